What follows belongs to an exercise in optimizing a design on an open flow for small area; a production flow would make more cautious choices.
Where RTL was checked, it was by simulation tests only, not by an equivalence proof against the original.
The runs stand in the order in which they began. Some may have run side by side, so a run need not build on the results above it, and the first need not be the original design.
The series may have gaps, and a smaller design here may also do less where the tests do not look.
The RTL of runs 2 to 4, 7, 9, 15, 25 and 26 was laid out without a check of its function.
The clock port is modelled as an ideal driver; clocking choices that lean on that would not hold on a real chip.

## flow/design.v

```verilog
module mips_multicycle_core #(
  parameter int unsigned ADDR_W   = 10,
  parameter logic [31:0] RESET_PC = 32'h0000_0000,
  parameter int unsigned CNT_W    = 32
) (
  input  logic              clk,
  input  logic              rst,
  output logic              mem_req,
  output logic              mem_we,
  output logic [ADDR_W-1:0] mem_addr,
  output logic [31:0]       mem_wdata,
  input  logic [31:0]       mem_rdata,
  input  logic              mem_ready,
  input  logic [4:0]        dbg_reg_addr,
  output logic [31:0]       dbg_reg_data,
  output logic [31:0]       pc_out,
  output logic              halted,
  output logic [CNT_W-1:0]  instr_count
);
  localparam bit EXT_OPS = 1'b0;
  localparam logic [5:0] OP_RTYPE = 6'h00, OP_J   = 6'h02, OP_BEQ = 6'h04, OP_BNE = 6'h05;
  localparam logic [5:0] OP_ADDI  = 6'h08, OP_ORI = 6'h0D, OP_LW  = 6'h23, OP_SW  = 6'h2B;
  localparam logic [5:0] FN_ADD = 6'h20, FN_SUB = 6'h22, FN_AND = 6'h24;
  localparam logic [5:0] FN_OR  = 6'h25, FN_NOR = 6'h27, FN_SLT = 6'h2A;
  typedef enum logic [3:0] {
    S_FETCH, S_DECODE, S_MEMADR, S_MEMRD, S_MEMWB, S_MEMWR, S_EXEC,
    S_ALUWB, S_ADDIEX, S_ADDIWB, S_BRANCH, S_JUMP, S_HALT
  } state_t;
  state_t           state, state_next;
  logic [31:0]      pc, ir, a, b, alu_out, mdr;
  logic [31:0]      rf [32];
  logic [CNT_W-1:0] cnt;
  logic [5:0]  opcode, funct;
  logic [4:0]  rs, rt, rd;
  logic [31:0] imm_sext, imm_zext;
  logic [31:0] alu_r, imm_r;
  logic        branch_taken, retire, rf_we;
  logic [4:0]  rf_waddr;
  logic [31:0] rf_wdata;
  assign opcode   = ir[31:26];
  assign rs       = ir[25:21];
  assign rt       = ir[20:16];
  assign rd       = ir[15:11];
  assign funct    = ir[5:0];
  assign imm_sext = {{16{ir[15]}}, ir[15:0]};
  assign imm_zext = {16'h0000, ir[15:0]};
  function automatic logic funct_legal(input logic [5:0] f);
    case (f)
      FN_ADD, FN_SUB, FN_AND, FN_OR, FN_SLT: funct_legal = 1'b1;
      FN_NOR:  funct_legal = EXT_OPS;
      default: funct_legal = 1'b0;
    endcase
  endfunction
  always_comb begin
    case (funct)
      FN_SUB:  alu_r = a - b;
      FN_AND:  alu_r = a & b;
      FN_OR:   alu_r = a | b;
      FN_NOR:  alu_r = ~(a | b);
      FN_SLT:  alu_r = {31'b0, $signed(a) < $signed(b)};
      default: alu_r = a + b;
    endcase
  end
  assign imm_r        = (EXT_OPS && opcode == OP_ORI) ? (a | imm_zext) : (a + imm_sext);
  assign branch_taken = (EXT_OPS && opcode == OP_BNE) ? (a != b) : (a == b);
  always_ff @(posedge clk) begin
    if (rst) state <= S_FETCH;
    else     state <= state_next;
  end
  always_comb begin
    state_next = state;
    retire     = 1'b0;
    case (state)
      S_FETCH:  if (mem_ready) state_next = S_DECODE;
      S_DECODE: begin
        case (opcode)
          OP_RTYPE:     state_next = funct_legal(funct) ? S_EXEC : S_HALT;
          OP_LW, OP_SW: state_next = S_MEMADR;
          OP_ADDI:      state_next = S_ADDIEX;
          OP_ORI:       state_next = EXT_OPS ? S_ADDIEX : S_HALT;
          OP_BEQ:       state_next = S_BRANCH;
          OP_BNE:       state_next = EXT_OPS ? S_BRANCH : S_HALT;
          OP_J:         state_next = S_JUMP;
          default:      state_next = S_HALT;
        endcase
      end
      S_MEMADR: state_next = (opcode == OP_LW) ? S_MEMRD : S_MEMWR;
      S_MEMRD:  if (mem_ready) state_next = S_MEMWB;
      S_MEMWR:  if (mem_ready) begin
        retire     = 1'b1;
        state_next = S_FETCH;
      end
      S_EXEC:   state_next = S_ALUWB;
      S_ADDIEX: state_next = S_ADDIWB;
      S_MEMWB, S_ALUWB, S_ADDIWB, S_BRANCH, S_JUMP: begin
        retire     = 1'b1;
        state_next = S_FETCH;
      end
      S_HALT:   state_next = S_HALT;
      default:  state_next = S_FETCH;
    endcase
  end
  always_comb begin
    rf_we    = 1'b0;
    rf_waddr = rt;
    rf_wdata = alu_out;
    case (state)
      S_MEMWB:  begin rf_we = 1'b1; rf_wdata = mdr; end
      S_ALUWB:  begin rf_we = 1'b1; rf_waddr = rd; end
      S_ADDIWB: rf_we = 1'b1;
      default:  rf_we = 1'b0;
    endcase
  end
  always_ff @(posedge clk) begin
    if (rst) begin
      pc      <= RESET_PC;
      ir      <= '0;
      a       <= '0;
      b       <= '0;
      alu_out <= '0;
      mdr     <= '0;
      cnt     <= '0;
      for (int i = 0; i < 32; i++) rf[i] <= '0;
    end else begin
      case (state)
        S_FETCH:  if (mem_ready) begin
          ir <= mem_rdata;
          pc <= pc + 32'd4;
        end
        S_DECODE: begin
          a       <= rf[rs];
          b       <= rf[rt];
          alu_out <= pc + {imm_sext[29:0], 2'b00};
        end
        S_MEMADR: alu_out <= a + imm_sext;
        S_MEMRD:  if (mem_ready) mdr <= mem_rdata;
        S_EXEC:   alu_out <= alu_r;
        S_ADDIEX: alu_out <= imm_r;
        S_BRANCH: if (branch_taken) pc <= alu_out;
        S_JUMP:   pc <= {pc[31:28], ir[25:0], 2'b00};
        default:  ;
      endcase
      if (rf_we && rf_waddr != 5'd0) rf[rf_waddr] <= rf_wdata;
      if (retire) cnt <= cnt + CNT_W'(1);
    end
  end
  assign mem_req      = (state == S_FETCH) || (state == S_MEMRD) || (state == S_MEMWR);
  assign mem_we       = (state == S_MEMWR);
  assign mem_addr     = (state == S_FETCH) ? pc[ADDR_W+1:2] : alu_out[ADDR_W+1:2];
  assign mem_wdata    = b;
  assign dbg_reg_data = (dbg_reg_addr == 5'd0) ? 32'd0 : rf[dbg_reg_addr];
  assign pc_out       = pc;
  assign halted       = (state == S_HALT);
  assign instr_count  = cnt;
endmodule
```

## flow/run.sh

```bash
#!/bin/bash
# synth_recipe.tcl (not shown) runs the flow's synth.tcl, then flattens the netlist and writes it again
# the make line also repeats each setting of config.mk as NAME=value (left out here)
make -C /OpenROAD-flow-scripts/flow DESIGN_CONFIG=/design/flow/config.mk WORK_HOME=/design/flow/orfs CLKGATE_MAP_FILE= SYNTH_SCRIPT=/design/flow/synth_recipe.tcl finish
```

## flow/config.mk

```make
export PLATFORM = sky130hd
export DESIGN_NAME = mips_multicycle_core
export DESIGN_NICKNAME = mips_multicycle_core
export VERILOG_FILES = /design/flow/design.v
export SDC_FILE = /design/flow/constraint.sdc
export NUM_CORES = 4
export LEC_CHECK = 0
export CAP_MARGIN = 20
export CORE_MARGIN = 2
export CORE_UTILIZATION = 40
export SLEW_MARGIN = 20
```

## flow/constraint.sdc

```tcl
create_clock -name core_clock -period 10.0 [get_ports {clk}]
set_input_delay 2.0000 -clock core_clock [delete_from_list [all_inputs] [get_ports {clk}]]
set_output_delay 2.0000 -clock core_clock [all_outputs]
set_load 0.01 [all_outputs]
```

==> flow_metrics.py, run 1 <==
metrics = {
    "run": {
        "maxCapViolCount": 0,
    },
    "floorplan": {
        "rows": 161,
        "core_area_sq_mm": 0.193,
        "die_h_um": 445,
        "dieWidth_um": 445,
        "initial_core_util_pct": 40.3,
        "die_area_sq_mm": 0.198,
        "ioPinCount": 181,
    },
    "route": {
        "drt_iter0_drc": 9726,
        "routed_via_density": 6.79,
        "wirelength_um": 307000,
        "wl_per_cell_um": 35.5,
        "post-route-drc-count": 0,
        "highest_layer": "met5",
        "drtPass1Iterations": 6,
        "vias": 58700,
        "met3WireLength_um": 42600,
        "antenna_left": 0,
        "wl_met2_um": 136000,
        "wl_met1_um": 109000,
    },
    "timing": {
        "final_hold_viol_count": 0,
        "rsz0062_at_grt": "no",
        "fin_skew_ps": 29.2,
        "tightest_slew_ps": 1160,
        "fin_crit_ps": 7550,
        "max_freq_mhz": 132,
        "setup_viol": 0,
        "relSlewSlack_pct": 22.9,
        "finalSetupTns_ps": 0,
        "maxSlewViolCount": 0,
        "fin_crit_sh_pct": 75.5,
    },
    "clock_tree": {
        "h-tree-depth": 4,
        "cts_tree": "built",
        "cts-root-buf": "clkbuf_16",
        "insertion_delay_ps": 820,
        "clockBufferDepth": 3,
        "postCtsSetupRepairBufs": 0,
        "cts.repair.resized": 0,
        "cts_sinks": 1252,
        "cts_hold_buffers": 0,
        "cts_buffers": 142,
        "clk_pin_slew_worst_paths_ps": 60,
    },
    "grt": {
        "antenna_found_initial": 9,
        "grt_pass1_wl_um": 431000,
        "track_usage_pct": 30.7,
        "grt-ovfl-total": 0,
        "grt_max_degree": 131,
        "first_global_vias": 56700,
    },
    "logic_synthesis": {
        "async_flop_share_pct": 0,
        "yosysTopAreaCell": "edfxtp_1",
        "synthFlopType": "edfxtp_1",
        "synth_seq_cells": 1252,
        "synth_sequential_area_ratio_pct": 45.4,
        "synth_edf_count": 1024,
        "ys_types": 103,
        "syn_area_sq_mm": 0.0777,
        "yosysWarnings": 1,
        "synthCells": 6050,
        "syn_avg_cell_area_sq_um": 12.8,
        "synth_area_leaders": "edfxtp_1 40%, mux4_2 28%, nor2_1 6.4%, dfxtp_1 5.9%, ha_1 2.5%",
        "synth_top_area_share_pct": 39.6,
    },
    "finish": {
        "final_cell_mix": "1313 x nor2_1, 1024 x edfxtp_1, 960 x mux4_2",
        "drive_gt1_share_pct": 25.1,
        "fin_nets": 6204,
        "area_growth_pct": 12.1,
        "layout_commonest_cell": "nor2_1",
    },
    "critical_path": {
        "crit_arrival_ps": 5550,
        "end_kind": "output port",
        "cp.required_ps": 8000,
        "worstPathMaxFanout": 67,
        "r2r_cells": 8,
        "setup.worst_path.class": "in -> out",
        "startpoint_type": "input port",
        "r2r_slack_ps": 4460,
    },
    "hold_path": {
        "hp-class": "reg -> reg",
        "holdPathStages": 2,
    },
    "status": {
        "outcome": "finished clean",
    },
    "placement": {
        "port_buffers": 180,
        "gp_congestion": 0.965,
        "place_hpwl_um": 186000,
    },
}
-- path summary, 6_finish.rpt --
kind,start,end
max reg2reg,state[2],rf[11][22]
min,mdr[30],mdr[30]
min reg2reg,mdr[30],mdr[30]
max,dbg_reg_addr[0],dbg_reg_data[0]
-- cells by family (layout without fill, tap and decap cells) --
| group | Yosys count | count (layout) | synth area share [%] |
|---|---|---|---|
| and+or+nand+nor | 1877 | 1877 | 9.96 |
| DFF | 1252 | 1252 | 45.4 |
| muxes | 1114 | 1114 | 29.8 |
| AOI/OAI and AO/OA | 825 | 825 | 7.03 |
| buffers and inverters | 691 | 727 | 3.67 |
| adders and majority gates | 162 | 162 | 2.65 |
| xor gates and xnor gates | 128 | 128 | 1.44 |
| other | 1 | 33 | 0.00482 |
-- routing by layer --
metal,track usage [%],up-vias
li1,-,23300
met1,40.1,29800
met2,46.3,4678
met3,9.27,922
met4,15.9,8
met5,0,-
-- metrics by stage --
stage	util (%)	hold slack [ps]	area [sq um]	worst slack (ps)	cells
after CTS	45.1	468	87000	2410	8637
final	45.2	468	87100	2450	8644
after floorplan	-	436	77900	3860	6081
after global placement	42.6	452	82200	2440	8377
after global routing	45.2	495	87100	2300	8644
after detailed placement	42.7	459	82200	2420	8378
-- worst max-delay path, cell delays in order --
cell	delay [ps]
buf_8	390
buf_12	500
mux4_2	590
mux4_2	460
mux2i_1	780
nor2_1	100
clkdlybuf4s50_1	520
-- Yosys cell counts, drive strengths merged (78+ instances only) --
master,count
mux2i,142
mux4,960
nor2,1320
ha,158
a211oi,104
a21oi,266
o21ai,164
dfxtp,228
nand2,285
inv,122
clkbuf,403
xnor2,78
buf,166
edfxtp,1024
-- final cells by class --
cell class                 count  area [sq um]
fill                       17100        106000
multi-input combinational   4138         40100
sequential                  1252         35400
clock buffer                 172          3740
timing repair buffer         346          3270
tap                         2526          3160
clock inverter                87           985
inverter                     122           458
antenna                        1          2.50
-- flip-flops by register name, indices dropped and copies added, names as in the netlist --
signal / count
rf: 1024
a: 32
alu_out: 32
b: 32
cnt: 32
ir: 32
mdr: 32
pc: 32
state: 4
Power of run 1 is not shown: the default activity estimate is doubtful for this run.
==> inputs of run 2 (changes only) <==
==> flow/design.v (replaced) <==
module mmc_ao222n (input logic [2:0] s, input logic [2:0] d, output logic yn);
  assign yn = ~((s[0] & d[0]) | (s[1] & d[1]) | (s[2] & d[2]));
endmodule
module mmc_nand11 (input logic [10:0] a, output logic y);
  assign y = ~(&a);
endmodule
module mmc_mux33 (
  input  logic [32:0]      sel,
  input  logic [33*32-1:0] d,
  output logic [31:0]      y
);
  for (genvar i = 0; i < 32; i++) begin : g_bit
    logic [10:0] yn;
    for (genvar g = 0; g < 11; g++) begin : g_grp
      mmc_ao222n u_ao (.s(sel[3*g +: 3]),
                       .d({d[32*(3*g+2)+i], d[32*(3*g+1)+i], d[32*(3*g)+i]}), .yn(yn[g]));
    end
    mmc_nand11 u_or (.a(yn), .y(y[i]));
  end
endmodule
module mips_multicycle_core #(
  parameter int unsigned ADDR_W   = 10,
  parameter logic [31:0] RESET_PC = 32'h0000_0000,
  parameter int unsigned CNT_W    = 32
) (
  input  logic              clk,
  input  logic              rst,
  output logic              mem_req,
  output logic              mem_we,
  output logic [ADDR_W-1:0] mem_addr,
  output logic [31:0]       mem_wdata,
  input  logic [31:0]       mem_rdata,
  input  logic              mem_ready,
  input  logic [4:0]        dbg_reg_addr,
  output logic [31:0]       dbg_reg_data,
  output logic [31:0]       pc_out,
  output logic              halted,
  output logic [CNT_W-1:0]  instr_count
);
  localparam int NS = 33;
  localparam logic [5:0] SL_PC = 6'd0, SL_CNT = 6'd32;
  localparam logic [5:0] OP_RTYPE = 6'h00, OP_J = 6'h02, OP_BEQ = 6'h04;
  localparam logic [5:0] OP_ADDI  = 6'h08, OP_LW = 6'h23, OP_SW = 6'h2B;
  localparam logic [5:0] FN_ADD = 6'h20, FN_SUB = 6'h22, FN_AND = 6'h24;
  localparam logic [5:0] FN_OR  = 6'h25, FN_SLT = 6'h2A;
  typedef enum logic [3:0] {
    S_CLR, S_FETCH, S_DEC, S_SH, S_WB, S_MEM, S_PCW, S_HALT1, S_HALT2, S_HALT
  } state_t;
  state_t        state;
  logic [NS*32-1:0] ring;      
  logic [5:0]    q;            
  logic [31:0]   acc, ir;
  logic [4:0]    bc;           
  logic          cy;           
  logic          pcpass;       
  logic          pcinc_p, cntinc_p;
  logic [5:0] opc, fn;
  logic [4:0] rs, rt, rd;
  logic is_r, is_j, is_beq, is_addi, is_lw, is_sw, is_mem, legal;
  logic f_sub, f_and, f_or, f_slt;
  assign opc = ir[31:26];
  assign fn  = ir[5:0];
  assign rs  = ir[25:21];
  assign rt  = ir[20:16];
  assign rd  = ir[15:11];
  assign is_r    = (opc == OP_RTYPE);
  assign is_j    = (opc == OP_J);
  assign is_beq  = (opc == OP_BEQ);
  assign is_addi = (opc == OP_ADDI);
  assign is_lw   = (opc == OP_LW);
  assign is_sw   = (opc == OP_SW);
  assign is_mem  = is_lw | is_sw;
  assign f_sub   = (fn == FN_SUB);
  assign f_and   = (fn == FN_AND);
  assign f_or    = (fn == FN_OR);
  assign f_slt   = (fn == FN_SLT);
  assign legal   = (is_r & ((fn == FN_ADD) | f_sub | f_and | f_or | f_slt)) |
                   is_j | is_beq | is_addi | is_lw | is_sw;
  logic [5:0]  ms;        
  logic        ms_v;      
  logic [6:0]  pdiff;
  logic [5:0]  pos;
  logic [31:0] mm;
  always_comb begin
    ms   = SL_PC;
    ms_v = 1'b1;
    case (state)
      S_DEC:   begin ms = {1'b0, rs}; ms_v = (rs != 5'd0); end
      S_SH, S_MEM: begin ms = {1'b0, rt}; ms_v = (rt != 5'd0); end
      S_HALT2: ms = SL_CNT;
      S_HALT:  begin ms = {1'b0, dbg_reg_addr}; ms_v = (dbg_reg_addr != 5'd0); end
      S_CLR:   ms_v = 1'b0;
      default: ;
    endcase
    if (rst) ms_v = 1'b0;
  end
  assign pdiff = {1'b0, ms} - {1'b0, q};
  assign pos   = pdiff[6] ? 6'(pdiff + 7'd33) : pdiff[5:0];
  logic [NS-1:0] msel;
  always_comb
    for (int j = 0; j < NS; j++) msel[j] = ms_v && (pos == 6'(j));
  mmc_mux33 u_mm (.sel(msel), .d(ring), .y(mm));
  logic [4:0] k;
  logic       a, b, bx, sum, cout, res, cnext, ibit, sub_m, last;
  assign k = pcpass ? (bc - 5'd2) : bc;
  assign a = acc[0];
  always_comb begin
    if (pcpass && bc < 5'd2)               ibit = 1'b0;
    else if (!is_j && k >= 5'd16)          ibit = ir[15];
    else                                   ibit = ir[k];
    b     = (!pcpass && (is_r || is_beq)) ? mm[bc] : ibit;
    if (pcpass && is_j) b = 1'b0;
    sub_m = !pcpass && is_r && (f_sub || f_slt);
    bx    = b ^ sub_m;
    sum   = a ^ bx ^ cy;
    cout  = (a & bx) | (a & cy) | (bx & cy);
    res   = sum;
    cnext = cout;
    if (pcpass) begin
      if (is_j) res = (bc < 5'd2) ? 1'b0 : (bc < 5'd28) ? ibit : a;
    end else if (is_beq) begin
      cnext = cy & ~(a ^ b);
    end else if (is_r) begin
      if (f_and)      res = a & b;
      else if (f_or)  res = a | b;
      else if (f_slt) begin
        res = 1'b0;
        if (bc == 5'd31) cnext = (a ^ b) ? a : sum;
      end
    end
  end
  assign last = (!pcpass && is_mem) ? (bc == 5'(ADDR_W + 1)) : (bc == 5'd31);
  logic [5:0] tslot;
  logic       tskip, wr_acc, inc_pc, inc_cnt;
  logic [31:0] wword, tap, tap_inc;
  always_comb begin
    if (pcpass)    begin tslot = SL_PC;        tskip = 1'b0; end
    else if (is_r) begin tslot = {1'b0, rd};   tskip = (rd == 5'd0); end
    else           begin tslot = {1'b0, rt};   tskip = (rt == 5'd0); end
  end
  assign tap     = ring[31:0];
  assign wr_acc  = (state == S_CLR) || (state == S_WB && !tskip && q == tslot);
  assign inc_pc  = pcinc_p  && (q == SL_PC);
  assign inc_cnt = cntinc_p && (q == SL_CNT);
  assign tap_inc = tap + {29'd0, inc_pc, 1'b0, inc_cnt};
  assign wword   = {acc[31:1], acc[0] | (state == S_WB && !pcpass && is_r && f_slt && cy)};
  always_ff @(posedge clk) begin
    ring <= {(wr_acc ? wword : tap_inc), ring[NS*32-1:32]};
  end
  logic fetch_go;
  assign fetch_go = (state == S_FETCH) && !pcinc_p && !cntinc_p;
  always_ff @(posedge clk) begin
    if (rst) begin
      state    <= S_CLR;
      q        <= '0;
      pcinc_p  <= 1'b0;
      cntinc_p <= 1'b0;
      acc      <= mm;             
    end else begin
      q <= (q == 6'd32) ? 6'd0 : q + 6'd1;
      if (inc_pc)  pcinc_p  <= 1'b0;
      if (inc_cnt) cntinc_p <= 1'b0;
      case (state)
        S_CLR: if (q == 6'd32) state <= S_FETCH;
        S_FETCH: if (fetch_go && mem_ready) begin
          ir      <= mem_rdata;
          pcinc_p <= 1'b1;
          state   <= S_DEC;
        end
        S_DEC: begin
          if (!legal) state <= S_HALT1;
          else begin
            cntinc_p <= 1'b1;
            if (is_j) state <= S_PCW;
            else begin
              acc    <= mm;
              bc     <= '0;
              cy     <= (is_r && (f_sub || f_slt)) || is_beq;
              pcpass <= 1'b0;
              state  <= S_SH;
            end
          end
        end
        S_PCW: if (!pcinc_p) begin
          acc    <= mm;
          bc     <= '0;
          cy     <= 1'b0;
          pcpass <= 1'b1;
          state  <= S_SH;
        end
        S_SH: begin
          acc <= {res, acc[31:1]};
          bc  <= bc + 5'd1;
          cy  <= cnext;
          if (last) begin
            if (pcpass)      state <= S_WB;
            else if (is_mem) state <= S_MEM;
            else if (is_beq) state <= cnext ? S_PCW : S_FETCH;
            else             state <= S_WB;
          end
        end
        S_WB: if (tskip || q == tslot) state <= S_FETCH;
        S_MEM: if (mem_ready) begin
          if (is_lw) begin
            acc   <= mem_rdata;
            state <= S_WB;
          end else state <= S_FETCH;
        end
        S_HALT1: if (!pcinc_p) begin
          acc   <= mm;
          state <= S_HALT2;
        end
        S_HALT2: begin
          ir    <= mm;
          state <= S_HALT;
        end
        default: ;
      endcase
    end
  end
  assign mem_req      = fetch_go || (state == S_MEM);
  assign mem_we       = (state == S_MEM) && is_sw;
  assign mem_addr     = (state == S_FETCH) ? mm[ADDR_W+1:2] : acc[31:32-ADDR_W];
  assign mem_wdata    = mm;
  assign dbg_reg_data = mm;
  assign pc_out       = acc;
  assign halted       = (state == S_HALT);
  assign instr_count  = CNT_W'(ir);
endmodule
--- a/flow/config.mk
+++ b/flow/config.mk
@@ -10,2 +10,4 @@
 export CORE_UTILIZATION = 40
 export SLEW_MARGIN = 20
+export SYNTH_HIERARCHICAL = 1
+export SYNTH_MINIMUM_KEEP_SIZE = 0
==> run 2 against run 1 <==
Design area is 52% lower. Critical path type unchanged. Die area is 57% lower. Register-to-register slack worse by 3500 ps. Synthesized cell count is 61% lower.
==> flow_metrics.py, run 2 <==
metrics = {
    "logic_synthesis": {
        "synthCells": 2377,
        "syn_avg_cell_area_sq_um": 14.0,
        "yosysWarnings": 7,
        "synthFlopType": "dfxtp_1",
        "synth_area_leaders": "dfxtp_1 64%, a222oi_1 11%, edfxtp_1 6.4%, mux2_2 1.5%, nand4_1 1.3%",
        "syn_area_sq_mm": 0.0332,
        "yosysTopAreaCell": "dfxtp_1",
        "post-synth-top-count-cell": "dfxtp_1",
        "synth_top_area_share_pct": 64.4,
        "async_flop_share_pct": 0,
        "synth_sequential_area_ratio_pct": 70.8,
        "ys_types": 73,
        "synth_common_cells": "1068 x dfxtp_1, 352 x a222oi_1, 83 x nand2_1",
        "synth_seq_cells": 1139,
        "synth_edf_count": 71,
    },
    "clock_tree": {
        "cts_buffers": 105,
        "cts-root-buf": "clkbuf_16",
        "clk_pin_slew_worst_paths_ps": 80,
        "cts_tree": "built",
        "cts_sinks": 1139,
        "clockBufferDepth": 3,
        "h-tree-depth": 3,
        "insertion_delay_ps": 680,
    },
    "finish": {
        "layoutNonFillerInstCount": 3932,
        "final_util_pct": 51.0,
        "drive_gt1_share_pct": 18.0,
        "final_cell_mix": "1068 x dfxtp_1, 352 x a222oi_1, 179 x clkdlybuf4s50_1",
        "layout_commonest_cell": "dfxtp_1",
        "reg_top3": "ring x1056, acc x32, ir x32",
        "fin_nets": 2828,
        "regMostFlops": "ring",
        "area_growth_pct": 26.0,
        "largest_register_ffs": 1056,
        "finalInstanceArea_sq_mm": 0.0418,
    },
    "floorplan": {
        "die_h_um": 292,
        "rows": 105,
        "die_area_sq_mm": 0.0853,
        "core_area_sq_mm": 0.0821,
        "dieWidth_um": 292,
        "initial_core_util_pct": 40.4,
        "ioPinCount": 181,
    },
    "route": {
        "vias": 23800,
        "antenna_left": 0,
        "wirelength_um": 116000,
        "post-route-drc-count": 0,
        "drtPass1Iterations": 9,
        "routed_via_density": 6.06,
        "wl_per_cell_um": 29.5,
        "drt_iter0_drc": 3546,
    },
    "grt": {
        "track_usage_pct": 26.3,
        "grt-ovfl-total": 0,
        "grt_max_degree": 47,
        "gr-usage-met3_pct": 5.85,
        "grt_use_met1_pct": 36.6,
        "first_global_vias": 23600,
        "antenna_found_initial": 4,
        "grt_util_met2_pct": 40.6,
        "grt_pass1_wl_um": 165000,
        "busiest_layer": "met2",
    },
    "critical_path": {
        "r2r_slack_ps": 950,
        "end_kind": "output port",
        "setup.worst_path.class": "in -> out",
        "crit_arrival_ps": 7800,
        "cp.required_ps": 8000,
        "r2r_cells": 30,
        "startpoint_type": "input port",
        "crit_start": "dbg_reg_addr[0]",
        "timing.rr.end": "acc[31]",
        "r2r-start": "state[0]",
        "worstPathMaxFanout": 8,
    },
    "placement": {
        "gp_congestion": 0.909,
        "port_buffers": 180,
        "placed_area_sq_mm": 0.0379,
        "place_hpwl_um": 79900,
        "dp_cells": 3723,
    },
    "timing": {
        "finalSetupTns_ps": 0,
        "fin_crit_sh_pct": 98.0,
        "final_hold_viol_count": 0,
        "rsz0062_at_grt": "no",
        "max_freq_mhz": 102,
        "relSlewSlack_pct": 29.2,
        "maxSlewViolCount": 0,
        "fin_crit_ps": 9800,
        "fin_skew_ps": 26.5,
        "tightest_slew_ps": 1060,
        "setup_viol": 0,
    },
    "hold_path": {
        "holdPathEnd": "ring[797]",
        "holdPathStages": 0,
        "hp-class": "reg -> reg",
        "worstHoldStart": "ring[829]",
    },
    "status": {
        "outcome": "finished clean",
    },
    "run": {
        "maxCapViolCount": 0,
    },
}
## run 2: logic make-up (layout without fill, tap and decap cells)
family,Yosys count,in the layout,share of synthesized area [%]
XOR/XNOR,48,48,1.27
flip-flops,1139,1139,70.8
adder cells (fa/ha/maj),20,20,0.799
other,0,2,0
buffers and inverters,99,579,1.69
multiplexers,107,107,4.29
AND/OR/NAND/NOR,428,431,6.82
AO/OA/AOI/OAI,536,536,14.3
## run 2: worst max-delay path by stage
stage	to	slack, ps	cells past startpoint
2_1_floorplan	acc[31]	280	27
3_3_place_gp	mem_addr[6]	-320	22
3_5_place_dp	mem_addr[6]	-130	22
4_1_cts	mem_addr[8]	40	21
5_1_grt	mem_addr[6]	30	24
6_report	mem_addr[6]	200	24
## run 2: Yosys stat by module (local to each module, per instance), a selection
module	cells	flip-flops and latches	area (sq um)
mips_multicycle_core	1897	1139	28900
mmc_nand11	4	0	23.8
mmc_ao222n	1	0	10.0
## run 2: area by class of cell
type	count	area, sq um
Timing Repair Buffer	360	3640
Inverter	20	75.1
Multi-Input combinational cell	1142	9450
Sequential cell	1139	23500
Tap cell	1070	1340
Antenna cell	2	5.00
Clock inverter	41	509
Clock buffer	158	3310
Fill cell	6791	40300
## run 2: metrics by stage
step                      hold slack [ps]  worst slack (ps)
after floorplan                       330               282
after global placement                332              -317
after detailed placement              335              -129
after CTS                             339              41.7
after global routing                  340              25.2
final                                 338               195
## run 2: routing by layer
metal  vias to the layer above  part of all wire [%]  wire length, um
met1                     12100                    43            50400
met5                         -                 0.024               28
met2                      1253                    44            51400
li1                      10300                     -                -
met4                         4                   2.9             3390
met3                       182                   9.3            10800
## run 2: worst max-delay path: stages
cell	delay [ps]
clkdlybuf4s50_1	440
a22o_1	230
a21oi_1	120
ha_1	180
inv_1	60
fa_1	390
a21o_1	190
a21o_1	210
a211oi_2	280
nor2_1	170
and3_1	220
a31oi_2	230
buf_4	160
nand2b_2	170
buf_4	200
nor3_4	60
buf_12	150
buf_4	160
a222oi_1	470
nand3_1	270
or3_4	510
buf_4	180
mux2_2	250
clkdlybuf4s50_1	480
## run 2: repair_timing
action                                  4_1_cts  5_1_grt
endpoints found under the hold margin         0        0
pin swaps                                     0       10
hold buffers                                  0        0
gates cloned                                  0        3
endpoints found under the setup margin        6       32
setup buffers                                 0        4
gates resized for setup                       2       11
Power of run 2 is not shown: the default activity estimate is doubtful for this run.
==> inputs of run 3 (changes only) <==
--- a/flow/design.v
+++ b/flow/design.v
@@ -18,4 +18,9 @@
     mmc_nand11 u_or (.a(yn), .y(y[i]));
   end
+endmodule
+module mmc_rwbit (input logic t, input logic c, input logic w, input logic wr,
+                  output logic d, output logic co);
+  assign co = t & c;
+  assign d  = wr ? w : (t ^ c);
 endmodule
 module mips_multicycle_core #(
@@ -47,15 +52,14 @@
     S_CLR, S_FETCH, S_DEC, S_SH, S_WB, S_MEM, S_PCW, S_HALT1, S_HALT2, S_HALT
   } state_t;
-  state_t        state;
+  state_t           state;
   logic [NS*32-1:0] ring;      
-  logic [5:0]    q;            
-  logic [31:0]   acc, ir;
-  logic [4:0]    bc;           
-  logic          cy;           
-  logic          pcpass;       
-  logic          pcinc_p, cntinc_p;
+  logic [5:0]       q;         
+  logic [31:0]      acc, ir;
+  logic             cy;        
+  logic             pcpass;    
+  logic             pcinc_p, cntinc_p;
   logic [5:0] opc, fn;
   logic [4:0] rs, rt, rd;
-  logic is_r, is_j, is_beq, is_addi, is_lw, is_sw, is_mem, legal;
+  logic is_r, is_j, is_beq, is_lw, is_sw, is_mem, legal;
   logic f_sub, f_and, f_or, f_slt;
   assign opc = ir[31:26];
@@ -67,5 +71,4 @@
   assign is_j    = (opc == OP_J);
   assign is_beq  = (opc == OP_BEQ);
-  assign is_addi = (opc == OP_ADDI);
   assign is_lw   = (opc == OP_LW);
   assign is_sw   = (opc == OP_SW);
@@ -76,19 +79,20 @@
   assign f_slt   = (fn == FN_SLT);
   assign legal   = (is_r & ((fn == FN_ADD) | f_sub | f_and | f_or | f_slt)) |
-                   is_j | is_beq | is_addi | is_lw | is_sw;
-  logic [5:0]  ms;        
-  logic        ms_v;      
-  logic [6:0]  pdiff;
-  logic [5:0]  pos;
-  logic [31:0] mm;
+                   is_j | is_beq | (opc == OP_ADDI) | is_lw | is_sw;
+  logic [5:0]    ms;        
+  logic          ms_v;      
+  logic [6:0]    pdiff;
+  logic [5:0]    pos;
+  logic [NS-1:0] msel;
+  logic [31:0]   mm;
   always_comb begin
     ms   = SL_PC;
     ms_v = 1'b1;
     case (state)
-      S_DEC:   begin ms = {1'b0, rs}; ms_v = (rs != 5'd0); end
+      S_DEC:       begin ms = {1'b0, rs}; ms_v = (rs != 5'd0); end
       S_SH, S_MEM: begin ms = {1'b0, rt}; ms_v = (rt != 5'd0); end
-      S_HALT2: ms = SL_CNT;
-      S_HALT:  begin ms = {1'b0, dbg_reg_addr}; ms_v = (dbg_reg_addr != 5'd0); end
-      S_CLR:   ms_v = 1'b0;
+      S_HALT2:     ms = SL_CNT;
+      S_HALT:      begin ms = {1'b0, dbg_reg_addr}; ms_v = (dbg_reg_addr != 5'd0); end
+      S_CLR:       ms_v = 1'b0;
       default: ;
     endcase
@@ -97,17 +101,17 @@
   assign pdiff = {1'b0, ms} - {1'b0, q};
   assign pos   = pdiff[6] ? 6'(pdiff + 7'd33) : pdiff[5:0];
-  logic [NS-1:0] msel;
   always_comb
     for (int j = 0; j < NS; j++) msel[j] = ms_v && (pos == 6'(j));
   mmc_mux33 u_mm (.sel(msel), .d(ring), .y(mm));
-  logic [4:0] k;
+  logic [4:0] bi, k;
   logic       a, b, bx, sum, cout, res, cnext, ibit, sub_m, last;
-  assign k = pcpass ? (bc - 5'd2) : bc;
-  assign a = acc[0];
+  assign bi = q[4:0];
+  assign k  = pcpass ? (bi - 5'd2) : bi;
+  assign a  = acc[0];
   always_comb begin
-    if (pcpass && bc < 5'd2)               ibit = 1'b0;
+    if (pcpass && bi < 5'd2)               ibit = 1'b0;
     else if (!is_j && k >= 5'd16)          ibit = ir[15];
     else                                   ibit = ir[k];
-    b     = (!pcpass && (is_r || is_beq)) ? mm[bc] : ibit;
+    b     = (!pcpass && (is_r || is_beq)) ? mm[bi] : ibit;
     if (pcpass && is_j) b = 1'b0;
     sub_m = !pcpass && is_r && (f_sub || f_slt);
@@ -118,5 +122,5 @@
     cnext = cout;
     if (pcpass) begin
-      if (is_j) res = (bc < 5'd2) ? 1'b0 : (bc < 5'd28) ? ibit : a;
+      if (is_j) res = (bi < 5'd2) ? 1'b0 : (bi < 5'd28) ? ibit : a;
     end else if (is_beq) begin
       cnext = cy & ~(a ^ b);
@@ -126,12 +130,13 @@
       else if (f_slt) begin
         res = 1'b0;
-        if (bc == 5'd31) cnext = (a ^ b) ? a : sum;
+        if (bi == 5'd31) cnext = (a ^ b) ? a : sum;
       end
     end
   end
-  assign last = (!pcpass && is_mem) ? (bc == 5'(ADDR_W + 1)) : (bc == 5'd31);
-  logic [5:0] tslot;
-  logic       tskip, wr_acc, inc_pc, inc_cnt;
-  logic [31:0] wword, tap, tap_inc;
+  assign last = (!pcpass && is_mem) ? (bi == 5'(ADDR_W + 1)) : (bi == 5'd31);
+  logic [5:0]  tslot;
+  logic        tskip, wr_acc, inc_pc, inc_cnt;
+  logic [31:0] wword, rin;
+  logic [32:0] rc;
   always_comb begin
     if (pcpass)    begin tslot = SL_PC;        tskip = 1'b0; end
@@ -139,15 +144,20 @@
     else           begin tslot = {1'b0, rt};   tskip = (rt == 5'd0); end
   end
-  assign tap     = ring[31:0];
   assign wr_acc  = (state == S_CLR) || (state == S_WB && !tskip && q == tslot);
   assign inc_pc  = pcinc_p  && (q == SL_PC);
   assign inc_cnt = cntinc_p && (q == SL_CNT);
-  assign tap_inc = tap + {29'd0, inc_pc, 1'b0, inc_cnt};
   assign wword   = {acc[31:1], acc[0] | (state == S_WB && !pcpass && is_r && f_slt && cy)};
+  assign rc[0] = inc_cnt;
+  for (genvar i = 0; i < 32; i++) begin : g_rin
+    logic ci;
+    assign ci = (i == 2) ? (rc[i] | inc_pc) : rc[i];
+    mmc_rwbit u_rw (.t(ring[i]), .c(ci), .w(wword[i]), .wr(wr_acc), .d(rin[i]), .co(rc[i+1]));
+  end
   always_ff @(posedge clk) begin
-    ring <= {(wr_acc ? wword : tap_inc), ring[NS*32-1:32]};
-  end
-  logic fetch_go;
+    ring <= {rin, ring[NS*32-1:32]};
+  end
+  logic fetch_go, at_end;
   assign fetch_go = (state == S_FETCH) && !pcinc_p && !cntinc_p;
+  assign at_end   = (q == 6'd32);        
   always_ff @(posedge clk) begin
     if (rst) begin
@@ -158,9 +168,9 @@
       acc      <= mm;             
     end else begin
-      q <= (q == 6'd32) ? 6'd0 : q + 6'd1;
+      q <= at_end ? 6'd0 : q + 6'd1;
       if (inc_pc)  pcinc_p  <= 1'b0;
       if (inc_cnt) cntinc_p <= 1'b0;
       case (state)
-        S_CLR: if (q == 6'd32) state <= S_FETCH;
+        S_CLR: if (at_end) state <= S_FETCH;
         S_FETCH: if (fetch_go && mem_ready) begin
           ir      <= mem_rdata;
@@ -170,13 +180,14 @@
         S_DEC: begin
           if (!legal) state <= S_HALT1;
-          else begin
+          else if (is_j) begin
             cntinc_p <= 1'b1;
-            if (is_j) state <= S_PCW;
-            else begin
-              acc    <= mm;
-              bc     <= '0;
-              cy     <= (is_r && (f_sub || f_slt)) || is_beq;
-              pcpass <= 1'b0;
-              state  <= S_SH;
+            state    <= S_PCW;
+          end else begin
+            acc    <= mm;
+            cy     <= (is_r && (f_sub || f_slt)) || is_beq;
+            pcpass <= 1'b0;
+            if (at_end) begin
+              cntinc_p <= 1'b1;
+              state    <= S_SH;
             end
           end
@@ -184,12 +195,10 @@
         S_PCW: if (!pcinc_p) begin
           acc    <= mm;
-          bc     <= '0;
           cy     <= 1'b0;
           pcpass <= 1'b1;
-          state  <= S_SH;
+          if (at_end) state <= S_SH;
         end
         S_SH: begin
           acc <= {res, acc[31:1]};
-          bc  <= bc + 5'd1;
           cy  <= cnext;
           if (last) begin
--- a/flow/config.mk
+++ b/flow/config.mk
@@ -9,4 +9,5 @@
 export CORE_MARGIN = 2
 export CORE_UTILIZATION = 40
+export CTS_BUF_LIST = sky130_fd_sc_hd__clkbuf_2 sky130_fd_sc_hd__clkbuf_4
 export SLEW_MARGIN = 20
 export SYNTH_HIERARCHICAL = 1
==> run 3 against run 2 <==
Synthesized cell count fell by 2.6%. Non-clock buffer count is 3 lower. Critical path depth is 3 lower. Via count increased by 3.9%. Sequential share of layout area is 0.77 points higher. First-iteration DRC count grew 26%. Sequential cell count decreased by 5. Fmax down 0.87%. Wire length up 5.2%. Largest cell class unchanged.
==> flow_metrics.py, run 3 <==
metrics = {
    "status": {
        "outcome": "finished clean",
    },
    "route": {
        "vias": 24800,
        "antenna_left": 0,
        "wirelength_um": 122000,
        "post-route-drc-count": 0,
        "drt_iter0_drc": 4465,
        "wl_per_cell_um": 29.6,
        "drtPass1Iterations": 10,
        "routed_via_density": 6.00,
    },
    "placement": {
        "port_buffers": 180,
        "place_hpwl_um": 77700,
        "gp_congestion": 0.904,
    },
    "clock_tree": {
        "clk_pin_slew_worst_paths_ps": 70,
        "insertion_delay_ps": 1130,
        "cts-root-buf": "clkbuf_4",
        "cts_sinks": 1134,
        "clockBufferDepth": 4,
        "cts_tree": "built",
        "cts_buffers": 292,
        "cts_hold_buffers": 0,
        "h-tree-depth": 5,
    },
    "critical_path": {
        "setup.worst_path.class": "in -> out",
        "startpoint_type": "input port",
        "end_kind": "output port",
        "crit_arrival_ps": 7890,
        "r2r_cells": 36,
        "worstPathMaxFanout": 21,
        "cp.required_ps": 8000,
    },
    "floorplan": {
        "core_area_sq_mm": 0.0818,
        "ioPinCount": 181,
        "initial_core_util_pct": 40.2,
        "rows": 105,
        "die_h_um": 291,
        "dieWidth_um": 291,
        "die_area_sq_mm": 0.0846,
    },
    "logic_synthesis": {
        "yosysTopAreaCell": "dfxtp_1",
        "synthCells": 2316,
        "synthFlopType": "dfxtp_1",
        "syn_area_sq_mm": 0.0329,
        "post-synth-top-count-cell": "dfxtp_1",
        "synth_common_cells": "1068 x dfxtp_1, 357 x a222oi_1, 68 x nand4_1",
        "yosysWarnings": 7,
        "synth_top_area_share_pct": 64.9,
        "synth_area_leaders": "dfxtp_1 65%, a222oi_1 11%, edfxtp_1 6.0%, ha_1 1.7%, mux2_2 1.6%",
        "synth_seq_cells": 1134,
        "ys_types": 72,
        "async_flop_share_pct": 0,
        "synth_edf_count": 66,
        "synth_sequential_area_ratio_pct": 71.0,
        "syn_avg_cell_area_sq_um": 14.2,
    },
    "grt": {
        "grt_max_degree": 42,
        "grt_pass1_wl_um": 171000,
        "track_usage_pct": 27.8,
        "antenna_found_initial": 7,
        "grt-ovfl-total": 0,
        "first_global_vias": 25300,
    },
    "timing": {
        "fin_skew_ps": 98.1,
        "relSlewSlack_pct": 20.0,
        "tightest_slew_ps": 1190,
        "max_freq_mhz": 101,
        "fin_crit_sh_pct": 98.9,
        "final_hold_viol_count": 0,
        "maxSlewViolCount": 0,
        "rsz0062_at_grt": "yes",
        "fin_crit_ps": 9890,
        "finalHoldWorstSlack_ps": 273,
        "setup_viol": 0,
    },
    "hold_path": {
        "holdPathStages": 0,
        "hp-class": "reg -> reg",
    },
    "finish": {
        "multi_input_area_sq_mm": 0.00922,
        "final_cell_mix": "1068 x dfxtp_1, 422 x clkbuf_4, 357 x a222oi_1",
        "regMostFlops": "ring",
        "fin_nets": 2962,
        "area_growth_pct": 24.6,
        "drive_gt1_share_pct": 25.2,
        "reg_top3": "ring x1056, acc x32, ir x32",
        "ff_latch_area_sq_mm": 0.0234,
        "largest_register_ffs": 1056,
        "fillers": 7053,
        "layout_commonest_cell": "dfxtp_1",
    },
    "run": {
        "maxCapViolCount": 0,
    },
}
[run 3: cells by family after synthesis]
family,Yosys count,synth area share (%)
simple gates,349,5.70
fa+ha+maj,49,1.90
buf+inv,122,2.14
xor+xnor,21,0.623
mux,102,4.15
flops,1134,71.0
compound gates,539,14.5
[run 3: metal layers]
metal | up-vias | share of wire (%) | GRT usage, % | wire length, um
met2 | 1578 | 45 | 43.5 | 54700
met5 | - | 0.020 | 0 | 25
li1 | 10500 | - | - | -
met3 | 248 | 10 | 8.05 | 12800
met4 | 4 | 3.7 | 11.6 | 4460
met1 | 12400 | 41 | 36.0 | 50200
[run 3: worst paths after layout]
kind	start	to	slack [ps]
hold / removal	ring[454]	ring[422]	270
setup / recovery	dbg_reg_addr[0]	mem_addr[5]	110
hold reg to reg	ring[454]	ring[422]	270
setup reg to reg	q[4]	ring[1055]	1060
[run 3: layout make-up]
type                    instances  share of cell area [%]
diodes                          2                  0.0122
clock buffers                 422                    7.72
clock inverters                50                   0.848
inverters                      23                   0.211
multi-input cells            1066                    22.5
flip-flops and latches       1134                    57.0
well taps                    1070                    3.26
repair buffers                357                    8.50
[run 3: what timing repair did]
action / in CTS / in global routing
endpoints found under the hold margin: 0 / 0
setup endpoints to repair: 2 / 19
cloned: 2 / 4
resized for setup: 1 / 4
pin swaps: 2 / 7
setup buffers: 0 / 6
[run 3: critical path, cell delays in order]
cell             delay [ps]
clkdlybuf4s50_1         530
a222oi_1                390
ha_1                    240
inv_1                    60
fa_1                    380
a21o_1                  190
a21oi_1                 270
o21ai_1                 190
a2111oi_2               340
buf_4                   190
xnor2_1                 130
nand2_1                 280
buf_4                   250
nor2_4                  840
buf_12                  230
a222oi_1                 70
nand4_1                  90
or3_1                   200
buf_4                   270
mux2_2                  200
clkdlybuf4s50_1         530
[run 3: metrics by stage]
stage	cell area [sq um]	util (%)	setup WS [ps]	TNS, ps	instances
global placement	37400	45.6	2.96	0	3637
floorplan	32900	-	1060	0	2316
CTS	40900	50.0	152	0	4111
finish	41000	50.1	109	0	4124
detailed placement	37400	45.6	-0.353	-0.353	3637
global route	41000	50.1	-41.1	-44.8	4123
[run 3: Yosys stat by module, one instance, submodules excluded, a selection]
module / area, sq um / cells inside / flops+latches
mips_multicycle_core: 27800 / 1772 / 1134
mmc_rwbit: 27.5 / 2 / 0
mmc_nand11: 23.8 / 4 / 0
mmc_ao222n: 10.0 / 1 / 0
Power of run 3 is not shown: the default activity estimate is doubtful for this run.
==> inputs of run 4 (changes only) <==
--- a/flow/config.mk
+++ b/flow/config.mk
@@ -8,6 +8,9 @@
 export CAP_MARGIN = 20
 export CORE_MARGIN = 2
-export CORE_UTILIZATION = 40
-export CTS_BUF_LIST = sky130_fd_sc_hd__clkbuf_2 sky130_fd_sc_hd__clkbuf_4
+export CORE_UTILIZATION = 65
+export CTS_BUF_LIST = sky130_fd_sc_hd__clkbuf_8
+export CTS_CLUSTER_DIAMETER = 60
+export CTS_CLUSTER_SIZE = 14
+export PLACE_DENSITY = 0.75
 export SLEW_MARGIN = 20
 export SYNTH_HIERARCHICAL = 1
==> run 4 against run 3 <==
Sequential cell count unchanged. Global-route usage rose by 12 points. Fmax is 0.17% lower. Register-to-register slack about the same. Sequential share of layout area up 4.2 points. Clock skew down 40 ps. Final cell count shrank 19%. Area after synthesis did not move. Still clean. Largest cell class unchanged. Utilization is 26 points higher. Clock-buffer cell count is 330 lower.
==> flow_metrics.py, run 4 <==
metrics = {
    "status": {
        "outcome": "finished clean",
    },
    "timing": {
        "final_hold_viol_count": 0,
        "finalSetupTns_ps": 0,
        "maxSlewViolCount": 0,
        "max_freq_mhz": 101,
        "tightest_slew_ps": 1210,
        "fin_skew_ps": 58.6,
        "fin_crit_ps": 9910,
        "setup_viol": 0,
        "relSlewSlack_pct": 18.8,
        "fin_crit_sh_pct": 99.1,
        "rsz0062_at_grt": "no",
        "finalHoldWorstSlack_ps": 314,
    },
    "finish": {
        "fin_nets": 2731,
        "fillers": 3278,
        "drive_gt1_share_pct": 15.1,
        "layout_commonest_cell": "dfxtp_1",
        "regMostFlops": "ring",
        "reg_top3": "ring x1056, acc x32, ir x32",
        "final_cell_mix": "1068 x dfxtp_1, 357 x a222oi_1, 179 x clkdlybuf4s50_1",
        "area_growth_pct": 16.0,
        "finalInstanceArea_sq_mm": 0.0382,
        "largest_register_ffs": 1056,
    },
    "critical_path": {
        "worstPathMaxFanout": 23,
        "startpoint_type": "input port",
        "setup.worst_path.class": "in -> out",
        "cp.required_ps": 8000,
        "end_kind": "output port",
        "crit_arrival_ps": 7910,
    },
    "grt": {
        "grt-ovfl-total": 0,
        "track_usage_pct": 40.0,
        "grt_max_degree": 42,
        "grt_pass1_wl_um": 155000,
        "antenna_found_initial": 3,
        "first_global_vias": 23700,
    },
    "route": {
        "post-route-drc-count": 0,
        "drt_iter0_drc": 4671,
        "wl_per_cell_um": 33.0,
        "routed_via_density": 7.08,
        "wirelength_um": 110000,
        "antenna_left": 0,
        "drtPass1Iterations": 11,
        "vias": 23700,
    },
    "floorplan": {
        "die_area_sq_mm": 0.0525,
        "core_area_sq_mm": 0.0501,
        "initial_core_util_pct": 65.8,
        "rows": 82,
        "dieWidth_um": 229,
        "ioPinCount": 181,
        "die_h_um": 229,
    },
    "logic_synthesis": {
        "synth_seq_cells": 1134,
        "async_flop_share_pct": 0,
        "ys_types": 72,
        "synthCells": 2316,
        "synth_edf_count": 66,
        "synth_top_area_share_pct": 64.9,
        "syn_area_sq_mm": 0.0329,
        "synth_area_leaders": "dfxtp_1 65%, a222oi_1 11%, edfxtp_1 6.0%, ha_1 1.7%, mux2_2 1.6%",
        "syn_avg_cell_area_sq_um": 14.2,
        "post-synth-top-count-cell": "dfxtp_1",
        "synth_sequential_area_ratio_pct": 71.0,
        "yosysWarnings": 7,
        "synthFlopType": "dfxtp_1",
        "synth_common_cells": "1068 x dfxtp_1, 357 x a222oi_1, 68 x nand4_1",
        "yosysTopAreaCell": "dfxtp_1",
    },
    "placement": {
        "gp_congestion": 0.917,
        "place_hpwl_um": 68700,
        "placed_area_sq_mm": 0.0363,
        "port_buffers": 180,
    },
    "clock_tree": {
        "cts_sinks": 1134,
        "clockBufferDepth": 3,
        "cts-root-buf": "clkbuf_8",
        "cts_buffers": 92,
        "h-tree-depth": 3,
        "clk_pin_slew_worst_paths_ps": 90,
        "cts_tree": "built",
        "insertion_delay_ps": 760,
    },
    "run": {
        "maxCapViolCount": 0,
    },
    "hold_path": {
        "hp-class": "reg -> reg",
    },
}
run 4: worst paths after layout:
kind              cells after the start  slack [ps]           to       startpoint
hold reg to reg                       0         310    ring[883]        ring[915]
setup reg to reg                     38        1060   ring[1055]             q[1]
setup / recovery                     19          90  mem_addr[4]  dbg_reg_addr[0]
hold / removal                        0         310    ring[883]        ring[915]
run 4: worst max-delay path, stage by stage:
cell,delay [ps]
clkdlybuf4s50_1,420
a222oi_1,360
ha_1,250
inv_1,60
fa_1,420
a21o_1,200
a21oi_1,260
o21ai_1,140
a2111oi_2,350
buf_4,190
xnor2_1,200
o21ai_0,160
buf_4,230
nor2_4,940
a222oi_1,160
nand3_1,170
or3_1,540
mux2_2,280
clkdlybuf4s50_1,530
run 4: area by class of cell:
type / instances / area, sq um / share of cell area [%]
inverters: 23 / 86.3 / 0.226
diodes: 1 / 2.50 / 0.00655
multi-input cells: 1073 / 9260 / 24.2
repair buffers: 319 / 3230 / 8.44
flip-flops and latches: 1134 / 23400 / 61.2
clock buffers: 92 / 1270 / 3.31
well taps: 672 / 841 / 2.20
clock inverters: 27 / 163 / 0.426
run 4: logic make-up (layout without fill, tap and decap cells):
group           after synthesis  after routing  synth area share (%)
flops                      1134           1134                  71.0
simple gates                349            362                  5.70
other cells                   0              1                     0
compound gates              539            539                  14.5
xor+xnor                     21             21                 0.623
buf+inv                     122            461                  2.14
mux                         102            102                  4.15
fa+ha+maj                    49             49                  1.90
run 4: modules after synthesis, one instance, submodules excluded, excerpt:
module,cells,flip-flops and latches,area (sq um)
mmc_ao222n,1,0,10.0
mips_multicycle_core,1772,1134,27800
mmc_nand11,4,0,23.8
mmc_rwbit,2,0,27.5
run 4: timing repair:
| action | in CTS | in global routing |
|---|---|---|
| gates resized for setup | 0 | 3 |
| hold buffers | 0 | 0 |
| setup buffers | 0 | 21 |
| endpoints found under the setup margin | 0 | 21 |
run 4: per-layer routing:
layer / wire (um) / GRT usage (%) / part of all wire (%)
met5: 36 / 0 / 0.033
met4: 6650 / 21.2 / 6.0
met3: 13300 / 8.52 / 12
met2: 49500 / 62.5 / 45
met1: 40800 / 52.7 / 37
run 4: through the flow:
step                      util [%]  setup WS [ps]  instances
after floorplan                  -           1060       2316
after global placement        72.4           -199       3180
after detailed placement      72.6            108       3183
after CTS                     75.4            108       3302
after global routing          76.3           9.13       3340
final                         76.3           92.1       3341
Power of run 4 is not shown: the default activity estimate is doubtful for this run.
==> inputs of run 5 (changes only) <==
--- a/flow/design.v
+++ b/flow/design.v
@@ -2,18 +2,22 @@
   assign yn = ~((s[0] & d[0]) | (s[1] & d[1]) | (s[2] & d[2]));
 endmodule
+module mmc_ao22n (input logic [1:0] s, input logic [1:0] d, output logic yn);
+  assign yn = ~((s[0] & d[0]) | (s[1] & d[1]));
+endmodule
 module mmc_nand11 (input logic [10:0] a, output logic y);
   assign y = ~(&a);
 endmodule
-module mmc_mux33 (
-  input  logic [32:0]      sel,
-  input  logic [33*32-1:0] d,
+module mmc_mux32 (
+  input  logic [31:0]      sel,
+  input  logic [32*32-1:0] d,
   output logic [31:0]      y
 );
   for (genvar i = 0; i < 32; i++) begin : g_bit
     logic [10:0] yn;
-    for (genvar g = 0; g < 11; g++) begin : g_grp
+    for (genvar g = 0; g < 10; g++) begin : g_grp
       mmc_ao222n u_ao (.s(sel[3*g +: 3]),
                        .d({d[32*(3*g+2)+i], d[32*(3*g+1)+i], d[32*(3*g)+i]}), .yn(yn[g]));
     end
+    mmc_ao22n u_ao2 (.s(sel[31:30]), .d({d[32*31+i], d[32*30+i]}), .yn(yn[10]));
     mmc_nand11 u_or (.a(yn), .y(y[i]));
   end
@@ -43,6 +47,6 @@
   output logic [CNT_W-1:0]  instr_count
 );
-  localparam int NS = 33;
-  localparam logic [5:0] SL_PC = 6'd0, SL_CNT = 6'd32;
+  localparam int NS = 32;
+  localparam logic [4:0] SL_PC = 5'd0;
   localparam logic [5:0] OP_RTYPE = 6'h00, OP_J = 6'h02, OP_BEQ = 6'h04;
   localparam logic [5:0] OP_ADDI  = 6'h08, OP_LW = 6'h23, OP_SW = 6'h2B;
@@ -54,5 +58,7 @@
   state_t           state;
   logic [NS*32-1:0] ring;      
-  logic [5:0]       q;         
+  logic [4:0]       q;         
+  logic [31:0]      cr;        
+  logic             cc;        
   logic [31:0]      acc, ir;
   logic             cy;        
@@ -80,8 +86,7 @@
   assign legal   = (is_r & ((fn == FN_ADD) | f_sub | f_and | f_or | f_slt)) |
                    is_j | is_beq | (opc == OP_ADDI) | is_lw | is_sw;
-  logic [5:0]    ms;        
+  logic [4:0]    ms;        
   logic          ms_v;      
-  logic [6:0]    pdiff;
-  logic [5:0]    pos;
+  logic [4:0]    pos;
   logic [NS-1:0] msel;
   logic [31:0]   mm;
@@ -90,8 +95,7 @@
     ms_v = 1'b1;
     case (state)
-      S_DEC:       begin ms = {1'b0, rs}; ms_v = (rs != 5'd0); end
-      S_SH, S_MEM: begin ms = {1'b0, rt}; ms_v = (rt != 5'd0); end
-      S_HALT2:     ms = SL_CNT;
-      S_HALT:      begin ms = {1'b0, dbg_reg_addr}; ms_v = (dbg_reg_addr != 5'd0); end
+      S_DEC:       begin ms = rs; ms_v = (rs != 5'd0); end
+      S_SH, S_MEM: begin ms = rt; ms_v = (rt != 5'd0); end
+      S_HALT:      begin ms = dbg_reg_addr; ms_v = (dbg_reg_addr != 5'd0); end
       S_CLR:       ms_v = 1'b0;
       default: ;
@@ -99,12 +103,11 @@
     if (rst) ms_v = 1'b0;
   end
-  assign pdiff = {1'b0, ms} - {1'b0, q};
-  assign pos   = pdiff[6] ? 6'(pdiff + 7'd33) : pdiff[5:0];
+  assign pos = ms - q;
   always_comb
-    for (int j = 0; j < NS; j++) msel[j] = ms_v && (pos == 6'(j));
-  mmc_mux33 u_mm (.sel(msel), .d(ring), .y(mm));
+    for (int j = 0; j < NS; j++) msel[j] = ms_v && (pos == 5'(j));
+  mmc_mux32 u_mm (.sel(msel), .d(ring), .y(mm));
   logic [4:0] bi, k;
   logic       a, b, bx, sum, cout, res, cnext, ibit, sub_m, last;
-  assign bi = q[4:0];
+  assign bi = q;
   assign k  = pcpass ? (bi - 5'd2) : bi;
   assign a  = acc[0];
@@ -135,22 +138,20 @@
   end
   assign last = (!pcpass && is_mem) ? (bi == 5'(ADDR_W + 1)) : (bi == 5'd31);
-  logic [5:0]  tslot;
-  logic        tskip, wr_acc, inc_pc, inc_cnt;
+  logic [4:0]  tslot;
+  logic        tskip, wr_acc, inc_pc;
   logic [31:0] wword, rin;
-  logic [32:0] rc;
+  logic [32:2] rc;
   always_comb begin
     if (pcpass)    begin tslot = SL_PC;        tskip = 1'b0; end
-    else if (is_r) begin tslot = {1'b0, rd};   tskip = (rd == 5'd0); end
-    else           begin tslot = {1'b0, rt};   tskip = (rt == 5'd0); end
+    else if (is_r) begin tslot = rd;           tskip = (rd == 5'd0); end
+    else           begin tslot = rt;           tskip = (rt == 5'd0); end
   end
   assign wr_acc  = (state == S_CLR) || (state == S_WB && !tskip && q == tslot);
   assign inc_pc  = pcinc_p  && (q == SL_PC);
-  assign inc_cnt = cntinc_p && (q == SL_CNT);
   assign wword   = {acc[31:1], acc[0] | (state == S_WB && !pcpass && is_r && f_slt && cy)};
-  assign rc[0] = inc_cnt;
-  for (genvar i = 0; i < 32; i++) begin : g_rin
-    logic ci;
-    assign ci = (i == 2) ? (rc[i] | inc_pc) : rc[i];
-    mmc_rwbit u_rw (.t(ring[i]), .c(ci), .w(wword[i]), .wr(wr_acc), .d(rin[i]), .co(rc[i+1]));
+  assign rin[1:0] = wr_acc ? wword[1:0] : ring[1:0];
+  assign rc[2]    = inc_pc;
+  for (genvar i = 2; i < 32; i++) begin : g_rin
+    mmc_rwbit u_rw (.t(ring[i]), .c(rc[i]), .w(wword[i]), .wr(wr_acc), .d(rin[i]), .co(rc[i+1]));
   end
   always_ff @(posedge clk) begin
@@ -159,5 +160,11 @@
   logic fetch_go, at_end;
   assign fetch_go = (state == S_FETCH) && !pcinc_p && !cntinc_p;
-  assign at_end   = (q == 6'd32);        
+  assign at_end   = (q == 5'd31);        
+  logic cin;
+  assign cin = (q == 5'd0) ? cntinc_p : cc;
+  always_ff @(posedge clk) begin
+    cr <= {(state == S_CLR) ? 1'b0 : (cr[0] ^ cin), cr[31:1]};
+    cc <= cr[0] & cin;
+  end
   always_ff @(posedge clk) begin
     if (rst) begin
@@ -168,7 +175,7 @@
       acc      <= mm;             
     end else begin
-      q <= at_end ? 6'd0 : q + 6'd1;
+      q <= q + 5'd1;
       if (inc_pc)  pcinc_p  <= 1'b0;
-      if (inc_cnt) cntinc_p <= 1'b0;
+      if (q == 5'd0) cntinc_p <= 1'b0;
       case (state)
         S_CLR: if (at_end) state <= S_FETCH;
@@ -220,6 +227,6 @@
           state <= S_HALT2;
         end
-        S_HALT2: begin
-          ir    <= mm;
+        S_HALT2: if (q == 5'd0) begin
+          ir    <= cr;
           state <= S_HALT;
         end
==> flow/flow/run.sh (new file) <==
#!/bin/bash
# Standard layout, with small port buffers and power (size) recovery after global routing.
cp standard.sh standard_sh.log
ls -la > workdir_listing.log
export BUFFER_PORTS_ARGS="-buffer_cell sky130_fd_sc_hd__buf_1"
export RECOVER_POWER=100
bash standard.sh > standard_run.log 2>&1
==> flow/standard.sh (new file) <==
#!/bin/bash
# synth_recipe.tcl (not shown) runs the flow's synth.tcl, then flattens the netlist and writes it again
# the make line also repeats each setting of config.mk as NAME=value (left out here)
make -C /OpenROAD-flow-scripts/flow DESIGN_CONFIG=/design/flow/config.mk WORK_HOME=/design/flow/orfs CLKGATE_MAP_FILE= SYNTH_SCRIPT=/design/flow/synth_recipe.tcl "${@:-finish}"
removed: flow/run.sh
==> run 5 against run 4 <==
The layout now fails its checks (capacitance limit, slew limit). Sequential cell count unchanged. Clock skew shrank 27 ps. Sequential share of layout area rose by 4.0 points. Design area down 6.2%. Worst setup slack improved by 420 ps. First-iteration DRC count decreased by 2.9%. Clock-buffer cell count rose by 1.
==> flow_metrics.py, run 5 <==
metrics = {
    "route": {
        "vias": 23000,
        "met3WireLength_um": 13600,
        "drt_iter0_drc": 4536,
        "drtPass1Iterations": 10,
        "antenna_left": 0,
        "wirelength_um": 104000,
        "routed_via_density": 7.17,
        "highest_layer": "met4",
        "wl_met2_um": 45400,
        "post-route-drc-count": 0,
        "wl_per_cell_um": 32.6,
        "wl_met1_um": 39600,
    },
    "status": {
        "so_faults": "capacitance limit, slew limit",
        "outcome": "failed layout checks",
    },
    "floorplan": {
        "dieWidth_um": 228,
        "die_h_um": 228,
        "initial_core_util_pct": 65.6,
        "rows": 82,
        "core_area_sq_mm": 0.0499,
        "die_area_sq_mm": 0.0521,
        "ioPinCount": 181,
    },
    "critical_path": {
        "cp.required_ps": 8000,
        "crit_arrival_ps": 7490,
        "setup.worst_path.class": "in -> out",
        "startpoint_type": "input port",
        "worstPathMaxFanout": 20,
        "end_kind": "output port",
    },
    "logic_synthesis": {
        "synth_common_cells": "1068 x dfxtp_1, 320 x a222oi_1, 67 x nand4_1",
        "syn_area_sq_mm": 0.0327,
        "post-synth-top-count-cell": "dfxtp_1",
        "syn_avg_cell_area_sq_um": 14.5,
        "synth_edf_count": 66,
        "yosysWarnings": 7,
        "synth_area_leaders": "dfxtp_1 65%, a222oi_1 9.8%, edfxtp_1 6.1%, ha_1 1.6%, mux2_4 1.5%",
        "synthCells": 2256,
        "synth_top_area_share_pct": 65.4,
        "ys_types": 85,
        "synthFlopType": "dfxtp_1",
        "synth_sequential_area_ratio_pct": 71.5,
        "async_flop_share_pct": 0,
        "yosysTopAreaCell": "dfxtp_1",
        "synth_seq_cells": 1134,
    },
    "timing": {
        "relSlewSlack_pct": -98.0,
        "max_freq_mhz": 105,
        "fin_skew_ps": 31.7,
        "fin_crit_sh_pct": 94.9,
        "fin_crit_ps": 9490,
        "rsz0062_at_grt": "no",
        "final_hold_viol_count": 0,
        "tightest_slew_ps": 2970,
        "setup_viol": 0,
        "finalSetupTns_ps": 0,
        "maxSlewViolCount": 151,
    },
    "grt": {
        "grt-ovfl-total": 0,
        "track_usage_pct": 39.5,
        "grt_pass1_wl_um": 151000,
        "antenna_found_initial": 0,
        "grt_max_degree": 50,
        "first_global_vias": 22400,
    },
    "finish": {
        "largest_register_ffs": 1024,
        "area_growth_pct": 9.61,
        "fillers": 3412,
        "layoutNonFillerInstCount": 3205,
        "layout_commonest_cell": "dfxtp_1",
        "regMostFlops": "ring",
        "fin_nets": 2585,
        "drive_gt1_share_pct": 11.4,
        "final_cell_mix": "1068 x dfxtp_1, 320 x a222oi_1, 176 x buf_1",
    },
    "placement": {
        "gp_congestion": 1.01,
        "dp_cells": 3079,
        "port_buffers": 180,
        "place_hpwl_um": 66400,
    },
    "clock_tree": {
        "cts_hold_buffers": 0,
        "cts.repair.resized": 0,
        "cts_tree": "built",
        "cts_sinks": 1134,
        "cts_buffers": 92,
        "h-tree-depth": 3,
        "cts-root-buf": "clkbuf_8",
        "clockBufferDepth": 3,
        "insertion_delay_ps": 720,
        "clk_pin_slew_worst_paths_ps": 80,
        "postCtsSetupRepairBufs": 0,
    },
    "hold_path": {
        "hp-class": "reg -> reg",
    },
    "run": {
        "maxCapViolCount": 6,
    },
}
[run 5: final cells by class]
| cell class | instances | area (sq um) | share of cell area [%] |
|---|---|---|---|
| sequential | 1134 | 23400 | 65.2 |
| antenna | 1 | 2.50 | 0.00698 |
| inverter | 14 | 52.6 | 0.147 |
| tap | 672 | 841 | 2.35 |
| multi-input combinational | 1029 | 8970 | 25.0 |
| clock buffer | 93 | 1280 | 3.57 |
| timing repair buffer | 230 | 1170 | 3.28 |
| clock inverter | 32 | 153 | 0.426 |
[run 5: metal layers]
layer  global-route usage, %  vias to the layer above
met3                    9.28                      359
met2                    58.6                     1811
met4                    21.1                        0
li1                        -                     9443
met1                    54.0                    11400
met5                       0                        -
[run 5: worst paths after layout]
kind                                 startpoint     endpoint  slack (ps)  cells past startpoint
worst max-delay path            dbg_reg_addr[0]  mem_addr[1]         510                     18
worst min-delay path                  ring[329]    ring[297]         340                      0
worst max register to register         state[2]      acc[31]        1030                     29
worst min register to register        ring[329]    ring[297]         340                      0
[run 5: per-stage QoR]
step,util [%],instance area (sq um),hold slack [ps],setup slack (ps)
after floorplan,-,32700,326,1350
after global placement,69.3,34600,331,1140
after detailed placement,69.3,34600,335,1070
after CTS,72.2,36000,345,1160
after global routing,71.9,35800,344,452
final,71.9,35800,343,513
[run 5: kinds of logic after synthesis]
| logic type | after synthesis | synth area share [%] |
|---|---|---|
| AOI/OAI and AO/OA | 515 | 14.6 |
| xor gates and xnor gates | 14 | 0.398 |
| adders and majority gates | 44 | 1.73 |
| buffers and inverters | 93 | 1.51 |
| DFF | 1134 | 71.5 |
| muxes | 100 | 4.29 |
| and+or+nand+nor | 356 | 6.01 |
[run 5: per-module statistics from Yosys (local to each module, per instance), excerpt]
module	area [sq um]	flops+latches
mips_multicycle_core	27500	1134
mmc_ao222n	10.0	0
mmc_ao22n	12.5	0
mmc_nand11	23.8	0
mmc_rwbit	27.5	0
[run 5: worst max-delay path: stages]
cell and delay (ps):
buf_1 90, a22o_1 200, a21oi_1 130, ha_1 170, inv_1 60, fa_1 430
a21o_1 210, a21oi_1 200, xnor2_1 190, xnor2_1 190, or4_1 670, nor2_4 890
clkbuf_1 970, a222oi_1 210, nand4_1 150, or3_1 310, mux2_1 230, buf_1 160
Power of run 5 is not shown: the default activity estimate is doubtful for this run.
==> inputs of run 6 (changes only) <==
==> flow/run.sh (new file) <==
#!/bin/bash
# synth_recipe.tcl (not shown) runs the flow's synth.tcl, then flattens the netlist and writes it again
# the make line also repeats each setting of config.mk as NAME=value (left out here)
make -C /OpenROAD-flow-scripts/flow DESIGN_CONFIG=/design/flow/config.mk WORK_HOME=/design/flow/orfs CLKGATE_MAP_FILE= SYNTH_SCRIPT=/design/flow/synth_recipe.tcl finish
removed: flow/flow/run.sh
removed: flow/standard.sh
==> run 6 against run 5 <==
Critical endpoint is now mem_addr[5]. Fmax down 1.2%. Die area unchanged. Now clean on timing, DRC and antenna. Non-clock buffer count up 30. Final cell count up 1.1%. Area after synthesis unchanged. Clock-buffer cell count up 2. Highest routed layer unchanged. Worst hold slack worse by 28 ps. Via count down 1.5%. Worst setup slack worse by 120 ps.
==> flow_metrics.py, run 6 <==
metrics = {
    "logic_synthesis": {
        "async_flop_share_pct": 0,
        "yosysTopAreaCell": "dfxtp_1",
        "syn_area_sq_mm": 0.0327,
        "synth_area_leaders": "dfxtp_1 65%, a222oi_1 9.8%, edfxtp_1 6.1%, ha_1 1.6%, mux2_4 1.5%",
        "ys_types": 85,
        "syn_avg_cell_area_sq_um": 14.5,
        "synthFlopType": "dfxtp_1",
        "synth_seq_cells": 1134,
        "synth_edf_count": 66,
        "synth_top_area_share_pct": 65.4,
        "synth_sequential_area_ratio_pct": 71.5,
        "yosysWarnings": 7,
        "post-synth-top-count-cell": "dfxtp_1",
        "synthCells": 2256,
        "synth_common_cells": "1068 x dfxtp_1, 320 x a222oi_1, 67 x nand4_1",
    },
    "clock_tree": {
        "h-tree-depth": 3,
        "cts_buffers": 93,
        "insertion_delay_ps": 730,
        "cts.repair.resized": 0,
        "cts-root-buf": "clkbuf_8",
        "clk_pin_slew_worst_paths_ps": 90,
        "postCtsSetupRepairBufs": 0,
        "cts_hold_buffers": 0,
        "clockBufferDepth": 3,
        "cts_sinks": 1134,
        "cts_tree": "built",
    },
    "grt": {
        "grt_pass1_wl_um": 151000,
        "grt-ovfl-total": 0,
        "track_usage_pct": 39.3,
        "antenna_found_initial": 2,
        "first_global_vias": 22800,
        "grt_max_degree": 49,
    },
    "timing": {
        "max_freq_mhz": 104,
        "finalSetupTns_ps": 0,
        "final_hold_viol_count": 0,
        "rsz0062_at_grt": "no",
        "fin_crit_ps": 9600,
        "fin_skew_ps": 50.8,
        "setup_viol": 0,
        "maxSlewViolCount": 0,
        "tightest_slew_ps": 1110,
        "fin_crit_sh_pct": 96.0,
        "finalHoldWorstSlack_ps": 315,
        "relSlewSlack_pct": 25.6,
    },
    "finish": {
        "multi_input_area_sq_mm": 0.00910,
        "largest_register_ffs": 1024,
        "fin_nets": 2616,
        "drive_gt1_share_pct": 14.3,
        "final_cell_mix": "1068 x dfxtp_1, 320 x a222oi_1, 179 x clkdlybuf4s50_1",
        "fillers": 3291,
        "layout_commonest_cell": "dfxtp_1",
        "ff_latch_area_sq_mm": 0.0234,
        "area_growth_pct": 14.0,
        "regMostFlops": "ring",
    },
    "route": {
        "routed_via_density": 6.98,
        "drtPass1Iterations": 10,
        "wl_per_cell_um": 32.0,
        "antenna_left": 0,
        "wirelength_um": 104000,
        "vias": 22600,
        "drt_iter0_drc": 4145,
        "post-route-drc-count": 0,
    },
    "run": {
        "maxCapViolCount": 0,
    },
    "floorplan": {
        "rows": 82,
        "core_area_sq_mm": 0.0499,
        "die_h_um": 228,
        "initial_core_util_pct": 65.6,
        "die_area_sq_mm": 0.0521,
        "ioPinCount": 181,
        "dieWidth_um": 228,
    },
    "placement": {
        "place_hpwl_um": 68900,
        "port_buffers": 180,
        "gp_congestion": 0.926,
    },
    "critical_path": {
        "path_cells": "clkdlybuf4s50_1 > a22o_1 > a21oi_1 > ha_1 > inv_1 > fa_1 > a21o_1 > a21oi_1 > xnor2_1 > xor2_1 > or4_1 > nor2_4 > buf_4 > a222oi_1 > nand4_1 > or3_1 > mux2_2 > clkdlybuf4s50_1",
        "worstPathMaxFanout": 18,
        "r2r_cells": 35,
        "cpPeakStageDelay_ps": 690,
        "path_depth": 18,
        "startpoint_type": "input port",
        "critPathBufInv": 4,
        "setup.worst_path.class": "in -> out",
        "crit_arrival_ps": 7600,
        "cp_top_family": "simple AND/OR/NAND/NOR gates",
        "end_kind": "output port",
        "cp.required_ps": 8000,
        "cp_slowest_cell": "nor2_4",
    },
    "hold_path": {
        "holdPathStages": 0,
        "hp-class": "reg -> reg",
    },
    "status": {
        "outcome": "finished clean",
    },
}
run 6: cell counts after synthesis:
Identical to the previous run, type by type.
run 6: worst reg2reg max path: cells and delay by family, from the launching register on:
family                   cells  cell delay (ps)
multiplexers                 1              260
adder cells (fa/ha/maj)     31             7370
flip-flops                   1              360
AND/OR/NAND/NOR              2              440
buffers and inverters        1              340
run 6: layout make-up:
cell class | count | area share [%]
Inverter | 14 | 0.141
Clock inverter | 32 | 0.406
Multi-Input combinational cell | 1029 | 24.4
Sequential cell | 1134 | 62.7
Timing Repair Buffer | 260 | 6.58
Clock buffer | 95 | 3.51
Antenna cell | 3 | 0.0201
Tap cell | 672 | 2.26
run 6: final timing paths:
kind                                      start          end  slack, ps
worst max-delay path            dbg_reg_addr[0]  mem_addr[5]        400
worst min-delay path                  ring[416]    ring[384]        310
worst max register to register             q[0]   ring[1023]       1110
worst min register to register        ring[416]    ring[384]        310
run 6: through the flow:
step / util, % / instance area, sq um / setup WS, ps / std cells
final: 74.8 / 37300 / 398 / 3239
after global routing: 74.7 / 37300 / 201 / 3237
after CTS: 74.7 / 37300 / 504 / 3236
after detailed placement: 71.8 / 35800 / 527 / 3109
after global placement: 71.8 / 35800 / 168 / 3108
after floorplan: - / 32700 / 1350 / 2256
run 6: modules after synthesis, one instance, submodules excluded, excerpt:
module	cells inside	flops+latches	copies in the design
mmc_rwbit	2	0	30
mmc_ao22n	1	0	32
mmc_ao222n	1	0	320
mmc_nand11	4	0	32
mips_multicycle_core	1716	1134	1
run 6: cells by family after synthesis:
family / synth area share [%]
AO/OA/AOI/OAI: 14.6
XOR/XNOR: 0.398
adder cells (fa/ha/maj): 1.73
buffers and inverters: 1.51
flip-flops: 71.5
multiplexers: 4.29
AND/OR/NAND/NOR: 6.01
run 6: layer usage:
layer / wire [um] / part of all wire [%] / GRT usage [%]
met5: 0 / 0 / 0
met4: 5380 / 5.2 / 19.8
met3: 12400 / 12 / 10.9
met2: 46600 / 45 / 61.1
met1: 39400 / 38 / 50.7
Power of run 6 is not shown: the default activity estimate is doubtful for this run.
==> inputs of run 7 (changes only) <==
--- a/flow/design.v
+++ b/flow/design.v
@@ -8,17 +8,26 @@
   assign y = ~(&a);
 endmodule
+module mmc_dec32 (input logic [4:0] a, input logic v, output logic [31:0] sel);
+  always_comb
+    for (int j = 0; j < 32; j++) sel[j] = v && (a == 5'(j));
+endmodule
 module mmc_mux32 (
-  input  logic [31:0]      sel,
+  input  logic [4:0]       pos,
+  input  logic             v,
   input  logic [32*32-1:0] d,
   output logic [31:0]      y
 );
-  for (genvar i = 0; i < 32; i++) begin : g_bit
-    logic [10:0] yn;
-    for (genvar g = 0; g < 10; g++) begin : g_grp
-      mmc_ao222n u_ao (.s(sel[3*g +: 3]),
-                       .d({d[32*(3*g+2)+i], d[32*(3*g+1)+i], d[32*(3*g)+i]}), .yn(yn[g]));
+  for (genvar gb = 0; gb < 4; gb++) begin : g_byte
+    logic [31:0] sel;
+    mmc_dec32 u_dec (.a(pos), .v(v), .sel(sel));
+    for (genvar i = 8*gb; i < 8*gb + 8; i++) begin : g_bit
+      logic [10:0] yn;
+      for (genvar g = 0; g < 10; g++) begin : g_grp
+        mmc_ao222n u_ao (.s(sel[3*g +: 3]),
+                         .d({d[32*(3*g+2)+i], d[32*(3*g+1)+i], d[32*(3*g)+i]}), .yn(yn[g]));
+      end
+      mmc_ao22n u_ao2 (.s(sel[31:30]), .d({d[32*31+i], d[32*30+i]}), .yn(yn[10]));
+      mmc_nand11 u_or (.a(yn), .y(y[i]));
     end
-    mmc_ao22n u_ao2 (.s(sel[31:30]), .d({d[32*31+i], d[32*30+i]}), .yn(yn[10]));
-    mmc_nand11 u_or (.a(yn), .y(y[i]));
   end
 endmodule
@@ -89,5 +98,4 @@
   logic          ms_v;      
   logic [4:0]    pos;
-  logic [NS-1:0] msel;
   logic [31:0]   mm;
   always_comb begin
@@ -104,7 +112,5 @@
   end
   assign pos = ms - q;
-  always_comb
-    for (int j = 0; j < NS; j++) msel[j] = ms_v && (pos == 5'(j));
-  mmc_mux32 u_mm (.sel(msel), .d(ring), .y(mm));
+  mmc_mux32 u_mm (.pos(pos), .v(ms_v), .d(ring), .y(mm));
   logic [4:0] bi, k;
   logic       a, b, bx, sum, cout, res, cnext, ibit, sub_m, last;
==> flow/flow/run.sh (new file) <==
#!/bin/bash
# The standard layout, with the port buffers made of the smallest buffer cell.
export BUFFER_PORTS_ARGS="-buffer_cell sky130_fd_sc_hd__buf_1"
bash standard.sh > standard_run.log 2>&1
==> flow/standard.sh (new file) <==
#!/bin/bash
# synth_recipe.tcl (not shown) runs the flow's synth.tcl, then flattens the netlist and writes it again
# the make line also repeats each setting of config.mk as NAME=value (left out here)
make -C /OpenROAD-flow-scripts/flow DESIGN_CONFIG=/design/flow/config.mk WORK_HOME=/design/flow/orfs CLKGATE_MAP_FILE= SYNTH_SCRIPT=/design/flow/synth_recipe.tcl "${@:-finish}"
removed: flow/run.sh
==> run 7 against run 6 <==
First-iteration DRC count is 0.77% lower. Still clean on timing, DRC and antenna. Worst hold slack improved by 21 ps. Synthesized cell count up 4.6%. Worst setup slack improved by 440 ps. Clock skew down 24 ps. Global-route usage is 3.3 points lower. Sequential cell count unchanged.
==> flow_metrics.py, run 7 <==
metrics = {
    "clock_tree": {
        "cts_hold_buffers": 0,
        "cts.repair.resized": 0,
        "cts-root-buf": "clkbuf_8",
        "postCtsSetupRepairBufs": 0,
        "clockBufferDepth": 3,
        "clk_pin_slew_worst_paths_ps": 100,
        "cts_tree": "built",
        "cts_buffers": 91,
        "insertion_delay_ps": 720,
        "h-tree-depth": 3,
        "cts_sinks": 1134,
    },
    "route": {
        "wl_per_cell_um": 29.2,
        "drtPass1Iterations": 8,
        "post-route-drc-count": 0,
        "drt_iter0_drc": 4113,
        "wirelength_um": 96400,
        "vias": 22800,
        "routed_via_density": 6.90,
        "antenna_left": 0,
    },
    "logic_synthesis": {
        "synth_top_area_share_pct": 64.6,
        "synth_edf_count": 66,
        "post-synth-top-count-cell": "dfxtp_1",
        "synthFlopType": "dfxtp_1",
        "syn_area_sq_mm": 0.0331,
        "synthCells": 2359,
        "yosysWarnings": 8,
        "synth_area_leaders": "dfxtp_1 65%, a222oi_1 9.8%, edfxtp_1 6.0%, nor2_1 1.7%, ha_1 1.6%",
        "syn_avg_cell_area_sq_um": 14.0,
        "async_flop_share_pct": 0,
        "synth_sequential_area_ratio_pct": 70.6,
        "yosysTopAreaCell": "dfxtp_1",
        "ys_types": 75,
        "synth_seq_cells": 1134,
        "synth_common_cells": "1068 x dfxtp_1, 324 x a222oi_1, 152 x nor2_1",
    },
    "timing": {
        "relSlewSlack_pct": 24.8,
        "setup_viol": 0,
        "tightest_slew_ps": 1130,
        "rsz0062_at_grt": "no",
        "fin_crit_ps": 9170,
        "max_freq_mhz": 109,
        "maxSlewViolCount": 0,
        "finalSetupTns_ps": 0,
        "final_hold_viol_count": 0,
        "fin_skew_ps": 27.2,
        "finalHoldWorstSlack_ps": 336,
        "fin_crit_sh_pct": 91.7,
    },
    "run": {
        "maxCapViolCount": 0,
    },
    "floorplan": {
        "die_h_um": 230,
        "ioPinCount": 181,
        "rows": 82,
        "core_area_sq_mm": 0.0502,
        "initial_core_util_pct": 65.9,
        "dieWidth_um": 230,
        "die_area_sq_mm": 0.0527,
    },
    "finish": {
        "final_cell_mix": "1068 x dfxtp_1, 324 x a222oi_1, 179 x buf_1",
        "regMostFlops": "ring",
        "final_util_pct": 71.9,
        "layout_commonest_cell": "dfxtp_1",
        "largest_register_ffs": 1024,
        "area_growth_pct": 9.09,
        "drive_gt1_share_pct": 11.3,
        "fin_nets": 2684,
        "fillers": 3430,
    },
    "grt": {
        "grt_pass1_wl_um": 141000,
        "gr-usage-met3_pct": 9.50,
        "track_usage_pct": 36.0,
        "grt_use_met1_pct": 50.3,
        "antenna_found_initial": 3,
        "grt_util_met2_pct": 53.9,
        "busiest_layer": "met2",
        "grt_max_degree": 48,
        "grt-ovfl-total": 0,
        "first_global_vias": 22300,
    },
    "critical_path": {
        "cp_slowest_cell": "nor2_1",
        "end_kind": "flop",
        "crit_arrival_ps": 9750,
        "worstPathMaxFanout": 17,
        "setup.worst_path.class": "reg -> reg",
        "cpPeakStageDelay_ps": 660,
        "cp.required_ps": 10580,
        "startpoint_type": "flop",
    },
    "placement": {
        "gp_congestion": 0.993,
        "port_buffers": 180,
        "place_hpwl_um": 68500,
    },
    "status": {
        "outcome": "finished clean",
    },
    "hold_path": {
        "hp-class": "reg -> reg",
    },
}
-- run 7: cell count changes in the layout (fill, tap and decap cells not counted), sizes merged, moves of 6 or more --
cell and delta:
nand4bb +12, nor2 +86, buf +148, clkdlybuf4s50 -179, nand4b +12, nand3 -11, nand4 +6
-- run 7: layout make-up --
class	instances	area, sq um	share of cell area [%]
Clock inverter	25	170	0.472
Clock buffer	94	1290	3.59
Timing Repair Buffer	230	1070	2.97
Tap cell	672	841	2.33
Multi-Input combinational cell	1125	9270	25.7
Antenna cell	2	5.00	0.0139
Inverter	18	67.6	0.187
Sequential cell	1134	23400	64.8
-- run 7: metal layers --
| layer | up-vias | part of all wire, % | wire, um |
|---|---|---|---|
| li1 | 9778 | - | - |
| met1 | 11200 | 41 | 39100 |
| met2 | 1555 | 44 | 42300 |
| met3 | 248 | 12 | 11400 |
| met4 | 0 | 3.8 | 3630 |
| met5 | - | 0 | 0 |
-- run 7: worst paths after layout --
path	start	end	slack, ps	cells past startpoint
max	state[0]	state[2]	830	30
min	ring[345]	ring[313]	340	0
max reg2reg	state[0]	state[2]	830	30
min reg2reg	ring[345]	ring[313]	340	0
-- run 7: cell families (layout without fill, tap and decap cells) --
logic type / count (synthesis) / count (layout) / share of synthesized area (%)
AOI/OAI and AO/OA: 507 / 507 / 14.1
xor gates and xnor gates: 12 / 12 / 0.375
adders and majority gates: 44 / 44 / 1.71
buffers and inverters: 100 / 367 / 1.56
DFF: 1134 / 1134 / 70.6
muxes: 100 / 100 / 4.10
other: 0 / 2 / 0
and+or+nand+nor: 462 / 462 / 7.47
-- run 7: Yosys stat by module (local to each module, per instance), a selection --
module / flip-flops and latches / cell area, sq um
mmc_rwbit: 0 / 27.5
mmc_ao22n: 0 / 12.5
mmc_dec32: 0 / 234
mmc_ao222n: 0 / 10.0
mmc_nand11: 0 / 23.8
mips_multicycle_core: 1134 / 26900
-- run 7: stage by stage --
step | setup WS [ps] | cell area [sq um] | cells
global placement | 812 | 34600 | 3178
finish | 833 | 36100 | 3300
detailed placement | 648 | 34600 | 3178
CTS | 1030 | 36000 | 3297
global route | 353 | 36100 | 3300
floorplan | 1620 | 33100 | 2359
-- run 7: worst max-delay path, delay by kind of cell (launching register included) --
| family | cells | cell delay, ps |
|---|---|---|
| xor gates and xnor gates | 2 | 550 |
| AOI/OAI and AO/OA | 11 | 2740 |
| and+or+nand+nor | 11 | 3380 |
| DFF | 1 | 490 |
| buffers and inverters | 2 | 410 |
| adders and majority gates | 3 | 1260 |
| muxes | 1 | 140 |
Power of run 7 is not shown: the default activity estimate is doubtful for this run.
==> inputs of run 8 (changes only) <==
--- a/flow/design.v
+++ b/flow/design.v
@@ -8,26 +8,17 @@
   assign y = ~(&a);
 endmodule
-module mmc_dec32 (input logic [4:0] a, input logic v, output logic [31:0] sel);
-  always_comb
-    for (int j = 0; j < 32; j++) sel[j] = v && (a == 5'(j));
-endmodule
 module mmc_mux32 (
-  input  logic [4:0]       pos,
-  input  logic             v,
+  input  logic [31:0]      sel,
   input  logic [32*32-1:0] d,
   output logic [31:0]      y
 );
-  for (genvar gb = 0; gb < 4; gb++) begin : g_byte
-    logic [31:0] sel;
-    mmc_dec32 u_dec (.a(pos), .v(v), .sel(sel));
-    for (genvar i = 8*gb; i < 8*gb + 8; i++) begin : g_bit
-      logic [10:0] yn;
-      for (genvar g = 0; g < 10; g++) begin : g_grp
-        mmc_ao222n u_ao (.s(sel[3*g +: 3]),
-                         .d({d[32*(3*g+2)+i], d[32*(3*g+1)+i], d[32*(3*g)+i]}), .yn(yn[g]));
-      end
-      mmc_ao22n u_ao2 (.s(sel[31:30]), .d({d[32*31+i], d[32*30+i]}), .yn(yn[10]));
-      mmc_nand11 u_or (.a(yn), .y(y[i]));
+  for (genvar i = 0; i < 32; i++) begin : g_bit
+    logic [10:0] yn;
+    for (genvar g = 0; g < 10; g++) begin : g_grp
+      mmc_ao222n u_ao (.s(sel[3*g +: 3]),
+                       .d({d[32*(3*g+2)+i], d[32*(3*g+1)+i], d[32*(3*g)+i]}), .yn(yn[g]));
     end
+    mmc_ao22n u_ao2 (.s(sel[31:30]), .d({d[32*31+i], d[32*30+i]}), .yn(yn[10]));
+    mmc_nand11 u_or (.a(yn), .y(y[i]));
   end
 endmodule
@@ -98,4 +89,5 @@
   logic          ms_v;      
   logic [4:0]    pos;
+  logic [NS-1:0] msel;
   logic [31:0]   mm;
   always_comb begin
@@ -112,5 +104,7 @@
   end
   assign pos = ms - q;
-  mmc_mux32 u_mm (.pos(pos), .v(ms_v), .d(ring), .y(mm));
+  always_comb
+    for (int j = 0; j < NS; j++) msel[j] = ms_v && (pos == 5'(j));
+  mmc_mux32 u_mm (.sel(msel), .d(ring), .y(mm));
   logic [4:0] bi, k;
   logic       a, b, bx, sum, cout, res, cnext, ibit, sub_m, last;
==> run 8 against run 7 <==
Critical endpoint is now mem_addr[5]. Critical path type is now in -> out. First-iteration DRC count increased by 9.5%. Via count is 1.1% higher. Register-to-register slack improved by 570 ps. Sequential cell count unchanged.
==> flow_metrics.py, run 8 <==
metrics = {
    "status": {
        "outcome": "finished clean",
    },
    "run": {
        "maxCapViolCount": 0,
    },
    "floorplan": {
        "core_area_sq_mm": 0.0499,
        "initial_core_util_pct": 65.6,
        "die_area_sq_mm": 0.0521,
        "dieWidth_um": 228,
        "ioPinCount": 181,
        "die_h_um": 228,
        "rows": 82,
    },
    "timing": {
        "maxSlewViolCount": 0,
        "max_freq_mhz": 110,
        "fin_crit_ps": 9090,
        "setup_viol": 0,
        "fin_crit_sh_pct": 90.9,
        "fin_skew_ps": 30.2,
        "final_hold_viol_count": 0,
        "tightest_slew_ps": 1140,
        "finalSetupTns_ps": 0,
        "rsz0062_at_grt": "no",
        "relSlewSlack_pct": 24.1,
        "fin_ws_ps": 911,
    },
    "clock_tree": {
        "postCtsSetupRepairBufs": 0,
        "h-tree-depth": 3,
        "cts_buffers": 92,
        "cts_hold_buffers": 0,
        "insertion_delay_ps": 720,
        "clockBufferDepth": 3,
        "cts.repair.resized": 0,
        "clk_pin_slew_worst_paths_ps": 90,
        "cts-root-buf": "clkbuf_8",
        "cts_sinks": 1134,
        "cts_tree": "built",
    },
    "grt": {
        "track_usage_pct": 39.5,
        "grt_pass1_wl_um": 151000,
        "first_global_vias": 22400,
        "antenna_found_initial": 0,
        "grt_max_degree": 50,
        "grt-ovfl-total": 0,
    },
    "placement": {
        "gp_congestion": 1.01,
        "place_ws_ps": 1070,
        "place_hpwl_um": 66400,
        "dp_cells": 3079,
        "port_buffers": 180,
    },
    "logic_synthesis": {
        "synth_top_area_share_pct": 65.4,
        "async_flop_share_pct": 0,
        "synth_area_leaders": "dfxtp_1 65%, a222oi_1 9.8%, edfxtp_1 6.1%, ha_1 1.6%, mux2_4 1.5%",
        "synthFlopType": "dfxtp_1",
        "synthCells": 2256,
        "ys_types": 85,
        "synth_edf_count": 66,
        "yosysWarnings": 7,
        "syn_avg_cell_area_sq_um": 14.5,
        "syn_area_sq_mm": 0.0327,
        "yosysTopAreaCell": "dfxtp_1",
        "post-synth-top-count-cell": "dfxtp_1",
        "synth_seq_cells": 1134,
        "synth_common_cells": "1068 x dfxtp_1, 320 x a222oi_1, 67 x nand4_1",
        "synth_sequential_area_ratio_pct": 71.5,
    },
    "finish": {
        "layout_commonest_cell": "dfxtp_1",
        "layoutNonFillerInstCount": 3204,
        "area_growth_pct": 10.1,
        "multi_input_area_sq_mm": 0.00911,
        "n_antenna_cell": 0,
        "final_cell_mix": "1068 x dfxtp_1, 320 x a222oi_1, 179 x buf_1",
        "regMostFlops": "ring",
        "drive_gt1_share_pct": 13.2,
        "largest_register_ffs": 1024,
        "fin_nets": 2585,
        "fillers": 3369,
        "ff_latch_area_sq_mm": 0.0234,
    },
    "route": {
        "vias": 23000,
        "wirelength_um": 104000,
        "drtPass1Iterations": 10,
        "drt_iter0_drc": 4504,
        "post-route-drc-count": 0,
        "antenna_left": 0,
        "wl_per_cell_um": 32.5,
        "routed_via_density": 7.19,
    },
    "critical_path": {
        "worstPathMaxFanout": 19,
        "r2r_cells": 35,
        "startpoint_type": "input port",
        "crit_arrival_ps": 7090,
        "setup.worst_path.class": "in -> out",
        "cp.required_ps": 8000,
        "end_kind": "output port",
    },
    "hold_path": {
        "holdPathStages": 0,
        "hp-class": "reg -> reg",
    },
}
==> run 8: cell count changes in the layout (fill, tap and decap cells not counted), moves of 5 or more <==
cell	change
and3_1	-5
nand4_1	-6
nor2_1	-115
nor2_4	+28
nand3_1	+11
nand4bb_1	-12
nand4b_1	-12
buf_12	+12
buf_4	-11
==> run 8: per-stage QoR <==
stage               cell area, sq um  hold slack [ps]  util (%)
detailed placement             34600              335      69.3
CTS                            36000              345      72.2
finish                         36000              339      72.2
floorplan                      32700              326         -
global placement               34600              331      69.3
global route                   36000              344      72.2
==> run 8: metal layers <==
layer  up-vias  track usage (%)  wire, um
met3       371             9.28     13300
li1       9438                -         -
met5         -                0         0
met1     11400             54.0     39600
met2      1849             58.6     45200
met4         0             21.1      6070
==> run 8: worst max-delay path, stage by stage <==
cell,delay [ps]
buf_1,90
a22o_1,200
a21oi_1,130
ha_1,170
inv_1,60
fa_1,430
a21o_1,210
a21oi_1,200
xnor2_1,190
xor2_1,380
nand3_1,330
nor2_4,850
buf_4,550
a222oi_1,160
nand3_1,140
or3_1,470
mux2_2,310
buf_1,180
==> run 8: cells by family (layout without fill, tap and decap cells) <==
logic type,after synthesis,in the layout,synth area share (%)
XOR/XNOR,14,14,0.398
multiplexers,100,100,4.29
flip-flops,1134,1134,71.5
adder cells (fa/ha/maj),44,44,1.73
AND/OR/NAND/NOR,356,356,6.01
AO/OA/AOI/OAI,515,515,14.6
buffers and inverters,93,369,1.51
==> run 8: final cells by class <==
| cell class | instances | area share [%] |
|---|---|---|
| well taps | 672 | 2.34 |
| repair buffers | 230 | 3.34 |
| flip-flops and latches | 1134 | 64.9 |
| inverters | 14 | 0.146 |
| multi-input cells | 1029 | 25.3 |
| clock buffers | 93 | 3.56 |
| clock inverters | 32 | 0.424 |
==> run 8: modules after synthesis (local to each module, per instance), a selection <==
module                times used  flops+latches
mmc_ao222n                   320              0
mips_multicycle_core           1           1134
mmc_nand11                    32              0
mmc_ao22n                     32              0
mmc_rwbit                     30              0
==> run 8: final timing paths <==
check | end | slack, ps | start
min reg2reg | ring[96] | 340 | ring[128]
min | ring[96] | 340 | ring[128]
max | mem_addr[5] | 910 | dbg_reg_addr[0]
max reg2reg | ring[1023] | 1400 | q[0]
Power of run 8 is not shown: the default activity estimate is doubtful for this run.
==> inputs of run 9 (changes only) <==
--- a/flow/design.v
+++ b/flow/design.v
@@ -54,5 +54,5 @@
   localparam logic [5:0] FN_OR  = 6'h25, FN_SLT = 6'h2A;
   typedef enum logic [3:0] {
-    S_CLR, S_FETCH, S_DEC, S_SH, S_WB, S_MEM, S_PCW, S_HALT1, S_HALT2, S_HALT
+    S_CLR, S_FETCH0, S_FETCH, S_DEC, S_SH, S_WB, S_MEM, S_PCW, S_HALT1, S_HALT2, S_HALT
   } state_t;
   state_t           state;
@@ -89,5 +89,4 @@
   logic          ms_v;      
   logic [4:0]    pos;
-  logic [NS-1:0] msel;
   logic [31:0]   mm;
   always_comb begin
@@ -104,4 +103,5 @@
   end
   assign pos = ms - q;
+  logic [NS-1:0] msel;
   always_comb
     for (int j = 0; j < NS; j++) msel[j] = ms_v && (pos == 5'(j));
@@ -137,5 +137,5 @@
     end
   end
-  assign last = (!pcpass && is_mem) ? (bi == 5'(ADDR_W + 1)) : (bi == 5'd31);
+  assign last = (bi == 5'd31);
   logic [4:0]  tslot;
   logic        tskip, wr_acc, inc_pc;
@@ -159,10 +159,10 @@
   end
   logic fetch_go, at_end;
-  assign fetch_go = (state == S_FETCH) && !pcinc_p && !cntinc_p;
+  assign fetch_go = (state == S_FETCH);
   assign at_end   = (q == 5'd31);        
   logic cin;
   assign cin = (q == 5'd0) ? cntinc_p : cc;
   always_ff @(posedge clk) begin
-    cr <= {(state == S_CLR) ? 1'b0 : (cr[0] ^ cin), cr[31:1]};
+    if (state != S_HALT) cr <= {(state == S_CLR) ? 1'b0 : (cr[0] ^ cin), cr[31:1]};
     cc <= cr[0] & cin;
   end
@@ -179,6 +179,10 @@
       if (q == 5'd0) cntinc_p <= 1'b0;
       case (state)
-        S_CLR: if (at_end) state <= S_FETCH;
-        S_FETCH: if (fetch_go && mem_ready) begin
+        S_CLR: if (at_end) state <= S_FETCH0;
+        S_FETCH0: if (!pcinc_p && !cntinc_p) begin
+          acc   <= mm;
+          state <= S_FETCH;
+        end
+        S_FETCH: if (mem_ready) begin
           ir      <= mem_rdata;
           pcinc_p <= 1'b1;
@@ -212,14 +216,14 @@
             if (pcpass)      state <= S_WB;
             else if (is_mem) state <= S_MEM;
-            else if (is_beq) state <= cnext ? S_PCW : S_FETCH;
+            else if (is_beq) state <= cnext ? S_PCW : S_FETCH0;
             else             state <= S_WB;
           end
         end
-        S_WB: if (tskip || q == tslot) state <= S_FETCH;
+        S_WB: if (tskip || q == tslot) state <= S_FETCH0;
         S_MEM: if (mem_ready) begin
           if (is_lw) begin
             acc   <= mem_rdata;
             state <= S_WB;
-          end else state <= S_FETCH;
+          end else state <= S_FETCH0;
         end
         S_HALT1: if (!pcinc_p) begin
@@ -227,8 +231,5 @@
           state <= S_HALT2;
         end
-        S_HALT2: if (q == 5'd0) begin
-          ir    <= cr;
-          state <= S_HALT;
-        end
+        S_HALT2: if (q == 5'd31) state <= S_HALT;
         default: ;
       endcase
@@ -237,9 +238,9 @@
   assign mem_req      = fetch_go || (state == S_MEM);
   assign mem_we       = (state == S_MEM) && is_sw;
-  assign mem_addr     = (state == S_FETCH) ? mm[ADDR_W+1:2] : acc[31:32-ADDR_W];
+  assign mem_addr     = acc[ADDR_W+1:2];
   assign mem_wdata    = mm;
   assign dbg_reg_data = mm;
   assign pc_out       = acc;
   assign halted       = (state == S_HALT);
-  assign instr_count  = CNT_W'(ir);
-endmodule
+  assign instr_count  = CNT_W'(cr);
+endmodule
==> run 9 against run 8 <==
Sequential share of layout area is 1.6 points higher. Critical path depth is 1 lower. Worst setup slack gained 330 ps. Via count down 5.5%. Wire length decreased by 7.1%. Utilization up 0.59 points. Final cell count decreased by 2.3%. Critical endpoint is now dbg_reg_data[29].
==> flow_metrics.py, run 9 <==
metrics = {
    "logic_synthesis": {
        "synth_top_area_share_pct": 64.4,
        "synth_seq_cells": 1134,
        "synthCells": 2183,
        "synth_edf_count": 98,
        "async_flop_share_pct": 0,
        "synth_common_cells": "1036 x dfxtp_1, 320 x a222oi_1, 98 x edfxtp_1",
        "syn_avg_cell_area_sq_um": 14.8,
        "yosysTopAreaCell": "dfxtp_1",
        "post-synth-top-count-cell": "dfxtp_1",
        "synth_area_leaders": "dfxtp_1 64%, a222oi_1 9.9%, edfxtp_1 9.1%, ha_1 1.6%, mux2_4 1.5%",
        "synth_sequential_area_ratio_pct": 73.5,
        "syn_area_sq_mm": 0.0322,
        "ys_types": 67,
        "yosysWarnings": 7,
        "synthFlopType": "dfxtp_1",
    },
    "route": {
        "antenna_left": 0,
        "vias": 21800,
        "post-route-drc-count": 0,
        "wl_per_cell_um": 30.9,
        "drtPass1Iterations": 7,
        "drt_iter0_drc": 3814,
        "routed_via_density": 6.95,
        "wirelength_um": 96800,
    },
    "clock_tree": {
        "cts_hold_buffers": 0,
        "h-tree-depth": 3,
        "postCtsSetupRepairBufs": 0,
        "insertion_delay_ps": 720,
        "cts.repair.resized": 0,
        "cts_tree": "built",
        "cts_buffers": 92,
        "cts_sinks": 1134,
        "clockBufferDepth": 3,
        "clk_pin_slew_worst_paths_ps": 90,
        "cts-root-buf": "clkbuf_8",
    },
    "critical_path": {
        "worstPathMaxFanout": 25,
        "startpoint_type": "input port",
        "cpPeakStageDelay_ps": 1060,
        "crit_arrival_ps": 6760,
        "end_kind": "output port",
        "r2r_cells": 30,
        "cp_top_family": "simple AND/OR/NAND/NOR gates",
        "cp.required_ps": 8000,
        "cp_slowest_cell": "nor2_4",
        "setup.worst_path.class": "in -> out",
        "crit_start": "dbg_reg_addr[0]",
        "path_depth": 17,
        "critPathBufInv": 4,
        "r2r-start": "state[2]",
        "path_cells": "buf_1 > a22o_1 > a21oi_1 > ha_1 > inv_1 > fa_1 > a21o_1 > a21oi_1 > xor2_1 > xnor2_1 > nand3_1 > nor2_4 > buf_4 > a222oi_1 > nand4_1 > or3_1 > buf_1",
    },
    "status": {
        "outcome": "finished clean",
    },
    "grt": {
        "grt-ovfl-total": 0,
        "track_usage_pct": 37.5,
        "grt_max_degree": 43,
        "antenna_found_initial": 3,
        "first_global_vias": 21400,
        "grt_pass1_wl_um": 139000,
    },
    "hold_path": {
        "worstHoldStart": "ring[543]",
        "holdPathStages": 0,
        "hp-class": "reg -> reg",
    },
    "timing": {
        "tightest_slew_ps": 1230,
        "setup_viol": 0,
        "rsz0062_at_grt": "no",
        "fin_crit_ps": 8760,
        "finalSetupTns_ps": 0,
        "relSlewSlack_pct": 17.9,
        "finalHoldWorstSlack_ps": 342,
        "maxSlewViolCount": 0,
        "max_freq_mhz": 114,
        "fin_ws_ps": 1240,
        "final_hold_viol_count": 0,
        "fin_skew_ps": 35.5,
        "fin_crit_sh_pct": 87.6,
    },
    "finish": {
        "final_cell_mix": "1036 x dfxtp_1, 320 x a222oi_1, 179 x buf_1",
        "drive_gt1_share_pct": 11.3,
        "largest_register_ffs": 1024,
        "fin_nets": 2515,
        "layout_commonest_cell": "dfxtp_1",
        "regMostFlops": "ring",
        "area_growth_pct": 10.6,
    },
    "placement": {
        "place_hpwl_um": 62800,
        "gp_congestion": 0.996,
        "place_ws_ps": 709,
        "port_buffers": 180,
    },
    "floorplan": {
        "dieWidth_um": 227,
        "ioPinCount": 181,
        "core_area_sq_mm": 0.0490,
        "initial_core_util_pct": 65.8,
        "rows": 81,
        "die_h_um": 227,
        "die_area_sq_mm": 0.0513,
    },
    "run": {
        "maxCapViolCount": 0,
    },
}
run 9: changes by cell type after synthesis, sizes merged, moves of 5 or more:
| cell | change |
|---|---|
| nor2 | -10 |
| a21o | -5 |
| nand2 | +16 |
| buf | +5 |
| mux2 | -41 |
| mux2i | -6 |
| clkbuf | -10 |
| o211ai | -7 |
| dfxtp | -32 |
| edfxtp | +32 |
| or4b | -5 |
| xnor2 | +5 |
| o21ai | +5 |
run 9: final timing paths:
check	endpoint	slack, ps
worst max-delay path	dbg_reg_data[29]	1240
worst min-delay path	ring[511]	340
worst max register to register	cy	1400
worst min register to register	ring[511]	340
run 9: per-stage QoR:
stage | cell area, sq um | utilization [%] | instances
after CTS | 35600 | 72.7 | 3129
final | 35600 | 72.8 | 3131
after detailed placement | 34100 | 69.7 | 3000
after floorplan | 32200 | - | 2183
after global placement | 33900 | 69.3 | 2992
after global routing | 35600 | 72.8 | 3130
run 9: Yosys stat by module (local to each module, per instance), a selection:
module	area (sq um)	times used	flops+latches	cells
mmc_nand11	23.8	32	0	4
mips_multicycle_core	27000	1	1134	1643
mmc_ao22n	12.5	32	0	1
mmc_rwbit	27.5	30	0	2
mmc_ao222n	10.0	320	0	1
run 9: kinds of logic after synthesis:
family	after synthesis	share of synthesized area, %
DFF	1134	73.5
AOI/OAI and AO/OA	500	14.2
and+or+nand+nor	344	5.60
buffers and inverters	90	1.56
muxes	53	2.73
adders and majority gates	44	1.76
xor gates and xnor gates	18	0.571
run 9: cell type report:
type                            count  area [sq um]
Antenna cell                        1          2.50
Clock buffer                       93          1280
Clock inverter                     36           208
Fill cell                        3267         13300
Inverter                           16          60.1
Multi-Input combinational cell    959          8290
Sequential cell                  1134         23700
Tap cell                          664           831
Timing Repair Buffer              228          1270
run 9: routing by layer:
metal | up-vias | part of all wire [%] | track usage [%]
li1 | 9154 | - | -
met1 | 10800 | 39 | 50.7
met2 | 1506 | 44 | 56.8
met3 | 325 | 12 | 9.82
met4 | 0 | 4.9 | 17.3
met5 | - | 0 | 0
Power of run 9 is not shown: the default activity estimate is doubtful for this run.
==> inputs of run 10 (changes only) <==
--- a/flow/design.v
+++ b/flow/design.v
@@ -128,4 +128,5 @@
     end else if (is_beq) begin
       cnext = cy & ~(a ^ b);
+      if (bi == 5'd30) cnext = cnext & ~(acc[1] ^ mm[31]);
     end else if (is_r) begin
       if (f_and)      res = a & b;
@@ -137,5 +138,5 @@
     end
   end
-  assign last = (bi == 5'd31);
+  assign last = (bi == 5'd31) || (!pcpass && is_beq && bi == 5'd30);
   logic [4:0]  tslot;
   logic        tskip, wr_acc, inc_pc;
==> run 10 against run 9 <==
Worst hold slack got worse by 8.1 ps. Critical endpoint is now mem_wdata[31]. Fmax decreased by 2.8%. Highest routed layer unchanged. Sequential cell count unchanged. Wire length decreased by 1.8%. Non-clock buffer count decreased by 2. Clock skew increased by 0.77 ps. Sequential share of layout area increased by 0.14 points. Global-route usage decreased by 0.85 points. Critical path type is now reg -> out. Clock-buffer cell count increased by 2. Via count decreased by 0.26%. Worst setup slack got worse by 250 ps. Synthesized cell count increased by 0.60%.
==> flow_metrics.py, run 10 <==
metrics = {
    "critical_path": {
        "cp_slowest_cell": "nor2_4",
        "cp.required_ps": 8000,
        "crit_arrival_ps": 7010,
        "end_kind": "output port",
        "r2r-start": "state[3]",
        "worstPathMaxFanout": 22,
        "path_cells": "nand2b_1 > nor2_1 > a22o_1 > a21oi_1 > ha_1 > inv_1 > fa_1 > a21o_1 > a21oi_1 > xor2_1 > xnor2_1 > nand3_1 > nor2_4 > buf_4 > a222oi_1 > nand4_1 > or3_1 > buf_1",
        "r2r_slack_ps": 1290,
        "setup.worst_path.class": "reg -> out",
        "crit_top_cell": "a21oi_1",
        "startpoint_type": "flop",
        "r2r_cells": 32,
        "cpPeakStageDelay_ps": 960,
        "timing.rr.end": "state[2]",
    },
    "finish": {
        "regMostFlops": "ring",
        "area_growth_pct": 9.99,
        "layout_commonest_cell": "dfxtp_1",
        "fillers": 3269,
        "fin_nets": 2522,
        "multi_input_area_sq_mm": 0.00836,
        "drive_gt1_share_pct": 11.0,
        "ff_latch_area_sq_mm": 0.0237,
        "largest_register_ffs": 1024,
        "final_cell_mix": "1036 x dfxtp_1, 320 x a222oi_1, 179 x buf_1",
    },
    "timing": {
        "setup_viol": 0,
        "relSlewSlack_pct": 25.2,
        "maxSlewViolCount": 0,
        "fin_crit_ps": 9010,
        "tightest_slew_ps": 1120,
        "rsz0062_at_grt": "no",
        "finalSetupTns_ps": 0,
        "fin_ws_ps": 988,
        "final_hold_viol_count": 0,
        "fin_crit_sh_pct": 90.1,
        "max_freq_mhz": 111,
        "fin_skew_ps": 36.2,
    },
    "clock_tree": {
        "cts_sinks": 1134,
        "cts_buffers": 91,
        "cts_tree": "built",
        "insertion_delay_ps": 740,
        "postCtsSetupRepairBufs": 0,
        "h-tree-depth": 3,
        "cts-root-buf": "clkbuf_8",
        "cts_hold_buffers": 0,
        "cts.repair.resized": 0,
        "clockBufferDepth": 3,
        "clk_pin_slew_worst_paths_ps": 100,
    },
    "logic_synthesis": {
        "syn_avg_cell_area_sq_um": 14.7,
        "synth_area_leaders": "dfxtp_1 64%, a222oi_1 9.9%, edfxtp_1 9.1%, ha_1 1.7%, mux2_4 1.4%",
        "yosysTopAreaCell": "dfxtp_1",
        "ys_types": 75,
        "synthCells": 2196,
        "async_flop_share_pct": 0,
        "yosysWarnings": 7,
        "synthFlopType": "dfxtp_1",
        "synth_top_area_share_pct": 64.2,
        "synth_edf_count": 98,
        "synth_sequential_area_ratio_pct": 73.3,
        "syn_area_sq_mm": 0.0323,
        "synth_seq_cells": 1134,
        "post-synth-top-count-cell": "dfxtp_1",
        "synth_common_cells": "1036 x dfxtp_1, 320 x a222oi_1, 98 x edfxtp_1",
    },
    "route": {
        "routed_via_density": 6.92,
        "wl_per_cell_um": 30.3,
        "post-route-drc-count": 0,
        "drt_iter0_drc": 3855,
        "drtPass1Iterations": 9,
        "antenna_left": 0,
        "wirelength_um": 95100,
        "vias": 21700,
    },
    "floorplan": {
        "die_area_sq_mm": 0.0515,
        "rows": 81,
        "core_area_sq_mm": 0.0491,
        "die_h_um": 227,
        "initial_core_util_pct": 65.9,
        "ioPinCount": 181,
        "dieWidth_um": 227,
    },
    "grt": {
        "grt_util_met2_pct": 56.7,
        "gr-usage-met3_pct": 8.82,
        "grt_pass1_wl_um": 137000,
        "busiest_layer": "met2",
        "first_global_vias": 21400,
        "grt_use_met1_pct": 49.1,
        "track_usage_pct": 36.6,
        "grt_max_degree": 43,
        "grt-ovfl-total": 0,
        "antenna_found_initial": 1,
    },
    "hold_path": {
        "worstHoldStart": "ring[278]",
        "hp-class": "reg -> reg",
        "holdPathStages": 0,
        "holdPathEnd": "ring[246]",
    },
    "placement": {
        "place_hpwl_um": 59700,
        "gp_congestion": 0.929,
        "place_ws_ps": 1090,
        "port_buffers": 180,
    },
    "status": {
        "outcome": "finished clean",
    },
    "run": {
        "maxCapViolCount": 0,
    },
}
run 10: changes by cell type after synthesis, sizes merged, moves of 4 or more:
cell	change
nand2	-5
o2111ai	+4
buf	+5
nor2b	-7
nor2	+14
mux2i	+5
o21ai	+5
o221ai	+4
nand2b	+5
run 10: cell families after synthesis:
family,Yosys count,share of synthesized area (%)
AOI/OAI and AO/OA,506,14.3
xor gates and xnor gates,17,0.542
adders and majority gates,45,1.79
buffers and inverters,93,1.68
DFF,1134,73.3
muxes,57,2.83
and+or+nand+nor,344,5.61
run 10: Yosys stat by module (local to each module, per instance), a selection:
| module | cells inside | times used | cell area (sq um) |
|---|---|---|---|
| mips_multicycle_core | 1656 | 1 | 27100 |
| mmc_rwbit | 2 | 30 | 27.5 |
| mmc_nand11 | 4 | 32 | 23.8 |
| mmc_ao22n | 1 | 32 | 12.5 |
| mmc_ao222n | 1 | 320 | 10.0 |
run 10: worst max-delay path by stage:
stage                       endpoint            start  depth (start not counted)
global placement            state[2]  dbg_reg_addr[0]                         30
CTS                 dbg_reg_data[31]         state[3]                         18
global route        dbg_reg_data[31]         state[3]                         18
detailed placement          state[2]  dbg_reg_addr[0]                         30
floorplan                   state[2]  dbg_reg_addr[0]                         28
finish                 mem_wdata[31]         state[3]                         18
run 10: through the flow:
step	hold WS [ps]	instances	cell area, sq um	util (%)
global placement	332	3003	34000	69.3
detailed placement	335	3006	34100	69.5
global route	348	3136	35600	72.5
floorplan	330	2196	32300	-
finish	333	3137	35600	72.5
CTS	344	3133	35500	72.4
run 10: routing by layer:
metal,wire length [um],up-vias
li1,-,9175
met1,36500,10700
met2,43200,1518
met3,11100,273
met4,4240,0
met5,0,-
run 10: worst max-delay path: cells and delay by family (launching register included):
| kind | cells | cell delay, ps |
|---|---|---|
| and+or+nand+nor | 6 | 2520 |
| AOI/OAI and AO/OA | 5 | 950 |
| DFF | 1 | 830 |
| buffers and inverters | 3 | 810 |
| adders and majority gates | 2 | 590 |
| xor gates and xnor gates | 2 | 530 |
run 10: layout make-up:
cell class / instances / share of cell area [%]
antenna: 2 / 0.0141
clock buffer: 95 / 3.68
clock inverter: 32 / 0.373
inverter: 15 / 0.158
multi-input combinational: 969 / 23.5
sequential: 1134 / 66.6
tap: 664 / 2.34
timing repair buffer: 226 / 3.32
Power of run 10 is not shown: the default activity estimate is doubtful for this run.
==> inputs of run 11 (changes only) <==
==> flow/flow/run.sh (replaced) <==
#!/bin/bash
# The standard layout, with the port buffers made of the smallest buffer cell and
# clock tree synthesis without dummy loads.
export BUFFER_PORTS_ARGS="-buffer_cell sky130_fd_sc_hd__buf_1"
export CTS_ARGS="-sink_clustering_enable -repair_clock_nets -dont_use_dummy_load -sink_clustering_size 18 -sink_clustering_max_diameter 60 -buf_list sky130_fd_sc_hd__clkbuf_8"
bash standard.sh > standard_run.log 2>&1
==> run 11 against run 10 <==
Still clean on timing, DRC and antenna. Global-route usage barely moved. First-iteration DRC count down 2.8%. Sequential cell count unchanged. Sequential share of layout area rose by 0.80 points. Utilization decreased by 0.86 points. Wire length grew 0.31%. Non-clock buffer count unchanged.
==> flow_metrics.py, run 11 <==
metrics = {
    "grt": {
        "grt_pass1_wl_um": 137000,
        "antenna_found_initial": 1,
        "grt-ovfl-total": 0,
        "first_global_vias": 21300,
        "grt_max_degree": 43,
        "track_usage_pct": 36.6,
    },
    "placement": {
        "gp_congestion": 0.929,
        "port_buffers": 180,
        "place_ws_ps": 1090,
        "place_hpwl_um": 59700,
    },
    "finish": {
        "regMostFlops": "ring",
        "largest_register_ffs": 1024,
        "fin_nets": 2505,
        "final_cell_mix": "1036 x dfxtp_1, 320 x a222oi_1, 179 x buf_1",
        "drive_gt1_share_pct": 10.2,
        "final_util_pct": 71.6,
        "layout_commonest_cell": "dfxtp_1",
        "area_growth_pct": 8.68,
    },
    "logic_synthesis": {
        "synth_edf_count": 98,
        "synth_common_cells": "1036 x dfxtp_1, 320 x a222oi_1, 98 x edfxtp_1",
        "post-synth-top-count-cell": "dfxtp_1",
        "synthFlopType": "dfxtp_1",
        "synth.area.mux_share_pct": 2.83,
        "synthXorXnorAreaFrac_pct": 0.542,
        "yosysWarnings": 7,
        "synth_comb_area_leader": "compound AO/OA/AOI/OAI gates",
        "ys_types": 75,
        "synth_compound_area_share_pct": 14.3,
        "synth_top_area_share_pct": 64.2,
        "synthAdderAreaFrac_pct": 1.79,
        "synth_simple_gate_area_share_pct": 5.61,
        "synthCells": 2196,
        "syn_avg_cell_area_sq_um": 14.7,
        "syn_area_sq_mm": 0.0323,
        "async_flop_share_pct": 0,
        "yosysTopAreaCell": "dfxtp_1",
        "synth_area_leaders": "dfxtp_1 64%, a222oi_1 9.9%, edfxtp_1 9.1%, ha_1 1.7%, mux2_4 1.4%",
        "synth_seq_cells": 1134,
        "synth_sequential_area_ratio_pct": 73.3,
    },
    "route": {
        "post-route-drc-count": 0,
        "routed_via_density": 7.02,
        "vias": 21600,
        "wirelength_um": 95400,
        "drt_iter0_drc": 3746,
        "antenna_left": 0,
        "wl_per_cell_um": 30.9,
        "drtPass1Iterations": 8,
    },
    "timing": {
        "fin_crit_ps": 8960,
        "maxSlewViolCount": 0,
        "final_hold_viol_count": 0,
        "setup_viol": 0,
        "max_freq_mhz": 112,
        "finalSetupTns_ps": 0,
        "relSlewSlack_pct": 20.8,
        "rsz0062_at_grt": "no",
        "fin_skew_ps": 64.7,
        "finalHoldWorstSlack_ps": 319,
        "fin_crit_sh_pct": 89.6,
        "tightest_slew_ps": 1190,
        "fin_ws_ps": 1040,
    },
    "clock_tree": {
        "h-tree-depth": 3,
        "insertion_delay_ps": 710,
        "clk_pin_slew_worst_paths_ps": 100,
        "cts_hold_buffers": 0,
        "cts.repair.resized": 0,
        "clockBufferDepth": 3,
        "cts_buffers": 74,
        "postCtsSetupRepairBufs": 0,
        "cts-root-buf": "clkbuf_8",
        "cts_sinks": 1134,
        "cts_tree": "built",
    },
    "floorplan": {
        "rows": 81,
        "die_area_sq_mm": 0.0515,
        "initial_core_util_pct": 65.9,
        "die_h_um": 227,
        "dieWidth_um": 227,
        "ioPinCount": 181,
        "core_area_sq_mm": 0.0491,
    },
    "critical_path": {
        "path_depth": 18,
        "startpoint_type": "flop",
        "path_cells": "nand2b_1 > nor2_1 > a22o_1 > a21oi_1 > ha_1 > inv_1 > fa_1 > a21o_1 > a21oi_1 > xor2_1 > xnor2_1 > nand3_1 > nor2_4 > buf_4 > a222oi_1 > nand4_1 > or3_1 > buf_1",
        "setup.worst_path.class": "reg -> out",
        "cp_top_family": "simple AND/OR/NAND/NOR gates",
        "end_kind": "output port",
        "r2r_slack_ps": 1270,
        "crit_arrival_ps": 6960,
        "crit_top_cell": "a21oi_1",
        "cp_slowest_cell": "nor2_4",
        "cp.required_ps": 8000,
        "critPathBufInv": 3,
        "setup.worst_path.end": "mem_wdata[31]",
        "r2r_cells": 32,
        "crit_start": "state[3]",
        "cpPeakStageDelay_ps": 940,
        "timing.rr.end": "state[2]",
        "r2r-start": "state[3]",
        "worstPathMaxFanout": 22,
    },
    "hold_path": {
        "hp-class": "reg -> reg",
    },
    "status": {
        "outcome": "finished clean",
    },
    "run": {
        "maxCapViolCount": 0,
    },
}
## run 11: layer usage
metal,share of wire [%],GRT usage [%]
met1,39,49.5
met2,45,56.7
met5,0,0
met4,4.7,17.1
met3,11,8.13
## run 11: cell families after synthesis
kind of cell               count (synthesis)
DFF                                     1134
AOI/OAI and AO/OA                        506
and+or+nand+nor                          344
buffers and inverters                     93
muxes                                     57
adders and majority gates                 45
xor gates and xnor gates                  17
## run 11: Yosys stat by module, one instance, submodules excluded, excerpt
module                area (sq um)  copies in the design  flops+latches  cells
mips_multicycle_core         27100                     1           1134   1656
mmc_ao222n                    10.0                   320              0      1
mmc_ao22n                     12.5                    32              0      1
mmc_nand11                    23.8                    32              0      4
mmc_rwbit                     27.5                    30              0      2
## run 11: worst register-to-register path, delay by kind of cell, from the launching register on
| family | cells | cell delay (ps) |
|---|---|---|
| AOI/OAI and AO/OA | 11 | 2140 |
| buffers and inverters | 2 | 420 |
| muxes | 3 | 1150 |
| xor gates and xnor gates | 3 | 720 |
| and+or+nand+nor | 10 | 2330 |
| adders and majority gates | 3 | 1060 |
| DFF | 1 | 850 |
## run 11: worst min path at each step
stage / start / endpoint / depth (start not counted)
after floorplan: ring[192] / ring[160] / 0
after global placement: ring[577] / ring[545] / 0
after detailed placement: ring[637] / ring[605] / 0
after CTS: ring[926] / ring[894] / 0
after global routing: ring[443] / ring[411] / 0
final: ring[80] / ring[48] / 0
## run 11: final cells by class
| cell class | instances | area (sq um) |
|---|---|---|
| tap | 664 | 831 |
| clock buffer | 74 | 1020 |
| timing repair buffer | 226 | 1180 |
| inverter | 15 | 56.3 |
| multi-input combinational | 969 | 8360 |
| fill | 3316 | 13900 |
| sequential | 1134 | 23700 |
| antenna | 1 | 2.50 |
## run 11: metrics by stage
| step | std cells | cell area (sq um) |
|---|---|---|
| after global routing | 3083 | 35100 |
| after detailed placement | 3006 | 34100 |
| after floorplan | 2196 | 32300 |
| after global placement | 3003 | 34000 |
| after CTS | 3080 | 35100 |
| final | 3083 | 35100 |
Power of run 11 is not shown: the default activity estimate is doubtful for this run.
==> inputs of run 12 (changes only) <==
==> flow/flow/run.sh (replaced) <==
#!/bin/bash
# The standard layout, with the port buffers made of the smallest buffer cell, clock tree
# synthesis without dummy loads, and one
# extra step after clock tree synthesis: gates with timing slack are downsized (OpenROAD's
# power recovery), then slew and capacitance are repaired again before routing.
set -e
export BUFFER_PORTS_ARGS="-buffer_cell sky130_fd_sc_hd__buf_1"
export CTS_ARGS="-sink_clustering_enable -repair_clock_nets -dont_use_dummy_load -sink_clustering_size 18 -sink_clustering_max_diameter 60 -buf_list sky130_fd_sc_hd__clkbuf_8"
bash standard.sh cts > standard_cts.log 2>&1
openroad -no_init -exit flow/resize.tcl > resize.log 2>&1
bash standard.sh > standard_finish.log 2>&1
==> flow/flow/resize.tcl (new file) <==
# Downsize gates that have slack after clock tree synthesis, then repair slew/cap again.
set pdir $::env(FLOW_HOME)/platforms/sky130hd
set rdir orfs/results/sky130hd/mips_multicycle_core/base
read_liberty $pdir/lib/sky130_fd_sc_hd__tt_025C_1v80.lib
read_db $rdir/4_cts.odb
read_sdc $rdir/4_cts.sdc
source $pdir/setRC.tcl
set_propagated_clock [all_clocks]
set_dont_use {sky130_fd_sc_hd__probe_p_8 sky130_fd_sc_hd__probec_p_8 sky130_fd_sc_hd__lpflow_*}
estimate_parasitics -placement
report_design_area
report_worst_slack -max
repair_timing -recover_power 100 -match_cell_footprint -verbose
report_design_area
repair_design -slew_margin 20 -cap_margin 20 -match_cell_footprint -verbose
repair_timing -setup_margin 0 -hold_margin 0 -match_cell_footprint -verbose
detailed_placement
check_placement -verbose
report_design_area
report_worst_slack -max
report_worst_slack -min
write_db $rdir/4_cts.odb
==> run 12 against run 11 <==
Still clean. Sequential cell count is the same. Design area shrank 0.11%. Worst setup slack lost 430 ps. Utilization shrank 0.079 points. Non-clock buffer count grew 4. Global-route usage is the same. Via count grew 0.29%. Area after synthesis is the same. Wire length grew 0.12%. Final cell count grew 0.13%. Critical path depth is the same. Sequential share of layout area grew 0.075 points.
==> flow_metrics.py, run 12 <==
metrics = {
    "status": {
        "outcome": "finished clean",
    },
    "finish": {
        "final_cell_mix": "1036 x dfxtp_1, 320 x a222oi_1, 181 x buf_1",
        "drive_gt1_share_pct": 9.04,
        "largest_register_ffs": 1024,
        "layout_commonest_cell": "dfxtp_1",
        "regMostFlops": "ring",
        "fin_nets": 2509,
        "fillers": 3343,
        "area_growth_pct": 8.56,
    },
    "critical_path": {
        "startpoint_type": "flop",
        "cpPeakStageDelay_ps": 880,
        "cp_slowest_cell": "buf_1",
        "crit_arrival_ps": 7380,
        "worstPathMaxFanout": 22,
        "setup.worst_path.class": "reg -> out",
        "cp.required_ps": 8000,
        "end_kind": "output port",
        "path_cells": "nand2b_1 > nor2_1 > a22o_1 > a21oi_1 > ha_1 > inv_1 > fa_1 > a21o_1 > a21oi_1 > xor2_1 > xnor2_1 > nand3b_1 > nor2_4 > buf_1 > a222oi_1 > nand4_1 > or3_1 > buf_1",
    },
    "grt": {
        "grt_pass1_wl_um": 137000,
        "antenna_found_initial": 1,
        "first_global_vias": 21400,
        "grt_max_degree": 33,
        "grt-ovfl-total": 0,
        "track_usage_pct": 36.6,
    },
    "floorplan": {
        "ioPinCount": 181,
        "die_h_um": 227,
        "initial_core_util_pct": 65.9,
        "rows": 81,
        "dieWidth_um": 227,
        "die_area_sq_mm": 0.0515,
        "core_area_sq_mm": 0.0491,
    },
    "logic_synthesis": {
        "ys_types": 75,
        "syn_area_sq_mm": 0.0323,
        "syn_avg_cell_area_sq_um": 14.7,
        "synth_area_leaders": "dfxtp_1 64%, a222oi_1 9.9%, edfxtp_1 9.1%, ha_1 1.7%, mux2_4 1.4%",
        "synthFlopType": "dfxtp_1",
        "synth_seq_cells": 1134,
        "synthCells": 2196,
        "synth_top_area_share_pct": 64.2,
        "synth_common_cells": "1036 x dfxtp_1, 320 x a222oi_1, 98 x edfxtp_1",
        "yosysTopAreaCell": "dfxtp_1",
        "post-synth-top-count-cell": "dfxtp_1",
        "yosysWarnings": 7,
        "synth_sequential_area_ratio_pct": 73.3,
        "synth_edf_count": 98,
        "async_flop_share_pct": 0,
    },
    "route": {
        "wirelength_um": 95500,
        "vias": 21700,
        "wl_per_cell_um": 30.9,
        "drtPass1Iterations": 7,
        "routed_via_density": 7.03,
        "post-route-drc-count": 0,
        "antenna_left": 0,
        "drt_iter0_drc": 3818,
    },
    "run": {
        "maxCapViolCount": 0,
    },
    "clock_tree": {
        "cts_hold_buffers": 0,
        "clockBufferDepth": 3,
        "insertion_delay_ps": 720,
        "cts.repair.resized": 0,
        "clk_pin_slew_worst_paths_ps": 110,
        "cts_sinks": 1134,
        "cts-root-buf": "clkbuf_8",
        "cts_tree": "built",
        "postCtsSetupRepairBufs": 0,
        "cts_buffers": 74,
        "h-tree-depth": 3,
    },
    "placement": {
        "port_buffers": 180,
        "gp_congestion": 0.929,
        "place_hpwl_um": 59700,
    },
    "timing": {
        "relSlewSlack_pct": 24.8,
        "rsz0062_at_grt": "no",
        "fin_skew_ps": 70.5,
        "max_freq_mhz": 107,
        "fin_crit_ps": 9380,
        "fin_crit_sh_pct": 93.8,
        "setup_viol": 0,
        "tightest_slew_ps": 1130,
        "finalHoldWorstSlack_ps": 322,
        "maxSlewViolCount": 0,
        "final_hold_viol_count": 0,
        "finalSetupTns_ps": 0,
    },
    "hold_path": {
        "hp-class": "reg -> reg",
    },
}
-- run 12: cell counts after synthesis --
No cell type changed its count.
-- run 12: kinds of logic after synthesis --
kind of cell | share of synthesized area, %
DFF | 73.3
buffers and inverters | 1.68
and+or+nand+nor | 5.61
AOI/OAI and AO/OA | 14.3
muxes | 2.83
adders and majority gates | 1.79
xor gates and xnor gates | 0.542
-- run 12: critical path, delay by kind of cell (launching register included) --
family	cells	cell delay, ps
compound gates	5	1030
xor+xnor	2	380
fa+ha+maj	2	590
buf+inv	3	1240
flops	1	850
simple gates	6	2570
-- run 12: stage by stage --
step / cell area [sq um] / instances / setup WS (ps) / util (%)
floorplan: 32300 / 2196 / 1630 / -
global placement: 34000 / 3003 / 1190 / 69.3
detailed placement: 34100 / 3006 / 1090 / 69.5
CTS: 35100 / 3080 / 1190 / 71.5
global route: 35100 / 3087 / 325 / 71.5
finish: 35100 / 3087 / 615 / 71.5
-- run 12: area by class of cell --
type | count | area [sq um] | share of cell area (%)
Tap cell | 664 | 831 | 2.37
Timing Repair Buffer | 230 | 1260 | 3.59
Antenna cell | 1 | 2.50 | 0.00713
Clock buffer | 74 | 1020 | 2.90
Inverter | 15 | 56.3 | 0.160
Multi-Input combinational cell | 969 | 8240 | 23.5
Sequential cell | 1134 | 23700 | 67.5
-- run 12: routing by layer --
metal | vias up | track usage [%] | share of wire [%]
met1 | 10800 | 49.1 | 38
met5 | - | 0 | 0
li1 | 9105 | - | -
met4 | 0 | 17.5 | 4.9
met2 | 1517 | 56.7 | 45
met3 | 293 | 8.66 | 12
-- run 12: final timing paths --
kind | endpoint | start | depth (start not counted) | slack (ps)
worst min-delay path | ring[411] | ring[443] | 0 | 320
worst max register to register | state[2] | state[3] | 32 | 810
worst min register to register | ring[411] | ring[443] | 0 | 320
worst max-delay path | mem_wdata[8] | state[3] | 18 | 620
-- run 12: Yosys stat by module, one instance, submodules excluded, a selection --
module	cell area (sq um)	cells	times used	flip-flops and latches
mmc_nand11	23.8	4	32	0
mips_multicycle_core	27100	1656	1	1134
mmc_rwbit	27.5	2	30	0
mmc_ao22n	12.5	1	32	0
mmc_ao222n	10.0	1	320	0
Power of run 12 is not shown: the default activity estimate is doubtful for this run.
==> inputs of run 13 (changes only) <==
==> flow/flow/run.sh (replaced) <==
#!/bin/bash
set -e
export BUFFER_PORTS_ARGS="-buffer_cell sky130_fd_sc_hd__buf_1"
export CTS_ARGS="-sink_clustering_enable -repair_clock_nets -dont_use_dummy_load -sink_clustering_size 18 -sink_clustering_max_diameter 60 -buf_list sky130_fd_sc_hd__clkbuf_8"
bash standard.sh cts > standard_cts.log 2>&1
openroad -no_init -exit flow/resize.tcl > resize.log 2>&1
bash standard.sh > standard_finish.log 2>&1
==> flow/flow/downsize.tcl (new file) <==
# Replace each gate by the smallest drive strength of the same footprint that keeps the
# setup slack above a margin and adds no slew or capacitance violation.
proc ds_area {m} { return [expr {[$m getWidth] * [$m getHeight] / 1e6}] }
proc downsize_all {margin} {
  set db [ord::get_db]
  set block [ord::get_db_block]
  set n 0
  set saved 0.0
  set base_slew [sta::max_slew_violation_count]
  set base_cap [sta::max_capacitance_violation_count]
  foreach inst [$block getInsts] {
    set m [$inst getMaster]
    set ref [$m getName]
    if {![regexp {^(sky130_fd_sc_hd__[a-z0-9]+)_([0-9]+)$} $ref -> base drv]} { continue }
    if {[regexp {df|dl|clk|tap|fill|decap|conb|buf_1$|probe|lpflow} $ref]} { continue }
    if {[$inst isFixed]} { continue }
    set iname [$inst getName]
    foreach d {0 1 2 4 6 8} {
      if {$d >= $drv} { break }
      set cm [$db findMaster "${base}_$d"]
      if {$cm eq "NULL" || $cm eq ""} { continue }
      set lc [get_lib_cells -quiet "*/${base}_$d"]
      if {$lc eq ""} { continue }
      set a0 [ds_area $m]
      replace_cell [get_cells $iname] $lc
      if {[sta::worst_slack_cmd max] < $margin ||
          [sta::max_slew_violation_count] > $base_slew ||
          [sta::max_capacitance_violation_count] > $base_cap} {
        replace_cell [get_cells $iname] [get_lib_cells "*/$ref"]
      } else {
        incr n
        set saved [expr {$saved + $a0 - [ds_area $cm]}]
        break
      }
    }
  }
  puts "downsized $n instances, saved $saved um2"
}
==> flow/flow/resize.tcl (replaced) <==
# Runs after clock tree synthesis: downsize gates with slack, then legalize the placement.
set pdir $::env(FLOW_HOME)/platforms/sky130hd
set rdir orfs/results/sky130hd/mips_multicycle_core/base
read_liberty $pdir/lib/sky130_fd_sc_hd__tt_025C_1v80.lib
read_db $rdir/4_cts.odb
read_sdc $rdir/4_cts.sdc
source $pdir/setRC.tcl
set_propagated_clock [all_clocks]
estimate_parasitics -placement
report_design_area
report_worst_slack -max
source flow/downsize.tcl
downsize_all 0.5e-9
detailed_placement
check_placement -verbose
estimate_parasitics -placement
report_design_area
report_worst_slack -max
report_worst_slack -min
puts "slew violations [sta::max_slew_violation_count] cap violations [sta::max_capacitance_violation_count]"
write_db $rdir/4_cts.odb
==> run 13 against run 12 <==
Utilization fell by 1.2 points. Die area did not move. Worst hold slack got worse by 11 ps.
==> flow_metrics.py, run 13 <==
metrics = {
    "critical_path": {
        "cp.required_ps": 8000,
        "cp_slowest_cell": "buf_2",
        "worstPathMaxFanout": 25,
        "end_kind": "output port",
        "cpPeakStageDelay_ps": 960,
        "crit_arrival_ps": 7530,
        "path_cells": "nand2b_1 > nor2_1 > a22o_1 > a21oi_1 > ha_1 > inv_1 > fa_1 > a21o_1 > a21oi_1 > xor2_1 > xnor2_1 > nand2_1 > nor2_1 > buf_2 > a222oi_1 > nand4_1 > or3_1 > buf_1",
        "setup.worst_path.class": "reg -> out",
        "startpoint_type": "flop",
    },
    "floorplan": {
        "die_area_sq_mm": 0.0515,
        "die_h_um": 227,
        "initial_core_util_pct": 65.9,
        "rows": 81,
        "ioPinCount": 181,
        "core_area_sq_mm": 0.0491,
        "dieWidth_um": 227,
    },
    "placement": {
        "gp_congestion": 0.929,
        "place_hpwl_um": 59700,
        "port_buffers": 180,
    },
    "route": {
        "drtPass1Iterations": 9,
        "wirelength_um": 96300,
        "wl_per_cell_um": 31.2,
        "antenna_left": 0,
        "post-route-drc-count": 0,
        "drt_iter0_drc": 4098,
        "vias": 21800,
        "routed_via_density": 7.07,
    },
    "logic_synthesis": {
        "synthCells": 2196,
        "synth_edf_count": 98,
        "syn_area_sq_mm": 0.0323,
        "synth_seq_cells": 1134,
        "synth_common_cells": "1036 x dfxtp_1, 320 x a222oi_1, 98 x edfxtp_1",
        "synth_area_leaders": "dfxtp_1 64%, a222oi_1 9.9%, edfxtp_1 9.1%, ha_1 1.7%, mux2_4 1.4%",
        "synthFlopType": "dfxtp_1",
        "yosysTopAreaCell": "dfxtp_1",
        "ys_types": 75,
        "synth_top_area_share_pct": 64.2,
        "yosysWarnings": 7,
        "syn_avg_cell_area_sq_um": 14.7,
        "async_flop_share_pct": 0,
        "post-synth-top-count-cell": "dfxtp_1",
        "synth_sequential_area_ratio_pct": 73.3,
    },
    "timing": {
        "final_hold_viol_count": 0,
        "relSlewSlack_pct": 17.9,
        "maxSlewViolCount": 0,
        "fin_crit_sh_pct": 95.3,
        "fin_skew_ps": 64.7,
        "rsz0062_at_grt": "no",
        "fin_crit_ps": 9530,
        "tightest_slew_ps": 1230,
        "max_freq_mhz": 105,
        "finalSetupTns_ps": 0,
        "setup_viol": 0,
    },
    "finish": {
        "final_cell_mix": "1036 x dfxtp_1, 320 x a222oi_1, 194 x buf_1",
        "regMostFlops": "ring",
        "drive_gt1_share_pct": 5.99,
        "fin_nets": 2509,
        "layout_commonest_cell": "dfxtp_1",
        "largest_register_ffs": 1024,
        "area_growth_pct": 6.73,
    },
    "clock_tree": {
        "postCtsSetupRepairBufs": 0,
        "clockBufferDepth": 3,
        "insertion_delay_ps": 710,
        "cts_tree": "built",
        "cts_sinks": 1134,
        "cts-root-buf": "clkbuf_8",
        "clk_pin_slew_worst_paths_ps": 110,
        "cts_buffers": 74,
        "h-tree-depth": 3,
    },
    "status": {
        "outcome": "finished clean",
    },
    "grt": {
        "grt_max_degree": 43,
        "track_usage_pct": 36.8,
        "first_global_vias": 21300,
        "grt-ovfl-total": 0,
        "antenna_found_initial": 1,
        "grt_pass1_wl_um": 137000,
    },
    "hold_path": {
        "hp-class": "reg -> reg",
    },
    "run": {
        "maxCapViolCount": 0,
    },
}
## run 13: cell counts after synthesis
No cell type changed its count.
## run 13: modules after synthesis, one instance, submodules excluded, excerpt
module / flops+latches / times used / cell area, sq um / cells inside
mmc_nand11: 0 / 32 / 23.8 / 4
mmc_rwbit: 0 / 30 / 27.5 / 2
mmc_ao22n: 0 / 32 / 12.5 / 1
mips_multicycle_core: 1134 / 1 / 27100 / 1656
mmc_ao222n: 0 / 320 / 10.0 / 1
## run 13: metal layers
metal | vias to the layer above | wire (um) | track usage (%)
met4 | 0 | 4910 | 17.1
met1 | 10800 | 36900 | 49.8
met2 | 1602 | 43200 | 57.0
met3 | 312 | 11200 | 8.00
li1 | 9107 | - | -
met5 | - | 0 | 0
## run 13: per-stage QoR
step	area [sq um]	setup WS, ps	util (%)	hold slack [ps]	cells
after floorplan	32300	1630	-	330	2196
after global placement	34000	1190	69.3	332	3003
after detailed placement	34100	1090	69.5	335	3006
after CTS	35100	1190	71.5	323	3080
after global routing	34500	170	70.3	317	3087
final	34500	471	70.3	311	3087
## run 13: logic make-up (layout without fill, tap and decap cells)
logic type,after synthesis,in the layout,share of synthesized area [%]
XOR/XNOR,17,17,0.542
buffers and inverters,93,318,1.68
other,0,1,0
multiplexers,57,57,2.83
AND/OR/NAND/NOR,344,345,5.61
AO/OA/AOI/OAI,506,506,14.3
flip-flops,1134,1134,73.3
adder cells (fa/ha/maj),45,45,1.79
## run 13: final cells by class
class | count | area, sq um
inverter | 15 | 56.3
timing repair buffer | 229 | 961
fill | 3447 | 14600
antenna | 1 | 2.50
clock buffer | 74 | 1020
sequential | 1134 | 23700
tap | 664 | 831
multi-input combinational | 970 | 7950
## run 13: critical path: cells and delay by family, from the launching register on
family,cells,cell delay [ps]
adder cells (fa/ha/maj),2,590
AO/OA/AOI/OAI,5,1090
AND/OR/NAND/NOR,6,2420
flip-flops,1,830
XOR/XNOR,2,550
buffers and inverters,3,1310
## run 13: final timing paths
| check | cells past startpoint | slack [ps] | endpoint | startpoint |
|---|---|---|---|---|
| max | 18 | 470 | mem_wdata[8] | state[3] |
| min | 0 | 310 | ring[527] | ring[559] |
| max reg2reg | 32 | 640 | state[2] | state[3] |
| min reg2reg | 0 | 310 | ring[527] | ring[559] |
## run 13: what timing repair did
| item | CTS | global route |
|---|---|---|
| setup endpoints to repair | 0 | 7 |
| hold buffers | 0 | 0 |
| gates resized for setup | 0 | 4 |
Power of run 13 is not shown: the default activity estimate is doubtful for this run.
==> inputs of run 14 (changes only) <==
==> flow/flow/downsize.tcl (replaced) <==
# Replace each gate by the smallest-area variant of the same cell family (same function,
# other drive strength) that keeps the setup slack above a margin and adds no slew or
# capacitance violation.
proc ds_area {m} { return [expr {[$m getWidth] * [$m getHeight] / 1e6}] }
proc downsize_all {margin} {
  set db [ord::get_db]
  set block [ord::get_db_block]
  set n 0
  set saved 0.0
  set base_slew [sta::max_slew_violation_count]
  set base_cap [sta::max_capacitance_violation_count]
  foreach inst [$block getInsts] {
    set m [$inst getMaster]
    set ref [$m getName]
    if {![regexp {^(sky130_fd_sc_hd__[a-z0-9]+)_([0-9]+)$} $ref -> base drv]} { continue }
    if {[regexp {df|dl|clk|tap|fill|decap|conb|probe|lpflow} $ref]} { continue }
    if {[$inst isFixed]} { continue }
    set iname [$inst getName]
    set a0 [ds_area $m]
    # candidates of this family with a smaller area, smallest first
    set cands {}
    foreach d {0 1 2 3 4 6 8 12 16} {
      if {$d == $drv} { continue }
      set cm [$db findMaster "${base}_$d"]
      if {$cm eq "NULL" || $cm eq ""} { continue }
      if {[ds_area $cm] >= $a0} { continue }
      if {[get_lib_cells -quiet "*/${base}_$d"] eq ""} { continue }
      lappend cands [list [ds_area $cm] "${base}_$d"]
    }
    foreach c [lsort -real -index 0 $cands] {
      set cname [lindex $c 1]
      replace_cell [get_cells $iname] [get_lib_cells "*/$cname"]
      if {[sta::worst_slack_cmd max] < $margin ||
          [sta::max_slew_violation_count] > $base_slew ||
          [sta::max_capacitance_violation_count] > $base_cap} {
        replace_cell [get_cells $iname] [get_lib_cells "*/$ref"]
      } else {
        incr n
        set saved [expr {$saved + $a0 - [lindex $c 0]}]
        break
      }
    }
  }
  puts "downsized $n instances, saved $saved um2"
}
--- a/flow/config.mk
+++ b/flow/config.mk
@@ -8,9 +8,6 @@
 export CAP_MARGIN = 20
 export CORE_MARGIN = 2
-export CORE_UTILIZATION = 65
-export CTS_BUF_LIST = sky130_fd_sc_hd__clkbuf_8
-export CTS_CLUSTER_DIAMETER = 60
-export CTS_CLUSTER_SIZE = 14
-export PLACE_DENSITY = 0.75
+export CORE_UTILIZATION = 75
+export PLACE_DENSITY = 0.85
 export SLEW_MARGIN = 20
 export SYNTH_HIERARCHICAL = 1
==> run 14 against run 13 <==
Sequential cell count is the same. Critical path type unchanged. Critical path depth is the same. Die area shrank 13%. Synthesized cell count is the same. Via count grew 3.3%. Non-clock buffer count grew 5. Still clean on timing, DRC and antenna.
==> flow_metrics.py, run 14 <==
metrics = {
    "status": {
        "outcome": "finished clean",
    },
    "timing": {
        "maxSlewViolCount": 0,
        "relSlewSlack_pct": 13.0,
        "max_freq_mhz": 107,
        "setup_viol": 0,
        "fin_crit_ps": 9370,
        "tightest_slew_ps": 1300,
        "final_hold_viol_count": 0,
        "finalSetupTns_ps": 0,
        "finalHoldWorstSlack_ps": 289,
        "rsz0062_at_grt": "no",
        "fin_crit_sh_pct": 93.7,
        "fin_skew_ps": 80.0,
    },
    "placement": {
        "port_buffers": 180,
        "placed_area_sq_mm": 0.0340,
        "place_hpwl_um": 61800,
        "gp_congestion": 0.975,
    },
    "logic_synthesis": {
        "post-synth-top-count-cell": "dfxtp_1",
        "synth_top_area_share_pct": 64.2,
        "synthFlopType": "dfxtp_1",
        "synthAdderAreaFrac_pct": 1.79,
        "synth_simple_gate_area_share_pct": 5.61,
        "yosysWarnings": 7,
        "syn_area_sq_mm": 0.0323,
        "synth_seq_cells": 1134,
        "synth_area_leaders": "dfxtp_1 64%, a222oi_1 9.9%, edfxtp_1 9.1%, ha_1 1.7%, mux2_4 1.4%",
        "synthXorXnorAreaFrac_pct": 0.542,
        "yosysTopAreaCell": "dfxtp_1",
        "synth_edf_count": 98,
        "async_flop_share_pct": 0,
        "synthCells": 2196,
        "synth.area.mux_share_pct": 2.83,
        "synth_sequential_area_ratio_pct": 73.3,
        "synth_common_cells": "1036 x dfxtp_1, 320 x a222oi_1, 98 x edfxtp_1",
        "ys_types": 75,
        "synth_comb_area_leader": "compound AO/OA/AOI/OAI gates",
        "synth_compound_area_share_pct": 14.3,
        "syn_avg_cell_area_sq_um": 14.7,
    },
    "run": {
        "maxCapViolCount": 0,
    },
    "route": {
        "post-route-drc-count": 0,
        "wl_per_cell_um": 33.0,
        "routed_via_density": 7.58,
        "antenna_left": 0,
        "wirelength_um": 98100,
        "drt_iter0_drc": 4715,
        "drtPass1Iterations": 8,
        "vias": 22500,
    },
    "clock_tree": {
        "insertion_delay_ps": 690,
        "cts_hold_buffers": 0,
        "cts_tree": "built",
        "clockBufferDepth": 3,
        "cts_buffers": 73,
        "cts.repair.resized": 0,
        "h-tree-depth": 3,
        "cts-root-buf": "clkbuf_8",
        "clk_pin_slew_worst_paths_ps": 110,
        "postCtsSetupRepairBufs": 0,
        "cts_sinks": 1134,
    },
    "finish": {
        "regMostFlops": "ring",
        "ff_latch_area_sq_mm": 0.0237,
        "area_growth_pct": 6.34,
        "multi_input_area_sq_mm": 0.00789,
        "drive_gt1_share_pct": 6.64,
        "fillers": 2391,
        "fin_nets": 2512,
        "final_cell_mix": "1036 x dfxtp_1, 320 x a222oi_1, 201 x buf_1",
        "layout_commonest_cell": "dfxtp_1",
        "finalInstanceArea_sq_mm": 0.0344,
        "largest_register_ffs": 1024,
    },
    "floorplan": {
        "initial_core_util_pct": 75.5,
        "core_area_sq_mm": 0.0428,
        "rows": 76,
        "dieWidth_um": 212,
        "die_area_sq_mm": 0.0448,
        "ioPinCount": 181,
        "die_h_um": 212,
    },
    "critical_path": {
        "setup.worst_path.class": "reg -> out",
        "end_kind": "output port",
        "cp.required_ps": 8000,
        "crit_arrival_ps": 7370,
        "worstPathMaxFanout": 22,
        "startpoint_type": "flop",
    },
    "grt": {
        "grt_max_degree": 43,
        "grt_pass1_wl_um": 142000,
        "first_global_vias": 22600,
        "antenna_found_initial": 0,
        "grt-ovfl-total": 0,
        "track_usage_pct": 43.5,
    },
    "hold_path": {
        "hp-class": "reg -> reg",
    },
}
-- run 14: cell count changes in the layout (fill, tap and decap cells not counted), sizes merged --
cell,previous run,this run
clkbuf,82,84
clkdlybuf4s15,1,0
diode,1,2
buf,220,223
nor2,71,70
-- run 14: worst paths after layout --
path                 endpoint      start  slack [ps]  cells past startpoint
min                 ring[711]  ring[743]         290                      0
min reg2reg         ring[711]  ring[743]         290                      0
max          dbg_reg_data[31]   state[3]         630                     18
max reg2reg          state[2]   state[3]         670                     32
-- run 14: worst max-delay path, cell delays in order, from the launching register on --
cell,delay [ps]
dfxtp_1,820
nand2b_1,430
nor2_1,220
a22o_1,310
a21oi_1,140
ha_1,160
inv_1,60
fa_1,450
a21o_1,190
a21oi_1,160
xor2_1,100
xnor2_1,480
nand3_1,390
nor2_2,1030
buf_2,770
a222oi_1,210
nand4_1,160
or3_1,370
buf_1,280
-- run 14: per-module statistics from Yosys, one instance, submodules excluded, excerpt --
module,flip-flops and latches,copies in the design
mmc_nand11,0,32
mmc_ao222n,0,320
mips_multicycle_core,1134,1
mmc_ao22n,0,32
mmc_rwbit,0,30
-- run 14: metal layers --
metal | track usage (%) | wire [um] | vias up
met5 | 0 | 0 | -
met4 | 27.4 | 6620 | 0
met3 | 11.0 | 13700 | 492
met2 | 66.3 | 43800 | 1967
met1 | 56.2 | 34000 | 11000
li1 | - | - | 9113
-- run 14: per-stage QoR --
stage               util, %  setup WS, ps  cells
floorplan                 -          1630   2196
global placement       79.0          1200   2883
detailed placement     79.5          1110   2890
CTS                    81.8          1380   2963
global route           80.3           453   2971
finish                 80.3           630   2973
-- run 14: layout make-up --
type / count / share of cell area (%)
tap: 546 / 1.99
clock buffer: 73 / 2.92
multi-input combinational: 969 / 22.9
antenna: 2 / 0.0146
inverter: 15 / 0.164
sequential: 1134 / 68.9
timing repair buffer: 234 / 3.07
-- run 14: kinds of logic after synthesis --
| group | count (synthesis) |
|---|---|
| flops | 1134 |
| fa+ha+maj | 45 |
| buf+inv | 93 |
| compound gates | 506 |
| xor+xnor | 17 |
| simple gates | 344 |
| mux | 57 |
Power of run 14 is not shown: the default activity estimate is doubtful for this run.
==> inputs of run 15 (changes only) <==
--- a/flow/design.v
+++ b/flow/design.v
@@ -61,29 +61,45 @@
   logic [31:0]      cr;        
   logic             cc;        
-  logic [31:0]      acc, ir;
+  logic [31:0]      acc;
+  logic [25:0]      ir;        
+  logic [2:0]       cls;       
   logic             cy;        
   logic             pcpass;    
   logic             pcinc_p, cntinc_p;
-  logic [5:0] opc, fn;
+  logic [5:0] fn;
   logic [4:0] rs, rt, rd;
   logic is_r, is_j, is_beq, is_lw, is_sw, is_mem, legal;
   logic f_sub, f_and, f_or, f_slt;
-  assign opc = ir[31:26];
   assign fn  = ir[5:0];
   assign rs  = ir[25:21];
   assign rt  = ir[20:16];
   assign rd  = ir[15:11];
-  assign is_r    = (opc == OP_RTYPE);
-  assign is_j    = (opc == OP_J);
-  assign is_beq  = (opc == OP_BEQ);
-  assign is_lw   = (opc == OP_LW);
-  assign is_sw   = (opc == OP_SW);
-  assign is_mem  = is_lw | is_sw;
+  localparam logic [2:0] C_R = 3'b000, C_ADDI = 3'b001, C_LW = 3'b010, C_SW = 3'b011;
+  localparam logic [2:0] C_BEQ = 3'b100, C_J = 3'b101, C_ILL = 3'b110;
+  function automatic logic [2:0] classify(input logic [31:0] w);
+    logic [5:0] f;
+    f = w[5:0];
+    case (w[31:26])
+      OP_RTYPE: classify = (f == FN_ADD || f == FN_SUB || f == FN_AND || f == FN_OR ||
+                            f == FN_SLT) ? C_R : C_ILL;
+      OP_ADDI:  classify = C_ADDI;
+      OP_LW:    classify = C_LW;
+      OP_SW:    classify = C_SW;
+      OP_BEQ:   classify = C_BEQ;
+      OP_J:     classify = C_J;
+      default:  classify = C_ILL;
+    endcase
+  endfunction
+  assign is_r    = (cls == C_R);
+  assign is_j    = (cls == C_J);
+  assign is_beq  = (cls == C_BEQ);
+  assign is_lw   = (cls == C_LW);
+  assign is_sw   = (cls == C_SW);
+  assign is_mem  = (cls[2:1] == 2'b01);
   assign f_sub   = (fn == FN_SUB);
   assign f_and   = (fn == FN_AND);
   assign f_or    = (fn == FN_OR);
   assign f_slt   = (fn == FN_SLT);
-  assign legal   = (is_r & ((fn == FN_ADD) | f_sub | f_and | f_or | f_slt)) |
-                   is_j | is_beq | (opc == OP_ADDI) | is_lw | is_sw;
+  assign legal   = (cls[2:1] != 2'b11);
   logic [4:0]    ms;        
   logic          ms_v;      
@@ -115,4 +131,5 @@
     if (pcpass && bi < 5'd2)               ibit = 1'b0;
     else if (!is_j && k >= 5'd16)          ibit = ir[15];
+    else if (k >= 5'd26)                   ibit = 1'b0;
     else                                   ibit = ir[k];
     b     = (!pcpass && (is_r || is_beq)) ? mm[bi] : ibit;
@@ -186,5 +203,6 @@
         end
         S_FETCH: if (mem_ready) begin
-          ir      <= mem_rdata;
+          ir      <= mem_rdata[25:0];
+          cls     <= classify(mem_rdata);
           pcinc_p <= 1'b1;
           state   <= S_DEC;
--- a/flow/config.mk
+++ b/flow/config.mk
@@ -8,6 +8,9 @@
 export CAP_MARGIN = 20
 export CORE_MARGIN = 2
-export CORE_UTILIZATION = 75
-export PLACE_DENSITY = 0.85
+export CORE_UTILIZATION = 65
+export CTS_BUF_LIST = sky130_fd_sc_hd__clkbuf_8
+export CTS_CLUSTER_DIAMETER = 60
+export CTS_CLUSTER_SIZE = 14
+export PLACE_DENSITY = 0.75
 export SLEW_MARGIN = 20
 export SYNTH_HIERARCHICAL = 1
==> run 15 against run 14 <==
Global-route usage is 5.8 points lower. Register-to-register slack worse by 320 ps. Critical endpoint is now cy. Worst hold slack better by 43 ps. Die area is 16% higher. Clock skew is 7.3 ps higher. Area after synthesis is 0.55% higher. Design area is 1.2% higher. Highest routed layer unchanged. Via count is 2.8% lower. Still clean on timing, DRC and antenna. Worst setup slack worse by 280 ps.
==> flow_metrics.py, run 15 <==
metrics = {
    "critical_path": {
        "setup.worst_path.class": "reg -> reg",
        "startpoint_type": "flop",
        "critPathBufInv": 4,
        "cp_slowest_cell": "dfxtp_1",
        "cp_top_family": "compound AO/OA/AOI/OAI gates",
        "cp.required_ps": 10520,
        "r2r_cells": 30,
        "worstPathMaxFanout": 21,
        "path_depth": 30,
        "crit_top_cell": "buf_1",
        "r2r-start": "state[3]",
        "r2r_slack_ps": 350,
        "timing.rr.end": "cy",
        "crit_arrival_ps": 10170,
        "end_kind": "flop",
        "cpPeakStageDelay_ps": 790,
    },
    "clock_tree": {
        "cts.repair.resized": 0,
        "cts_tree": "built",
        "cts_hold_buffers": 0,
        "clk_pin_slew_worst_paths_ps": 100,
        "cts_buffers": 74,
        "clockBufferDepth": 3,
        "insertion_delay_ps": 710,
        "postCtsSetupRepairBufs": 0,
        "h-tree-depth": 3,
        "cts-root-buf": "clkbuf_8",
        "cts_sinks": 1131,
    },
    "finish": {
        "layout_commonest_cell": "dfxtp_1",
        "drive_gt1_share_pct": 6.63,
        "reg_top3": "ring x1024, acc x32, cr x32",
        "final_cell_mix": "1035 x dfxtp_1, 320 x a222oi_1, 215 x buf_1",
        "fillers": 3416,
        "largest_register_ffs": 1024,
        "area_growth_pct": 6.98,
        "regMostFlops": "ring",
        "fin_nets": 2544,
    },
    "logic_synthesis": {
        "yosysWarnings": 7,
        "ys_types": 78,
        "syn_avg_cell_area_sq_um": 14.6,
        "synth_seq_cells": 1131,
        "synthFlopType": "dfxtp_1",
        "synth_area_leaders": "dfxtp_1 64%, a222oi_1 9.9%, edfxtp_1 8.8%, ha_1 1.7%, mux2_4 1.4%",
        "post-synth-top-count-cell": "dfxtp_1",
        "yosysTopAreaCell": "dfxtp_1",
        "synth_edf_count": 95,
        "async_flop_share_pct": 0,
        "syn_area_sq_mm": 0.0325,
        "synth_sequential_area_ratio_pct": 72.6,
        "synth_top_area_share_pct": 63.8,
        "synthCells": 2224,
        "synth_common_cells": "1036 x dfxtp_1, 320 x a222oi_1, 95 x edfxtp_1",
    },
    "grt": {
        "antenna_found_initial": 2,
        "grt_pass1_wl_um": 141000,
        "grt_max_degree": 53,
        "track_usage_pct": 37.7,
        "grt-ovfl-total": 0,
        "first_global_vias": 21500,
    },
    "floorplan": {
        "ioPinCount": 181,
        "dieWidth_um": 228,
        "core_area_sq_mm": 0.0492,
        "initial_core_util_pct": 66.1,
        "die_area_sq_mm": 0.0518,
        "rows": 81,
        "die_h_um": 228,
    },
    "timing": {
        "setup_viol": 0,
        "finalSetupTns_ps": 0,
        "max_freq_mhz": 104,
        "tightest_slew_ps": 1230,
        "fin_skew_ps": 87.3,
        "relSlewSlack_pct": 17.9,
        "final_hold_viol_count": 0,
        "fin_crit_sh_pct": 96.5,
        "rsz0062_at_grt": "no",
        "maxSlewViolCount": 0,
        "fin_crit_ps": 9650,
    },
    "hold_path": {
        "hp-class": "reg -> reg",
        "worstHoldStart": "ring[890]",
        "holdPathEnd": "ring[858]",
        "holdPathStages": 0,
    },
    "route": {
        "vias": 21900,
        "wl_per_cell_um": 31.4,
        "routed_via_density": 7.01,
        "post-route-drc-count": 0,
        "antenna_left": 0,
        "wirelength_um": 98000,
        "drtPass1Iterations": 10,
        "drt_iter0_drc": 3925,
    },
    "run": {
        "maxCapViolCount": 0,
    },
    "placement": {
        "gp_congestion": 0.938,
        "place_hpwl_um": 64100,
        "port_buffers": 180,
    },
    "status": {
        "outcome": "finished clean",
    },
}
run 15: kinds of logic (layout without fill, tap and decap cells):
group / after synthesis / after routing / synth area share [%]
flip-flops: 1131 / 1131 / 72.6
AO/OA/AOI/OAI: 518 / 518 / 14.6
AND/OR/NAND/NOR: 347 / 347 / 5.76
buffers and inverters: 100 / 333 / 1.69
multiplexers: 62 / 62 / 2.99
adder cells (fa/ha/maj): 46 / 46 / 1.81
XOR/XNOR: 20 / 20 / 0.539
other: 0 / 3 / 0
run 15: per-layer routing:
metal,wire length (um),part of all wire (%),global-route usage [%]
met1,38300,39,50.7
met2,44500,45,58.0
met3,10600,11,8.82
met4,4590,4.7,18.6
met5,0,0,0
run 15: per-stage QoR:
stage | utilization (%) | setup WS, ps | hold slack [ps] | instance area, sq um | instances
after global routing | 70.7 | 42.6 | 330 | 34800 | 3122
after CTS | 72.3 | 1130 | 322 | 35500 | 3116
after global placement | 69.4 | 544 | 332 | 34100 | 3027
after detailed placement | 70.2 | 441 | 335 | 34500 | 3042
final | 70.7 | 347 | 332 | 34800 | 3124
after floorplan | - | 1270 | 330 | 32500 | 2224
run 15: final cells by class:
class | instances | area (sq um) | share of cell area (%)
well taps | 664 | 831 | 2.39
clock buffers | 74 | 1020 | 2.93
inverters | 15 | 56.3 | 0.162
flip-flops and latches | 1131 | 23600 | 67.9
multi-input cells | 993 | 8200 | 23.6
diodes | 3 | 7.51 | 0.0216
repair buffers | 244 | 1060 | 3.04
run 15: modules after synthesis, one instance, submodules excluded, excerpt:
module,times used,area (sq um),flops+latches
mips_multicycle_core,1,27300,1131
mmc_rwbit,30,27.5,0
mmc_nand11,32,23.8,0
mmc_ao22n,32,12.5,0
mmc_ao222n,320,10.0,0
run 15: worst max path at each step:
stage | startpoint | slack [ps] | endpoint
detailed placement | dbg_reg_addr[0] | 440 | cy
CTS | dbg_reg_addr[0] | 1130 | cy
floorplan | dbg_reg_addr[0] | 1270 | acc[31]
global placement | dbg_reg_addr[0] | 540 | cy
global route | state[3] | 40 | cy
finish | state[3] | 350 | cy
Power of run 15 is not shown: the default activity estimate is doubtful for this run.
==> inputs of run 16 (changes only) <==
==> flow/design.v: back to that of run 10 <==
==> run 16 against run 15 <==
Worst setup slack improved by 230 ps. Sequential cell count increased by 3. Utilization decreased by 0.45 points. Clock skew decreased by 21 ps.
==> flow_metrics.py, run 16 <==
metrics = {
    "route": {
        "post-route-drc-count": 0,
        "wl_per_cell_um": 31.1,
        "wirelength_um": 96000,
        "drt_iter0_drc": 3971,
        "vias": 21600,
        "wl_met2_um": 43300,
        "antenna_left": 0,
        "drtPass1Iterations": 10,
        "highest_layer": "met4",
        "wl_met1_um": 37300,
        "routed_via_density": 7.00,
        "met3WireLength_um": 10800,
    },
    "clock_tree": {
        "cts_sinks": 1134,
        "cts_hold_buffers": 0,
        "clk_pin_slew_worst_paths_ps": 100,
        "postCtsSetupRepairBufs": 0,
        "cts_tree": "built",
        "cts.repair.resized": 0,
        "cts_buffers": 74,
        "insertion_delay_ps": 710,
        "clockBufferDepth": 3,
        "cts-root-buf": "clkbuf_8",
        "h-tree-depth": 3,
    },
    "finish": {
        "layout_commonest_cell": "dfxtp_1",
        "ff_latch_area_sq_mm": 0.0237,
        "area_growth_pct": 6.66,
        "multi_input_area_sq_mm": 0.00789,
        "largest_register_ffs": 1024,
        "fin_nets": 2510,
        "fillers": 3451,
        "regMostFlops": "ring",
        "final_cell_mix": "1036 x dfxtp_1, 320 x a222oi_1, 194 x buf_1",
        "drive_gt1_share_pct": 6.73,
    },
    "timing": {
        "max_freq_mhz": 106,
        "fin_skew_ps": 66.5,
        "fin_crit_ps": 9420,
        "maxSlewViolCount": 0,
        "final_hold_viol_count": 0,
        "finalSetupTns_ps": 0,
        "setup_viol": 0,
        "fin_crit_sh_pct": 94.2,
        "finalHoldWorstSlack_ps": 324,
        "rsz0062_at_grt": "no",
        "tightest_slew_ps": 1200,
        "relSlewSlack_pct": 19.7,
    },
    "critical_path": {
        "r2r-start": "state[3]",
        "r2r_cells": 32,
        "crit_arrival_ps": 7420,
        "cp_top_family": "simple AND/OR/NAND/NOR gates",
        "worstPathMaxFanout": 22,
        "startpoint_type": "flop",
        "cp.required_ps": 8000,
        "setup.worst_path.class": "reg -> out",
        "path_cells": "nand2b_1 > nor2_1 > a22o_1 > a21oi_1 > ha_1 > inv_1 > fa_1 > a21o_1 > a21oi_1 > xor2_1 > xnor2_1 > nand3_1 > nor2_4 > clkdlybuf4s15_1 > a222oi_1 > nand4_1 > or3_1 > buf_1",
        "crit_top_cell": "a21oi_1",
        "critPathBufInv": 3,
        "cp_slowest_cell": "clkdlybuf4s15_1",
        "cpPeakStageDelay_ps": 960,
        "end_kind": "output port",
        "r2r_slack_ps": 740,
        "timing.rr.end": "state[2]",
    },
    "placement": {
        "port_buffers": 180,
        "place_hpwl_um": 59700,
        "gp_congestion": 0.929,
    },
    "logic_synthesis": {
        "yosysWarnings": 7,
        "ys_types": 75,
        "synth_area_leaders": "dfxtp_1 64%, a222oi_1 9.9%, edfxtp_1 9.1%, ha_1 1.7%, mux2_4 1.4%",
        "synthFlopType": "dfxtp_1",
        "post-synth-top-count-cell": "dfxtp_1",
        "syn_area_sq_mm": 0.0323,
        "synth_edf_count": 98,
        "synth_common_cells": "1036 x dfxtp_1, 320 x a222oi_1, 98 x edfxtp_1",
        "yosysTopAreaCell": "dfxtp_1",
        "synth_seq_cells": 1134,
        "synth_sequential_area_ratio_pct": 73.3,
        "synthCells": 2196,
        "synth_top_area_share_pct": 64.2,
        "async_flop_share_pct": 0,
        "syn_avg_cell_area_sq_um": 14.7,
    },
    "floorplan": {
        "dieWidth_um": 227,
        "die_area_sq_mm": 0.0515,
        "rows": 81,
        "initial_core_util_pct": 65.9,
        "core_area_sq_mm": 0.0491,
        "die_h_um": 227,
        "ioPinCount": 181,
    },
    "grt": {
        "track_usage_pct": 36.7,
        "grt_max_degree": 43,
        "first_global_vias": 21300,
        "grt-ovfl-total": 0,
        "grt_pass1_wl_um": 137000,
        "antenna_found_initial": 1,
    },
    "hold_path": {
        "holdPathStages": 0,
        "worstHoldStart": "ring[80]",
        "hp-class": "reg -> reg",
        "holdPathEnd": "ring[48]",
    },
    "run": {
        "maxCapViolCount": 0,
    },
    "status": {
        "outcome": "finished clean",
    },
}
[run 16: cell types whose count changed after synthesis, sizes merged, moves of 6 or more]
cell / previous run / this run
nand2: 56 / 69
nor2: 58 / 70
nor3: 20 / 8
a21oi: 13 / 23
clkbuf: 35 / 25
nor2b: 14 / 4
and3: 1 / 7
or3: 40 / 34
[run 16: per-module statistics from Yosys (local to each module, per instance), excerpt]
module | flip-flops and latches | cells inside | copies in the design | area (sq um)
mips_multicycle_core | 1134 | 1656 | 1 | 27100
mmc_ao222n | 0 | 1 | 320 | 10.0
mmc_ao22n | 0 | 1 | 32 | 12.5
mmc_nand11 | 0 | 4 | 32 | 23.8
mmc_rwbit | 0 | 2 | 30 | 27.5
[run 16: how the worst max path moves through the flow]
stage,start,endpoint,slack (ps),cells after the start
after global routing,state[3],state[2],240,32
final,state[3],mem_wdata[31],580,18
after CTS,state[3],dbg_reg_data[31],1190,18
after detailed placement,dbg_reg_addr[0],state[2],1090,30
after floorplan,dbg_reg_addr[0],state[2],1630,28
after global placement,dbg_reg_addr[0],state[2],1190,30
[run 16: worst register-to-register path, delay by kind of cell, from the launching register on]
kind | cells | cell delay (ps)
compound gates | 13 | 2280
xor+xnor | 2 | 540
mux | 1 | 300
simple gates | 10 | 3240
buf+inv | 3 | 1100
flops | 1 | 830
fa+ha+maj | 3 | 910
[run 16: layout make-up]
cell class,count,share of cell area (%)
inverter,15,0.163
sequential,1134,68.7
timing repair buffer,230,2.87
clock buffer,74,2.95
tap,664,2.41
multi-input combinational,970,22.9
antenna,1,0.00726
[run 16: per-stage QoR]
stage | std cells | worst slack, ps | utilization, % | cell area (sq um)
4_1_cts | 3080 | 1190 | 71.5 | 35100
3_5_place_dp | 3006 | 1090 | 69.5 | 34100
6_report | 3088 | 579 | 70.3 | 34500
2_1_floorplan | 2196 | 1630 | - | 32300
5_1_grt | 3088 | 239 | 70.3 | 34500
3_3_place_gp | 3003 | 1190 | 69.3 | 34000
[run 16: kinds of logic after synthesis]
| group | after synthesis | synth area share [%] |
|---|---|---|
| DFF | 1134 | 73.3 |
| AOI/OAI and AO/OA | 506 | 14.3 |
| xor gates and xnor gates | 17 | 0.542 |
| buffers and inverters | 93 | 1.68 |
| muxes | 57 | 2.83 |
| and+or+nand+nor | 344 | 5.61 |
| adders and majority gates | 45 | 1.79 |
[run 16: metal layers]
metal | vias to the layer above | global-route usage (%)
met1 | 10700 | 49.4
met2 | 1501 | 57.0
met5 | - | 0
met4 | 0 | 17.1
li1 | 9110 | -
met3 | 303 | 8.29
Power of run 16 is not shown: the default activity estimate is doubtful for this run.
==> inputs of run 17 (changes only) <==
--- a/flow/config.mk
+++ b/flow/config.mk
@@ -9,7 +9,5 @@
 export CORE_MARGIN = 2
 export CORE_UTILIZATION = 65
-export CTS_BUF_LIST = sky130_fd_sc_hd__clkbuf_8
-export CTS_CLUSTER_DIAMETER = 60
-export CTS_CLUSTER_SIZE = 14
+export GPL_TIMING_DRIVEN = 0
 export PLACE_DENSITY = 0.75
 export SLEW_MARGIN = 20
==> run 17 against run 16 <==
Worst hold slack lost 15 ps. Critical path depth grew 19. Non-clock buffer count grew 86. Clock-buffer cell count shrank 1. Sequential cell count is the same. Area after synthesis is the same. First-iteration DRC count grew 3.9%. Worst setup slack lost 300 ps. Fmax shrank 3.1%. Wire length grew 4.0%. Final cell count grew 2.8%. Utilization grew 0.40 points.
==> flow_metrics.py, run 17 <==
metrics = {
    "logic_synthesis": {
        "synthCells": 2196,
        "synth_seq_cells": 1134,
        "post-synth-top-count-cell": "dfxtp_1",
        "synthFlopType": "dfxtp_1",
        "synth_comb_area_leader": "compound AO/OA/AOI/OAI gates",
        "synthAdderAreaFrac_pct": 1.79,
        "synth_simple_gate_area_share_pct": 5.61,
        "synth_top_area_share_pct": 64.2,
        "ys_types": 75,
        "synth.area.mux_share_pct": 2.83,
        "synth_sequential_area_ratio_pct": 73.3,
        "syn_avg_cell_area_sq_um": 14.7,
        "async_flop_share_pct": 0,
        "yosysTopAreaCell": "dfxtp_1",
        "synth_compound_area_share_pct": 14.3,
        "synth_edf_count": 98,
        "synth_area_leaders": "dfxtp_1 64%, a222oi_1 9.9%, edfxtp_1 9.1%, ha_1 1.7%, mux2_4 1.4%",
        "synthXorXnorAreaFrac_pct": 0.542,
        "yosysWarnings": 7,
        "syn_area_sq_mm": 0.0323,
        "synth_common_cells": "1036 x dfxtp_1, 320 x a222oi_1, 98 x edfxtp_1",
    },
    "timing": {
        "fin_skew_ps": 76.7,
        "tightest_slew_ps": 1280,
        "setup_viol": 0,
        "fin_crit_ps": 9720,
        "maxSlewViolCount": 0,
        "max_freq_mhz": 103,
        "rsz0062_at_grt": "no",
        "fin_crit_sh_pct": 97.2,
        "relSlewSlack_pct": 15.0,
        "finalSetupTns_ps": 0,
        "finalHoldWorstSlack_ps": 309,
        "final_hold_viol_count": 0,
    },
    "route": {
        "routed_via_density": 7.00,
        "wirelength_um": 99800,
        "post-route-drc-count": 0,
        "vias": 22200,
        "drt_iter0_drc": 4127,
        "drtPass1Iterations": 10,
        "wl_per_cell_um": 31.5,
        "antenna_left": 0,
    },
    "critical_path": {
        "r2r_cells": 37,
        "crit_top_cell": "ha_1",
        "setup.worst_path.end": "ring[1023]",
        "startpoint_type": "flop",
        "setup.worst_path.class": "reg -> reg",
        "cp.required_ps": 10620,
        "cpPeakStageDelay_ps": 670,
        "r2r_slack_ps": 280,
        "crit_start": "q[0]",
        "worstPathMaxFanout": 10,
        "timing.rr.end": "ring[1023]",
        "crit_arrival_ps": 10340,
        "r2r-start": "q[0]",
        "end_kind": "flop",
        "cp_slowest_cell": "buf_1",
    },
    "floorplan": {
        "rows": 81,
        "die_area_sq_mm": 0.0515,
        "initial_core_util_pct": 65.9,
        "dieWidth_um": 227,
        "core_area_sq_mm": 0.0491,
        "ioPinCount": 181,
        "die_h_um": 227,
    },
    "finish": {
        "drive_gt1_share_pct": 6.42,
        "regMostFlops": "ring",
        "fillers": 3467,
        "largest_register_ffs": 1024,
        "fin_nets": 2594,
        "finalInstanceArea_sq_mm": 0.0347,
        "final_cell_mix": "1036 x dfxtp_1, 320 x a222oi_1, 250 x buf_1",
        "area_growth_pct": 7.27,
        "layout_commonest_cell": "dfxtp_1",
    },
    "clock_tree": {
        "h-tree-depth": 3,
        "cts-root-buf": "clkbuf_8",
        "cts_sinks": 1134,
        "cts_tree": "built",
        "cts_buffers": 73,
        "insertion_delay_ps": 730,
        "clk_pin_slew_worst_paths_ps": 110,
        "clockBufferDepth": 3,
        "postCtsSetupRepairBufs": 0,
    },
    "grt": {
        "track_usage_pct": 38.5,
        "grt-ovfl-total": 0,
        "antenna_found_initial": 1,
        "grt_pass1_wl_um": 143000,
        "grt_max_degree": 33,
        "first_global_vias": 22400,
    },
    "run": {
        "maxCapViolCount": 0,
    },
    "placement": {
        "placed_area_sq_mm": 0.0357,
        "place_hpwl_um": 66000,
        "port_buffers": 179,
        "gp_congestion": 0.948,
    },
    "hold_path": {
        "hp-class": "reg -> reg",
        "holdPathStages": 0,
    },
    "status": {
        "outcome": "finished clean",
    },
}
-- run 17: cell counts after synthesis --
No cell type changed its count.
-- run 17: per-module statistics from Yosys (local to each module, per instance), excerpt --
module	cells	cell area [sq um]	flip-flops and latches	copies in the design
mips_multicycle_core	1656	27100	1134	1
mmc_ao22n	1	12.5	0	32
mmc_rwbit	2	27.5	0	30
mmc_nand11	4	23.8	0	32
mmc_ao222n	1	10.0	0	320
-- run 17: worst min-delay path by stage --
stage / start / endpoint
6_report: ring[869] / ring[837]
4_1_cts: ring[892] / ring[860]
3_3_place_gp: ring[877] / ring[845]
3_5_place_dp: ring[829] / ring[797]
5_1_grt: ring[923] / ring[891]
2_1_floorplan: ring[192] / ring[160]
-- run 17: stage by stage --
| step | utilization [%] | cells | worst slack [ps] |
|---|---|---|---|
| 6_report | 70.7 | 3173 | 280 |
| 5_1_grt | 70.7 | 3172 | 5.89 |
| 4_1_cts | 74.7 | 3173 | 967 |
| 3_5_place_dp | 72.7 | 3100 | 745 |
| 3_3_place_gp | 69.0 | 3039 | -1800 |
| 2_1_floorplan | - | 2196 | 1630 |
-- run 17: what timing repair did --
action                     CTS  global route
gates resized for setup      0            13
setup endpoints to repair    0            37
hold buffers                 0             0
-- run 17: layer usage --
layer | GRT usage, % | wire length [um] | vias up
li1 | - | - | 9268
met5 | 0 | 0 | -
met3 | 8.42 | 10800 | 371
met4 | 19.5 | 5700 | 0
met2 | 62.5 | 46400 | 1533
met1 | 48.9 | 36900 | 11000
-- run 17: cell families (layout without fill, tap and decap cells) --
family          count (synthesis)  count (layout)
compound gates                506             506
xor+xnor                       17              17
fa+ha+maj                      45              45
buf+inv                        93             404
flops                        1134            1134
mux                            57              57
other cells                     0               2
simple gates                  344             344
-- run 17: critical path, delay by kind of cell, from the launching register on --
family,cells,cell delay [ps]
adders and majority gates,31,6820
buffers and inverters,3,1690
DFF,1,390
muxes,1,270
and+or+nand+nor,2,430
-- run 17: area by class of cell --
cell class                 count  area [sq um]  area share, %
multi-input combinational    969          7840           22.6
timing repair buffer         238           960           2.77
tap                          664           831           2.40
antenna                        2          5.00         0.0144
inverter                      15          56.3          0.162
buffer                        78           294          0.848
sequential                  1134         23700           68.3
clock buffer                  73          1000           2.90
Power of run 17 is not shown: the default activity estimate is doubtful for this run.
==> inputs of run 18 (changes only) <==
--- a/flow/config.mk
+++ b/flow/config.mk
@@ -9,5 +9,5 @@
 export CORE_MARGIN = 2
 export CORE_UTILIZATION = 65
-export GPL_TIMING_DRIVEN = 0
+export GPL_ROUTABILITY_DRIVEN = 0
 export PLACE_DENSITY = 0.75
 export SLEW_MARGIN = 20
==> run 18 against run 17 <==
Still clean. Synthesized cell count did not move. Global-route usage fell by 1.3 points. Final cell count fell by 2.8%. Sequential cell count did not move. Largest cell class unchanged. Highest routed layer unchanged.
==> flow_metrics.py, run 18 <==
metrics = {
    "critical_path": {
        "crit_start": "state[0]",
        "end_kind": "output port",
        "r2r-start": "state[0]",
        "startpoint_type": "flop",
        "cp_top_family": "simple AND/OR/NAND/NOR gates",
        "critPathBufInv": 3,
        "cp_slowest_cell": "nor2_2",
        "cp.required_ps": 8000,
        "cpPeakStageDelay_ps": 890,
        "worstPathMaxFanout": 22,
        "crit_arrival_ps": 7630,
        "setup.worst_path.class": "reg -> out",
        "path_cells": "nand2_1 > nor3_1 > a22o_1 > a21oi_1 > ha_1 > inv_1 > fa_1 > a21o_1 > a21oi_1 > xor2_1 > xnor2_1 > nand2_1 > nor2_2 > buf_2 > a222oi_1 > nand4_1 > or3_1 > buf_1",
    },
    "logic_synthesis": {
        "yosysTopAreaCell": "dfxtp_1",
        "synth_common_cells": "1036 x dfxtp_1, 320 x a222oi_1, 98 x edfxtp_1",
        "synthCells": 2196,
        "synthAdderAreaFrac_pct": 1.79,
        "synth_area_leaders": "dfxtp_1 64%, a222oi_1 9.9%, edfxtp_1 9.1%, ha_1 1.7%, mux2_4 1.4%",
        "synth_comb_area_leader": "compound AO/OA/AOI/OAI gates",
        "synth.area.mux_share_pct": 2.83,
        "post-synth-top-count-cell": "dfxtp_1",
        "synth_sequential_area_ratio_pct": 73.3,
        "ys_types": 75,
        "synth_compound_area_share_pct": 14.3,
        "syn_area_sq_mm": 0.0323,
        "synth_edf_count": 98,
        "yosysWarnings": 7,
        "synthFlopType": "dfxtp_1",
        "async_flop_share_pct": 0,
        "synth_top_area_share_pct": 64.2,
        "synthXorXnorAreaFrac_pct": 0.542,
        "syn_avg_cell_area_sq_um": 14.7,
        "synth_seq_cells": 1134,
        "synth_simple_gate_area_share_pct": 5.61,
    },
    "route": {
        "antenna_left": 0,
        "vias": 21700,
        "wl_per_cell_um": 31.2,
        "routed_via_density": 7.03,
        "drtPass1Iterations": 7,
        "wirelength_um": 96100,
        "post-route-drc-count": 0,
        "drt_iter0_drc": 4155,
    },
    "placement": {
        "port_buffers": 180,
        "place_hpwl_um": 60000,
    },
    "clock_tree": {
        "insertion_delay_ps": 710,
        "cts_buffers": 73,
        "cts_sinks": 1134,
        "clk_pin_slew_worst_paths_ps": 100,
        "h-tree-depth": 3,
        "cts_tree": "built",
        "clockBufferDepth": 3,
        "cts-root-buf": "clkbuf_8",
        "postCtsSetupRepairBufs": 0,
        "cts_hold_buffers": 0,
        "cts.repair.resized": 0,
    },
    "timing": {
        "max_freq_mhz": 104,
        "fin_crit_sh_pct": 96.3,
        "relSlewSlack_pct": 18.3,
        "setup_viol": 0,
        "final_hold_viol_count": 0,
        "fin_skew_ps": 43.8,
        "finalSetupTns_ps": 0,
        "finalHoldWorstSlack_ps": 329,
        "tightest_slew_ps": 1220,
        "maxSlewViolCount": 0,
        "fin_crit_ps": 9630,
        "rsz0062_at_grt": "no",
    },
    "hold_path": {
        "worstHoldStart": "ring[1010]",
        "hp-class": "reg -> reg",
    },
    "floorplan": {
        "die_h_um": 227,
        "ioPinCount": 181,
        "initial_core_util_pct": 65.9,
        "core_area_sq_mm": 0.0491,
        "dieWidth_um": 227,
        "rows": 81,
        "die_area_sq_mm": 0.0515,
    },
    "finish": {
        "area_growth_pct": 6.66,
        "ff_latch_area_sq_mm": 0.0237,
        "fin_nets": 2506,
        "multi_input_area_sq_mm": 0.00790,
        "final_util_pct": 70.3,
        "layout_commonest_cell": "dfxtp_1",
        "regMostFlops": "ring",
        "largest_register_ffs": 1024,
        "drive_gt1_share_pct": 6.82,
        "fillers": 3488,
        "final_cell_mix": "1036 x dfxtp_1, 320 x a222oi_1, 188 x buf_1",
    },
    "grt": {
        "antenna_found_initial": 2,
        "first_global_vias": 21200,
        "grt_max_degree": 43,
        "grt_pass1_wl_um": 138000,
        "grt-ovfl-total": 0,
        "track_usage_pct": 37.2,
    },
    "status": {
        "outcome": "finished clean",
    },
    "run": {
        "maxCapViolCount": 0,
    },
}
-- run 18: cell counts after synthesis --
Identical to the previous run, type by type.
-- run 18: routing by layer --
metal	up-vias	track usage (%)	routed length (um)
met4	0	17.4	4700
met1	10800	49.7	36300
met3	289	8.72	11500
met5	-	0	0
met2	1524	58.0	43600
li1	9102	-	-
-- run 18: cells by family after synthesis --
family / after synthesis
xor gates and xnor gates: 17
AOI/OAI and AO/OA: 506
muxes: 57
adders and majority gates: 45
and+or+nand+nor: 344
DFF: 1134
buffers and inverters: 93
-- run 18: final cells by class --
type | count | area share [%]
flip-flops and latches | 1134 | 68.7
clock buffers | 73 | 2.91
inverters | 15 | 0.163
repair buffers | 228 | 2.90
well taps | 664 | 2.41
multi-input cells | 969 | 22.9
diodes | 1 | 0.00726
-- run 18: final timing paths --
kind | to | slack, ps | depth (start not counted)
worst max-delay path | mem_wdata[31] | 370 | 18
worst min-delay path | ring[978] | 330 | 0
worst max register to register | state[2] | 380 | 31
worst min register to register | ring[978] | 330 | 0
-- run 18: through the flow --
stage,cell area (sq um),std cells,worst slack (ps)
floorplan,32300,2196,1630
global placement,34000,3004,910
detailed placement,34000,3004,883
CTS,35000,3077,1140
global route,34500,3084,116
finish,34500,3084,373
-- run 18: per-module statistics from Yosys, one instance, submodules excluded, a selection --
| module | flops+latches | cells |
|---|---|---|
| mips_multicycle_core | 1134 | 1656 |
| mmc_ao222n | 0 | 1 |
| mmc_ao22n | 0 | 1 |
| mmc_nand11 | 0 | 4 |
| mmc_rwbit | 0 | 2 |
Power of run 18 is not shown: the default activity estimate is doubtful for this run.
==> inputs of run 19 (changes only) <==
==> flow/flow/run.sh (replaced) <==
#!/bin/bash
set -e
export BUFFER_PORTS_ARGS="-buffer_cell sky130_fd_sc_hd__buf_1"
export CTS_ARGS="-sink_clustering_enable -repair_clock_nets -dont_use_dummy_load -sink_clustering_size 20 -sink_clustering_max_diameter 40 -buf_list sky130_fd_sc_hd__clkbuf_8"
bash standard.sh cts > standard_cts.log 2>&1
openroad -no_init -exit flow/resize.tcl > resize.log 2>&1
bash standard.sh > standard_finish.log 2>&1
--- a/flow/config.mk
+++ b/flow/config.mk
@@ -9,5 +9,7 @@
 export CORE_MARGIN = 2
 export CORE_UTILIZATION = 65
-export GPL_ROUTABILITY_DRIVEN = 0
+export CTS_BUF_LIST = sky130_fd_sc_hd__clkbuf_8
+export CTS_CLUSTER_DIAMETER = 60
+export CTS_CLUSTER_SIZE = 14
 export PLACE_DENSITY = 0.75
 export SLEW_MARGIN = 20
==> run 19 against run 18 <==
Still clean on timing, DRC and antenna. Fmax grew 3.1%. First-iteration DRC count shrank 7.3%. Non-clock buffer count grew 3. Area after synthesis is the same. Worst setup slack gained 290 ps.
==> flow_metrics.py, run 19 <==
metrics = {
    "clock_tree": {
        "clockBufferDepth": 3,
        "postCtsSetupRepairBufs": 0,
        "cts-root-buf": "clkbuf_8",
        "cts_tree": "built",
        "cts_sinks": 1134,
        "h-tree-depth": 3,
        "clk_pin_slew_worst_paths_ps": 100,
        "insertion_delay_ps": 760,
        "cts_buffers": 105,
    },
    "route": {
        "post-route-drc-count": 0,
        "routed_via_density": 7.01,
        "wirelength_um": 96200,
        "wl_per_cell_um": 30.8,
        "drt_iter0_drc": 3851,
        "antenna_left": 0,
        "vias": 21900,
        "drtPass1Iterations": 14,
    },
    "critical_path": {
        "crit_arrival_ps": 7340,
        "cp_slowest_cell": "clkdlybuf4s15_1",
        "worstPathMaxFanout": 15,
        "path_cells": "buf_1 > nand2b_1 > nor2_1 > buf_1 > a22oi_1 > nand2_1 > ha_1 > a21o_1 > a21oi_1 > xor2_1 > xnor2_1 > nand3_1 > nor2_4 > clkdlybuf4s15_1 > a222oi_1 > nand4_1 > or3_1 > buf_1",
        "crit_top_cell": "buf_1",
        "end_kind": "output port",
        "setup.worst_path.class": "reg -> out",
        "cpPeakStageDelay_ps": 960,
        "r2r_cells": 31,
        "path_depth": 18,
        "r2r_slack_ps": 850,
        "cp.required_ps": 8000,
        "cp_top_family": "buffers and inverters",
        "startpoint_type": "flop",
        "critPathBufInv": 4,
    },
    "grt": {
        "antenna_found_initial": 1,
        "grt_max_degree": 43,
        "grt_pass1_wl_um": 138000,
        "grt-ovfl-total": 0,
        "track_usage_pct": 36.8,
        "first_global_vias": 21500,
    },
    "finish": {
        "fin_nets": 2542,
        "final_cell_mix": "1036 x dfxtp_1, 320 x a222oi_1, 194 x buf_1",
        "layout_commonest_cell": "dfxtp_1",
        "layoutNonFillerInstCount": 3121,
        "area_growth_pct": 8.01,
        "drive_gt1_share_pct": 7.94,
        "regMostFlops": "ring",
        "largest_register_ffs": 1024,
    },
    "timing": {
        "finalSetupTns_ps": 0,
        "max_freq_mhz": 107,
        "tightest_slew_ps": 1200,
        "finalHoldWorstSlack_ps": 275,
        "maxSlewViolCount": 0,
        "relSlewSlack_pct": 20.0,
        "fin_crit_sh_pct": 93.4,
        "fin_ws_ps": 662,
        "fin_crit_ps": 9340,
        "fin_skew_ps": 87.2,
        "setup_viol": 0,
        "final_hold_viol_count": 0,
        "rsz0062_at_grt": "no",
    },
    "placement": {
        "dp_cells": 3006,
        "gp_congestion": 0.929,
        "place_hpwl_um": 59700,
        "port_buffers": 180,
        "place_ws_ps": 1090,
    },
    "logic_synthesis": {
        "post-synth-top-count-cell": "dfxtp_1",
        "yosysWarnings": 7,
        "synth_sequential_area_ratio_pct": 73.3,
        "synth_common_cells": "1036 x dfxtp_1, 320 x a222oi_1, 98 x edfxtp_1",
        "synth_seq_cells": 1134,
        "synth_top_area_share_pct": 64.2,
        "syn_area_sq_mm": 0.0323,
        "synth_edf_count": 98,
        "async_flop_share_pct": 0,
        "synthFlopType": "dfxtp_1",
        "yosysTopAreaCell": "dfxtp_1",
        "ys_types": 75,
        "synth_area_leaders": "dfxtp_1 64%, a222oi_1 9.9%, edfxtp_1 9.1%, ha_1 1.7%, mux2_4 1.4%",
        "synthCells": 2196,
        "syn_avg_cell_area_sq_um": 14.7,
    },
    "floorplan": {
        "die_area_sq_mm": 0.0515,
        "core_area_sq_mm": 0.0491,
        "dieWidth_um": 227,
        "die_h_um": 227,
        "ioPinCount": 181,
        "rows": 81,
        "initial_core_util_pct": 65.9,
    },
    "hold_path": {
        "holdPathStages": 0,
        "hp-class": "reg -> reg",
    },
    "run": {
        "maxCapViolCount": 0,
    },
    "status": {
        "outcome": "finished clean",
    },
}
[run 19: worst paths after layout]
kind	from	end
worst min-delay path	ring[722]	ring[690]
worst max register to register	state[1]	state[2]
worst max-delay path	state[1]	dbg_reg_data[31]
worst min register to register	ring[722]	ring[690]
[run 19: cell families (layout without fill, tap and decap cells)]
kind of cell	after synthesis	count (layout)	share of synthesized area, %
multiplexers	57	57	2.83
buffers and inverters	93	351	1.68
other	0	2	0
flip-flops	1134	1134	73.3
XOR/XNOR	17	17	0.542
AO/OA/AOI/OAI	506	506	14.3
adder cells (fa/ha/maj)	45	45	1.79
AND/OR/NAND/NOR	344	345	5.61
[run 19: cell type report]
class,instances,area (sq um)
sequential,1134,23700
fill,3395,14100
multi-input combinational,970,7890
clock buffer,105,1450
timing repair buffer,231,1000
tap,664,831
inverter,15,56.3
antenna,2,5.00
[run 19: worst register-to-register path: cells and delay by family, from the launching register on]
family / cells / cell delay [ps]
multiplexers: 2 / 580
flip-flops: 1 / 320
buffers and inverters: 4 / 2130
XOR/XNOR: 2 / 530
AND/OR/NAND/NOR: 11 / 3160
AO/OA/AOI/OAI: 10 / 1750
adder cells (fa/ha/maj): 2 / 600
[run 19: metal layers]
layer  track usage (%)  wire [um]  vias to the layer above
met5                 0          0                        -
met4              18.2       4930                        0
met3              9.56      11600                      312
met2              56.5      43100                     1574
met1              48.8      36500                    10800
li1                  -          -                     9177
[run 19: what timing repair did]
item,in CTS,in global routing
hold buffers,0,0
endpoints found under the setup margin,0,4
gates resized for setup,0,5
[run 19: per-module statistics from Yosys, one instance, submodules excluded, a selection]
module	flip-flops and latches	times used
mips_multicycle_core	1134	1
mmc_rwbit	0	30
mmc_nand11	0	32
mmc_ao22n	0	32
mmc_ao222n	0	320
[run 19: metrics by stage]
stage	cell area, sq um	util [%]
2_1_floorplan	32300	-
3_3_place_gp	34000	69.3
3_5_place_dp	34100	69.5
4_1_cts	35500	72.4
5_1_grt	34900	71.2
6_report	34900	71.2
Power of run 19 is not shown: the default activity estimate is doubtful for this run.
==> inputs of run 20 (changes only) <==
--- a/flow/design.v
+++ b/flow/design.v
@@ -27,4 +27,8 @@
   assign co = t & c;
   assign d  = wr ? w : (t ^ c);
+endmodule
+module mmc_accsel (input logic [2:0] s, input logic m, input logic r, input logic n,
+                   output logic y);
+  assign y = (s[0] & m) | (s[1] & r) | (s[2] & n);
 endmodule
 module mips_multicycle_core #(
@@ -174,5 +178,4 @@
       pcinc_p  <= 1'b0;
       cntinc_p <= 1'b0;
-      acc      <= mm;             
     end else begin
       q <= q + 5'd1;
@@ -181,8 +184,5 @@
       case (state)
         S_CLR: if (at_end) state <= S_FETCH0;
-        S_FETCH0: if (!pcinc_p && !cntinc_p) begin
-          acc   <= mm;
-          state <= S_FETCH;
-        end
+        S_FETCH0: if (!pcinc_p && !cntinc_p) state <= S_FETCH;
         S_FETCH: if (mem_ready) begin
           ir      <= mem_rdata;
@@ -196,5 +196,4 @@
             state    <= S_PCW;
           end else begin
-            acc    <= mm;
             cy     <= (is_r && (f_sub || f_slt)) || is_beq;
             pcpass <= 1'b0;
@@ -206,5 +205,4 @@
         end
         S_PCW: if (!pcinc_p) begin
-          acc    <= mm;
           cy     <= 1'b0;
           pcpass <= 1'b1;
@@ -212,5 +210,4 @@
         end
         S_SH: begin
-          acc <= {res, acc[31:1]};
           cy  <= cnext;
           if (last) begin
@@ -223,13 +220,8 @@
         S_WB: if (tskip || q == tslot) state <= S_FETCH0;
         S_MEM: if (mem_ready) begin
-          if (is_lw) begin
-            acc   <= mem_rdata;
-            state <= S_WB;
-          end else state <= S_FETCH0;
-        end
-        S_HALT1: if (!pcinc_p) begin
-          acc   <= mm;
-          state <= S_HALT2;
-        end
+          if (is_lw) state <= S_WB;
+          else state <= S_FETCH0;
+        end
+        S_HALT1: if (!pcinc_p) state <= S_HALT2;
         S_HALT2: if (q == 5'd31) state <= S_HALT;
         default: ;
@@ -237,4 +229,27 @@
     end
   end
+  logic        acc_mm, acc_mem, acc_sh;
+  logic [31:0] acc_nx;
+  always_comb begin
+    acc_mm  = 1'b0;
+    acc_mem = 1'b0;
+    acc_sh  = 1'b0;
+    if (rst) acc_mm = 1'b1;
+    else case (state)
+      S_FETCH0: acc_mm = !pcinc_p && !cntinc_p;
+      S_DEC:    acc_mm = legal && !is_j;
+      S_PCW:    acc_mm = !pcinc_p;
+      S_HALT1:  acc_mm = !pcinc_p;
+      S_SH:     acc_sh = 1'b1;
+      S_MEM:    acc_mem = mem_ready && is_lw;
+      default: ;
+    endcase
+  end
+  for (genvar i = 0; i < 32; i++) begin : g_acc
+    mmc_accsel u_sel (.s({acc_sh, acc_mem, acc_mm}), .m(mm[i]), .r(mem_rdata[i]),
+                      .n((i == 31) ? res : acc[(i + 1) % 32]), .y(acc_nx[i]));
+  end
+  always_ff @(posedge clk)
+    if (acc_mm || acc_mem || acc_sh) acc <= acc_nx;
   assign mem_req      = fetch_go || (state == S_MEM);
   assign mem_we       = (state == S_MEM) && is_sw;
==> flow/flow/run.sh (replaced) <==
#!/bin/bash
set -e
export BUFFER_PORTS_ARGS="-buffer_cell sky130_fd_sc_hd__buf_1"
export CTS_ARGS="-sink_clustering_enable -repair_clock_nets -dont_use_dummy_load -sink_clustering_size 34 -sink_clustering_max_diameter 60 -buf_list sky130_fd_sc_hd__clkbuf_16"
bash standard.sh cts > standard_cts.log 2>&1
openroad -no_init -exit flow/resize.tcl > resize.log 2>&1
bash standard.sh > standard_finish.log 2>&1
==> run 20 against run 19 <==
Still clean. Area after synthesis decreased by 0.38%. Final cell count decreased by 2.4%. Clock skew decreased by 22 ps. Synthesized cell count decreased by 1.9%. Wire length grew 1.2%. Worst setup slack improved by 22 ps. Die area decreased by 0.37%. Critical path depth is 9 higher. Non-clock buffer count is 11 higher. Design area is 0.65% lower. Sequential share of layout area grew 0.44 points. Critical endpoint is now acc[31].
==> flow_metrics.py, run 20 <==
metrics = {
    "logic_synthesis": {
        "synth_top_area_share_pct": 64.4,
        "synth_simple_gate_area_share_pct": 5.13,
        "synth_common_cells": "1036 x dfxtp_1, 356 x a222oi_1, 98 x edfxtp_1",
        "synth_compound_area_share_pct": 14.0,
        "synthCells": 2155,
        "synth_comb_area_leader": "compound AO/OA/AOI/OAI gates",
        "async_flop_share_pct": 0,
        "ys_types": 67,
        "syn_avg_cell_area_sq_um": 14.9,
        "synth_seq_cells": 1134,
        "synth_sequential_area_ratio_pct": 73.5,
        "synth_edf_count": 98,
        "post-synth-top-count-cell": "dfxtp_1",
        "yosysTopAreaCell": "dfxtp_1",
        "synth.area.mux_share_pct": 3.09,
        "synth_area_leaders": "dfxtp_1 64%, a222oi_1 11%, edfxtp_1 9.1%, ha_1 1.7%, mux2_4 1.4%",
        "synthAdderAreaFrac_pct": 1.80,
        "synthXorXnorAreaFrac_pct": 0.513,
        "syn_area_sq_mm": 0.0322,
        "yosysWarnings": 7,
        "synthFlopType": "dfxtp_1",
    },
    "clock_tree": {
        "clockBufferDepth": 3,
        "cts_tree": "built",
        "insertion_delay_ps": 640,
        "h-tree-depth": 2,
        "cts.repair.resized": 0,
        "clk_pin_slew_worst_paths_ps": 110,
        "cts_buffers": 49,
        "cts-root-buf": "clkbuf_16",
        "cts_hold_buffers": 0,
        "cts_sinks": 1134,
        "postCtsSetupRepairBufs": 0,
    },
    "timing": {
        "setup_viol": 0,
        "finalSetupTns_ps": 0,
        "final_hold_viol_count": 0,
        "maxSlewViolCount": 0,
        "relSlewSlack_pct": 16.0,
        "fin_skew_ps": 65.1,
        "max_freq_mhz": 107,
        "rsz0062_at_grt": "no",
        "tightest_slew_ps": 1260,
        "fin_crit_sh_pct": 93.2,
        "fin_crit_ps": 9320,
    },
    "floorplan": {
        "dieWidth_um": 227,
        "rows": 81,
        "die_area_sq_mm": 0.0513,
        "die_h_um": 227,
        "ioPinCount": 181,
        "initial_core_util_pct": 65.8,
        "core_area_sq_mm": 0.0490,
    },
    "grt": {
        "track_usage_pct": 37.6,
        "grt_pass1_wl_um": 139000,
        "first_global_vias": 21000,
        "grt-ovfl-total": 0,
        "antenna_found_initial": 6,
        "grt_max_degree": 35,
    },
    "placement": {
        "gp_congestion": 1.00,
        "placed_area_sq_mm": 0.0342,
        "port_buffers": 180,
        "place_hpwl_um": 62100,
    },
    "finish": {
        "layout_commonest_cell": "dfxtp_1",
        "regMostFlops": "ring",
        "fillers": 3400,
        "fin_nets": 2468,
        "drive_gt1_share_pct": 6.34,
        "finalInstanceArea_sq_mm": 0.0347,
        "final_util_pct": 70.9,
        "final_cell_mix": "1036 x dfxtp_1, 356 x a222oi_1, 199 x buf_1",
        "largest_register_ffs": 1024,
        "area_growth_pct": 7.72,
        "ff_latch_area_sq_mm": 0.0237,
        "multi_input_area_sq_mm": 0.00770,
    },
    "critical_path": {
        "worstPathMaxFanout": 19,
        "cp.required_ps": 10330,
        "end_kind": "flop",
        "crit_arrival_ps": 9640,
        "setup.worst_path.class": "in -> reg",
        "startpoint_type": "input port",
    },
    "run": {
        "maxCapViolCount": 0,
    },
    "route": {
        "wl_per_cell_um": 32.0,
        "vias": 21500,
        "wirelength_um": 97300,
        "drtPass1Iterations": 8,
        "post-route-drc-count": 0,
        "drt_iter0_drc": 4231,
        "routed_via_density": 7.05,
        "antenna_left": 0,
    },
    "status": {
        "outcome": "finished clean",
    },
    "hold_path": {
        "hp-class": "reg -> reg",
    },
}
run 20: critical path, stage by stage:
cell and delay [ps]:
buf_1 150, a222oi_1 340, ha_1 210, inv_1 60, fa_1 440, a21o_1 210
a21oi_1 160, xnor2_1 190, xor2_1 380, nand2_1 230, nor2_2 990, buf_2 810
a222oi_1 170, nand4_1 140, or3_1 470, mux4_2 390, mux2i_1 80, mux4_2 480
nor2_1 100, a31oi_1 80, mux2i_1 170, fa_1 550, a21oi_1 60, o31ai_1 260
o21ai_0 130, a222oi_1 280, inv_1 80
run 20: cell type report:
type,count,share of cell area [%]
Inverter,49,0.530
Timing Repair Buffer,242,3.05
Clock buffer,49,3.54
Tap cell,664,2.40
Sequential cell,1134,68.3
Multi-Input combinational cell,907,22.2
Antenna cell,1,0.00721
run 20: final timing paths:
| kind | startpoint | to | slack (ps) | depth (start not counted) |
|---|---|---|---|---|
| max | dbg_reg_addr[0] | acc[31] | 680 | 27 |
| min | ring[868] | ring[836] | 300 | 0 |
| max reg2reg | state[0] | acc[31] | 730 | 28 |
| min reg2reg | ring[868] | ring[836] | 300 | 0 |
run 20: metal layers:
metal	vias to the layer above	wire length, um	GRT usage, %
met5	-	34	0
met4	6	4790	19.0
met3	294	12900	8.24
met2	1593	42900	57.0
met1	10600	36700	51.3
li1	9011	-	-
run 20: Yosys stat by module, one instance, submodules excluded, a selection:
module                area, sq um  times used  cells inside
mmc_rwbit                    27.5          30             2
mips_multicycle_core        26600           1          1551
mmc_accsel                   13.8          32             2
mmc_nand11                   23.8          32             4
mmc_ao222n                   10.0         320             1
mmc_ao22n                    12.5          32             1
run 20: through the flow:
step / std cells / worst slack (ps) / hold WS [ps]
5_1_grt: 3046 / 468 / 300
3_3_place_gp: 2988 / 981 / 332
4_1_cts: 3037 / 1520 / 298
2_1_floorplan: 2155 / 1160 / 330
6_report: 3046 / 684 / 298
3_5_place_dp: 2988 / 901 / 335
run 20: cell families after synthesis:
group,count (synthesis)
AOI/OAI and AO/OA,471
xor gates and xnor gates,18
adders and majority gates,45
buffers and inverters,114
DFF,1134
muxes,65
and+or+nand+nor,308
Power of run 20 is not shown: the default activity estimate is doubtful for this run.
==> inputs of run 21 (changes only) <==
==> flow/flow/run.sh (replaced) <==
#!/bin/bash
set -e
export BUFFER_PORTS_ARGS="-buffer_cell sky130_fd_sc_hd__buf_1"
export CTS_ARGS="-sink_clustering_enable -repair_clock_nets -dont_use_dummy_load -sink_clustering_size 28 -sink_clustering_max_diameter 60 -buf_list sky130_fd_sc_hd__clkbuf_16"
bash standard.sh cts > standard_cts.log 2>&1
openroad -no_init -exit flow/resize.tcl > resize.log 2>&1
bash standard.sh > standard_finish.log 2>&1
==> run 21 against run 20 <==
Register-to-register slack improved by 200 ps. Worst setup slack improved by 77 ps. Clock skew is 1.4 ps lower. Die area unchanged. Area after synthesis is the same. Utilization rose by 0.13 points. Wire length barely moved. Clock-buffer cell count rose by 3.
==> flow_metrics.py, run 21 <==
metrics = {
    "status": {
        "outcome": "finished clean",
    },
    "hold_path": {
        "hp-class": "reg -> reg",
        "holdPathStages": 0,
    },
    "route": {
        "vias": 21500,
        "wirelength_um": 97300,
        "antenna_left": 0,
        "routed_via_density": 7.06,
        "drt_iter0_drc": 4345,
        "wl_per_cell_um": 31.9,
        "drtPass1Iterations": 7,
        "post-route-drc-count": 0,
    },
    "timing": {
        "maxSlewViolCount": 0,
        "fin_skew_ps": 63.7,
        "max_freq_mhz": 108,
        "finalSetupTns_ps": 0,
        "relSlewSlack_pct": 17.2,
        "fin_crit_ps": 9240,
        "setup_viol": 0,
        "final_hold_viol_count": 0,
        "tightest_slew_ps": 1240,
        "finalHoldWorstSlack_ps": 306,
        "rsz0062_at_grt": "no",
        "fin_crit_sh_pct": 92.4,
    },
    "placement": {
        "gp_congestion": 1.00,
        "port_buffers": 180,
        "dp_cells": 2988,
        "place_hpwl_um": 62100,
    },
    "clock_tree": {
        "insertion_delay_ps": 640,
        "cts_hold_buffers": 0,
        "clk_pin_slew_worst_paths_ps": 80,
        "cts.repair.resized": 0,
        "h-tree-depth": 2,
        "cts_tree": "built",
        "cts_buffers": 52,
        "cts-root-buf": "clkbuf_16",
        "clockBufferDepth": 3,
        "cts_sinks": 1134,
        "postCtsSetupRepairBufs": 0,
    },
    "run": {
        "maxCapViolCount": 0,
    },
    "floorplan": {
        "die_h_um": 227,
        "die_area_sq_mm": 0.0513,
        "rows": 81,
        "dieWidth_um": 227,
        "core_area_sq_mm": 0.0490,
        "ioPinCount": 181,
        "initial_core_util_pct": 65.8,
    },
    "critical_path": {
        "cp.required_ps": 10320,
        "setup.worst_path.class": "in -> reg",
        "r2r_slack_ps": 930,
        "r2r-start": "state[0]",
        "worstPathMaxFanout": 23,
        "crit_arrival_ps": 9560,
        "critPathBufInv": 4,
        "r2r_cells": 28,
        "path_depth": 27,
        "cp_slowest_cell": "buf_2",
        "end_kind": "flop",
        "startpoint_type": "input port",
        "crit_start": "dbg_reg_addr[0]",
        "crit_top_cell": "a222oi_1",
        "cpPeakStageDelay_ps": 900,
        "timing.rr.end": "acc[31]",
        "cp_top_family": "compound AO/OA/AOI/OAI gates",
        "setup.worst_path.end": "acc[31]",
    },
    "finish": {
        "largest_register_ffs": 1024,
        "final_util_pct": 71.0,
        "fin_nets": 2470,
        "layout_commonest_cell": "dfxtp_1",
        "layoutNonFillerInstCount": 3049,
        "multi_input_area_sq_mm": 0.00770,
        "ff_latch_area_sq_mm": 0.0237,
        "fillers": 3383,
        "area_growth_pct": 7.92,
        "drive_gt1_share_pct": 6.46,
        "final_cell_mix": "1036 x dfxtp_1, 356 x a222oi_1, 198 x buf_1",
        "regMostFlops": "ring",
    },
    "logic_synthesis": {
        "syn_area_sq_mm": 0.0322,
        "synth_sequential_area_ratio_pct": 73.5,
        "yosysWarnings": 7,
        "synth_seq_cells": 1134,
        "synth.area.mux_share_pct": 3.09,
        "synthCells": 2155,
        "synthFlopType": "dfxtp_1",
        "syn_avg_cell_area_sq_um": 14.9,
        "synth_simple_gate_area_share_pct": 5.13,
        "ys_types": 67,
        "synthXorXnorAreaFrac_pct": 0.513,
        "synth_compound_area_share_pct": 14.0,
        "synth_common_cells": "1036 x dfxtp_1, 356 x a222oi_1, 98 x edfxtp_1",
        "synth_edf_count": 98,
        "async_flop_share_pct": 0,
        "post-synth-top-count-cell": "dfxtp_1",
        "synthAdderAreaFrac_pct": 1.80,
        "yosysTopAreaCell": "dfxtp_1",
        "synth_top_area_share_pct": 64.4,
        "synth_comb_area_leader": "compound AO/OA/AOI/OAI gates",
        "synth_area_leaders": "dfxtp_1 64%, a222oi_1 11%, edfxtp_1 9.1%, ha_1 1.7%, mux2_4 1.4%",
    },
    "grt": {
        "grt_pass1_wl_um": 139000,
        "first_global_vias": 21000,
        "grt-ovfl-total": 0,
        "antenna_found_initial": 5,
        "track_usage_pct": 37.6,
        "grt_max_degree": 34,
    },
}
## run 21: cell counts after synthesis
Identical to the previous run, type by type.
## run 21: how the worst min path moves through the flow
stage	start	to	slack, ps
after global placement	ring[888]	ring[856]	330
after detailed placement	ring[918]	ring[886]	330
after global routing	ring[484]	ring[452]	310
final	ring[484]	ring[452]	310
after CTS	ring[484]	ring[452]	300
after floorplan	ring[192]	ring[160]	330
## run 21: logic make-up (layout without fill, tap and decap cells)
family / count (synthesis) / after routing
AOI/OAI and AO/OA: 471 / 471
xor gates and xnor gates: 18 / 18
adders and majority gates: 45 / 45
buffers and inverters: 114 / 342
DFF: 1134 / 1134
muxes: 65 / 65
other: 0 / 2
and+or+nand+nor: 308 / 308
## run 21: final cells by class
type | instances | area share, %
Antenna cell | 2 | 0.0144
Clock buffer | 52 | 3.74
Inverter | 49 | 0.529
Multi-Input combinational cell | 907 | 22.2
Sequential cell | 1134 | 68.2
Tap cell | 664 | 2.39
Timing Repair Buffer | 241 | 3.01
## run 21: stage by stage
step	setup slack, ps	area [sq um]
global placement	981	34200
finish	762	34700
detailed placement	901	34200
CTS	1520	35500
floorplan	1160	32200
global route	459	34700
## run 21: layer usage
layer | track usage, % | vias up | share of wire, %
met5 | 0 | - | 0.010
met4 | 17.0 | 2 | 4.5
met3 | 8.44 | 296 | 13
met2 | 57.6 | 1608 | 45
met1 | 51.5 | 10600 | 38
li1 | - | 9019 | -
## run 21: Yosys stat by module, one instance, submodules excluded, a selection
module                cells  flops+latches  area, sq um  times used
mmc_ao22n                 1              0         12.5          32
mmc_rwbit                 2              0         27.5          30
mmc_accsel                2              0         13.8          32
mmc_nand11                4              0         23.8          32
mips_multicycle_core   1551           1134        26600           1
mmc_ao222n                1              0         10.0         320
## run 21: worst reg2reg max path: cells and delay by family (launching register included)
kind	cells	cell delay, ps
AND/OR/NAND/NOR	6	2450
AO/OA/AOI/OAI	9	1520
buffers and inverters	4	1350
multiplexers	4	1110
adder cells (fa/ha/maj)	3	1060
flip-flops	1	720
XOR/XNOR	2	610
Power of run 21 is not shown: the default activity estimate is doubtful for this run.
==> inputs of run 22 (changes only) <==
==> flow/flow/run.sh (replaced) <==
#!/bin/bash
set -e
export BUFFER_PORTS_ARGS="-buffer_cell sky130_fd_sc_hd__buf_1"
export CTS_ARGS="-sink_clustering_enable -repair_clock_nets -dont_use_dummy_load -sink_clustering_size 18 -sink_clustering_max_diameter 60 -buf_list sky130_fd_sc_hd__clkbuf_8"
bash standard.sh cts > standard_cts.log 2>&1
openroad -no_init -exit flow/resize.tcl > resize.log 2>&1
bash standard.sh > standard_finish.log 2>&1
==> run 22 against run 21 <==
Synthesized cell count stayed put. Fmax is 0.20% lower. Still clean on timing, DRC and antenna. Sequential cell count stayed put. Critical path type is now reg -> reg. Non-clock buffer count stayed put. Global-route usage is 0.13 points higher. Clock skew is 23 ps higher. Clock-buffer cell count is 22 higher.
==> flow_metrics.py, run 22 <==
metrics = {
    "status": {
        "outcome": "finished clean",
    },
    "placement": {
        "port_buffers": 180,
        "gp_congestion": 1.00,
        "place_hpwl_um": 62100,
    },
    "logic_synthesis": {
        "yosysWarnings": 7,
        "synth_top_area_share_pct": 64.4,
        "syn_avg_cell_area_sq_um": 14.9,
        "ys_types": 67,
        "post-synth-top-count-cell": "dfxtp_1",
        "async_flop_share_pct": 0,
        "synth_area_leaders": "dfxtp_1 64%, a222oi_1 11%, edfxtp_1 9.1%, ha_1 1.7%, mux2_4 1.4%",
        "syn_area_sq_mm": 0.0322,
        "synth_common_cells": "1036 x dfxtp_1, 356 x a222oi_1, 98 x edfxtp_1",
        "synth_sequential_area_ratio_pct": 73.5,
        "synth_seq_cells": 1134,
        "synthFlopType": "dfxtp_1",
        "synth_edf_count": 98,
        "synthCells": 2155,
        "yosysTopAreaCell": "dfxtp_1",
    },
    "timing": {
        "relSlewSlack_pct": 14.9,
        "rsz0062_at_grt": "no",
        "setup_viol": 0,
        "tightest_slew_ps": 1280,
        "fin_crit_sh_pct": 92.6,
        "finalHoldWorstSlack_ps": 315,
        "fin_skew_ps": 86.8,
        "fin_crit_ps": 9260,
        "maxSlewViolCount": 0,
        "finalSetupTns_ps": 0,
        "max_freq_mhz": 108,
        "final_hold_viol_count": 0,
    },
    "route": {
        "wl_per_cell_um": 31.7,
        "antenna_left": 0,
        "post-route-drc-count": 0,
        "wirelength_um": 97400,
        "drt_iter0_drc": 4244,
        "drtPass1Iterations": 10,
        "routed_via_density": 7.01,
        "vias": 21500,
    },
    "finish": {
        "final_cell_mix": "1036 x dfxtp_1, 356 x a222oi_1, 198 x buf_1",
        "regMostFlops": "ring",
        "layout_commonest_cell": "dfxtp_1",
        "area_growth_pct": 7.06,
        "fin_nets": 2492,
        "fillers": 3419,
        "drive_gt1_share_pct": 7.32,
        "final_util_pct": 70.4,
        "largest_register_ffs": 1024,
    },
    "clock_tree": {
        "cts_tree": "built",
        "postCtsSetupRepairBufs": 0,
        "cts-root-buf": "clkbuf_8",
        "clk_pin_slew_worst_paths_ps": 100,
        "cts_buffers": 74,
        "cts_hold_buffers": 0,
        "h-tree-depth": 3,
        "cts_sinks": 1134,
        "cts.repair.resized": 0,
        "insertion_delay_ps": 720,
        "clockBufferDepth": 3,
    },
    "hold_path": {
        "hp-class": "reg -> reg",
        "holdPathStages": 0,
    },
    "run": {
        "maxCapViolCount": 0,
    },
    "floorplan": {
        "die_area_sq_mm": 0.0513,
        "initial_core_util_pct": 65.8,
        "core_area_sq_mm": 0.0490,
        "ioPinCount": 181,
        "die_h_um": 227,
        "rows": 81,
        "dieWidth_um": 227,
    },
    "grt": {
        "grt_max_degree": 34,
        "track_usage_pct": 37.8,
        "antenna_found_initial": 7,
        "grt-ovfl-total": 0,
        "grt_pass1_wl_um": 139000,
        "first_global_vias": 21000,
    },
    "critical_path": {
        "cp_slowest_cell": "buf_2",
        "crit_arrival_ps": 9630,
        "end_kind": "flop",
        "cpPeakStageDelay_ps": 880,
        "startpoint_type": "flop",
        "setup.worst_path.class": "reg -> reg",
        "cp.required_ps": 10380,
        "r2r_cells": 28,
        "worstPathMaxFanout": 22,
    },
}
## run 22: cells by family (layout without fill, tap and decap cells)
logic type                 after synthesis  count (layout)  synth area share (%)
muxes                                   65              65                  3.09
AOI/OAI and AO/OA                      471             471                  14.0
and+or+nand+nor                        308             308                  5.13
DFF                                   1134            1134                  73.5
other                                    0               3                     0
buffers and inverters                  114             364                  1.90
xor gates and xnor gates                18              18                 0.513
adders and majority gates               45              45                  1.80
## run 22: layout make-up
cell class	count	area, sq um	share of cell area [%]
clock buffers	74	1020	2.95
well taps	664	831	2.41
repair buffers	241	1050	3.04
multi-input cells	907	7700	22.3
inverters	49	184	0.534
diodes	3	7.51	0.0218
flip-flops and latches	1134	23700	68.7
## run 22: modules after synthesis, one instance, submodules excluded, a selection
module,cell area [sq um],copies in the design,cells
mmc_ao222n,10.0,320,1
mmc_accsel,13.8,32,2
mmc_nand11,23.8,32,4
mips_multicycle_core,26600,1,1551
mmc_ao22n,12.5,32,1
mmc_rwbit,27.5,30,2
## run 22: path summary, 6_finish.rpt
kind	start	end	slack, ps
setup reg to reg	state[0]	acc[31]	740
hold / removal	ring[484]	ring[452]	320
hold reg to reg	ring[484]	ring[452]	320
setup / recovery	state[0]	acc[31]	740
## run 22: metrics by stage
stage	std cells	instance area (sq um)	worst slack [ps]
floorplan	2155	32200	1160
global placement	2988	34200	981
detailed placement	2988	34200	901
CTS	3062	35200	1570
global route	3071	34500	436
finish	3072	34500	743
## run 22: metal layers
| layer | track usage [%] | wire length, um | vias to the layer above | part of all wire, % |
|---|---|---|---|---|
| met1 | 51.7 | 37100 | 10600 | 38 |
| li1 | - | - | 9047 | - |
| met5 | 0 | 41 | - | 0.042 |
| met3 | 8.67 | 12400 | 287 | 13 |
| met2 | 57.3 | 43200 | 1590 | 44 |
| met4 | 17.9 | 4610 | 6 | 4.7 |
## run 22: critical path, delay by kind of cell, from the launching register on
kind	cells	cell delay (ps)
AOI/OAI and AO/OA	9	1500
xor gates and xnor gates	2	610
adders and majority gates	3	1070
buffers and inverters	4	1340
DFF	1	740
muxes	4	1100
and+or+nand+nor	6	2590
Power of run 22 is not shown: the default activity estimate is doubtful for this run.
==> inputs of run 23 (changes only) <==
==> flow/flow/run.sh (replaced) <==
#!/bin/bash
set -e
export BUFFER_PORTS_ARGS="-buffer_cell sky130_fd_sc_hd__buf_1"
export CTS_ARGS="-sink_clustering_enable -repair_clock_nets -dont_use_dummy_load -sink_clustering_size 18 -sink_clustering_max_diameter 90 -buf_list sky130_fd_sc_hd__clkbuf_8"
bash standard.sh cts > standard_cts.log 2>&1
openroad -no_init -exit flow/resize.tcl > resize.log 2>&1
bash standard.sh > standard_finish.log 2>&1
==> run 23 against run 22 <==
Still clean. Fmax fell by 0.55%. First-iteration DRC count is 3.6% higher. Sequential cell count stayed put. Utilization is 0.095 points lower. Synthesized cell count unchanged. Final cell count hardly changed. Critical path type is now reg -> out. Critical endpoint is now mem_wdata[31]. Largest cell class unchanged.
==> flow_metrics.py, run 23 <==
metrics = {
    "logic_synthesis": {
        "synth_common_cells": "1036 x dfxtp_1, 356 x a222oi_1, 98 x edfxtp_1",
        "ys_types": 67,
        "syn_avg_cell_area_sq_um": 14.9,
        "synth_sequential_area_ratio_pct": 73.5,
        "syn_area_sq_mm": 0.0322,
        "async_flop_share_pct": 0,
        "yosysTopAreaCell": "dfxtp_1",
        "synth_area_leaders": "dfxtp_1 64%, a222oi_1 11%, edfxtp_1 9.1%, ha_1 1.7%, mux2_4 1.4%",
        "yosysWarnings": 7,
        "synth_seq_cells": 1134,
        "post-synth-top-count-cell": "dfxtp_1",
        "synth_top_area_share_pct": 64.4,
        "synthFlopType": "dfxtp_1",
        "synth_edf_count": 98,
        "synthCells": 2155,
    },
    "finish": {
        "layout_commonest_cell": "dfxtp_1",
        "area_growth_pct": 6.91,
        "final_cell_mix": "1036 x dfxtp_1, 356 x a222oi_1, 198 x buf_1",
        "drive_gt1_share_pct": 7.16,
        "largest_register_ffs": 1024,
        "fin_nets": 2488,
        "regMostFlops": "ring",
        "fillers": 3414,
    },
    "route": {
        "wirelength_um": 97500,
        "met3WireLength_um": 12900,
        "drt_iter0_drc": 4398,
        "wl_per_cell_um": 31.8,
        "antenna_left": 0,
        "post-route-drc-count": 0,
        "vias": 21700,
        "drtPass1Iterations": 9,
        "wl_met2_um": 43000,
        "routed_via_density": 7.06,
        "wl_met1_um": 36700,
        "highest_layer": "met5",
    },
    "timing": {
        "finalHoldWorstSlack_ps": 316,
        "relSlewSlack_pct": 17.9,
        "fin_ws_ps": 692,
        "tightest_slew_ps": 1230,
        "finalSetupTns_ps": 0,
        "fin_crit_sh_pct": 93.1,
        "final_hold_viol_count": 0,
        "rsz0062_at_grt": "no",
        "maxSlewViolCount": 0,
        "fin_skew_ps": 57.1,
        "setup_viol": 0,
        "max_freq_mhz": 107,
        "fin_crit_ps": 9310,
    },
    "critical_path": {
        "worstPathMaxFanout": 22,
        "setup.worst_path.class": "reg -> out",
        "end_kind": "output port",
        "startpoint_type": "flop",
        "crit_arrival_ps": 7310,
        "cp.required_ps": 8000,
    },
    "clock_tree": {
        "h-tree-depth": 3,
        "postCtsSetupRepairBufs": 0,
        "cts.repair.resized": 0,
        "cts_sinks": 1134,
        "cts_buffers": 72,
        "cts_hold_buffers": 0,
        "insertion_delay_ps": 710,
        "cts-root-buf": "clkbuf_8",
        "clk_pin_slew_worst_paths_ps": 110,
        "clockBufferDepth": 3,
        "cts_tree": "built",
    },
    "floorplan": {
        "rows": 81,
        "initial_core_util_pct": 65.8,
        "core_area_sq_mm": 0.0490,
        "dieWidth_um": 227,
        "ioPinCount": 181,
        "die_area_sq_mm": 0.0513,
        "die_h_um": 227,
    },
    "grt": {
        "first_global_vias": 21100,
        "track_usage_pct": 37.8,
        "antenna_found_initial": 8,
        "grt_max_degree": 34,
        "grt-ovfl-total": 0,
        "grt_pass1_wl_um": 139000,
    },
    "placement": {
        "port_buffers": 180,
        "place_ws_ps": 901,
        "place_hpwl_um": 62100,
        "gp_congestion": 1.00,
    },
    "status": {
        "outcome": "finished clean",
    },
    "run": {
        "maxCapViolCount": 0,
    },
    "hold_path": {
        "hp-class": "reg -> reg",
    },
}
==> run 23: area by class of cell <==
class / instances / area [sq um] / share of cell area (%)
Sequential cell: 1134 / 23700 / 68.8
Antenna cell: 4 / 10.0 / 0.0291
Timing Repair Buffer: 239 / 1020 / 2.97
Multi-Input combinational cell: 907 / 7700 / 22.4
Tap cell: 664 / 831 / 2.41
Inverter: 49 / 184 / 0.534
Clock buffer: 72 / 991 / 2.88
==> run 23: path summary, 6_finish.rpt <==
path         slack (ps)  startpoint  depth (start not counted)             to
max                 690    state[0]                         17  mem_wdata[31]
min                 320   ring[748]                          0      ring[716]
max reg2reg         710    state[0]                         28        acc[31]
min reg2reg         320   ring[748]                          0      ring[716]
==> run 23: kinds of logic (layout without fill, tap and decap cells) <==
family / after synthesis / count (layout) / synth area share (%)
xor gates and xnor gates: 18 / 18 / 0.513
DFF: 1134 / 1134 / 73.5
AOI/OAI and AO/OA: 471 / 471 / 14.0
muxes: 65 / 65 / 3.09
other: 0 / 4 / 0
buffers and inverters: 114 / 360 / 1.90
adders and majority gates: 45 / 45 / 1.80
and+or+nand+nor: 308 / 308 / 5.13
==> run 23: layer usage <==
layer	GRT usage (%)	vias to the layer above
met5	0	-
met4	17.0	4
met3	9.24	291
met2	57.6	1667
met1	51.4	10700
li1	-	9044
==> run 23: per-module statistics from Yosys, one instance, submodules excluded, excerpt <==
module | cell area (sq um) | cells inside | flops+latches | times used
mips_multicycle_core | 26600 | 1551 | 1134 | 1
mmc_accsel | 13.8 | 2 | 0 | 32
mmc_ao222n | 10.0 | 1 | 0 | 320
mmc_ao22n | 12.5 | 1 | 0 | 32
mmc_nand11 | 23.8 | 4 | 0 | 32
mmc_rwbit | 27.5 | 2 | 0 | 30
==> run 23: per-stage QoR <==
stage	std cells	util, %	instance area (sq um)
finish	3069	70.3	34400
global route	3068	70.3	34400
CTS	3060	71.8	35100
detailed placement	2988	69.8	34200
global placement	2988	69.8	34200
floorplan	2155	-	32200
==> run 23: worst max-delay path, cell delays in order (launching register included) <==
cell and delay, ps:
dfxtp_1 760, inv_1 290, nor3_1 830, a222oi_1 200, ha_1 250, inv_1 110
fa_1 270, a21o_1 140, a21oi_1 70, xnor2_1 240, xor2_1 380, nand2_1 230
nor2_2 840, buf_2 880, a222oi_1 280, nand4_1 150, or3_1 460, buf_1 210
Power of run 23 is not shown: the default activity estimate is doubtful for this run.
==> inputs of run 24 (changes only) <==
==> flow/flow/run.sh (replaced) <==
#!/bin/bash
set -e
export BUFFER_PORTS_ARGS="-buffer_cell sky130_fd_sc_hd__buf_1"
export CTS_ARGS="-sink_clustering_enable -repair_clock_nets -dont_use_dummy_load -sink_clustering_size 18 -sink_clustering_max_diameter 130 -buf_list sky130_fd_sc_hd__clkbuf_8"
bash standard.sh cts > standard_cts.log 2>&1
openroad -no_init -exit flow/resize.tcl > resize.log 2>&1
bash standard.sh > standard_finish.log 2>&1
==> run 24 against run 23 <==
Sequential cell count is the same. Global-route usage is the same. Via count is the same. Still clean. Clock-buffer cell count is the same. Utilization is the same. Non-clock buffer count is the same. Worst hold slack is the same. Register-to-register slack is essentially flat. Sequential share of layout area is the same. Wire length is the same. Critical endpoint unchanged.
==> flow_metrics.py, run 24 <==
metrics = {
    "clock_tree": {
        "insertion_delay_ps": 710,
        "h-tree-depth": 3,
        "cts-root-buf": "clkbuf_8",
        "cts_hold_buffers": 0,
        "cts_sinks": 1134,
        "postCtsSetupRepairBufs": 0,
        "clk_pin_slew_worst_paths_ps": 110,
        "cts_tree": "built",
        "cts_buffers": 72,
        "clockBufferDepth": 3,
        "cts.repair.resized": 0,
    },
    "placement": {
        "gp_congestion": 1.00,
        "port_buffers": 180,
        "place_hpwl_um": 62100,
        "place_ws_ps": 901,
    },
    "logic_synthesis": {
        "async_flop_share_pct": 0,
        "ys_types": 67,
        "synth_seq_cells": 1134,
        "synth_area_leaders": "dfxtp_1 64%, a222oi_1 11%, edfxtp_1 9.1%, ha_1 1.7%, mux2_4 1.4%",
        "synth_edf_count": 98,
        "syn_avg_cell_area_sq_um": 14.9,
        "synth_common_cells": "1036 x dfxtp_1, 356 x a222oi_1, 98 x edfxtp_1",
        "post-synth-top-count-cell": "dfxtp_1",
        "yosysWarnings": 7,
        "synth_top_area_share_pct": 64.4,
        "synthCells": 2155,
        "synthFlopType": "dfxtp_1",
        "synth_sequential_area_ratio_pct": 73.5,
        "yosysTopAreaCell": "dfxtp_1",
        "syn_area_sq_mm": 0.0322,
    },
    "finish": {
        "final_cell_mix": "1036 x dfxtp_1, 356 x a222oi_1, 198 x buf_1",
        "layout_commonest_cell": "dfxtp_1",
        "fin_nets": 2488,
        "ff_latch_area_sq_mm": 0.0237,
        "regMostFlops": "ring",
        "largest_register_ffs": 1024,
        "area_growth_pct": 6.91,
        "fillers": 3414,
        "drive_gt1_share_pct": 7.16,
        "multi_input_area_sq_mm": 0.00770,
    },
    "timing": {
        "max_freq_mhz": 107,
        "fin_crit_sh_pct": 93.1,
        "fin_crit_ps": 9310,
        "finalSetupTns_ps": 0,
        "rsz0062_at_grt": "no",
        "maxSlewViolCount": 0,
        "final_hold_viol_count": 0,
        "fin_ws_ps": 692,
        "fin_skew_ps": 57.1,
        "setup_viol": 0,
        "relSlewSlack_pct": 17.9,
        "tightest_slew_ps": 1230,
        "finalHoldWorstSlack_ps": 316,
    },
    "route": {
        "post-route-drc-count": 0,
        "routed_via_density": 7.06,
        "wirelength_um": 97500,
        "drtPass1Iterations": 9,
        "wl_per_cell_um": 31.8,
        "vias": 21700,
        "drt_iter0_drc": 4398,
        "antenna_left": 0,
    },
    "critical_path": {
        "startpoint_type": "flop",
        "end_kind": "output port",
        "setup.worst_path.class": "reg -> out",
        "r2r_cells": 28,
        "worstPathMaxFanout": 22,
        "crit_arrival_ps": 7310,
        "cp.required_ps": 8000,
        "r2r_slack_ps": 710,
    },
    "floorplan": {
        "core_area_sq_mm": 0.0490,
        "ioPinCount": 181,
        "die_area_sq_mm": 0.0513,
        "dieWidth_um": 227,
        "initial_core_util_pct": 65.8,
        "rows": 81,
        "die_h_um": 227,
    },
    "hold_path": {
        "holdPathStages": 0,
        "hp-class": "reg -> reg",
    },
    "grt": {
        "antenna_found_initial": 8,
        "grt_use_met1_pct": 51.4,
        "grt_pass1_wl_um": 139000,
        "track_usage_pct": 37.8,
        "grt_util_met2_pct": 57.6,
        "grt-ovfl-total": 0,
        "gr-usage-met3_pct": 9.24,
        "grt_max_degree": 34,
        "first_global_vias": 21100,
        "busiest_layer": "met2",
    },
    "status": {
        "outcome": "finished clean",
    },
    "run": {
        "maxCapViolCount": 0,
    },
}
-- run 24: cell counts after synthesis --
Identical to the previous run, type by type.
-- run 24: final timing paths --
kind	from	end
setup / recovery	state[0]	mem_wdata[31]
hold / removal	ring[748]	ring[716]
setup reg to reg	state[0]	acc[31]
hold reg to reg	ring[748]	ring[716]
-- run 24: metal layers --
metal	part of all wire [%]	wire [um]
met5	0.024	23
met1	38	36700
met4	4.9	4780
met3	13	12900
met2	44	43000
-- run 24: metrics by stage --
step	instances	instance area (sq um)	utilization [%]
floorplan	2155	32200	-
global placement	2988	34200	69.8
detailed placement	2988	34200	69.8
CTS	3060	35100	71.8
global route	3068	34400	70.3
finish	3069	34400	70.3
-- run 24: cells by family after synthesis --
kind of cell             after synthesis  synth area share (%)
buffers and inverters                114                  1.90
flip-flops                          1134                  73.5
AND/OR/NAND/NOR                      308                  5.13
XOR/XNOR                              18                 0.513
adder cells (fa/ha/maj)               45                  1.80
AO/OA/AOI/OAI                        471                  14.0
multiplexers                          65                  3.09
-- run 24: modules after synthesis (local to each module, per instance), excerpt --
module | cell area [sq um] | copies in the design | flip-flops and latches
mips_multicycle_core | 26600 | 1 | 1134
mmc_accsel | 13.8 | 32 | 0
mmc_ao222n | 10.0 | 320 | 0
mmc_ao22n | 12.5 | 32 | 0
mmc_nand11 | 23.8 | 32 | 0
mmc_rwbit | 27.5 | 30 | 0
-- run 24: area by class of cell --
type / count / area share, %
sequential: 1134 / 68.8
clock buffer: 72 / 2.88
multi-input combinational: 907 / 22.4
timing repair buffer: 239 / 2.97
inverter: 49 / 0.534
antenna: 4 / 0.0291
tap: 664 / 2.41
-- run 24: critical path, stage by stage (launching register included) --
cell	delay [ps]
dfxtp_1	760
inv_1	290
nor3_1	830
a222oi_1	200
ha_1	250
inv_1	110
fa_1	270
a21o_1	140
a21oi_1	70
xnor2_1	240
xor2_1	380
nand2_1	230
nor2_2	840
buf_2	880
a222oi_1	280
nand4_1	150
or3_1	460
buf_1	210
Power of run 24 is not shown: the default activity estimate is doubtful for this run.
==> inputs of run 25 (changes only) <==
--- a/flow/design.v
+++ b/flow/design.v
@@ -65,29 +65,45 @@
   logic [31:0]      cr;        
   logic             cc;        
-  logic [31:0]      acc, ir;
+  logic [31:0]      acc;
+  logic [25:0]      ir;        
+  logic [2:0]       cls;       
   logic             cy;        
   logic             pcpass;    
   logic             pcinc_p, cntinc_p;
-  logic [5:0] opc, fn;
+  logic [5:0] fn;
   logic [4:0] rs, rt, rd;
   logic is_r, is_j, is_beq, is_lw, is_sw, is_mem, legal;
   logic f_sub, f_and, f_or, f_slt;
-  assign opc = ir[31:26];
   assign fn  = ir[5:0];
   assign rs  = ir[25:21];
   assign rt  = ir[20:16];
   assign rd  = ir[15:11];
-  assign is_r    = (opc == OP_RTYPE);
-  assign is_j    = (opc == OP_J);
-  assign is_beq  = (opc == OP_BEQ);
-  assign is_lw   = (opc == OP_LW);
-  assign is_sw   = (opc == OP_SW);
-  assign is_mem  = is_lw | is_sw;
+  localparam logic [2:0] C_R = 3'b000, C_ADDI = 3'b001, C_LW = 3'b010, C_SW = 3'b011;
+  localparam logic [2:0] C_BEQ = 3'b100, C_J = 3'b101, C_ILL = 3'b110;
+  logic [2:0] rd_cls;
+  always_comb begin
+    case (mem_rdata[31:26])
+      OP_RTYPE: rd_cls = (mem_rdata[5:0] == FN_ADD || mem_rdata[5:0] == FN_SUB ||
+                          mem_rdata[5:0] == FN_AND || mem_rdata[5:0] == FN_OR ||
+                          mem_rdata[5:0] == FN_SLT) ? C_R : C_ILL;
+      OP_ADDI:  rd_cls = C_ADDI;
+      OP_LW:    rd_cls = C_LW;
+      OP_SW:    rd_cls = C_SW;
+      OP_BEQ:   rd_cls = C_BEQ;
+      OP_J:     rd_cls = C_J;
+      default:  rd_cls = C_ILL;
+    endcase
+  end
+  assign is_r    = (cls == C_R);
+  assign is_j    = (cls == C_J);
+  assign is_beq  = (cls == C_BEQ);
+  assign is_lw   = (cls == C_LW);
+  assign is_sw   = (cls == C_SW);
+  assign is_mem  = (cls[2:1] == 2'b01);
   assign f_sub   = (fn == FN_SUB);
   assign f_and   = (fn == FN_AND);
   assign f_or    = (fn == FN_OR);
   assign f_slt   = (fn == FN_SLT);
-  assign legal   = (is_r & ((fn == FN_ADD) | f_sub | f_and | f_or | f_slt)) |
-                   is_j | is_beq | (opc == OP_ADDI) | is_lw | is_sw;
+  assign legal   = (cls[2:1] != 2'b11);
   logic [4:0]    ms;        
   logic          ms_v;      
@@ -119,4 +135,5 @@
     if (pcpass && bi < 5'd2)               ibit = 1'b0;
     else if (!is_j && k >= 5'd16)          ibit = ir[15];
+    else if (k >= 5'd26)                   ibit = 1'b0;
     else                                   ibit = ir[k];
     b     = (!pcpass && (is_r || is_beq)) ? mm[bi] : ibit;
@@ -186,5 +203,6 @@
         S_FETCH0: if (!pcinc_p && !cntinc_p) state <= S_FETCH;
         S_FETCH: if (mem_ready) begin
-          ir      <= mem_rdata;
+          ir      <= mem_rdata[25:0];
+          cls     <= rd_cls;
           pcinc_p <= 1'b1;
           state   <= S_DEC;
==> flow/flow/run.sh (replaced) <==
#!/bin/bash
set -e
export BUFFER_PORTS_ARGS="-buffer_cell sky130_fd_sc_hd__buf_1"
export CTS_ARGS="-sink_clustering_enable -repair_clock_nets -dont_use_dummy_load -sink_clustering_size 18 -sink_clustering_max_diameter 90 -buf_list sky130_fd_sc_hd__clkbuf_8"
bash standard.sh cts > standard_cts.log 2>&1
openroad -no_init -exit flow/resize.tcl > resize.log 2>&1
bash standard.sh > standard_finish.log 2>&1
==> run 25 against run 24 <==
Design area rose by 0.21%. Still clean. Worst setup slack lost 450 ps. Utilization increased by 0.29 points. Sequential share of layout area decreased by 0.40 points. Fmax shrank 4.6%.
==> flow_metrics.py, run 25 <==
metrics = {
    "placement": {
        "gp_congestion": 0.970,
        "place_hpwl_um": 63500,
        "port_buffers": 180,
    },
    "timing": {
        "rsz0062_at_grt": "no",
        "relSlewSlack_pct": 21.2,
        "setup_viol": 0,
        "tightest_slew_ps": 1180,
        "max_freq_mhz": 103,
        "fin_crit_sh_pct": 97.5,
        "fin_crit_ps": 9750,
        "finalSetupTns_ps": 0,
        "final_hold_viol_count": 0,
        "fin_skew_ps": 82.9,
        "maxSlewViolCount": 0,
    },
    "clock_tree": {
        "cts-root-buf": "clkbuf_8",
        "cts_tree": "built",
        "clk_pin_slew_worst_paths_ps": 120,
        "cts_buffers": 72,
        "clockBufferDepth": 3,
        "cts_sinks": 1131,
        "insertion_delay_ps": 710,
        "h-tree-depth": 3,
    },
    "run": {
        "maxCapViolCount": 0,
    },
    "logic_synthesis": {
        "synthFlopType": "dfxtp_1",
        "synth_top_area_share_pct": 64.6,
        "synth_sequential_area_ratio_pct": 73.5,
        "async_flop_share_pct": 0,
        "synthCells": 2162,
        "yosysTopAreaCell": "dfxtp_1",
        "yosysWarnings": 7,
        "ys_types": 69,
        "synth_area_leaders": "dfxtp_1 65%, a222oi_1 11%, edfxtp_1 8.9%, ha_1 1.7%, mux2_4 1.4%",
        "synth_edf_count": 95,
        "synth_common_cells": "1036 x dfxtp_1, 352 x a222oi_1, 95 x edfxtp_1",
        "syn_avg_cell_area_sq_um": 14.9,
        "post-synth-top-count-cell": "dfxtp_1",
        "synth_seq_cells": 1131,
        "syn_area_sq_mm": 0.0321,
    },
    "finish": {
        "regMostFlops": "ring",
        "reg_top3": "ring x1024, acc x32, cr x32",
        "area_growth_pct": 7.44,
        "final_cell_mix": "1035 x dfxtp_1, 352 x a222oi_1, 216 x buf_1",
        "n_antenna_cell": 0,
        "drive_gt1_share_pct": 6.79,
        "layout_commonest_cell": "dfxtp_1",
        "largest_register_ffs": 1024,
        "fin_nets": 2504,
    },
    "grt": {
        "first_global_vias": 20600,
        "grt_max_degree": 34,
        "antenna_found_initial": 3,
        "grt_pass1_wl_um": 137000,
        "track_usage_pct": 37.0,
        "grt-ovfl-total": 0,
    },
    "floorplan": {
        "dieWidth_um": 226,
        "core_area_sq_mm": 0.0488,
        "die_h_um": 226,
        "initial_core_util_pct": 65.7,
        "die_area_sq_mm": 0.0512,
        "rows": 81,
        "ioPinCount": 181,
    },
    "critical_path": {
        "cp_slowest_cell": "buf_1",
        "cp_top_family": "compound AO/OA/AOI/OAI gates",
        "startpoint_type": "input port",
        "cpPeakStageDelay_ps": 820,
        "critPathBufInv": 4,
        "crit_top_cell": "a21oi_1",
        "cp.required_ps": 10550,
        "worstPathMaxFanout": 14,
        "end_kind": "flop",
        "setup.worst_path.class": "in -> reg",
        "crit_arrival_ps": 10300,
    },
    "route": {
        "wl_per_cell_um": 31.1,
        "antenna_left": 0,
        "wl_met1_um": 37500,
        "wl_met2_um": 41400,
        "drtPass1Iterations": 10,
        "vias": 21600,
        "drt_iter0_drc": 4341,
        "routed_via_density": 7.00,
        "wirelength_um": 95900,
        "post-route-drc-count": 0,
        "met3WireLength_um": 13100,
        "highest_layer": "met4",
    },
    "status": {
        "outcome": "finished clean",
    },
    "hold_path": {
        "hp-class": "reg -> reg",
    },
}
-- run 25: metal layers --
metal,vias up,GRT usage [%]
li1,9086,-
met1,10600,50.9
met2,1627,55.3
met3,229,11.3
met4,0,14.2
met5,-,0
-- run 25: modules after synthesis (local to each module, per instance), excerpt --
module / cell area, sq um / copies in the design / cells inside
mips_multicycle_core: 26500 / 1 / 1558
mmc_accsel: 13.8 / 32 / 2
mmc_ao222n: 10.0 / 320 / 1
mmc_ao22n: 12.5 / 32 / 1
mmc_nand11: 23.8 / 32 / 4
mmc_rwbit: 27.5 / 30 / 2
-- run 25: repair_timing --
action	CTS	global route
setup buffers	0	0
resized for setup	0	29
setup endpoints to repair	0	54
hold buffers	0	0
-- run 25: area by class of cell --
type | instances | area [sq um]
inverters | 49 | 184
flip-flops and latches | 1131 | 23600
fillers | 3405 | 14400
clock buffers | 72 | 991
well taps | 664 | 831
multi-input cells | 915 | 7810
repair buffers | 250 | 1090
-- run 25: worst paths after layout --
path	endpoint	from	cells past startpoint	slack, ps
max	state[2]	dbg_reg_addr[0]	32	250
max reg2reg	state[2]	state[3]	33	440
min	ring[317]	ring[349]	0	310
min reg2reg	ring[317]	ring[349]	0	310
-- run 25: stage by stage --
stage | setup slack [ps] | hold slack (ps) | util (%) | instances | area, sq um
after floorplan | 1020 | 330 | - | 2162 | 32100
after global placement | 255 | 331 | 69.3 | 2986 | 33900
after detailed placement | 378 | 335 | 70.4 | 3006 | 34400
after CTS | 1070 | 311 | 72.4 | 3078 | 35400
after global routing | 18.1 | 317 | 70.6 | 3081 | 34500
final | 246 | 307 | 70.6 | 3081 | 34500
-- run 25: cells by family after synthesis --
kind of cell,Yosys count,synth area share (%)
simple gates,316,5.34
flops,1131,73.5
compound gates,476,14.2
buf+inv,116,1.91
xor+xnor,19,0.542
fa+ha+maj,45,1.80
mux,59,2.75
-- run 25: worst register-to-register path: cells and delay by family, from the launching register on --
family | cells | cell delay, ps
AND/OR/NAND/NOR | 10 | 2310
adder cells (fa/ha/maj) | 3 | 1120
buffers and inverters | 3 | 1660
AO/OA/AOI/OAI | 12 | 2460
multiplexers | 2 | 440
XOR/XNOR | 3 | 690
flip-flops | 1 | 780
Power of run 25 is not shown: the default activity estimate is doubtful for this run.
==> inputs of run 26 (changes only) <==
--- a/flow/design.v
+++ b/flow/design.v
@@ -8,17 +8,26 @@
   assign y = ~(&a);
 endmodule
+module mmc_dec32 (input logic [4:0] a, input logic v, output logic [31:0] sel);
+  always_comb
+    for (int j = 0; j < 32; j++) sel[j] = v && (a == 5'(j));
+endmodule
 module mmc_mux32 (
-  input  logic [31:0]      sel,
+  input  logic [4:0]       pos,
+  input  logic             v,
   input  logic [32*32-1:0] d,
   output logic [31:0]      y
 );
-  for (genvar i = 0; i < 32; i++) begin : g_bit
-    logic [10:0] yn;
-    for (genvar g = 0; g < 10; g++) begin : g_grp
-      mmc_ao222n u_ao (.s(sel[3*g +: 3]),
-                       .d({d[32*(3*g+2)+i], d[32*(3*g+1)+i], d[32*(3*g)+i]}), .yn(yn[g]));
+  for (genvar h = 0; h < 2; h++) begin : g_half
+    logic [31:0] sel;
+    mmc_dec32 u_dec (.a(pos), .v(v), .sel(sel));
+    for (genvar i = 16*h; i < 16*h + 16; i++) begin : g_bit
+      logic [10:0] yn;
+      for (genvar g = 0; g < 10; g++) begin : g_grp
+        mmc_ao222n u_ao (.s(sel[3*g +: 3]),
+                         .d({d[32*(3*g+2)+i], d[32*(3*g+1)+i], d[32*(3*g)+i]}), .yn(yn[g]));
+      end
+      mmc_ao22n u_ao2 (.s(sel[31:30]), .d({d[32*31+i], d[32*30+i]}), .yn(yn[10]));
+      mmc_nand11 u_or (.a(yn), .y(y[i]));
     end
-    mmc_ao22n u_ao2 (.s(sel[31:30]), .d({d[32*31+i], d[32*30+i]}), .yn(yn[10]));
-    mmc_nand11 u_or (.a(yn), .y(y[i]));
   end
 endmodule
@@ -123,8 +132,5 @@
   end
   assign pos = ms - q;
-  logic [NS-1:0] msel;
-  always_comb
-    for (int j = 0; j < NS; j++) msel[j] = ms_v && (pos == 5'(j));
-  mmc_mux32 u_mm (.sel(msel), .d(ring), .y(mm));
+  mmc_mux32 u_mm (.pos(pos), .v(ms_v), .d(ring), .y(mm));
   logic [4:0] bi, k;
   logic       a, b, bx, sum, cout, res, cnext, ibit, sub_m, last;
==> run 26 against run 25 <==
Still clean. Area after synthesis rose by 0.78%. Final cell count rose by 1.2%. Synthesized cell count rose by 1.6%. Clock-buffer cell count did not move. First-iteration DRC count rose by 4.9%. Critical endpoint is now mem_wdata[23].
==> flow_metrics.py, run 26 <==
metrics = {
    "finish": {
        "largest_register_ffs": 1024,
        "layout_commonest_cell": "dfxtp_1",
        "reg_top3": "ring x1024, acc x32, cr x32",
        "fillers": 3524,
        "area_growth_pct": 6.66,
        "regMostFlops": "ring",
        "final_cell_mix": "1036 x dfxtp_1, 352 x a222oi_1, 231 x buf_1",
        "drive_gt1_share_pct": 5.79,
        "fin_nets": 2540,
    },
    "logic_synthesis": {
        "synth_seq_cells": 1131,
        "post-synth-top-count-cell": "dfxtp_1",
        "synth_top_area_share_pct": 64.1,
        "synthFlopType": "dfxtp_1",
        "syn_avg_cell_area_sq_um": 14.7,
        "async_flop_share_pct": 0,
        "synth_edf_count": 95,
        "yosysWarnings": 8,
        "synth_area_leaders": "dfxtp_1 64%, a222oi_1 11%, edfxtp_1 8.8%, ha_1 1.7%, mux2_4 1.5%",
        "synth_sequential_area_ratio_pct": 72.9,
        "yosysTopAreaCell": "dfxtp_1",
        "ys_types": 69,
        "syn_area_sq_mm": 0.0324,
        "synth_common_cells": "1036 x dfxtp_1, 352 x a222oi_1, 95 x edfxtp_1",
        "synthCells": 2196,
    },
    "clock_tree": {
        "clk_pin_slew_worst_paths_ps": 110,
        "insertion_delay_ps": 710,
        "h-tree-depth": 3,
        "cts_buffers": 72,
        "postCtsSetupRepairBufs": 0,
        "cts_tree": "built",
        "clockBufferDepth": 3,
        "cts.repair.resized": 0,
        "cts_hold_buffers": 0,
        "cts-root-buf": "clkbuf_8",
        "cts_sinks": 1131,
    },
    "timing": {
        "maxSlewViolCount": 0,
        "finalSetupTns_ps": 0,
        "max_freq_mhz": 104,
        "tightest_slew_ps": 1300,
        "relSlewSlack_pct": 12.8,
        "setup_viol": 0,
        "final_hold_viol_count": 0,
        "fin_crit_ps": 9630,
        "rsz0062_at_grt": "no",
        "fin_crit_sh_pct": 96.3,
        "fin_skew_ps": 52.0,
    },
    "floorplan": {
        "initial_core_util_pct": 66.0,
        "core_area_sq_mm": 0.0491,
        "die_area_sq_mm": 0.0516,
        "ioPinCount": 181,
        "die_h_um": 227,
        "dieWidth_um": 227,
        "rows": 81,
    },
    "critical_path": {
        "end_kind": "output port",
        "startpoint_type": "flop",
        "setup.worst_path.class": "reg -> out",
        "crit_arrival_ps": 7630,
        "cp.required_ps": 8000,
        "worstPathMaxFanout": 19,
    },
    "grt": {
        "track_usage_pct": 36.1,
        "antenna_found_initial": 4,
        "first_global_vias": 21200,
        "grt-ovfl-total": 0,
        "grt_max_degree": 34,
        "grt_pass1_wl_um": 136000,
    },
    "route": {
        "wirelength_um": 94100,
        "vias": 21600,
        "wl_per_cell_um": 30.2,
        "routed_via_density": 6.94,
        "drtPass1Iterations": 8,
        "drt_iter0_drc": 4552,
        "post-route-drc-count": 0,
        "antenna_left": 0,
    },
    "status": {
        "outcome": "finished clean",
    },
    "placement": {
        "gp_congestion": 0.963,
        "port_buffers": 180,
        "place_hpwl_um": 62000,
    },
    "run": {
        "maxCapViolCount": 0,
    },
    "hold_path": {
        "hp-class": "reg -> reg",
    },
}
-- run 26: kinds of logic (layout without fill, tap and decap cells) --
group | after synthesis | in the layout | synth area share [%]
AOI/OAI and AO/OA | 474 | 474 | 13.9
xor gates and xnor gates | 15 | 15 | 0.429
adders and majority gates | 45 | 45 | 1.79
buffers and inverters | 127 | 384 | 2.05
DFF | 1131 | 1131 | 72.9
muxes | 57 | 57 | 2.89
other | 0 | 1 | 0
and+or+nand+nor | 347 | 347 | 6.01
-- run 26: worst paths after layout --
check	slack, ps	from	cells past startpoint	to
max	370	state[2]	19	mem_wdata[23]
min	310	ring[729]	0	ring[697]
max reg2reg	800	state[2]	28	cy
min reg2reg	310	ring[729]	0	ring[697]
-- run 26: area by class of cell --
class                           instances  area [sq um]  area share (%)
Inverter                               54           203           0.587
Multi-Input combinational cell        938          7870            22.8
Antenna cell                            1          2.50         0.00725
Timing Repair Buffer                  258          1030            2.98
Sequential cell                      1131         23600            68.4
Tap cell                              664           831            2.41
Clock buffer                           72           991            2.87
-- run 26: layer usage --
metal  vias up  global-route usage, %  wire length, um  share of wire (%)
li1       9192                      -                -                  -
met1     10500                   46.6            34900                 37
met2      1574                   56.1            42400                 45
met3       331                   9.49            11500                 12
met4         4                   19.4             5180                5.5
met5         -                  0.569               51              0.054
-- run 26: per-stage QoR --
stage | hold slack (ps) | util [%] | instances | worst slack, ps | cell area, sq um
6_report | 311 | 70.4 | 3118 | 372 | 34500
5_1_grt | 328 | 70.4 | 3118 | 157 | 34500
4_1_cts | 318 | 71.5 | 3115 | 1140 | 35100
3_5_place_dp | 335 | 69.5 | 3043 | 657 | 34100
3_3_place_gp | 332 | 69.4 | 3043 | 870 | 34000
2_1_floorplan | 330 | - | 2196 | 2080 | 32400
-- run 26: Yosys stat by module, one instance, submodules excluded, excerpt --
module | times used | area [sq um] | flops+latches | cells inside
mmc_rwbit | 30 | 27.5 | 0 | 2
mmc_nand11 | 32 | 23.8 | 0 | 4
mips_multicycle_core | 1 | 26300 | 1131 | 1498
mmc_accsel | 32 | 13.8 | 0 | 2
mmc_dec32 | 2 | 234 | 0 | 47
mmc_ao222n | 320 | 10.0 | 0 | 1
mmc_ao22n | 32 | 12.5 | 0 | 1
-- run 26: worst max-delay path, cell delays in order, from the launching register on --
cell and delay (ps):
dfxtp_1 740, nor3b_1 730, a22o_1 250, a21oi_1 40
ha_1 230, fa_1 420, inv_1 80, a21o_1 110
a21oi_1 80, xor2_1 150, xnor2_1 740, buf_1 300
nand4b_1 260, nor2_1 1080, buf_1 560, a222oi_1 260
nand4_1 130, or3_1 180, buf_1 330, buf_1 230
Power of run 26 is not shown: the default activity estimate is doubtful for this run.
==> inputs of run 27 (changes only) <==
==> flow/design.v: back to that of run 20 <==
==> flow/config.mk (replaced) <==
export PLATFORM = sky130hd
export DESIGN_NAME = mips_multicycle_core
export DESIGN_NICKNAME = mips_multicycle_core
export VERILOG_FILES = /design/flow/design.v
export SDC_FILE = /design/flow/constraint.sdc
export NUM_CORES = 4
export LEC_CHECK = 0
export CAP_MARGIN = 12
export CORE_MARGIN = 2
export CORE_UTILIZATION = 65
export PLACE_DENSITY = 0.75
export SLEW_MARGIN = 12
export SYNTH_HIERARCHICAL = 1
export SYNTH_MINIMUM_KEEP_SIZE = 0
==> run 27 against run 26 <==
Still clean on timing, DRC and antenna. First-iteration DRC count is 3.9% lower. Sequential share of layout area grew 0.53 points. Area after synthesis fell by 0.49%. Synthesized cell count is 1.9% lower. Fmax grew 0.65%. Worst setup slack gained 62 ps. Wire length rose by 3.7%. Via count grew 0.31%. Clock skew rose by 11 ps. Critical endpoint is now mem_wdata[31]. Largest cell class unchanged.
==> flow_metrics.py, run 27 <==
metrics = {
    "finish": {
        "fillers": 3415,
        "finalInstanceArea_sq_mm": 0.0344,
        "layout_commonest_cell": "dfxtp_1",
        "fin_nets": 2487,
        "drive_gt1_share_pct": 6.83,
        "final_cell_mix": "1036 x dfxtp_1, 356 x a222oi_1, 201 x buf_1",
        "regMostFlops": "ring",
        "area_growth_pct": 6.76,
        "largest_register_ffs": 1024,
        "layoutNonFillerInstCount": 3067,
        "multi_input_area_sq_mm": 0.00767,
        "ff_latch_area_sq_mm": 0.0237,
    },
    "logic_synthesis": {
        "async_flop_share_pct": 0,
        "synth_sequential_area_ratio_pct": 73.5,
        "synth_common_cells": "1036 x dfxtp_1, 356 x a222oi_1, 98 x edfxtp_1",
        "synth_compound_area_share_pct": 14.0,
        "yosysTopAreaCell": "dfxtp_1",
        "synth_area_leaders": "dfxtp_1 64%, a222oi_1 11%, edfxtp_1 9.1%, ha_1 1.7%, mux2_4 1.4%",
        "synthFlopType": "dfxtp_1",
        "synth_simple_gate_area_share_pct": 5.13,
        "syn_area_sq_mm": 0.0322,
        "yosysWarnings": 7,
        "syn_avg_cell_area_sq_um": 14.9,
        "ys_types": 67,
        "synth_comb_area_leader": "compound AO/OA/AOI/OAI gates",
        "synth_seq_cells": 1134,
        "synth.area.mux_share_pct": 3.09,
        "synthCells": 2155,
        "synthAdderAreaFrac_pct": 1.80,
        "synth_top_area_share_pct": 64.4,
        "synth_edf_count": 98,
        "post-synth-top-count-cell": "dfxtp_1",
        "synthXorXnorAreaFrac_pct": 0.513,
    },
    "floorplan": {
        "ioPinCount": 181,
        "dieWidth_um": 227,
        "initial_core_util_pct": 65.8,
        "die_h_um": 227,
        "die_area_sq_mm": 0.0513,
        "rows": 81,
        "core_area_sq_mm": 0.0490,
    },
    "route": {
        "wl_per_cell_um": 31.8,
        "routed_via_density": 7.07,
        "wirelength_um": 97600,
        "post-route-drc-count": 0,
        "drtPass1Iterations": 9,
        "drt_iter0_drc": 4376,
        "vias": 21700,
        "antenna_left": 0,
    },
    "timing": {
        "fin_crit_sh_pct": 95.7,
        "fin_crit_ps": 9570,
        "setup_viol": 0,
        "maxSlewViolCount": 0,
        "tightest_slew_ps": 1390,
        "finalSetupTns_ps": 0,
        "relSlewSlack_pct": 7.48,
        "max_freq_mhz": 105,
        "rsz0062_at_grt": "no",
        "fin_skew_ps": 63.1,
        "final_hold_viol_count": 0,
    },
    "clock_tree": {
        "cts_sinks": 1134,
        "cts_hold_buffers": 0,
        "postCtsSetupRepairBufs": 0,
        "cts_tree": "built",
        "clockBufferDepth": 3,
        "clk_pin_slew_worst_paths_ps": 110,
        "h-tree-depth": 3,
        "cts.repair.resized": 0,
        "cts-root-buf": "clkbuf_8",
        "insertion_delay_ps": 720,
        "cts_buffers": 72,
    },
    "grt": {
        "gr-usage-met3_pct": 9.24,
        "antenna_found_initial": 8,
        "first_global_vias": 21100,
        "busiest_layer": "met2",
        "grt_max_degree": 34,
        "grt_util_met2_pct": 57.6,
        "grt_use_met1_pct": 51.4,
        "grt-ovfl-total": 0,
        "grt_pass1_wl_um": 139000,
        "track_usage_pct": 37.8,
    },
    "critical_path": {
        "worstPathMaxFanout": 23,
        "r2r_cells": 28,
        "timing.rr.end": "state[2]",
        "end_kind": "output port",
        "startpoint_type": "flop",
        "crit_arrival_ps": 7570,
        "crit_start": "state[0]",
        "r2r_slack_ps": 480,
        "cp.required_ps": 8000,
        "setup.worst_path.class": "reg -> out",
        "r2r-start": "state[0]",
    },
    "hold_path": {
        "hp-class": "reg -> reg",
        "holdPathStages": 0,
        "worstHoldStart": "ring[748]",
        "holdPathEnd": "ring[716]",
    },
    "run": {
        "maxCapViolCount": 0,
    },
    "placement": {
        "dp_cells": 2988,
        "placed_area_sq_mm": 0.0342,
        "gp_congestion": 1.00,
        "port_buffers": 180,
        "place_hpwl_um": 62100,
    },
    "status": {
        "outcome": "finished clean",
    },
}
-- run 27: changes by cell type in the layout (fill, tap and decap cells not counted), moves of 9 or more --
cell,before,now
clkbuf_2,19,10
buf_2,6,23
buf_1,231,201
nor2_1,71,42
-- run 27: critical path, cell delays in order, from the launching register on --
cell	delay [ps]
dfxtp_1	750
inv_1	270
nor3_1	830
a222oi_1	200
ha_1	250
inv_1	110
fa_1	290
a21o_1	150
a21oi_1	70
xnor2_1	240
xor2_1	380
nand2_1	230
nor2_1	1070
buf_2	920
a222oi_1	300
nand4_1	150
or3_1	440
buf_1	200
-- run 27: modules after synthesis (local to each module, per instance), excerpt --
module,cells,area [sq um],flip-flops and latches,copies in the design
mmc_rwbit,2,27.5,0,30
mmc_nand11,4,23.8,0,32
mmc_ao22n,1,12.5,0,32
mmc_accsel,2,13.8,0,32
mips_multicycle_core,1551,26600,1134,1
mmc_ao222n,1,10.0,0,320
-- run 27: area by class of cell --
| cell class | instances | share of cell area (%) |
|---|---|---|
| flip-flops and latches | 1134 | 68.9 |
| multi-input cells | 907 | 22.3 |
| repair buffers | 238 | 2.93 |
| clock buffers | 72 | 2.88 |
| well taps | 664 | 2.42 |
| inverters | 49 | 0.535 |
| diodes | 3 | 0.0218 |
-- run 27: how the worst max path moves through the flow --
stage                          to  cells after the start
finish              mem_wdata[31]                     17
global route              acc[31]                     28
CTS                 mem_wdata[31]                     16
detailed placement        acc[31]                     27
global placement          acc[31]                     27
floorplan                 acc[31]                     25
-- run 27: logic make-up after synthesis --
logic type | count (synthesis)
flops | 1134
compound gates | 471
simple gates | 308
buf+inv | 114
mux | 65
fa+ha+maj | 45
xor+xnor | 18
-- run 27: routing by layer --
| layer | part of all wire (%) | vias up |
|---|---|---|
| li1 | - | 9040 |
| met1 | 38 | 10600 |
| met2 | 44 | 1704 |
| met3 | 14 | 296 |
| met4 | 4.7 | 4 |
| met5 | 0.024 | - |
-- run 27: stage by stage --
stage / setup WS, ps / utilization (%) / hold WS (ps)
floorplan: 1160 / - / 330
global placement: 981 / 69.8 / 332
detailed placement: 901 / 69.8 / 335
CTS: 1570 / 71.8 / 321
global route: 132 / 70.2 / 327
finish: 434 / 70.2 / 311
Power of run 27 is not shown: the default activity estimate is doubtful for this run.

[port drivers added, routing unchanged]
The flow's constraints put no driver on any port. The routed layouts listed below were extracted and timed again, unchanged, in two steps. Step 1: set_driving_cell puts a clkbuf_16 on clk and a buf_2 on each other input, an assumption about the parent block. Step 2 also shifts input and output timing later by t, the mid clock arrival at the registers, as if the neighbouring blocks saw the same clock. a / b / c = ideal / step 1 / step 2; a / b = the first two.
| run | shift t [ns] | setup WS [ns] | hold WS [ns] | worst slew at a driven data input, ns | cell pins on the clock port's net |
|---|---|---|---|---|---|
| run 1 | 0.887 | 2.450 / 2.389 / 2.389 | 0.468 / 0.468 / 0.468 | 0.08 | 1 |
| run 2 | 0.736 | 0.195 / 0.166 / -0.160 | 0.338 / 0.338 / 0.338 | 0.08 | 1 |
| run 3 | 1.148 | 0.109 / 0.059 / -0.278 | 0.273 / 0.273 / 0.273 | 0.07 | 1 |
| run 4 | 0.789 | 0.092 / 0.027 / -0.178 | 0.314 / 0.314 / 0.314 | 0.08 | 1 |
| run 5 | 0.767 | 0.513 / 0.449 / 0.192 | 0.343 / 0.343 / 0.343 | 0.08 | 1 |
| run 6 | 0.762 | 0.398 / 0.369 / 0.369 | 0.315 / 0.315 / 0.315 | 0.08 | 1 |
| run 7 | 0.772 | 0.833 / 0.804 / 0.470 | 0.336 / 0.336 / 0.336 | 0.09 | 1 |
| run 8 | 0.768 | 0.911 / 0.845 / 0.789 | 0.338 / 0.339 / 0.339 | 0.09 | 1 |
| run 9 | 0.760 | 1.236 / 1.215 / 0.526 | 0.342 / 0.342 / 0.342 | 0.04 | 1 |
| run 10 | 0.780 | 0.988 / 0.931 / 0.990 | 0.333 / 0.333 / 0.333 | 0.08 | 1 |
| run 11 | 0.732 | 1.045 / 0.990 / 1.009 | 0.319 / 0.319 / 0.319 | 0.08 | 1 |
| run 12 | 0.736 | 0.615 / 0.559 / 0.607 | 0.322 / 0.322 / 0.322 | 0.08 | 1 |
| run 13 | 0.730 | 0.471 / 0.416 / 0.350 | 0.311 / 0.311 / 0.311 | 0.08 | 1 |
| run 14 | 0.704 | 0.630 / 0.574 / 0.305 | 0.289 / 0.289 / 0.289 | 0.07 | 1 |
| run 15 | 0.719 | 0.347 / 0.347 / -0.317 | 0.332 / 0.332 / 0.332 | 0.07 | 1 |
| run 16 | 0.734 | 0.579 / 0.525 / 0.462 | 0.324 / 0.324 / 0.324 | 0.08 | 1 |
| run 17 | 0.752 | 0.280 / 0.280 / -0.289 | 0.309 / 0.309 / 0.309 | 0.13 | 1 |
| run 18 | 0.750 | 0.373 / 0.312 / 0.178 | 0.329 / 0.329 / 0.329 | 0.08 | 1 |
| run 19 | 0.770 | 0.662 / 0.605 / 0.450 | 0.275 / 0.275 / 0.275 | 0.08 | 1 |
| run 20 | 0.676 | 0.684 / 0.727 / 0.051 | 0.298 / 0.298 / 0.298 | 0.13 | 1 |
| run 21 | 0.670 | 0.762 / 0.804 / 0.134 | 0.306 / 0.306 / 0.306 | 0.13 | 1 |
| run 22 | 0.735 | 0.743 / 0.737 / 0.049 | 0.315 / 0.315 / 0.315 | 0.13 | 1 |
| run 23 | 0.744 | 0.692 / 0.631 / 0.040 | 0.316 / 0.316 / 0.316 | 0.12 | 1 |
| run 24 | 0.744 | 0.692 / 0.631 / 0.040 | 0.316 / 0.316 / 0.316 | 0.12 | 1 |
| run 25 | 0.721 | 0.246 / 0.269 / -0.451 | 0.307 / 0.307 / 0.307 | 0.08 | 1 |
| run 26 | 0.738 | 0.372 / 0.316 / 0.343 | 0.311 / 0.311 / 0.311 | 0.04 | 1 |
| run 27 | 0.748 | 0.434 / 0.373 / -0.210 | 0.311 / 0.311 / 0.311 | 0.12 | 1 |
With both steps, setup timing fails in 7 of these runs, where it was met with ideal ports. For run 9, which loses most, drivers alone change the setup slack by -0.021 ns; drivers and shift together by -0.710 ns.
